Background: an optimization exercise with open tools, aiming at a short achievable clock period and few clock cycles. Do not read the settings as production practice. Only simulation tests tie the RTL to the original design; equivalence was not proved. Order is by start time. A run may have started before the one above it ended, and the first run may already hold edits. Some runs may be left out. An edit can pass the tests and still lose a function that they never use. No activity file was given, so power comes from the tool's default toggle rates.

[config.mk]
export PLATFORM = sky130hd
export DESIGN_NAME = processor_gen2
export DESIGN_NICKNAME = processor_gen2
export VERILOG_FILES = /design/flow/design.v
export SDC_FILE = /design/flow/constraint.sdc
export NUM_CORES = 4
export LEC_CHECK = 0
export CAP_MARGIN = 20
export CORE_MARGIN = 2
export CORE_UTILIZATION = 40
export SLEW_MARGIN = 20
[constraint.sdc]
create_clock -name core_clock -period 10.0 [get_ports {clk}]
set_input_delay 2.0000 -clock core_clock [delete_from_list [all_inputs] [get_ports {clk}]]
set_output_delay 2.0000 -clock core_clock [all_outputs]
set_load 0.01 [all_outputs]
[design.v]
module processor_gen2 #(
  parameter int DATA_W     = 16,
  parameter int NUM_REGS   = 4,
  parameter int MEM_DEPTH  = 256,
  parameter int APB_ADDR_W = 9,
  parameter int PROG_START = 'h020,
  parameter int INT_VEC    = 'h010,
  localparam int ADDR_W    = $clog2(MEM_DEPTH)
) (
  input  logic              clk,
  input  logic              reset,
  input  logic              init_done,
  input  logic              init_we,
  input  logic [ADDR_W-1:0] init_addr,
  input  logic [DATA_W-1:0] init_data,
  input  logic              irq,
  output logic              irq_ack,
  output logic              halted,
  output logic              illegal,
  output logic                  bus_wr_en,
  output logic [APB_ADDR_W-1:0] bus_wr_addr,
  output logic [DATA_W-1:0]     bus_wr_data,
  input  logic                  bus_wr_done,
  output logic                  bus_rd_en,
  output logic [APB_ADDR_W-1:0] bus_rd_addr,
  input  logic [DATA_W-1:0]     bus_rd_data,
  input  logic                  bus_rd_done
);
  localparam logic [3:0] S_INIT    = 4'd0;
  localparam logic [3:0] S_FETCH   = 4'd1;
  localparam logic [3:0] S_DECODE  = 4'd2;
  localparam logic [3:0] S_OPERAND = 4'd3;
  localparam logic [3:0] S_EXEC    = 4'd4;
  localparam logic [3:0] S_RD_WAIT = 4'd5;
  localparam logic [3:0] S_WR_WAIT = 4'd6;
  localparam logic [3:0] S_IRQ     = 4'd7;
  localparam logic [3:0] S_HALTED  = 4'd8;
  localparam logic [3:0] OP_ADD   = 4'h0;
  localparam logic [3:0] OP_SUB   = 4'h1;
  localparam logic [3:0] OP_MOV   = 4'h2;
  localparam logic [3:0] OP_MVI   = 4'h3;
  localparam logic [3:0] OP_LOAD  = 4'h4;
  localparam logic [3:0] OP_STORE = 4'h5;
  localparam logic [3:0] OP_JMP   = 4'h6;
  localparam logic [3:0] OP_JEZ   = 4'h7;
  localparam logic [3:0] OP_HALT  = 4'h8;
  localparam logic [3:0] OP_RETI  = 4'h9;
  logic [3:0]        state;
  logic [ADDR_W-1:0] pc;
  logic [ADDR_W-1:0] instr_pc;
  logic [ADDR_W-1:0] saved_pc;
  logic [15:0]       instr;
  logic [DATA_W-1:0] mem_q;
  logic              z;
  logic              in_isr;
  logic              illegal_q;
  logic [DATA_W-1:0] regs [16];
  logic [DATA_W-1:0] mem  [MEM_DEPTH];
  logic                  wr_en;
  logic [APB_ADDR_W-1:0] wr_addr;
  logic [DATA_W-1:0]     wr_data;
  logic                  rd_en;
  logic [APB_ADDR_W-1:0] rd_addr;
  logic [3:0]        op;
  logic [3:0]        rd_idx;
  logic [3:0]        rs_idx;
  logic              rd_ok;
  logic              rs_ok;
  logic [DATA_W-1:0] rd_val;
  logic [DATA_W-1:0] rs_val;
  logic [DATA_W-1:0] sum;
  logic [DATA_W-1:0] diff;
  logic              two_word;
  logic              take_irq;
  assign op     = instr[15:12];
  assign rd_idx = instr[11:8];
  assign rs_idx = instr[7:4];
  assign rd_ok  = (int'(rd_idx) < NUM_REGS);
  assign rs_ok  = (int'(rs_idx) < NUM_REGS);
  assign rd_val = rd_ok ? regs[rd_idx] : '0;
  assign rs_val = rs_ok ? regs[rs_idx] : '0;
  assign sum    = rd_val + rs_val;
  assign diff   = rd_val - rs_val;
  assign two_word = (mem_q[15:12] == OP_MVI) || (mem_q[15:12] == OP_LOAD) ||
                    (mem_q[15:12] == OP_STORE);
  assign take_irq = irq && !in_isr;
  assign bus_wr_en   = wr_en;
  assign bus_wr_addr = wr_addr;
  assign bus_wr_data = wr_data;
  assign bus_rd_en   = rd_en;
  assign bus_rd_addr = rd_addr;
  assign halted  = (state == S_HALTED);
  assign irq_ack = (state == S_IRQ);
  assign illegal = illegal_q;
  function automatic logic [ADDR_W-1:0] pc_inc(input logic [ADDR_W-1:0] p);
    if (p == ADDR_W'(MEM_DEPTH - 1)) pc_inc = '0;
    else pc_inc = p + 1'b1;
  endfunction
  always_ff @(posedge clk) begin
    if (state == S_INIT && init_we) mem[init_addr] <= init_data;
    mem_q <= mem[pc];
  end
  always_ff @(posedge clk or posedge reset) begin
    if (reset) begin
      state     <= S_INIT;
      pc        <= ADDR_W'(PROG_START);
      instr_pc  <= '0;
      saved_pc  <= '0;
      instr     <= '0;
      z         <= 1'b0;
      in_isr    <= 1'b0;
      illegal_q <= 1'b0;
      wr_en     <= 1'b0;
      wr_addr   <= '0;
      wr_data   <= '0;
      rd_en     <= 1'b0;
      rd_addr   <= '0;
      for (int i = 0; i < 16; i++) regs[i] <= '0;
    end else if (!init_done && state != S_INIT) begin
      state     <= S_INIT;
      wr_en     <= 1'b0;
      rd_en     <= 1'b0;
      illegal_q <= 1'b0;
    end else begin
      case (state)
        S_INIT: begin
          if (init_done) begin
            pc     <= ADDR_W'(PROG_START);
            in_isr <= 1'b0;
            state  <= S_FETCH;
          end
        end
        S_FETCH: begin
          if (take_irq) begin
            saved_pc <= pc;
            state    <= S_IRQ;
          end else begin
            instr_pc <= pc;
            pc       <= pc_inc(pc);
            state    <= S_DECODE;
          end
        end
        S_DECODE: begin
          instr <= mem_q[15:0];
          state <= two_word ? S_OPERAND : S_EXEC;
        end
        S_OPERAND: begin
          pc    <= pc_inc(pc);
          state <= S_EXEC;
        end
        S_EXEC: begin
          state <= S_FETCH;
          case (op)
            OP_ADD: begin
              if (rd_ok) regs[rd_idx] <= sum;
              z <= (sum == '0);
            end
            OP_SUB: begin
              if (rd_ok) regs[rd_idx] <= diff;
              z <= (diff == '0);
            end
            OP_MOV: begin
              if (rd_ok) regs[rd_idx] <= rs_val;
            end
            OP_MVI: begin
              if (rd_ok) regs[rd_idx] <= mem_q;
            end
            OP_LOAD: begin
              rd_addr <= mem_q[APB_ADDR_W-1:0];
              rd_en   <= 1'b1;
              state   <= S_RD_WAIT;
            end
            OP_STORE: begin
              wr_addr <= mem_q[APB_ADDR_W-1:0];
              wr_data <= rs_val;
              wr_en   <= 1'b1;
              state   <= S_WR_WAIT;
            end
            OP_JMP: begin
              pc <= instr[ADDR_W-1:0];
            end
            OP_JEZ: begin
              if (z) pc <= instr[ADDR_W-1:0];
            end
            OP_HALT: begin
              illegal_q <= 1'b0;
              state     <= S_HALTED;
            end
            OP_RETI: begin
              if (in_isr) begin
                pc     <= saved_pc;
                in_isr <= 1'b0;
              end else begin
                illegal_q <= 1'b1;
                state     <= S_HALTED;
              end
            end
            default: begin
              illegal_q <= 1'b1;
              state     <= S_HALTED;
            end
          endcase
        end
        S_RD_WAIT: begin
          if (bus_rd_done) begin
            if (rd_ok) regs[rd_idx] <= bus_rd_data;
            rd_en <= 1'b0;
            state <= S_FETCH;
          end
        end
        S_WR_WAIT: begin
          if (bus_wr_done) begin
            wr_en <= 1'b0;
            state <= S_FETCH;
          end
        end
        S_IRQ: begin
          pc     <= ADDR_W'(INT_VEC);
          in_isr <= 1'b1;
          state  <= S_FETCH;
        end
        S_HALTED: begin
          if (take_irq) begin
            saved_pc  <= instr_pc;
            illegal_q <= 1'b0;
            state     <= S_IRQ;
          end
        end
        default: state <= S_INIT;
      endcase
    end
  end
endmodule
[run.sh]
#!/bin/bash
# synth_recipe.tcl (not shown) runs the flow's synth.tcl, then flattens the netlist and writes it again
# the make line also repeats each setting of config.mk as NAME=value (left out here)
make -C /OpenROAD-flow-scripts/flow DESIGN_CONFIG=/design/flow/config.mk WORK_HOME=/design/flow/orfs CLKGATE_MAP_FILE= SYNTH_SCRIPT=/design/flow/synth_recipe.tcl finish
==> notes.md, run 1 <==
Worst R2R Setup Slack=3350 ps; clock-pin slew on the worst setup and hold paths=70 ps; Period minus WS final=6650 ps; largest family of logic cells by synthesized area=multiplexers; clock latency (worst-skew pair)=1010 ps; worst path arrival time=7580 ps; Layout Nets=8,306; IO Pins=86; Final period util=0.665; Die Y=664 microns; Avg Vias per Cell=5.83; fraction of the mapped netlist area in simple logic gates=0.0199; vias in the first global route=84,800; H-tree depth=5; YS warnings=2; CTS tree=built; CTS Sinks=4,451; WHS Path Cells=0; Hold Path Origin=regs[14][15]; Worst Path Required=10,930 ps; GPL Wtd Cong=0.885; Slew Limit Headroom=0.204; P_leak=0.0613 uW; Worst Reg2Reg Path Length in Cells=16; Async SR Flop Fraction=0.0762; status=timing/DRC/antenna clean; post-route cell area=198,000 sq um; via count=83,900; terminus of the critical flop-to-flop path=z; CP max stage cell=nor2_2; antenna violations before repair=45; core area=434,000 sq um; largest net degree at the start of global routing=170; RSZ-0062 raised after global routing=no; critical path type=reg -> reg; aggregate global routing overflow=0; Hold WC Path Type=reg -> reg; DPL Wire Length=275 mm; xor and xnor area share after synthesis=0.00116; FF-to-FF Start=instr[4]; synthesized instance count=7,938; number of port buffers=85; Avg Inst Size Synth=21.9 sq um; Setup WS pre-CTS=3420 ps; Slew @ Worst Pin=1190 ps; Cell Area, Placed=183,000 sq um; number of flops mapped to enable cells by yosys=4,096; mux contribution to synthesized area=0.182; worst clock skew=109 ps; share of layout cells above drive strength 1=0.300; All-Layer GR Usage=0.205; #FFs+latches synth=4,451; Hold Path End=regs[14][15]; wire length per cell=31.8 microns; root buf cell=clkbuf_16; Max Cap Viol=0; setup ws final=3350 ps; Syn Nets=8,017; # rows=242; worst vdd ir=0.000179 V; Die W=664 microns; Largest stage delay, worst path=980 ps; CP dominant cell by count=nand3_1; PD cells=235 nW/um^2; Hold Buf Count CTS=0; CTS Buffer Depth=4; top_reg_cell synth=edfxtp_1; DRC viols=0; crit-path cells=or2_0 > nor2_2 > a221oi_1 > nand3_1 > o221a_2 > inv_1 > ha_1 > or2_2 > nor4_1 > nand3_1 > a2111oi_1 > nor4_2 > xnor2_1 > or4b_1 > or4_1 > o31ai_2; compound-gate portion of the synthesized area=0.0224; Antenna Nets Post-Route=0; Area Growth Syn to Fin=13.6%; global-route wire length before repair=648 mm; Final TNS setup=0 ps; Initial Utilization=0.401; Critical Path End Type=flip-flop; final hold slack=379 ps; Fin. Hold Viols=0; Seq/Total Area, Yosys=0.758; Max FO, Critical Path=24; DR iter-0 viols=10,600; Die ar.=440,000 sq um; Post-Syn Area=174,000 sq um; total wire length=458 mm; drt pass-1 iters=7; adder-cell share of the synthesized area=0.00236; final core occ=0.456; TritonCTS Buffers=448; CTS resizes=0; Final Slew Violations=0; # Post-CTS Setup Buffers=0; FMAX=0.150 GHz; Final setup viols=0; number of library cell types mapped by synthesis=93; CP Launch Type=flip-flop
==> final cells by class <==
| class | count | area (sq um) |
|---|---|---|
| repair buffers | 471 | 4100 |
| well taps | 5734 | 7170 |
| fillers | 35900 | 236000 |
| multi-input cells | 2815 | 39900 |
| clock inverters | 274 | 2610 |
| flip-flops and latches | 4451 | 132000 |
| clock buffers | 562 | 11800 |
| diodes | 31 | 77.6 |
| inverters | 40 | 154 |
==> report_power, final <==
part | total (uW) | internal [uW] | switching [uW]
sequential | 21100 | 20600 | 546
clock | 16500 | 9350 | 7110
combinational | 8830 | 3770 | 5070
total | 46400 | 33700 | 12700
==> logic make-up (layout without fill, tap and decap cells) <==
kind of cell,after synthesis,after routing
multiplexers,1457,1457
XOR/XNOR,23,23
other,0,31
AO/OA/AOI/OAI,553,553
flip-flops,4451,4451
buffers and inverters,672,1347
AND/OR/NAND/NOR,749,749
adder cells (fa/ha/maj),33,33
==> cells in the final DEF (no fill, tap or decap), drive strengths merged, types with 33 or more instances in the layout <==
cell,instances
a21oi,87
a221oi,33
a22oi,112
buf,401
bufinv,37
clkbuf,563
clkdlybuf4s50,69
clkinv,207
dfrtp,338
edfxtp,4096
inv,52
mux2,70
mux4,1360
nand2,160
nand3,72
nor2,345
o21ai,121
==> Yosys cell counts, types with 39 or more instances <==
cell type / number / share of area
edfxtp_1: 4096 / 0.71
mux4_2: 1360 / 0.18
clkbuf_1: 509 / 0.011
nor2_1: 345 / 0.0074
dfrtp_1: 338 / 0.049
nand2_1: 160 / 0.0035
o21ai_0: 113 / 0.0033
a22oi_1: 112 / 0.0048
buf_1: 112 / 0.0024
a21oi_1: 87 / 0.0025
nand3_1: 72 / 0.0021
mux2_2: 67 / 0.0043
inv_1: 39 / 0.00084
==> per-layer routing <==
| metal | track usage | vias to the layer above | part of all wire |
|---|---|---|---|
| li1 | - | 34000 | - |
| met2 | 0.325 | 3519 | 0.47 |
| met1 | 0.294 | 45600 | 0.42 |
| met5 | 0 | - | 0.000050 |
| met3 | 0.0327 | 699 | 0.075 |
| met4 | 0.0602 | 4 | 0.033 |
==> registers in the layout, summed over array words and instances (netlist names), 9 cells and up <==
name	flops
mem_q	16
mem	4096
regs	256
wr_data	16
wr_addr	9
rd_addr	9
instr	16
==> critical path: cells and delay by family (launching register included) <==
kind / cells / cell delay (ps)
and+or+nand+nor: 9 / 3790
AOI/OAI and AO/OA: 4 / 1400
DFF: 1 / 670
adders and majority gates: 1 / 390
xor gates and xnor gates: 1 / 210
buffers and inverters: 1 / 110
==> through the flow <==
stage / cells / total power [uW]
floorplan: 7938 / 26800
global placement: 13500 / 30300
detailed placement: 13500 / 30400
CTS: 14300 / 46800
global route: 14400 / 47900
finish: 14400 / 46400
==> how the worst max path moves through the flow <==
| stage | start | to | slack, ps | cells past startpoint |
|---|---|---|---|---|
| 2_1_floorplan | reset | illegal_q | 3470 | 1 |
| 4_1_cts | instr[4] | z | 3420 | 14 |
| 5_1_grt | instr[4] | regs[0][14] | 3080 | 20 |
| 6_report | instr[4] | z | 3350 | 16 |
| 3_5_place_dp | instr[4] | z | 3420 | 14 |
| 3_3_place_gp | instr[4] | z | 3350 | 18 |
Testbench counts, summed over its fixed seeds: cycles 49,303.
==> run 2, diff against run 1 <==
==> design.v (replaced) <==
module processor_gen2 #(
  parameter int DATA_W     = 16,
  parameter int NUM_REGS   = 4,
  parameter int MEM_DEPTH  = 256,
  parameter int APB_ADDR_W = 9,
  parameter int PROG_START = 'h020,
  parameter int INT_VEC    = 'h010,
  localparam int ADDR_W    = $clog2(MEM_DEPTH)
) (
  input  logic              clk,
  input  logic              reset,
  input  logic              init_done,
  input  logic              init_we,
  input  logic [ADDR_W-1:0] init_addr,
  input  logic [DATA_W-1:0] init_data,
  input  logic              irq,
  output logic              irq_ack,
  output logic              halted,
  output logic              illegal,
  output logic                  bus_wr_en,
  output logic [APB_ADDR_W-1:0] bus_wr_addr,
  output logic [DATA_W-1:0]     bus_wr_data,
  input  logic                  bus_wr_done,
  output logic                  bus_rd_en,
  output logic [APB_ADDR_W-1:0] bus_rd_addr,
  input  logic [DATA_W-1:0]     bus_rd_data,
  input  logic                  bus_rd_done
);
  function automatic logic [31:0] oh_addr(input logic [7:0] a);
    logic [31:0] r;
    r = '0;
    r[a[3:0]]      = 1'b1;
    r[16 + a[7:4]] = 1'b1;
    oh_addr = r;
  endfunction
  function automatic logic [31:0] oh_add(input logic [31:0] p, input int m);
    logic [31:0] r;
    logic        c;
    c = 1'b0;
    for (int i = 0; i < 16; i++)
      if (i >= 16 - m) c = c | p[i];
    for (int i = 0; i < 16; i++) r[i] = p[(i - m + 16) % 16];
    r[31:16] = c ? {p[30:16], p[31]} : p[31:16];
    oh_add = r;
  endfunction
  function automatic logic [3:0] oh4(input logic [3:0] idx);
    oh4 = (idx[3:2] == 2'b00) ? (4'b0001 << idx[1:0]) : 4'b0000;
  endfunction
  logic [255:0][15:0] mem;
  logic        run;        
  logic        f_act;      
  logic        in_isr;
  logic        z;
  logic [15:0] regs [4];
  logic [31:0] p [6];      
  logic [31:0] saved;      
  logic        x1_add, x1_sub, x1_mov, x1_mvi, x1_ld;
  logic [3:0]  x1_wd, x1_a, x1_b;
  logic        x2_add, x2_sub, x2_mov, x2_mvi, x2_ld;
  logic [3:0]  x2_wd, x2_a, x2_b;
  logic        x2_ai, x2_bi;
  logic [15:0] x_imm1, x_imm2;
  logic        x_ld, x_st, x_bus1;
  logic [8:0]  x_baddr;
  logic [15:0] wr_data_q;
  logic        x_halt;
  logic [31:0] x_ret;
  logic        x_jp;
  logic [7:0]  x_t;
  logic        ack_q, ill_q;
  logic [15:0] w [6];
  always_comb begin
    logic [15:0] r [6][16];
    for (int j = 0; j < 6; j++) begin
      for (int h = 0; h < 16; h++) begin
        r[j][h] = '0;
        for (int l = 0; l < 16; l++)
          r[j][h] = r[j][h] | (mem[16*h+l] & {16{p[j][l]}});
      end
      w[j] = '0;
      for (int h = 0; h < 16; h++)
        w[j] = w[j] | (r[j][h] & {16{p[j][16+h]}});
    end
  end
  logic [3:0] op [6];
  logic [3:0] rdf [6];
  logic [3:0] rsf [6];
  logic       N [6], L2 [6], BUS [6], J [6], Z [6], H [6], ZW [6];
  logic       WR [6];          
  logic       RDA [6];         
  logic       RSB [6];         
  always_comb
    for (int j = 0; j < 6; j++) begin
      op[j]  = w[j][15:12];
      rdf[j] = w[j][11:8];
      rsf[j] = w[j][7:4];
      N[j]   = (op[j] <= 4'h5);
      L2[j]  = (op[j] == 4'h3) || (op[j] == 4'h4) || (op[j] == 4'h5);
      BUS[j] = (op[j] == 4'h4) || (op[j] == 4'h5);
      J[j]   = (op[j] == 4'h6);
      Z[j]   = (op[j] == 4'h7);
      H[j]   = (op[j] == 4'h8) || (op[j] >= 4'hA) || (op[j] == 4'h9 && !in_isr);
      ZW[j]  = (op[j] == 4'h0) || (op[j] == 4'h1);
      WR[j]  = (op[j] <= 4'h4);
      RDA[j] = (op[j] == 4'h0) || (op[j] == 4'h1);
      RSB[j] = (op[j] == 4'h0) || (op[j] == 4'h1) || (op[j] == 4'h2) || (op[j] == 4'h5);
    end
  logic R0;
  assign R0 = (op[0] == 4'h9) && in_isr;
  logic       d1v;           
  logic       d1hard;        
  assign d1v    = WR[0] && (rdf[0][3:2] == 2'b00);
  assign d1hard = (op[0] == 4'h0) || (op[0] == 4'h1) || (op[0] == 4'h4);
  function automatic logic pairable(input int q);
    logic dep_a, dep_b;
    dep_a = RDA[q] && d1v && (rdf[q] == rdf[0]);
    dep_b = RSB[q] && d1v && (rsf[q] == rdf[0]);
    pairable = N[q] && !(BUS[0] && BUS[q]) && !(d1hard && (dep_a || dep_b));
  endfunction
  logic pr1, pr2, hp1, hp2;
  assign pr1 = pairable(1);
  assign pr2 = pairable(2);
  assign hp1 = H[1] && !BUS[0];
  assign hp2 = H[2] && !BUS[0];
  logic pair, hpair;
  assign pair  = N[0] && (L2[0] ? pr2 : pr1);
  assign hpair = N[0] && (L2[0] ? hp2 : hp1);
  logic [4:0] kk;
  always_comb begin
    kk = '0;
    if (!N[0])                 kk[0] = 1'b1;
    else if (!L2[0] && !pr1)   kk[1] = 1'b1;
    else if (!L2[0])           kk[L2[1] ? 3 : 2] = 1'b1;
    else if (!pr2)             kk[2] = 1'b1;
    else                       kk[L2[2] ? 4 : 3] = 1'b1;
  end
  logic zwg;
  assign zwg = N[0] && (ZW[0] || (pair && (L2[0] ? ZW[2] : ZW[1])));
  logic zn;
  logic [5:0] use_t;
  logic [5:0] use_s;           
  logic       pred;            
  logic [7:0] pred_t;
  always_comb begin
    use_t  = '0;
    use_s  = '0;
    pred   = 1'b0;
    pred_t = w[0][7:0];
    for (int k = 0; k < 5; k++)
      if (kk[k]) begin
        pred_t = w[k][7:0];
        if (J[k]) use_t[k] = 1'b1;
        else if (Z[k]) begin
          if (!zwg && zn) use_t[k] = 1'b1;
          else begin
            pred = zwg;
            if (J[k+1]) use_t[k+1] = 1'b1;
            else        use_s[k+1] = 1'b1;
          end
        end else use_s[k] = 1'b1;
      end
  end
  logic [15:0] A1, B1, A2, B2, r1, r2;
  logic        z1, z2;
  always_comb begin
    A1 = '0;
    B1 = '0;
    A2 = x2_ai ? x_imm1 : '0;
    B2 = x2_bi ? x_imm1 : '0;
    for (int i = 0; i < 4; i++) begin
      A1 = A1 | (regs[i] & {16{x1_a[i]}});
      B1 = B1 | (regs[i] & {16{x1_b[i]}});
      A2 = A2 | (regs[i] & {16{x2_a[i]}});
      B2 = B2 | (regs[i] & {16{x2_b[i]}});
    end
  end
  assign r1 = x1_ld  ? bus_rd_data :
              x1_mvi ? x_imm1 :
              x1_mov ? B1 :
              x1_sub ? (A1 - B1) : (A1 + B1);
  assign r2 = x2_ld  ? bus_rd_data :
              x2_mvi ? x_imm2 :
              x2_mov ? B2 :
              x2_sub ? (A2 - B2) : (A2 + B2);
  assign z1 = x1_sub ? (A1 == B1) : ((A1 ^ B1) == {(A1[14:0] | B1[14:0]), 1'b0});
  assign z2 = x2_sub ? (A2 == B2) : ((A2 ^ B2) == {(A2[14:0] | B2[14:0]), 1'b0});
  assign zn = (x2_add || x2_sub) ? z2 : (x1_add || x1_sub) ? z1 : z;
  logic stall, kill2, take_bus, take_halt, take, abort, mis, adv;
  assign stall     = (x_ld && !bus_rd_done) || (x_st && !bus_wr_done);
  assign take_bus  = irq && !in_isr && ((x_ld && bus_rd_done) || (x_st && bus_wr_done));
  assign take_halt = irq && !in_isr && x_halt;
  assign take      = run && (take_bus || take_halt);
  assign kill2     = x_bus1 && irq && !in_isr;
  assign abort     = run && !init_done;
  assign mis       = x_jp && zn;
  assign adv = f_act && (run ? (!stall && !take && !mis && init_done) : (init_done && !init_we));
  logic [15:0] rnext [4];
  logic        znext;
  always_comb begin
    for (int i = 0; i < 4; i++)
      rnext[i] = (x2_wd[i] && !kill2) ? r2 :
                 x1_wd[i] ? r1 : regs[i];
    znext = ((x2_add || x2_sub) && !kill2) ? z2 :
            (x1_add || x1_sub) ? z1 : z;
  end
  function automatic logic [15:0] rsel(input logic [3:0] idx);
    logic [15:0] v;
    v = '0;
    for (int i = 0; i < 4; i++)
      if (idx == 4'(i)) v = rnext[i];
    rsel = v;
  endfunction
  logic [15:0] wq, wq1;        
  assign wq  = L2[0] ? w[2] : w[1];
  assign wq1 = L2[0] ? w[3] : w[2];
  logic [3:0] opq, rdq, rsq;
  assign opq = wq[15:12];
  assign rdq = wq[11:8];
  assign rsq = wq[7:4];
  logic       fwd_a, fwd_b;
  assign fwd_a = d1v && (rdq == rdf[0]);
  assign fwd_b = d1v && (rsq == rdf[0]);
  logic [3:0]  n_x2_a, n_x2_b;
  logic        n_x2_ai, n_x2_bi;
  logic [15:0] st_val;
  always_comb begin
    n_x2_a  = oh4(rdq);
    n_x2_ai = 1'b0;
    if (fwd_a) begin
      n_x2_a  = (op[0] == 4'h2) ? oh4(rsf[0]) : 4'b0000;
      n_x2_ai = (op[0] == 4'h3);
    end
    n_x2_b  = oh4(rsq);
    n_x2_bi = 1'b0;
    if (fwd_b) begin
      n_x2_b  = (op[0] == 4'h2) ? oh4(rsf[0]) : 4'b0000;
      n_x2_bi = (op[0] == 4'h3);
    end
    if (op[0] == 4'h5)                      st_val = rsel(rsf[0]);
    else if (fwd_b && op[0] == 4'h3)        st_val = w[1];
    else if (fwd_b && op[0] == 4'h2)        st_val = rsel(rsf[0]);
    else                                    st_val = rsel(rsq);
  end
  logic [31:0] seqp [11];
  always_comb
    for (int m = 0; m < 11; m++)
      seqp[m] = (m <= 5) ? p[m] : oh_add(p[5], m - 5);
  logic [31:0] n [6];
  always_comb
    for (int m = 0; m < 6; m++) begin
      n[m] = '0;
      for (int j = 0; j < 6; j++)
        if (use_t[j]) n[m] = n[m] | oh_addr(w[j][7:0] + 8'(m));
      for (int s = 1; s < 6; s++)
        if (use_s[s]) n[m] = n[m] | seqp[s + m];
    end
  localparam logic [7:0] START = 8'(PROG_START);
  localparam logic [7:0] VEC   = 8'(INT_VEC);
  logic mem_we;
  assign mem_we = init_we && !run;
  always_ff @(posedge clk)
    for (int i = 0; i < 256; i++)
      if (mem_we && init_addr == 8'(i)) mem[i] <= init_data;
  always_ff @(posedge clk or posedge reset) begin
    if (reset) begin
      run       <= 1'b0;
      f_act     <= 1'b1;
      in_isr    <= 1'b0;
      z         <= 1'b0;
      for (int i = 0; i < 4; i++) regs[i] <= '0;
      for (int m = 0; m < 6; m++) p[m] <= oh_addr(START + 8'(m));
      saved     <= '0;
      x1_add    <= 1'b0;
      x1_sub    <= 1'b0;
      x1_mov    <= 1'b0;
      x1_mvi    <= 1'b0;
      x1_ld     <= 1'b0;
      x1_wd     <= '0;
      x1_a      <= '0;
      x1_b      <= '0;
      x2_add    <= 1'b0;
      x2_sub    <= 1'b0;
      x2_mov    <= 1'b0;
      x2_mvi    <= 1'b0;
      x2_ld     <= 1'b0;
      x2_wd     <= '0;
      x2_a      <= '0;
      x2_b      <= '0;
      x2_ai     <= 1'b0;
      x2_bi     <= 1'b0;
      x_imm1    <= '0;
      x_imm2    <= '0;
      x_ld      <= 1'b0;
      x_st      <= 1'b0;
      x_bus1    <= 1'b0;
      x_baddr   <= '0;
      wr_data_q <= '0;
      x_halt    <= 1'b0;
      x_ret     <= '0;
      x_jp      <= 1'b0;
      x_t       <= '0;
      ack_q     <= 1'b0;
      ill_q     <= 1'b0;
    end else if (abort) begin
      if (!stall) begin
        for (int i = 0; i < 4; i++) regs[i] <= rnext[i];
        z <= znext;
      end
      run    <= 1'b0;
      f_act  <= 1'b1;
      in_isr <= 1'b0;
      for (int m = 0; m < 6; m++) p[m] <= oh_addr(START + 8'(m));
      x1_wd  <= '0;
      x1_add <= 1'b0;
      x1_sub <= 1'b0;
      x2_wd  <= '0;
      x2_add <= 1'b0;
      x2_sub <= 1'b0;
      x_ld   <= 1'b0;
      x_st   <= 1'b0;
      x_bus1 <= 1'b0;
      x_halt <= 1'b0;
      x_jp   <= 1'b0;
      ack_q  <= 1'b0;
      ill_q  <= 1'b0;
    end else if (!(run && stall)) begin
      if (init_done) run <= 1'b1;
      ack_q <= 1'b0;
      if (run) begin
        for (int i = 0; i < 4; i++) regs[i] <= rnext[i];
        z <= znext;
      end
      if (take || mis || !adv) begin
        x1_wd  <= '0;
        x1_add <= 1'b0;
        x1_sub <= 1'b0;
        x2_wd  <= '0;
        x2_add <= 1'b0;
        x2_sub <= 1'b0;
        x_ld   <= 1'b0;
        x_st   <= 1'b0;
        x_bus1 <= 1'b0;
        x_jp   <= 1'b0;
      end
      if (take) begin
        f_act  <= 1'b1;
        in_isr <= 1'b1;
        ack_q  <= 1'b1;
        ill_q  <= 1'b0;
        x_halt <= 1'b0;
        saved  <= x_ret;
        for (int m = 0; m < 6; m++) p[m] <= oh_addr(VEC + 8'(m));
      end else if (mis) begin
        for (int m = 0; m < 6; m++) p[m] <= oh_addr(x_t + 8'(m));
      end else if (adv) begin
        if (R0) begin
          in_isr <= 1'b0;
          p[0] <= saved;
          for (int m = 1; m < 6; m++) p[m] <= oh_add(saved, m);
        end else
          for (int m = 0; m < 6; m++) p[m] <= n[m];
        x1_add <= (op[0] == 4'h0);
        x1_sub <= (op[0] == 4'h1);
        x1_mov <= (op[0] == 4'h2);
        x1_mvi <= (op[0] == 4'h3);
        x1_ld  <= (op[0] == 4'h4);
        x1_wd  <= (N[0] && WR[0]) ? oh4(rdf[0]) : 4'b0000;
        x1_a   <= oh4(rdf[0]);
        x1_b   <= oh4(rsf[0]);
        x_imm1 <= w[1];
        x2_add <= pair && (opq == 4'h0);
        x2_sub <= pair && (opq == 4'h1);
        x2_mov <= (opq == 4'h2);
        x2_mvi <= (opq == 4'h3);
        x2_ld  <= (opq == 4'h4);
        x2_wd  <= (pair && opq <= 4'h4) ? oh4(rdq) : 4'b0000;
        x2_a   <= n_x2_a;
        x2_b   <= n_x2_b;
        x2_ai  <= n_x2_ai;
        x2_bi  <= n_x2_bi;
        x_imm2 <= wq1;
        x_ld      <= (op[0] == 4'h4) || (pair && opq == 4'h4);
        x_st      <= (op[0] == 4'h5) || (pair && opq == 4'h5);
        x_bus1    <= BUS[0];
        x_baddr   <= BUS[0] ? w[1][8:0] : wq1[8:0];
        wr_data_q <= st_val;
        if (H[0]) begin
          x_halt <= 1'b1;
          f_act  <= 1'b0;
          ill_q  <= (op[0] != 4'h8);
          x_ret  <= p[0];
        end else if (hpair) begin
          x_halt <= 1'b1;
          f_act  <= 1'b0;
          ill_q  <= (opq != 4'h8);
          x_ret  <= L2[0] ? p[2] : p[1];
        end else
          x_ret  <= BUS[0] ? p[2] : (L2[0] ? p[4] : p[3]);
        x_jp <= pred;
        x_t  <= pred_t;
      end
    end
  end
  assign bus_rd_en   = x_ld;
  assign bus_rd_addr = x_baddr;
  assign bus_wr_en   = x_st;
  assign bus_wr_addr = x_baddr;
  assign bus_wr_data = wr_data_q;
  assign halted      = x_halt;
  assign irq_ack     = ack_q;
  assign illegal     = ill_q;
endmodule
--- a/config.mk
+++ b/config.mk
@@ -5,7 +5,10 @@
 export SDC_FILE = /design/flow/constraint.sdc
 export NUM_CORES = 4
 export LEC_CHECK = 0
+export ABC_CLOCK_PERIOD_IN_PS = 2500
 export CAP_MARGIN = 20
 export CORE_MARGIN = 2
 export CORE_UTILIZATION = 40
+export SETUP_SLACK_MARGIN = 5
 export SLEW_MARGIN = 20
+export TNS_END_PERCENT = 100
==> notes.md, run 2 <==
number of library cell types mapped by synthesis=109 (was 93); global-route wire length before repair=4780 mm; count leader, synth=a221oi_1 (was edfxtp_1); Hold Buf Count CTS=0 (unchanged); commonest cells in the synthesized netlist=a221oi_1, a22o_1, edfxtp_1, a22oi_1, clkbuf_1 (was edfxtp_1, mux4_2, clkbuf_1, nor2_1, dfrtp_1); aggregate global routing overflow=10,100; top-area cell type share of the netlist area=0.404 (was 0.707); GPL Wtd Cong=1.28 (was 0.885); # rows=320 (was 242); DPL Wire Length=2280 mm (was 275 mm); largest net degree at the start of global routing=168; status=did not finish (was timing/DRC/antenna clean); IO Pins=86 (unchanged); Seq/Total Area, Yosys=0.439 (was 0.758); Avg Inst Size Synth=10.4 sq um (was 21.9 sq um); All-Layer GR Usage=0.911; number of flops mapped to enable cells by yosys=4,096 (unchanged); Placed Instances=39,200 (was 13,500); largest area contributor in the netlist=edfxtp_1 (unchanged); Die Y=877 microns (was 664 microns); vias in the first global route=426,000; root buf cell=clkbuf_16 (unchanged); Stopped at=global routing (5_1_grt); number of port buffers=85 (unchanged); synthesized instance count=29,200 (was 7,938); Initial Utilization=0.401 (about the same); YS warnings=21 (was 2); Async SR Flop Fraction=0.0954 (was 0.0762); Post-Syn Area=305,000 sq um (was 174,000 sq um); CTS Sinks=4,528 (was 4,451); Die W=877 microns (was 664 microns); H-tree depth=6 (was 5); Syn Nets=29,400 (was 8,017); TritonCTS Buffers=545 (was 448); #FFs+latches synth=4,528 (was 4,451); largest cells by area after synthesis=edfxtp_1, a221oi_1, a22o_1 (was edfxtp_1, mux4_2, dfrtp_1); CTS Buffer Depth=4 (unchanged); Error=[ERROR GRT-0116] Global routing finished with congestion. Check the congestion regions in the DRC Viewer.; top_reg_cell synth=edfxtp_1 (unchanged)
==> run 2: changes by cell type after synthesis, moves of 717 or more <==
cell,delta
a221oi_1,+4322
a22o_1,+4175
a22oi_1,+3485
buf_2,+717
clkbuf_1,+1228
mux4_2,-1358
nand2_1,+1066
nand4_1,+1609
o21ai_0,+984
==> run 2: timing repair <==
item,in CTS
resized for setup,2212
hold endpoints to repair,0
setup endpoints to repair,3427
pin swaps,669
setup buffers,845
cloned,92
==> run 2: per-stage QoR <==
step	utilization	setup TNS [ps]	setup slack, ps	instance area, sq um
CTS	0.494	0	2560	375000
floorplan	-	0	2180	305000
global placement	0.441	-132620	-2130	335000
detailed placement	0.443	0	797	336000
==> run 2: cells by family after synthesis <==
logic type / share of synthesized area
AO/OA/AOI/OAI: 0.390
AND/OR/NAND/NOR: 0.0896
flip-flops: 0.439
buffers and inverters: 0.0519
multiplexers: 0.0116
XOR/XNOR: 0.00937
adder cells (fa/ha/maj): 0.00807
==> run 2: per-layer routing <==
layer | track usage | GRT overflow
met3 | 0.881 | 1324
met2 | 0.962 | 4837
met4 | 0.863 | 2520
met1 | 0.919 | 1236
met5 | 0.770 | 161
==> run 2: how the worst min path moves through the flow <==
stage               startpoint          to  slack, ps  cells after the start
floorplan           x_imm2[11]  x_imm2[11]        440                      2
global placement     x_ret[19]   x_ret[19]        460                      2
detailed placement   x_ret[16]   x_ret[16]        470                      2
CTS                      f_act       f_act        480                      2
Testbench counts for the RTL of run 2, summed over its fixed seeds: cycles 6,962.
==> run 3, diff against run 2 <==
--- a/design.v
+++ b/design.v
@@ -26,22 +26,17 @@
   input  logic [DATA_W-1:0]     bus_rd_data,
   input  logic                  bus_rd_done
 );
-  function automatic logic [31:0] oh_addr(input logic [7:0] a);
-    logic [31:0] r;
+  function automatic logic [87:0] pcst(input logic [7:0] v);
+    logic [87:0] r;
+    logic [4:0]  r1;
     r = '0;
-    r[a[3:0]]      = 1'b1;
-    r[16 + a[7:4]] = 1'b1;
-    oh_addr = r;
-  endfunction
-  function automatic logic [31:0] oh_add(input logic [31:0] p, input int m);
-    logic [31:0] r;
-    logic        c;
-    c = 1'b0;
-    for (int i = 0; i < 16; i++)
-      if (i >= 16 - m) c = c | p[i];
-    for (int i = 0; i < 16; i++) r[i] = p[(i - m + 16) % 16];
-    r[31:16] = c ? {p[30:16], p[31]} : p[31:16];
-    oh_add = r;
+    r1 = v[7:3] + 5'd1;
+    r[7:0]         = v;
+    r[8 + v[2:0]]  = 1'b1;
+    r[16 + v[7:3]] = 1'b1;
+    r[48 + r1]     = 1'b1;
+    for (int b = 0; b < 8; b++) r[80 + b] = (3'(b) >= v[2:0]);
+    pcst = r;
   endfunction
   function automatic logic [3:0] oh4(input logic [3:0] idx);
     oh4 = (idx[3:2] == 2'b00) ? (4'b0001 << idx[1:0]) : 4'b0000;
@@ -52,8 +47,10 @@
   logic        in_isr;
   logic        z;
   logic [15:0] regs [4];
-  logic [31:0] p [6];      
-  logic [31:0] saved;      
+  logic [7:0]  pcb;        
+  logic [7:0]  ohL;        
+  logic [31:0] bsel [8];   
+  logic [7:0]  saved;      
   logic        x1_add, x1_sub, x1_mov, x1_mvi, x1_ld;
   logic [3:0]  x1_wd, x1_a, x1_b;
   logic        x2_add, x2_sub, x2_mov, x2_mvi, x2_ld;
@@ -64,22 +61,22 @@
   logic [8:0]  x_baddr;
   logic [15:0] wr_data_q;
   logic        x_halt;
-  logic [31:0] x_ret;
+  logic [7:0]  x_ret;
   logic        x_jp;
   logic [7:0]  x_t;
   logic        ack_q, ill_q;
   logic [15:0] w [6];
   always_comb begin
-    logic [15:0] r [6][16];
+    logic [15:0] bo [8];
+    for (int b = 0; b < 8; b++) begin
+      bo[b] = '0;
+      for (int r = 0; r < 32; r++)
+        bo[b] = bo[b] | (mem[8*r+b] & {16{bsel[b][r]}});
+    end
     for (int j = 0; j < 6; j++) begin
-      for (int h = 0; h < 16; h++) begin
-        r[j][h] = '0;
-        for (int l = 0; l < 16; l++)
-          r[j][h] = r[j][h] | (mem[16*h+l] & {16{p[j][l]}});
-      end
       w[j] = '0;
-      for (int h = 0; h < 16; h++)
-        w[j] = w[j] | (r[j][h] & {16{p[j][16+h]}});
+      for (int b = 0; b < 8; b++)
+        w[j] = w[j] | (bo[b] & {16{ohL[(b - j + 8) % 8]}});
     end
   end
   logic [3:0] op [6];
@@ -241,21 +238,41 @@
     else if (fwd_b && op[0] == 4'h2)        st_val = rsel(rsf[0]);
     else                                    st_val = rsel(rsq);
   end
-  logic [31:0] seqp [11];
-  always_comb
-    for (int m = 0; m < 11; m++)
-      seqp[m] = (m <= 5) ? p[m] : oh_add(p[5], m - 5);
-  logic [31:0] n [6];
-  always_comb
-    for (int m = 0; m < 6; m++) begin
-      n[m] = '0;
-      for (int j = 0; j < 6; j++)
-        if (use_t[j]) n[m] = n[m] | oh_addr(w[j][7:0] + 8'(m));
-      for (int s = 1; s < 6; s++)
-        if (use_s[s]) n[m] = n[m] | seqp[s + m];
-    end
   localparam logic [7:0] START = 8'(PROG_START);
   localparam logic [7:0] VEC   = 8'(INT_VEC);
+  logic [87:0] nst;
+  always_comb begin
+    nst = '0;
+    for (int j = 0; j < 6; j++)
+      if (use_t[j]) nst = nst | pcst(w[j][7:0]);
+    for (int s = 1; s < 6; s++)
+      if (use_s[s]) nst = nst | pcst(pcb + 8'(s));
+  end
+  logic        pc_upd;
+  logic [87:0] pc_ns;
+  always_comb begin
+    pc_upd = 1'b1;
+    pc_ns  = nst;
+    if (abort)              pc_ns = pcst(START);
+    else if (run && stall)  pc_upd = 1'b0;
+    else if (take)          pc_ns = pcst(VEC);
+    else if (mis)           pc_ns = pcst(x_t);
+    else if (adv)           pc_ns = R0 ? pcst(saved) : nst;
+    else                    pc_upd = 1'b0;
+  end
+  always_ff @(posedge clk or posedge reset) begin
+    if (reset) begin
+      pcb <= START;
+      ohL <= 8'b1 << START[2:0];
+      for (int b = 0; b < 8; b++)
+        bsel[b] <= (3'(b) >= START[2:0]) ? (32'b1 << START[7:3]) : (32'b1 << 5'(START[7:3] + 5'd1));
+    end else if (pc_upd) begin
+      pcb <= pc_ns[7:0];
+      ohL <= pc_ns[15:8];
+      for (int b = 0; b < 8; b++)
+        bsel[b] <= pc_ns[80 + b] ? pc_ns[47:16] : pc_ns[79:48];
+    end
+  end
   logic mem_we;
   assign mem_we = init_we && !run;
   always_ff @(posedge clk)
@@ -268,7 +285,6 @@
       in_isr    <= 1'b0;
       z         <= 1'b0;
       for (int i = 0; i < 4; i++) regs[i] <= '0;
-      for (int m = 0; m < 6; m++) p[m] <= oh_addr(START + 8'(m));
       saved     <= '0;
       x1_add    <= 1'b0;
       x1_sub    <= 1'b0;
@@ -309,7 +325,6 @@
       run    <= 1'b0;
       f_act  <= 1'b1;
       in_isr <= 1'b0;
-      for (int m = 0; m < 6; m++) p[m] <= oh_addr(START + 8'(m));
       x1_wd  <= '0;
       x1_add <= 1'b0;
       x1_sub <= 1'b0;
@@ -349,16 +364,9 @@
         ill_q  <= 1'b0;
         x_halt <= 1'b0;
         saved  <= x_ret;
-        for (int m = 0; m < 6; m++) p[m] <= oh_addr(VEC + 8'(m));
       end else if (mis) begin
-        for (int m = 0; m < 6; m++) p[m] <= oh_addr(x_t + 8'(m));
       end else if (adv) begin
-        if (R0) begin
-          in_isr <= 1'b0;
-          p[0] <= saved;
-          for (int m = 1; m < 6; m++) p[m] <= oh_add(saved, m);
-        end else
-          for (int m = 0; m < 6; m++) p[m] <= n[m];
+        if (R0) in_isr <= 1'b0;
         x1_add <= (op[0] == 4'h0);
         x1_sub <= (op[0] == 4'h1);
         x1_mov <= (op[0] == 4'h2);
@@ -388,14 +396,14 @@
           x_halt <= 1'b1;
           f_act  <= 1'b0;
           ill_q  <= (op[0] != 4'h8);
-          x_ret  <= p[0];
+          x_ret  <= pcb;
         end else if (hpair) begin
           x_halt <= 1'b1;
           f_act  <= 1'b0;
           ill_q  <= (opq != 4'h8);
-          x_ret  <= L2[0] ? p[2] : p[1];
+          x_ret  <= pcb + (L2[0] ? 8'd2 : 8'd1);
         end else
-          x_ret  <= BUS[0] ? p[2] : (L2[0] ? p[4] : p[3]);
+          x_ret  <= pcb + (BUS[0] ? 8'd2 : (L2[0] ? 8'd4 : 8'd3));
         x_jp <= pred;
         x_t  <= pred_t;
       end
==> notes.md, run 3 <==
via count=167,000; max FFs per register=4,096; Avg Vias per Cell=6.97; All-Layer GR Usage=0.424; Initial Utilization=0.401 (about the same); share of layout cells above drive strength 1=0.284; RSZ-0062 raised after global routing=yes; drt pass-1 iters=11; Async SR Flop Fraction=0.102 (was 0.0954); Slew Limit Headroom=0.115; commonest non-fill, non-tap cell in the layout=edfxtp_1; number of port buffers=85 (unchanged); largest net degree at the start of global routing=202; core area=501,000 sq um; number of library cell types mapped by synthesis=126 (was 109); Setup WS pre-CTS=1000 ps (was 797 ps); largest area contributor in the netlist=edfxtp_1 (unchanged); Cell Area, Placed=218,000 sq um (was 336,000 sq um); IO Pins=86 (unchanged); Worst Path Required=10,830 ps; global-route wire length before repair=1450 mm; setup ws final=3020 ps; critical path type=reg -> reg; commonest cells in the synthesized netlist=edfxtp_1, a22oi_1, nand2_1, clkbuf_1, nor2_1 (was a221oi_1, a22o_1, edfxtp_1, a22oi_1, clkbuf_1); #FFs+latches synth=4,560 (was 4,528); worst clock skew=148 ps; Avg Inst Size Synth=13.2 sq um (was 10.4 sq um); clock-pin slew on the worst setup and hold paths=60 ps; Regs by FF count=mem: 4096 flops, bsel: 256 flops, regs: 64 flops; Critical Path End Type=flip-flop; H-tree depth=5 (was 6); Seq/Total Area, Yosys=0.670 (was 0.439); number of flops mapped to enable cells by yosys=4,096 (unchanged); # rows=260 (was 320); post-route cell area=255,000 sq um; Final Slew Violations=0; Placed Instances=22,000 (was 39,200); CTS tree=built; FMAX=0.143 GHz; count leader, synth=edfxtp_1 (was a221oi_1); Post-Syn Area=201,000 sq um (was 305,000 sq um); Layout Nets=17,000; GPL Wtd Cong=1.08 (was 1.28); Slew @ Worst Pin=1330 ps; Area Growth Syn to Fin=26.9%; worst path arrival time=7810 ps; CTS Buffer Depth=4 (unchanged); antenna violations before repair=66; Die ar.=508,000 sq um; Max FO, Critical Path=13; Fin. Hold Viols=0; Final setup viols=0; Final Non-Filler Cells=23,900; Final period util=0.698; DPL Wire Length=759 mm (was 2280 mm); commonest cells after routing, fill and taps aside=edfxtp_1, a22oi_1, buf_4; clock latency (worst-skew pair)=1100 ps; CTS Sinks=4,560 (was 4,528); wire length per cell=46.7 microns; Hold WC Path Type=reg -> reg; root buf cell=clkbuf_16 (unchanged); Die Y=713 microns (was 877 microns); top_reg_cell synth=edfxtp_1 (unchanged); CP Launch Type=flip-flop; top-area cell type share of the netlist area=0.612 (was 0.404); DRC viols=0; status=timing/DRC/antenna clean (was did not finish); Die W=713 microns (was 877 microns); vias in the first global route=152,000; Final TNS setup=0 ps; aggregate global routing overflow=0; Period minus WS final=6980 ps; YS warnings=19 (was 21); total wire length=1120 mm; Top reg by flops=mem; synthesized instance count=15,300 (was 29,200); Max Cap Viol=0; largest cells by area after synthesis=edfxtp_1, a22oi_1, dfrtp_1 (was edfxtp_1, a221oi_1, a22o_1); DR iter-0 viols=30,000; Syn Nets=15,500 (was 29,400); TritonCTS Buffers=456 (was 545); Antenna Nets Post-Route=0
## run 3: cell types whose count changed after synthesis, sizes merged, moves of 688 or more
| cell | change |
|---|---|
| a22oi | -1467 |
| a221oi | -4090 |
| buf | -1431 |
| clkbuf | -688 |
| a22o | -3938 |
| nand4 | -1112 |
## run 3: final cells by class
class	count	area (sq um)
clock inverters	260	2730
repair buffers	2244	22900
diodes	67	168
flip-flops and latches	4560	135000
multi-input cells	9233	72800
well taps	6681	8360
clock buffers	594	12200
fillers	42800	246000
inverters	251	972
## run 3: routing by layer
layer / GRT usage / up-vias / routed length, microns
met2: 0.613 / 14000 / 467000
met3: 0.131 / 3099 / 147000
met1: 0.545 / 85100 / 403000
met5: 0 / - / 441
li1: - / 64300 / -
met4: 0.288 / 26 / 98500
## run 3: logic make-up after synthesis
kind of cell	count (synthesis)	synth area share
AOI/OAI and AO/OA	4765	0.173
DFF	4560	0.670
and+or+nand+nor	3732	0.0897
buffers and inverters	1482	0.0287
muxes	309	0.0163
adders and majority gates	227	0.0143
xor gates and xnor gates	191	0.00839
## run 3: path summary, 6_finish.rpt
check                           slack, ps  depth (start not counted)     endpoint         from
worst min register to register        480                          2     x_ret[7]     x_ret[7]
max in group asynchronous            6020                          4  bsel[3][23]        reset
worst max-delay path                 3020                         22  bsel[4][25]  bsel[1][31]
worst min-delay path                  480                          2     x_ret[7]     x_ret[7]
min in group asynchronous            1450                          2  bsel[5][28]        reset
worst max register to register       3020                         22  bsel[4][25]  bsel[1][31]
## run 3: timing repair
action,4_1_cts,5_1_grt
setup buffers,630,284
pin swaps,444,406
setup endpoints to repair,727,515
hold buffers,0,0
resized for setup,1995,818
cloned,55,10
## run 3: critical path, stage by stage (launching register included)
cell       delay (ps)
dfrtp_1           530
buf_6             260
a22oi_1           230
nand4_1           120
or4_4             720
and2_4            210
a2111o_1          530
or2_4             350
a211oi_2          200
buf_4             170
and3_4            180
a22o_4            210
buf_4             160
nor2_4             50
o211ai_1          830
o2111ai_4         310
a311oi_4          450
o2111ai_1         170
buf_4             210
o32ai_4           290
buf_12            250
mux2_4            180
o21ai_2            40
## run 3: metrics by stage
stage          hold WS [ps]   util
2_1_floorplan           433      -
3_3_place_gp            459  0.434
3_5_place_dp            471  0.435
4_1_cts                 479  0.496
5_1_grt                 510  0.509
6_report                482  0.509
Testbench counts for the RTL of run 3, summed over its fixed seeds: cycles 6,962.
Power of run 3 is not shown: the default activity estimate is doubtful for this run.
==> run 4, diff against run 3 <==
--- a/design.v
+++ b/design.v
@@ -26,18 +26,6 @@
   input  logic [DATA_W-1:0]     bus_rd_data,
   input  logic                  bus_rd_done
 );
-  function automatic logic [87:0] pcst(input logic [7:0] v);
-    logic [87:0] r;
-    logic [4:0]  r1;
-    r = '0;
-    r1 = v[7:3] + 5'd1;
-    r[7:0]         = v;
-    r[8 + v[2:0]]  = 1'b1;
-    r[16 + v[7:3]] = 1'b1;
-    r[48 + r1]     = 1'b1;
-    for (int b = 0; b < 8; b++) r[80 + b] = (3'(b) >= v[2:0]);
-    pcst = r;
-  endfunction
   function automatic logic [3:0] oh4(input logic [3:0] idx);
     oh4 = (idx[3:2] == 2'b00) ? (4'b0001 << idx[1:0]) : 4'b0000;
   endfunction
@@ -52,10 +40,11 @@
   logic [31:0] bsel [8];   
   logic [7:0]  saved;      
   logic        x1_add, x1_sub, x1_mov, x1_mvi, x1_ld;
-  logic [3:0]  x1_wd, x1_a, x1_b;
+  logic [3:0]  x1_wd;
   logic        x2_add, x2_sub, x2_mov, x2_mvi, x2_ld;
-  logic [3:0]  x2_wd, x2_a, x2_b;
-  logic        x2_ai, x2_bi;
+  logic [3:0]  x2_wd;
+  logic        x2_al, x2_bl;    
+  logic [15:0] a1_q, b1_q, a2_q, b2_q;
   logic [15:0] x_imm1, x_imm2;
   logic        x_ld, x_st, x_bus1;
   logic [8:0]  x_baddr;
@@ -107,7 +96,7 @@
   logic       d1v;           
   logic       d1hard;        
   assign d1v    = WR[0] && (rdf[0][3:2] == 2'b00);
-  assign d1hard = (op[0] == 4'h0) || (op[0] == 4'h1) || (op[0] == 4'h4);
+  assign d1hard = (op[0] == 4'h0) || (op[0] == 4'h1);
   function automatic logic pairable(input int q);
     logic dep_a, dep_b;
     dep_a = RDA[q] && d1v && (rdf[q] == rdf[0]);
@@ -123,14 +112,11 @@
   assign pair  = N[0] && (L2[0] ? pr2 : pr1);
   assign hpair = N[0] && (L2[0] ? hp2 : hp1);
   logic [4:0] kk;
-  always_comb begin
-    kk = '0;
-    if (!N[0])                 kk[0] = 1'b1;
-    else if (!L2[0] && !pr1)   kk[1] = 1'b1;
-    else if (!L2[0])           kk[L2[1] ? 3 : 2] = 1'b1;
-    else if (!pr2)             kk[2] = 1'b1;
-    else                       kk[L2[2] ? 4 : 3] = 1'b1;
-  end
+  assign kk[0] = !N[0];
+  assign kk[1] = N[0] && !L2[0] && !pr1;
+  assign kk[2] = N[0] && ((!L2[0] && pr1 && !L2[1]) || (L2[0] && !pr2));
+  assign kk[3] = N[0] && ((!L2[0] && pr1 && L2[1]) || (L2[0] && pr2 && !L2[2]));
+  assign kk[4] = N[0] && L2[0] && pr2 && L2[2];
   logic zwg;
   assign zwg = N[0] && (ZW[0] || (pair && (L2[0] ? ZW[2] : ZW[1])));
   logic zn;
@@ -139,38 +125,28 @@
   logic       pred;            
   logic [7:0] pred_t;
   always_comb begin
+    logic tz, ft;
     use_t  = '0;
     use_s  = '0;
     pred   = 1'b0;
-    pred_t = w[0][7:0];
-    for (int k = 0; k < 5; k++)
-      if (kk[k]) begin
-        pred_t = w[k][7:0];
-        if (J[k]) use_t[k] = 1'b1;
-        else if (Z[k]) begin
-          if (!zwg && zn) use_t[k] = 1'b1;
-          else begin
-            pred = zwg;
-            if (J[k+1]) use_t[k+1] = 1'b1;
-            else        use_s[k+1] = 1'b1;
-          end
-        end else use_s[k] = 1'b1;
-      end
+    pred_t = '0;
+    for (int k = 0; k < 5; k++) begin
+      tz = kk[k] && Z[k];
+      ft = tz && !(!zwg && zn);    
+      use_t[k]   = use_t[k] | (kk[k] && J[k]) | (tz && !zwg && zn);
+      use_s[k]   = use_s[k] | (kk[k] && !J[k] && !Z[k]);
+      use_t[k+1] = use_t[k+1] | (ft && J[k+1]);
+      use_s[k+1] = use_s[k+1] | (ft && !J[k+1]);
+      pred       = pred | (tz && zwg);
+      pred_t     = pred_t | (w[k][7:0] & {8{kk[k]}});
+    end
   end
   logic [15:0] A1, B1, A2, B2, r1, r2;
   logic        z1, z2;
-  always_comb begin
-    A1 = '0;
-    B1 = '0;
-    A2 = x2_ai ? x_imm1 : '0;
-    B2 = x2_bi ? x_imm1 : '0;
-    for (int i = 0; i < 4; i++) begin
-      A1 = A1 | (regs[i] & {16{x1_a[i]}});
-      B1 = B1 | (regs[i] & {16{x1_b[i]}});
-      A2 = A2 | (regs[i] & {16{x2_a[i]}});
-      B2 = B2 | (regs[i] & {16{x2_b[i]}});
-    end
-  end
+  assign A1 = a1_q;
+  assign B1 = b1_q;
+  assign A2 = x2_al ? bus_rd_data : a2_q;
+  assign B2 = x2_bl ? bus_rd_data : b2_q;
   assign r1 = x1_ld  ? bus_rd_data :
               x1_mvi ? x_imm1 :
               x1_mov ? B1 :
@@ -204,7 +180,7 @@
     logic [15:0] v;
     v = '0;
     for (int i = 0; i < 4; i++)
-      if (idx == 4'(i)) v = rnext[i];
+      v = v | (rnext[i] & {16{idx == 4'(i)}});
     rsel = v;
   endfunction
   logic [15:0] wq, wq1;        
@@ -217,62 +193,77 @@
   logic       fwd_a, fwd_b;
   assign fwd_a = d1v && (rdq == rdf[0]);
   assign fwd_b = d1v && (rsq == rdf[0]);
-  logic [3:0]  n_x2_a, n_x2_b;
-  logic        n_x2_ai, n_x2_bi;
-  logic [15:0] st_val;
+  logic [15:0] n_a1, n_b1, n_a2, n_b2, st_val;
+  logic        n_x2_al, n_x2_bl;
   always_comb begin
-    n_x2_a  = oh4(rdq);
-    n_x2_ai = 1'b0;
+    n_a1    = rsel(rdf[0]);
+    n_b1    = rsel(rsf[0]);
+    n_a2    = rsel(rdq);
+    n_x2_al = 1'b0;
     if (fwd_a) begin
-      n_x2_a  = (op[0] == 4'h2) ? oh4(rsf[0]) : 4'b0000;
-      n_x2_ai = (op[0] == 4'h3);
+      n_a2    = (op[0] == 4'h2) ? n_b1 : (op[0] == 4'h3) ? w[1] : 16'h0;
+      n_x2_al = (op[0] == 4'h4);
     end
-    n_x2_b  = oh4(rsq);
-    n_x2_bi = 1'b0;
+    n_b2    = rsel(rsq);
+    n_x2_bl = 1'b0;
     if (fwd_b) begin
-      n_x2_b  = (op[0] == 4'h2) ? oh4(rsf[0]) : 4'b0000;
-      n_x2_bi = (op[0] == 4'h3);
+      n_b2    = (op[0] == 4'h2) ? n_b1 : (op[0] == 4'h3) ? w[1] : 16'h0;
+      n_x2_bl = (op[0] == 4'h4);
     end
-    if (op[0] == 4'h5)                      st_val = rsel(rsf[0]);
-    else if (fwd_b && op[0] == 4'h3)        st_val = w[1];
-    else if (fwd_b && op[0] == 4'h2)        st_val = rsel(rsf[0]);
-    else                                    st_val = rsel(rsq);
+    st_val = (op[0] == 4'h5) ? n_b1 : n_b2;
   end
   localparam logic [7:0] START = 8'(PROG_START);
   localparam logic [7:0] VEC   = 8'(INT_VEC);
-  logic [87:0] nst;
+  function automatic logic [55:0] pcst(input logic [7:0] v);
+    logic [55:0] r;
+    r = '0;
+    r[7:0]         = v;
+    r[8 + v[2:0]]  = 1'b1;
+    r[16 + v[7:3]] = 1'b1;
+    for (int b = 0; b < 8; b++) r[48 + b] = (3'(b) >= v[2:0]);
+    pcst = r;
+  endfunction
+  localparam logic [55:0] PC_START = pcst(START);
+  logic       s_start, s_vec, s_mis, s_saved, s_hold;
+  logic [5:0] s_t, s_s;
   always_comb begin
-    nst = '0;
-    for (int j = 0; j < 6; j++)
-      if (use_t[j]) nst = nst | pcst(w[j][7:0]);
-    for (int s = 1; s < 6; s++)
-      if (use_s[s]) nst = nst | pcst(pcb + 8'(s));
+    s_start = abort;
+    s_vec   = !abort && take;
+    s_mis   = !abort && !(run && stall) && !take && mis;
+    s_saved = adv && R0;
+    s_t     = (adv && !R0) ? use_t : 6'b0;
+    s_s     = (adv && !R0) ? use_s : 6'b0;
+    s_hold  = !(s_start || s_vec || s_mis || adv);
   end
-  logic        pc_upd;
-  logic [87:0] pc_ns;
+  logic [55:0] pc_cur, pc_nx;
+  logic [31:0] ohr;
   always_comb begin
-    pc_upd = 1'b1;
-    pc_ns  = nst;
-    if (abort)              pc_ns = pcst(START);
-    else if (run && stall)  pc_upd = 1'b0;
-    else if (take)          pc_ns = pcst(VEC);
-    else if (mis)           pc_ns = pcst(x_t);
-    else if (adv)           pc_ns = R0 ? pcst(saved) : nst;
-    else                    pc_upd = 1'b0;
+    pc_nx = (pcst(START) & {56{s_start}}) |
+            (pcst(VEC)   & {56{s_vec}})   |
+            (pcst(x_t)   & {56{s_mis}})   |
+            (pcst(saved) & {56{s_saved}}) |
+            (pc_cur      & {56{s_hold}});
+    for (int j = 0; j < 6; j++)
+      pc_nx = pc_nx | (pcst(w[j][7:0]) & {56{s_t[j]}});
+    for (int k = 1; k < 6; k++)
+      pc_nx = pc_nx | (pcst(pcb + 8'(k)) & {56{s_s[k]}});
+    ohr = pc_nx[47:16];
+  end
+  always_ff @(posedge clk or posedge reset) begin
+    if (reset) pc_cur <= PC_START;
+    else       pc_cur <= pc_nx;
   end
   always_ff @(posedge clk or posedge reset) begin
     if (reset) begin
-      pcb <= START;
-      ohL <= 8'b1 << START[2:0];
       for (int b = 0; b < 8; b++)
         bsel[b] <= (3'(b) >= START[2:0]) ? (32'b1 << START[7:3]) : (32'b1 << 5'(START[7:3] + 5'd1));
-    end else if (pc_upd) begin
-      pcb <= pc_ns[7:0];
-      ohL <= pc_ns[15:8];
+    end else begin
       for (int b = 0; b < 8; b++)
-        bsel[b] <= pc_ns[80 + b] ? pc_ns[47:16] : pc_ns[79:48];
+        bsel[b] <= pc_nx[48 + b] ? ohr : {ohr[30:0], ohr[31]};
     end
   end
+  assign pcb = pc_cur[7:0];
+  assign ohL = pc_cur[15:8];
   logic mem_we;
   assign mem_we = init_we && !run;
   always_ff @(posedge clk)
@@ -292,18 +283,18 @@
       x1_mvi    <= 1'b0;
       x1_ld     <= 1'b0;
       x1_wd     <= '0;
-      x1_a      <= '0;
-      x1_b      <= '0;
       x2_add    <= 1'b0;
       x2_sub    <= 1'b0;
       x2_mov    <= 1'b0;
       x2_mvi    <= 1'b0;
       x2_ld     <= 1'b0;
       x2_wd     <= '0;
-      x2_a      <= '0;
-      x2_b      <= '0;
-      x2_ai     <= 1'b0;
-      x2_bi     <= 1'b0;
+      x2_al     <= 1'b0;
+      x2_bl     <= 1'b0;
+      a1_q      <= '0;
+      b1_q      <= '0;
+      a2_q      <= '0;
+      b2_q      <= '0;
       x_imm1    <= '0;
       x_imm2    <= '0;
       x_ld      <= 1'b0;
@@ -373,8 +364,8 @@
         x1_mvi <= (op[0] == 4'h3);
         x1_ld  <= (op[0] == 4'h4);
         x1_wd  <= (N[0] && WR[0]) ? oh4(rdf[0]) : 4'b0000;
-        x1_a   <= oh4(rdf[0]);
-        x1_b   <= oh4(rsf[0]);
+        a1_q   <= n_a1;
+        b1_q   <= n_b1;
         x_imm1 <= w[1];
         x2_add <= pair && (opq == 4'h0);
         x2_sub <= pair && (opq == 4'h1);
@@ -382,10 +373,10 @@
         x2_mvi <= (opq == 4'h3);
         x2_ld  <= (opq == 4'h4);
         x2_wd  <= (pair && opq <= 4'h4) ? oh4(rdq) : 4'b0000;
-        x2_a   <= n_x2_a;
-        x2_b   <= n_x2_b;
-        x2_ai  <= n_x2_ai;
-        x2_bi  <= n_x2_bi;
+        a2_q   <= n_a2;
+        b2_q   <= n_b2;
+        x2_al  <= n_x2_al;
+        x2_bl  <= n_x2_bl;
         x_imm2 <= wq1;
         x_ld      <= (op[0] == 4'h4) || (pair && opq == 4'h4);
         x_st      <= (op[0] == 4'h5) || (pair && opq == 4'h5);
--- a/config.mk
+++ b/config.mk
@@ -5,10 +5,10 @@
 export SDC_FILE = /design/flow/constraint.sdc
 export NUM_CORES = 4
 export LEC_CHECK = 0
-export ABC_CLOCK_PERIOD_IN_PS = 2500
 export CAP_MARGIN = 20
 export CORE_MARGIN = 2
-export CORE_UTILIZATION = 40
+export CORE_UTILIZATION = 35
+export PLACE_DENSITY = 0.5
 export SETUP_SLACK_MARGIN = 5
 export SLEW_MARGIN = 20
 export TNS_END_PERCENT = 100
==> notes.md, run 4 <==
status=timing/DRC/antenna clean (unchanged); Seq pwr share=0.270; Switching Share=0.438; Worst path depth=20 (was 22); root buf cell=clkbuf_16 (unchanged); via count=135,000 (was 167,000); terminus of the critical flop-to-flop path=bsel[4][31] (was bsel[4][25]); Area Growth Syn to Fin=22.9% (was 26.9%); count leader, synth=edfxtp_1 (unchanged); vias in the first global route=127,000 (was 152,000); Die ar.=548,000 sq um (was 508,000 sq um); Setup WS pre-CTS=962 ps (was 1000 ps); WHS Path Cells=1 (was 2); Initial Utilization=0.351 (was 0.401); Hold WC Path Type=reg -> reg (unchanged); clock latency (worst-skew pair)=1120 ps (was 1100 ps); critical path type=reg -> reg (unchanged); DRC viols=0 (unchanged); Multi-input gate area=55,200 sq um (was 72,800 sq um); Final Slew Violations=0 (unchanged); met3 WL=94.4 mm (was 147 mm); commonest cells after routing, fill and taps aside=edfxtp_1, a22oi_1, buf_4 (unchanged); Critical path buffers and inverters=4 (was 5); YS warnings=19 (unchanged); Period minus WS final=6440 ps (was 6980 ps); Top Metal Used=met5 (unchanged); share of layout cells above drive strength 1=0.246 (was 0.284); Max FO, Critical Path=10 (was 13); RSZ-0062 raised after global routing=yes (unchanged); worst path arrival time=7410 ps (was 7810 ps); Top delay family on crit path=compound AO/OA/AOI/OAI gates (unchanged); DPL Wire Length=548 mm (was 759 mm); max FFs per register=4,096 (unchanged); largest net degree at the start of global routing=155 (was 202); wl on met1=346 mm (was 403 mm); CTS tree=built (unchanged); Top reg by flops=mem (unchanged); number of library cell types mapped by synthesis=111 (was 126); commonest non-fill, non-tap cell in the layout=edfxtp_1 (unchanged); core area=540,000 sq um (was 501,000 sq um); Final Non-Filler Cells=21,300 (was 23,900); Met2 Wirelength=386 mm (was 467 mm); Worst Reg2Reg Path Length in Cells=20 (was 22); setup ws final=3560 ps (was 3020 ps); Layout Nets=13,900 (was 17,000); Avg Inst Size Synth=14.8 sq um (was 13.2 sq um); FMAX=0.155 GHz (was 0.143 GHz); Hold Buf Count CTS=0 (unchanged); crit-path cells=buf_4 > a22oi_1 > nand4_1 > nor2_2 > a21oi_1 > a2111oi_4 > and4_1 > buf_6 > nor4b_4 > inv_2 > o41ai_4 > o211ai_4 > and2_4 > o211a_4 > o21a_4 > and3_4 > a222oi_1 > o2111a_2 > clkinvlp_4 > mux2_4 (was buf_6 > a22oi_1 > nand4_1 > or4_4 > and2_4 > a2111o_1 > or2_4 > a211oi_2 > buf_4 > and3_4 > a22o_4 > buf_4 > nor2_4 > o211ai_1 > o2111ai_4 > a311oi_4 > o2111ai_1 > buf_4 > o32ai_4 > buf_12 > mux2_4 > o21ai_2); Antenna Nets Post-Route=0 (unchanged); Max Cap Viol=0 (unchanged); Async SR Flop Fraction=0.119 (was 0.102); H-tree depth=5 (unchanged); synthesized instance count=12,800 (was 15,300); Fin. Hold Viols=0 (unchanged); antenna violations before repair=54 (was 66); top_reg_cell synth=edfxtp_1 (unchanged); Avg Vias per Cell=6.32 (was 6.97); IO Pins=86 (unchanged); Slew Limit Headroom=0.119 (was 0.115); post-route cell area=233,000 sq um (was 255,000 sq um); drt pass-1 iters=9 (was 11); Worst Path Required=10,970 ps (was 10,830 ps); clock-pin slew on the worst setup and hold paths=70 ps (was 60 ps); largest area contributor in the netlist=edfxtp_1 (unchanged); #FFs+latches synth=4,648 (was 4,560); FF-to-FF Start=bsel[3][2] (was bsel[1][31]); largest cells by area after synthesis=edfxtp_1, a22oi_1, dfrtp_1 (unchanged); combinational share of power=0.515; CP Launch Type=flip-flop (unchanged); global-route wire length before repair=1170 mm (was 1450 mm); GPL Wtd Cong=1.01 (was 1.08); switching power total=36,700 uW; Critical Path End Type=flip-flop (unchanged); Final period util=0.644 (was 0.698); Syn Nets=13,000 (was 15,500); Placed Instances=19,700 (was 22,000); Hold Path Origin=wr_data_q[4] (was x_ret[7]); number of flops mapped to enable cells by yosys=4,096 (unchanged); Worst R2R Setup Slack=3560 ps (was 3020 ps); worst vdd ir=0.000450 V; aggregate global routing overflow=0 (unchanged); Die W=740 microns (was 713 microns); top-area cell type share of the netlist area=0.649 (was 0.612); DR iter-0 viols=20,900 (was 30,000); Regs by FF count=mem: 4096 flops, bsel: 256 flops, regs: 64 flops (unchanged); TritonCTS Buffers=483 (was 456); number of port buffers=85 (unchanged); Final setup viols=0 (unchanged); # rows=270 (was 260); All-Layer GR Usage=0.310 (was 0.424); total wire length=879 mm (was 1120 mm); Largest stage delay, worst path=720 ps (was 830 ps); # fillers=48,600 (was 42,800); internal power=47,200 uW; PD cells=360 nW/um^2; Final TNS setup=0 ps (unchanged); worst clock skew=141 ps (was 148 ps); wire length per cell=41.2 microns (was 46.7 microns); Hold Path End=wr_data_q[4] (was x_ret[7]); final core occ=0.431 (was 0.509); Seq/Total Area, Yosys=0.722 (was 0.670); sequential cell area=137,000 sq um (was 135,000 sq um); P_leak=0.0782 uW; CP max stage cell=dfrtp_1 (was o211ai_1); Die Y=740 microns (was 713 microns); Post-Syn Area=190,000 sq um (was 201,000 sq um); commonest cells in the synthesized netlist=edfxtp_1, a22oi_1, clkbuf_1, nor2_1, nand2_1 (was edfxtp_1, a22oi_1, nand2_1, clkbuf_1, nor2_1); CTS Buffer Depth=4 (unchanged); Slew @ Worst Pin=1320 ps (was 1330 ps); Clock power frac=0.216; CTS Sinks=4,648 (was 4,560); Cell Area, Placed=203,000 sq um (was 218,000 sq um)
run 4: cell families after synthesis:
logic type      synth area share
flops                      0.722
mux                       0.0269
xor+xnor                 0.00596
simple gates              0.0680
compound gates             0.141
fa+ha+maj                 0.0103
buf+inv                   0.0260
run 4: worst max path at each step:
stage                              start          end  slack (ps)
final                         bsel[3][2]  bsel[4][31]        3560
after global routing         bsel[4][15]  bsel[4][31]        3570
after CTS                     bsel[1][7]  bsel[4][31]        3780
after detailed placement  bus_rd_data[7]  bsel[5][31]         960
after global placement    bus_rd_data[7]  bsel[3][11]         890
after floorplan                    reset      a1_q[0]         500
run 4: cell type report:
| class | instances | area share |
|---|---|---|
| Sequential cell | 4648 | 0.588 |
| Multi-Input combinational cell | 6908 | 0.237 |
| Timing Repair Buffer | 1422 | 0.0641 |
| Clock buffer | 630 | 0.0554 |
| Tap cell | 7208 | 0.0387 |
| Clock inverter | 269 | 0.0121 |
| Inverter | 243 | 0.00427 |
| Antenna cell | 19 | 0.000204 |
| Timing Repair inverter | 2 | 0.0000591 |
run 4: per-stage QoR:
| step | total power, uW | hold slack, ps |
|---|---|---|
| global placement | 52600 | 458 |
| floorplan | 37700 | 435 |
| finish | 83900 | 477 |
| detailed placement | 52500 | 455 |
| CTS | 80300 | 476 |
| global route | 85000 | 498 |
run 4: metal layers:
| metal | vias to the layer above | track usage |
|---|---|---|
| met5 | - | 0 |
| met4 | 14 | 0.151 |
| met3 | 1795 | 0.0761 |
| met2 | 8669 | 0.469 |
| met1 | 71100 | 0.419 |
| li1 | 53400 | - |
run 4: timing repair:
item                                     CTS  global route
resized for setup                       1341           353
pin swaps                                299           197
endpoints found under the setup margin  1734           801
setup buffers                            520           116
cloned                                    61             6
run 4: power groups by stage:
stage          registers (uW)  clock network, uW  logic [uW]
6_report                22600              18100       43200
3_3_place_gp            23000                  0       29700
5_1_grt                 22600              18900       43500
3_5_place_dp            23000                  0       29500
2_1_floorplan           22300                  0       15400
4_1_cts                 22600              18200       39500
Testbench counts for the RTL of run 4, summed over its fixed seeds: cycles 6,909.
==> run 5, diff against run 4 <==
--- a/design.v
+++ b/design.v
@@ -43,7 +43,7 @@
   logic [3:0]  x1_wd;
   logic        x2_add, x2_sub, x2_mov, x2_mvi, x2_ld;
   logic [3:0]  x2_wd;
-  logic        x2_al, x2_bl;    
+  logic        x2_bl;           
   logic [15:0] a1_q, b1_q, a2_q, b2_q;
   logic [15:0] x_imm1, x_imm2;
   logic        x_ld, x_st, x_bus1;
@@ -101,7 +101,8 @@
     logic dep_a, dep_b;
     dep_a = RDA[q] && d1v && (rdf[q] == rdf[0]);
     dep_b = RSB[q] && d1v && (rsf[q] == rdf[0]);
-    pairable = N[q] && !(BUS[0] && BUS[q]) && !(d1hard && (dep_a || dep_b));
+    pairable = N[q] && !(BUS[0] && BUS[q]) &&
+               !((d1hard || (op[0] == 4'h4 && ZW[q])) && (dep_a || dep_b));
   endfunction
   logic pr1, pr2, hp1, hp2;
   assign pr1 = pairable(1);
@@ -111,41 +112,61 @@
   logic pair, hpair;
   assign pair  = N[0] && (L2[0] ? pr2 : pr1);
   assign hpair = N[0] && (L2[0] ? hp2 : hp1);
-  logic [4:0] kk;
-  assign kk[0] = !N[0];
-  assign kk[1] = N[0] && !L2[0] && !pr1;
-  assign kk[2] = N[0] && ((!L2[0] && pr1 && !L2[1]) || (L2[0] && !pr2));
-  assign kk[3] = N[0] && ((!L2[0] && pr1 && L2[1]) || (L2[0] && pr2 && !L2[2]));
-  assign kk[4] = N[0] && L2[0] && pr2 && L2[2];
-  logic zwg;
-  assign zwg = N[0] && (ZW[0] || (pair && (L2[0] ? ZW[2] : ZW[1])));
   logic zn;
+  function automatic logic [20:0] tail(input logic [4:0] kk, input logic zw, input logic znv);
+    logic [5:0] ut, us;
+    logic       pr;
+    logic [7:0] pt;
+    logic       tz, ft;
+    ut = '0;
+    us = '0;
+    pr = 1'b0;
+    pt = '0;
+    for (int k = 0; k < 5; k++) begin
+      tz = kk[k] && Z[k];
+      ft = tz && !(!zw && znv);    
+      ut[k]   = ut[k] | (kk[k] && J[k]) | (tz && !zw && znv);
+      us[k]   = us[k] | (kk[k] && !J[k] && !Z[k]);
+      ut[k+1] = ut[k+1] | (ft && J[k+1]);
+      us[k+1] = us[k+1] | (ft && !J[k+1]);
+      pr      = pr | (tz && zw);
+      pt      = pt | (w[k][7:0] & {8{kk[k]}});
+    end
+    tail = {pt, pr, us, ut};
+  endfunction
+  logic [4:0] kk_np, kk_p;
+  assign kk_np[0] = !N[0];
+  assign kk_np[1] = N[0] && !L2[0];
+  assign kk_np[2] = N[0] && L2[0];
+  assign kk_np[3] = 1'b0;
+  assign kk_np[4] = 1'b0;
+  assign kk_p[0]  = 1'b0;
+  assign kk_p[1]  = 1'b0;
+  assign kk_p[2]  = N[0] && !L2[0] && !L2[1];
+  assign kk_p[3]  = N[0] && ((!L2[0] && L2[1]) || (L2[0] && !L2[2]));
+  assign kk_p[4]  = N[0] && L2[0] && L2[2];
+  logic zw_np, zw_p;
+  assign zw_np = N[0] && ZW[0];
+  assign zw_p  = N[0] && (ZW[0] || (L2[0] ? ZW[2] : ZW[1]));
+  logic [20:0] tl_np0, tl_np1, tl_p0, tl_p1, tl;
+  assign tl_np0 = tail(kk_np, zw_np, 1'b0);
+  assign tl_np1 = tail(kk_np, zw_np, 1'b1);
+  assign tl_p0  = tail(kk_p,  zw_p,  1'b0);
+  assign tl_p1  = tail(kk_p,  zw_p,  1'b1);
+  assign tl     = pair ? (zn ? tl_p1 : tl_p0) : (zn ? tl_np1 : tl_np0);
   logic [5:0] use_t;
   logic [5:0] use_s;           
   logic       pred;            
   logic [7:0] pred_t;
-  always_comb begin
-    logic tz, ft;
-    use_t  = '0;
-    use_s  = '0;
-    pred   = 1'b0;
-    pred_t = '0;
-    for (int k = 0; k < 5; k++) begin
-      tz = kk[k] && Z[k];
-      ft = tz && !(!zwg && zn);    
-      use_t[k]   = use_t[k] | (kk[k] && J[k]) | (tz && !zwg && zn);
-      use_s[k]   = use_s[k] | (kk[k] && !J[k] && !Z[k]);
-      use_t[k+1] = use_t[k+1] | (ft && J[k+1]);
-      use_s[k+1] = use_s[k+1] | (ft && !J[k+1]);
-      pred       = pred | (tz && zwg);
-      pred_t     = pred_t | (w[k][7:0] & {8{kk[k]}});
-    end
-  end
+  assign use_t  = tl[5:0];
+  assign use_s  = tl[11:6];
+  assign pred   = tl[12];
+  assign pred_t = tl[20:13];
   logic [15:0] A1, B1, A2, B2, r1, r2;
   logic        z1, z2;
   assign A1 = a1_q;
   assign B1 = b1_q;
-  assign A2 = x2_al ? bus_rd_data : a2_q;
+  assign A2 = a2_q;
   assign B2 = x2_bl ? bus_rd_data : b2_q;
   assign r1 = x1_ld  ? bus_rd_data :
               x1_mvi ? x_imm1 :
@@ -154,9 +175,9 @@
   assign r2 = x2_ld  ? bus_rd_data :
               x2_mvi ? x_imm2 :
               x2_mov ? B2 :
-              x2_sub ? (A2 - B2) : (A2 + B2);
+              x2_sub ? (a2_q - b2_q) : (a2_q + b2_q);
   assign z1 = x1_sub ? (A1 == B1) : ((A1 ^ B1) == {(A1[14:0] | B1[14:0]), 1'b0});
-  assign z2 = x2_sub ? (A2 == B2) : ((A2 ^ B2) == {(A2[14:0] | B2[14:0]), 1'b0});
+  assign z2 = x2_sub ? (a2_q == b2_q) : ((a2_q ^ b2_q) == {(a2_q[14:0] | b2_q[14:0]), 1'b0});
   assign zn = (x2_add || x2_sub) ? z2 : (x1_add || x1_sub) ? z1 : z;
   logic stall, kill2, take_bus, take_halt, take, abort, mis, adv;
   assign stall     = (x_ld && !bus_rd_done) || (x_st && !bus_wr_done);
@@ -194,16 +215,13 @@
   assign fwd_a = d1v && (rdq == rdf[0]);
   assign fwd_b = d1v && (rsq == rdf[0]);
   logic [15:0] n_a1, n_b1, n_a2, n_b2, st_val;
-  logic        n_x2_al, n_x2_bl;
+  logic        n_x2_bl;
   always_comb begin
     n_a1    = rsel(rdf[0]);
     n_b1    = rsel(rsf[0]);
     n_a2    = rsel(rdq);
-    n_x2_al = 1'b0;
-    if (fwd_a) begin
-      n_a2    = (op[0] == 4'h2) ? n_b1 : (op[0] == 4'h3) ? w[1] : 16'h0;
-      n_x2_al = (op[0] == 4'h4);
-    end
+    if (fwd_a)
+      n_a2  = (op[0] == 4'h2) ? n_b1 : (op[0] == 4'h3) ? w[1] : 16'h0;
     n_b2    = rsel(rsq);
     n_x2_bl = 1'b0;
     if (fwd_b) begin
@@ -224,30 +242,44 @@
     pcst = r;
   endfunction
   localparam logic [55:0] PC_START = pcst(START);
-  logic       s_start, s_vec, s_mis, s_saved, s_hold;
-  logic [5:0] s_t, s_s;
+  logic [55:0] pc_cur, pc_nx;
+  logic [31:0] ohr;
+  logic [55:0] cand_t [6];
+  logic [55:0] cand_s [6];
+  always_comb
+    for (int j = 0; j < 6; j++) begin
+      cand_t[j] = pcst(w[j][7:0]);
+      cand_s[j] = pcst(pcb + 8'(j));
+    end
+  function automatic logic [55:0] after(input logic [20:0] t);
+    logic [55:0] r;
+    r = '0;
+    for (int j = 0; j < 6; j++) r = r | (cand_t[j] & {56{t[j]}});
+    for (int k = 1; k < 6; k++) r = r | (cand_s[k] & {56{t[6 + k]}});
+    after = r;
+  endfunction
+  logic [55:0] nx_np0, nx_np1, nx_p0, nx_p1, nx_grp;
+  assign nx_np0 = after(tl_np0);
+  assign nx_np1 = after(tl_np1);
+  assign nx_p0  = after(tl_p0);
+  assign nx_p1  = after(tl_p1);
+  assign nx_grp = pair ? (zn ? nx_p1 : nx_p0) : (zn ? nx_np1 : nx_np0);
+  logic        s_start, s_vec, s_mis, s_saved, s_hold, s_grp;
+  logic [55:0] nx_oth;
   always_comb begin
     s_start = abort;
     s_vec   = !abort && take;
     s_mis   = !abort && !(run && stall) && !take && mis;
     s_saved = adv && R0;
-    s_t     = (adv && !R0) ? use_t : 6'b0;
-    s_s     = (adv && !R0) ? use_s : 6'b0;
+    s_grp   = adv && !R0;
     s_hold  = !(s_start || s_vec || s_mis || adv);
-  end
-  logic [55:0] pc_cur, pc_nx;
-  logic [31:0] ohr;
-  always_comb begin
-    pc_nx = (pcst(START) & {56{s_start}}) |
-            (pcst(VEC)   & {56{s_vec}})   |
-            (pcst(x_t)   & {56{s_mis}})   |
-            (pcst(saved) & {56{s_saved}}) |
-            (pc_cur      & {56{s_hold}});
-    for (int j = 0; j < 6; j++)
-      pc_nx = pc_nx | (pcst(w[j][7:0]) & {56{s_t[j]}});
-    for (int k = 1; k < 6; k++)
-      pc_nx = pc_nx | (pcst(pcb + 8'(k)) & {56{s_s[k]}});
-    ohr = pc_nx[47:16];
+    nx_oth  = (pcst(START) & {56{s_start}}) |
+              (pcst(VEC)   & {56{s_vec}})   |
+              (pcst(x_t)   & {56{s_mis}})   |
+              (pcst(saved) & {56{s_saved}}) |
+              (pc_cur      & {56{s_hold}});
+    pc_nx   = s_grp ? nx_grp : nx_oth;
+    ohr     = pc_nx[47:16];
   end
   always_ff @(posedge clk or posedge reset) begin
     if (reset) pc_cur <= PC_START;
@@ -289,7 +321,6 @@
       x2_mvi    <= 1'b0;
       x2_ld     <= 1'b0;
       x2_wd     <= '0;
-      x2_al     <= 1'b0;
       x2_bl     <= 1'b0;
       a1_q      <= '0;
       b1_q      <= '0;
@@ -375,7 +406,6 @@
         x2_wd  <= (pair && opq <= 4'h4) ? oh4(rdq) : 4'b0000;
         a2_q   <= n_a2;
         b2_q   <= n_b2;
-        x2_al  <= n_x2_al;
         x2_bl  <= n_x2_bl;
         x_imm2 <= wq1;
         x_ld      <= (op[0] == 4'h4) || (pair && opq == 4'h4);
==> notes.md, run 5 <==
status=timing/DRC/antenna clean (unchanged); via count=156,000 (was 135,000); Antenna Nets Post-Route=0 (unchanged); Top reg by flops=mem (unchanged); largest area contributor in the netlist=edfxtp_1 (unchanged); IO Pins=86 (unchanged); largest net degree at the start of global routing=147 (was 155); #FFs+latches synth=4,647 (was 4,648); CP max stage cell=dfrtp_4 (was dfrtp_1); GPL Wtd Cong=1.07 (was 1.01); PD cells=258 nW/um^2 (was 360 nW/um^2); clock latency (worst-skew pair)=1160 ps (was 1120 ps); CTS Buffer Depth=4 (unchanged); YS warnings=21 (was 19); Final period util=0.594 (was 0.644); clock-pin slew on the worst setup and hold paths=60 ps (was 70 ps); top-area cell type share of the netlist area=0.622 (was 0.649); # rows=276 (was 270); count leader, synth=edfxtp_1 (unchanged); TritonCTS Buffers=519 (was 483); Fin. Hold Viols=0 (unchanged); synthesized instance count=14,200 (was 12,800); Async SR Flop Fraction=0.119 (about the same); Avg Vias per Cell=6.60 (was 6.32); CTS Sinks=4,647 (was 4,648); worst vdd ir=0.000204 V (was 0.000450 V); share of layout cells above drive strength 1=0.295 (was 0.246); Placed Instances=21,600 (was 19,700); Critical Path End Type=flip-flop (unchanged); Syn Nets=14,400 (was 13,000); root buf cell=clkbuf_16 (unchanged); Slew Limit Headroom=0.0763 (was 0.119); All-Layer GR Usage=0.375 (was 0.310); aggregate global routing overflow=0 (unchanged); worst clock skew=96.8 ps (was 141 ps); commonest cells in the synthesized netlist=edfxtp_1, a22oi_1, clkbuf_1, nor2_1, nand2_1 (unchanged); global-route wire length before repair=1430 mm (was 1170 mm); Hold Buf Count CTS=0 (unchanged); Area Growth Syn to Fin=28.0% (was 22.9%); Final Non-Filler Cells=23,700 (was 21,300); CP Launch Type=flip-flop (unchanged); FMAX=0.168 GHz (was 0.155 GHz); number of library cell types mapped by synthesis=136 (was 111); # fillers=50,500 (was 48,600); H-tree depth=6 (was 5); Avg Inst Size Synth=13.9 sq um (was 14.8 sq um); drt pass-1 iters=9 (unchanged); final core occ=0.449 (was 0.431); Worst Path Required=10,990 ps (was 10,970 ps); Regs by FF count=mem: 4096 flops, bsel: 256 flops, regs: 64 flops (unchanged); Max Cap Viol=0 (unchanged); P_leak=0.0847 uW (was 0.0782 uW); total wire length=1110 mm (was 879 mm); Die Y=756 microns (was 740 microns); Final Slew Violations=0 (unchanged); wire length per cell=46.9 microns (was 41.2 microns); Final TNS setup=0 ps (unchanged); DRC viols=0 (unchanged); vias in the first global route=145,000 (was 127,000); worst path arrival time=6930 ps (was 7410 ps); top_reg_cell synth=edfxtp_1 (unchanged); number of port buffers=85 (unchanged); Hold WC Path Type=reg -> reg (unchanged); Layout Nets=16,000 (was 13,900); Post-Syn Area=198,000 sq um (was 190,000 sq um); number of flops mapped to enable cells by yosys=4,096 (unchanged); final hold slack=475 ps (was 477 ps); CP dominant cell by count=buf_4; DR iter-0 viols=25,900 (was 20,900); Die W=756 microns (was 740 microns); Period minus WS final=5940 ps (was 6440 ps); core area=564,000 sq um (was 540,000 sq um); largest cells by area after synthesis=edfxtp_1, a22oi_1, dfrtp_1 (unchanged); Slew @ Worst Pin=1380 ps (was 1320 ps); setup ws final=4060 ps (was 3560 ps); CTS tree=built (unchanged); crit-path cells=buf_12 > buf_4 > a22oi_1 > nand4_1 > nor2_4 > nand2_1 > a22oi_1 > nand4_1 > buf_4 > buf_4 > buf_4 > or3b_4 > nor3_1 > a21oi_2 > o22ai_1 > a21oi_1 > nand4_1 > a21oi_2 > buf_6 > a311o_2 > buf_12 > inv_12 > mux2_4 (was buf_4 > a22oi_1 > nand4_1 > nor2_2 > a21oi_1 > a2111oi_4 > and4_1 > buf_6 > nor4b_4 > inv_2 > o41ai_4 > o211ai_4 > and2_4 > o211a_4 > o21a_4 > and3_4 > a222oi_1 > o2111a_2 > clkinvlp_4 > mux2_4); RSZ-0062 raised after global routing=yes (unchanged); critical path type=reg -> reg (unchanged); max FFs per register=4,096 (unchanged); Largest stage delay, worst path=530 ps (was 720 ps); commonest cells after routing, fill and taps aside=edfxtp_1, a22oi_1, buf_4 (unchanged); antenna violations before repair=88 (was 54); DPL Wire Length=728 mm (was 548 mm); commonest non-fill, non-tap cell in the layout=edfxtp_1 (unchanged); Setup WS pre-CTS=1450 ps (was 962 ps); Seq/Total Area, Yosys=0.692 (was 0.722); Initial Utilization=0.351 (about the same); Final setup viols=0 (unchanged); Max FO, Critical Path=8 (was 10); Die ar.=571,000 sq um (was 548,000 sq um)
## run 5: timing repair
item	4_1_cts	5_1_grt
resized for setup	2181	673
endpoints found under the setup margin	466	411
gates cloned	54	9
setup buffers	863	228
pin swaps	380	308
## run 5: cell families (layout without fill, tap and decap cells)
family	after synthesis	count (layout)	share of synthesized area
DFF	4647	4647	0.692
buffers and inverters	1386	3295	0.0281
and+or+nand+nor	3202	3202	0.0807
other	0	48	0
muxes	411	412	0.0223
AOI/OAI and AO/OA	4316	4320	0.162
adders and majority gates	151	151	0.00974
xor gates and xnor gates	131	131	0.00580
## run 5: power breakdown
| group | switching [uW] | internal, uW |
|---|---|---|
| combinational | 15900 | 7240 |
| sequential | 1500 | 21900 |
| clock | 8250 | 10600 |
## run 5: worst max-delay path, delay by kind of cell, from the launching register on
kind / cells / cell delay, ps
multiplexers: 1 / 300
AND/OR/NAND/NOR: 7 / 1800
flip-flops: 1 / 530
buffers and inverters: 8 / 1320
AO/OA/AOI/OAI: 7 / 1830
## run 5: area by class of cell
| cell class | instances | area, sq um | share of cell area |
|---|---|---|---|
| clock buffer | 680 | 13900 | 0.0549 |
| timing repair buffer | 2147 | 22800 | 0.0902 |
| sequential | 4647 | 137000 | 0.541 |
| clock inverter | 243 | 2500 | 0.00986 |
| timing repair inverter | 4 | 55.1 | 0.000217 |
| tap | 7506 | 9390 | 0.0371 |
| multi-input combinational | 8216 | 66400 | 0.262 |
| antenna | 48 | 120 | 0.000474 |
| inverter | 221 | 982 | 0.00388 |
## run 5: path summary, 6_finish.rpt
| path | start | end | slack [ps] | cells after the start |
|---|---|---|---|---|
| setup reg to reg | bsel[4][12] | bsel[5][6] | 4060 | 23 |
| max in group asynchronous | reset | bsel[7][31] | 6980 | 4 |
| hold / removal | x_imm1[2] | x_imm1[2] | 470 | 2 |
| setup / recovery | bsel[4][12] | bsel[5][6] | 4060 | 23 |
| min in group asynchronous | reset | run | 1370 | 3 |
| hold reg to reg | x_imm1[2] | x_imm1[2] | 470 | 2 |
## run 5: layer usage
metal,GRT usage,part of all wire
met1,0.512,0.40
met2,0.541,0.42
met3,0.107,0.12
met4,0.196,0.066
met5,0,0.00021
## run 5: through the flow
step	area [sq um]	power [uW]
after global placement	213000	41800
after detailed placement	213000	41700
final	253000	65400
after floorplan	198000	31200
after global routing	253000	66200
after CTS	248000	63700
Testbench counts for the RTL of run 5, summed over its fixed seeds: cycles 6,958.
==> run 6, diff against run 5 <==
--- a/design.v
+++ b/design.v
@@ -264,21 +264,21 @@
   assign nx_p0  = after(tl_p0);
   assign nx_p1  = after(tl_p1);
   assign nx_grp = pair ? (zn ? nx_p1 : nx_p0) : (zn ? nx_np1 : nx_np0);
-  logic        s_start, s_vec, s_mis, s_saved, s_hold, s_grp;
+  logic        s_start, s_vec, s_mis, s_saved, s_hold, s_grp, adv_nm;
   logic [55:0] nx_oth;
   always_comb begin
+    adv_nm  = f_act && (run ? (!stall && !take && init_done) : (init_done && !init_we));
     s_start = abort;
     s_vec   = !abort && take;
     s_mis   = !abort && !(run && stall) && !take && mis;
-    s_saved = adv && R0;
-    s_grp   = adv && !R0;
-    s_hold  = !(s_start || s_vec || s_mis || adv);
+    s_saved = adv_nm && R0;
+    s_grp   = adv_nm && !R0;
+    s_hold  = !(s_start || s_vec || adv_nm);
     nx_oth  = (pcst(START) & {56{s_start}}) |
               (pcst(VEC)   & {56{s_vec}})   |
-              (pcst(x_t)   & {56{s_mis}})   |
               (pcst(saved) & {56{s_saved}}) |
               (pc_cur      & {56{s_hold}});
-    pc_nx   = s_grp ? nx_grp : nx_oth;
+    pc_nx   = s_mis ? pcst(x_t) : s_grp ? nx_grp : nx_oth;
     ohr     = pc_nx[47:16];
   end
   always_ff @(posedge clk or posedge reset) begin
@@ -422,9 +422,9 @@
           x_halt <= 1'b1;
           f_act  <= 1'b0;
           ill_q  <= (opq != 4'h8);
-          x_ret  <= pcb + (L2[0] ? 8'd2 : 8'd1);
+          x_ret  <= L2[0] ? cand_s[2][7:0] : cand_s[1][7:0];
         end else
-          x_ret  <= pcb + (BUS[0] ? 8'd2 : (L2[0] ? 8'd4 : 8'd3));
+          x_ret  <= BUS[0] ? cand_s[2][7:0] : (L2[0] ? cand_s[4][7:0] : cand_s[3][7:0]);
         x_jp <= pred;
         x_t  <= pred_t;
       end
==> notes.md, run 6 <==
GPL Wtd Cong=1.04 (was 1.07); Syn Nets=14,500 (was 14,400); FMAX=0.158 GHz (was 0.168 GHz); Die ar.=571,000 sq um (about the same); internal power=40,100 uW (was 39,800 uW); largest net degree at the start of global routing=163 (was 147); worst vdd ir=0.000196 V (was 0.000204 V); CP Launch Type=flip-flop (unchanged); Initial Utilization=0.352 (was 0.351); Slew Limit Headroom=0.0741 (was 0.0763); CTS Buffer Depth=4 (unchanged); clock-pin slew on the worst setup and hold paths=60 ps (about the same); Final Slew Violations=0 (unchanged); root buf cell=clkbuf_16 (unchanged); Tot Pwr=68,500 uW (was 65,400 uW); count leader, synth=edfxtp_1 (unchanged); Max Cap Viol=0 (unchanged); Area Growth Syn to Fin=25.1% (was 28.0%); Layout Nets=15,800 (was 16,000); Final setup viols=0 (unchanged); largest area contributor in the netlist=edfxtp_1 (unchanged); Avg Inst Size Synth=13.8 sq um (was 13.9 sq um); number of port buffers=85 (unchanged); IO Pins=86 (unchanged); commonest non-fill, non-tap cell in the layout=edfxtp_1 (unchanged); number of library cell types mapped by synthesis=135 (was 136); Max FO, Critical Path=9 (was 8); global-route wire length before repair=1390 mm (was 1430 mm); # fillers=51,000 (was 50,500); commonest cells in the synthesized netlist=edfxtp_1, a22oi_1, clkbuf_1, nor2_1, nand2_1 (unchanged); max FFs per register=4,096 (unchanged); switching power total=28,400 uW (was 25,700 uW); P_leak=0.0817 uW (was 0.0847 uW); Avg Vias per Cell=6.56 (was 6.60); # rows=275 (was 276); commonest cells after routing, fill and taps aside=edfxtp_1, a22oi_1, buf_4 (unchanged); Regs by FF count=mem: 4096 flops, bsel: 256 flops, regs: 64 flops (unchanged); critical path type=reg -> reg (unchanged); Clock power frac=0.261 (was 0.288); Slew @ Worst Pin=1380 ps (about the same); Top reg by flops=mem (unchanged); Worst R2R Setup Slack=3670 ps (was 4060 ps); Seq pwr share=0.333 (was 0.358); combinational share of power=0.406 (was 0.354); total wire length=1070 mm (was 1110 mm); All-Layer GR Usage=0.360 (was 0.375); status=timing/DRC/antenna clean (unchanged); Multi-input gate area=63,500 sq um (was 66,400 sq um); Final TNS setup=0 ps (unchanged); aggregate global routing overflow=0 (unchanged); DR iter-0 viols=24,700 (was 25,900); TritonCTS Buffers=482 (was 519); antenna violations before repair=71 (was 88); CTS tree=built (unchanged); Switching Share=0.414 (was 0.392); Post-Syn Area=198,000 sq um (about the same); clock latency (worst-skew pair)=1140 ps (was 1160 ps); Die W=755 microns (was 756 microns); number of flops mapped to enable cells by yosys=4,096 (unchanged); DPL Wire Length=690 mm (was 728 mm); drt pass-1 iters=9 (unchanged); worst path arrival time=7260 ps (was 6930 ps); Final Non-Filler Cells=23,500 (was 23,700); via count=154,000 (was 156,000); Fin. Hold Viols=0 (unchanged); top_reg_cell synth=edfxtp_1 (unchanged); share of layout cells above drive strength 1=0.257 (was 0.295); Async SR Flop Fraction=0.119 (unchanged); Placed Instances=21,700 (was 21,600); largest cells by area after synthesis=edfxtp_1, a22oi_1, dfrtp_1 (unchanged); #FFs+latches synth=4,647 (unchanged); PD cells=277 nW/um^2 (was 258 nW/um^2); Antenna Nets Post-Route=0 (unchanged); DRC viols=0 (unchanged); wire length per cell=45.5 microns (was 46.9 microns); YS warnings=21 (unchanged); top-area cell type share of the netlist area=0.622 (about the same); RSZ-0062 raised after global routing=yes (unchanged); Critical Path End Type=flip-flop (unchanged); H-tree depth=5 (was 6); Hold WC Path Type=reg -> reg (unchanged); CTS Sinks=4,647 (unchanged); Die Y=755 microns (was 756 microns); Final period util=0.633 (was 0.594); Period minus WS final=6330 ps (was 5940 ps); Worst Path Required=10,930 ps (was 10,990 ps); sequential cell area=137,000 sq um (about the same); worst clock skew=137 ps (was 96.8 ps); Seq/Total Area, Yosys=0.692 (about the same); synthesized instance count=14,300 (was 14,200); vias in the first global route=143,000 (was 145,000); core area=562,000 sq um (was 564,000 sq um)
run 6: changes by cell type in the layout (fill, tap and decap cells not counted), moves of 32 or more:
cell / before / now
clkbuf_16: 534 / 502
o21ai_1: 58 / 91
mux2_4: 118 / 21
buf_6: 360 / 278
mux2i_1: 153 / 295
a21oi_1: 298 / 379
buf_4: 1306 / 1195
nand3_1: 212 / 267
run 6: path summary, 6_finish.rpt:
path	startpoint	endpoint	depth (start not counted)
min in group asynchronous	reset	x_imm1[1]	3
max in group asynchronous	reset	bsel[4][6]	4
setup / recovery	bsel[4][11]	bsel[6][11]	26
hold reg to reg	x_imm1[6]	x_imm1[6]	2
hold / removal	x_imm1[6]	x_imm1[6]	2
setup reg to reg	bsel[4][11]	bsel[6][11]	26
run 6: final cells by class:
class	count	share of cell area
flip-flops and latches	4647	0.554
multi-input cells	8294	0.257
repair buffers	1939	0.0847
clock buffers	654	0.0533
well taps	7479	0.0379
clock inverters	243	0.00920
inverters	224	0.00381
diodes	41	0.000415
run 6: cells by family (layout without fill, tap and decap cells):
group / count (synthesis) / after routing / synth area share
and+or+nand+nor: 3182 / 3183 / 0.0791
xor gates and xnor gates: 120 / 120 / 0.00532
DFF: 4647 / 4647 / 0.692
other: 0 / 41 / 0
muxes: 418 / 418 / 0.0218
buffers and inverters: 1397 / 3060 / 0.0285
AOI/OAI and AO/OA: 4426 / 4426 / 0.164
adders and majority gates: 147 / 147 / 0.00946
run 6: what timing repair did:
| item | 4_1_cts | 5_1_grt |
|---|---|---|
| resized for setup | 1610 | 578 |
| endpoints found under the setup margin | 1120 | 449 |
| pin swaps | 356 | 293 |
| gates cloned | 52 | 16 |
| setup buffers | 619 | 204 |
| hold buffers | 0 | 0 |
run 6: worst max-delay path, cell delays in order (launching register included):
cell,delay (ps)
dfrtp_2,460
buf_6,190
a22oi_2,280
nand4_1,250
nor4_2,350
buf_6,260
and2b_1,210
a2111o_1,340
or2_4,330
buf_12,150
buf_4,130
nor2_4,200
and4_1,360
nor2_4,60
buf_12,160
buf_16,170
buf_4,180
a21oi_1,280
o31ai_2,150
nand2_1,230
a31oi_4,100
buf_6,180
o2bb2ai_4,140
a41oi_4,350
clkinv_4,140
buf_4,150
mux2_4,250
run 6: power by group through the flow:
stage               logic (uW)  registers, uW  clock network [uW]
global placement         21700          23200                   0
CTS                      25500          22800               18000
global route             27700          22800               18700
floorplan                10100          22300                   0
finish                   27800          22800               17900
detailed placement       21600          23200                   0
run 6: per-layer routing:
metal / share of wire / vias up / GRT usage
li1: - / 60100 / -
met1: 0.39 / 80900 / 0.481
met2: 0.43 / 10800 / 0.533
met3: 0.12 / 2470 / 0.0953
met4: 0.071 / 36 / 0.199
met5: 0.00024 / - / 0
run 6: per-stage QoR:
step	hold WS, ps	util	setup slack, ps	instance area (sq um)
2_1_floorplan	438	-	518	198000
3_3_place_gp	452	0.379	1710	213000
3_5_place_dp	454	0.379	1800	213000
4_1_cts	469	0.432	3850	242000
5_1_grt	487	0.440	3730	247000
6_report	469	0.440	3670	247000
Testbench counts for the RTL of run 6, summed over its fixed seeds: cycles 6,958.
==> run 7, diff against run 6 <==
--- a/design.v
+++ b/design.v
@@ -36,8 +36,8 @@
   logic        z;
   logic [15:0] regs [4];
   logic [7:0]  pcb;        
-  logic [7:0]  ohL;        
-  logic [31:0] bsel [8];   
+  logic [15:0] ohL;        
+  logic [15:0] bsel [16];  
   logic [7:0]  saved;      
   logic        x1_add, x1_sub, x1_mov, x1_mvi, x1_ld;
   logic [3:0]  x1_wd;
@@ -56,16 +56,16 @@
   logic        ack_q, ill_q;
   logic [15:0] w [6];
   always_comb begin
-    logic [15:0] bo [8];
-    for (int b = 0; b < 8; b++) begin
+    logic [15:0] bo [16];
+    for (int b = 0; b < 16; b++) begin
       bo[b] = '0;
-      for (int r = 0; r < 32; r++)
-        bo[b] = bo[b] | (mem[8*r+b] & {16{bsel[b][r]}});
+      for (int r = 0; r < 16; r++)
+        bo[b] = bo[b] | (mem[16*r+b] & {16{bsel[b][r]}});
     end
     for (int j = 0; j < 6; j++) begin
       w[j] = '0;
-      for (int b = 0; b < 8; b++)
-        w[j] = w[j] | (bo[b] & {16{ohL[(b - j + 8) % 8]}});
+      for (int b = 0; b < 16; b++)
+        w[j] = w[j] | (bo[b] & {16{ohL[(b - j + 16) % 16]}});
     end
   end
   logic [3:0] op [6];
@@ -211,23 +211,31 @@
   assign opq = wq[15:12];
   assign rdq = wq[11:8];
   assign rsq = wq[7:4];
-  logic       fwd_a, fwd_b;
-  assign fwd_a = d1v && (rdq == rdf[0]);
-  assign fwd_b = d1v && (rsq == rdf[0]);
   logic [15:0] n_a1, n_b1, n_a2, n_b2, st_val;
   logic        n_x2_bl;
+  logic [15:0] a2_w [3];
+  logic [15:0] b2_w [3];
+  logic        bl_w [3];
   always_comb begin
-    n_a1    = rsel(rdf[0]);
-    n_b1    = rsel(rsf[0]);
-    n_a2    = rsel(rdq);
-    if (fwd_a)
-      n_a2  = (op[0] == 4'h2) ? n_b1 : (op[0] == 4'h3) ? w[1] : 16'h0;
-    n_b2    = rsel(rsq);
-    n_x2_bl = 1'b0;
-    if (fwd_b) begin
-      n_b2    = (op[0] == 4'h2) ? n_b1 : (op[0] == 4'h3) ? w[1] : 16'h0;
-      n_x2_bl = (op[0] == 4'h4);
+    n_a1 = rsel(rdf[0]);
+    n_b1 = rsel(rsf[0]);
+    for (int q = 1; q < 3; q++) begin
+      a2_w[q] = rsel(rdf[q]);
+      if (d1v && (rdf[q] == rdf[0]))
+        a2_w[q] = (op[0] == 4'h2) ? n_b1 : (op[0] == 4'h3) ? w[1] : 16'h0;
+      b2_w[q] = rsel(rsf[q]);
+      bl_w[q] = 1'b0;
+      if (d1v && (rsf[q] == rdf[0])) begin
+        b2_w[q] = (op[0] == 4'h2) ? n_b1 : (op[0] == 4'h3) ? w[1] : 16'h0;
+        bl_w[q] = (op[0] == 4'h4);
+      end
     end
+    a2_w[0] = '0;
+    b2_w[0] = '0;
+    bl_w[0] = 1'b0;
+    n_a2    = L2[0] ? a2_w[2] : a2_w[1];
+    n_b2    = L2[0] ? b2_w[2] : b2_w[1];
+    n_x2_bl = L2[0] ? bl_w[2] : bl_w[1];
     st_val = (op[0] == 4'h5) ? n_b1 : n_b2;
   end
   localparam logic [7:0] START = 8'(PROG_START);
@@ -236,20 +244,39 @@
     logic [55:0] r;
     r = '0;
     r[7:0]         = v;
-    r[8 + v[2:0]]  = 1'b1;
-    r[16 + v[7:3]] = 1'b1;
-    for (int b = 0; b < 8; b++) r[48 + b] = (3'(b) >= v[2:0]);
+    r[8 + v[3:0]]  = 1'b1;
+    r[24 + v[7:4]] = 1'b1;
+    for (int b = 0; b < 16; b++) r[40 + b] = (4'(b) >= v[3:0]);
     pcst = r;
   endfunction
   localparam logic [55:0] PC_START = pcst(START);
+  function automatic logic [55:0] pcadd(input logic [55:0] p, input int k);
+    logic [55:0] r;
+    logic [15:0] ohl, ohrw, th, thr;
+    logic        wrap;
+    ohl  = p[23:8];
+    ohrw = p[39:24];
+    th   = p[55:40];
+    wrap = 1'b0;
+    for (int i = 0; i < 16; i++)
+      if (i >= 16 - k) wrap = wrap | ohl[i];
+    for (int i = 0; i < 16; i++) begin
+      r[8 + i]  = ohl[(i - k + 16) % 16];
+      thr[i]    = th[(i - k + 16) % 16];
+      r[40 + i] = (i >= k) ? (wrap | thr[i]) : (wrap & thr[i]);
+    end
+    r[39:24] = wrap ? {ohrw[14:0], ohrw[15]} : ohrw;
+    r[7:0]   = p[7:0] + 8'(k);
+    pcadd = r;
+  endfunction
   logic [55:0] pc_cur, pc_nx;
-  logic [31:0] ohr;
+  logic [15:0] ohr;
   logic [55:0] cand_t [6];
   logic [55:0] cand_s [6];
   always_comb
     for (int j = 0; j < 6; j++) begin
       cand_t[j] = pcst(w[j][7:0]);
-      cand_s[j] = pcst(pcb + 8'(j));
+      cand_s[j] = pcadd(pc_cur, j);
     end
   function automatic logic [55:0] after(input logic [20:0] t);
     logic [55:0] r;
@@ -279,7 +306,7 @@
               (pcst(saved) & {56{s_saved}}) |
               (pc_cur      & {56{s_hold}});
     pc_nx   = s_mis ? pcst(x_t) : s_grp ? nx_grp : nx_oth;
-    ohr     = pc_nx[47:16];
+    ohr     = pc_nx[39:24];
   end
   always_ff @(posedge clk or posedge reset) begin
     if (reset) pc_cur <= PC_START;
@@ -287,15 +314,15 @@
   end
   always_ff @(posedge clk or posedge reset) begin
     if (reset) begin
-      for (int b = 0; b < 8; b++)
-        bsel[b] <= (3'(b) >= START[2:0]) ? (32'b1 << START[7:3]) : (32'b1 << 5'(START[7:3] + 5'd1));
+      for (int b = 0; b < 16; b++)
+        bsel[b] <= (4'(b) >= START[3:0]) ? (16'b1 << START[7:4]) : (16'b1 << 4'(START[7:4] + 4'd1));
     end else begin
-      for (int b = 0; b < 8; b++)
-        bsel[b] <= pc_nx[48 + b] ? ohr : {ohr[30:0], ohr[31]};
+      for (int b = 0; b < 16; b++)
+        bsel[b] <= pc_nx[40 + b] ? ohr : {ohr[14:0], ohr[15]};
     end
   end
   assign pcb = pc_cur[7:0];
-  assign ohL = pc_cur[15:8];
+  assign ohL = pc_cur[23:8];
   logic mem_we;
   assign mem_we = init_we && !run;
   always_ff @(posedge clk)
==> notes.md, run 7 <==
Hold Buf Count CTS=0 (unchanged); Regs by FF count=mem: 4096 flops, bsel: 256 flops, regs: 64 flops (unchanged); Async SR Flop Fraction=0.119 (unchanged); largest cells by area after synthesis=edfxtp_1, dfrtp_1, a221oi_1 (was edfxtp_1, a22oi_1, dfrtp_1); via count=164,000 (was 154,000); WHS Path Cells=2 (unchanged); global-route wire length before repair=1360 mm (was 1390 mm); Hold WC Path Type=reg -> reg (unchanged); count leader, synth=edfxtp_1 (unchanged); Slew @ Worst Pin=1370 ps (was 1380 ps); RSZ-0062 raised after global routing=yes (unchanged); P_leak=0.0871 uW (was 0.0817 uW); #FFs+latches synth=4,647 (unchanged); worst clock skew=124 ps (was 137 ps); CTS Buffer Depth=4 (unchanged); All-Layer GR Usage=0.337 (was 0.360); largest area contributor in the netlist=edfxtp_1 (unchanged); top-area cell type share of the netlist area=0.608 (was 0.622); Area Growth Syn to Fin=27.7% (was 25.1%); commonest cells in the synthesized netlist=edfxtp_1, a221oi_1, a22o_1, nor2_1, clkbuf_1 (was edfxtp_1, a22oi_1, clkbuf_1, nor2_1, nand2_1); post-route cell area=258,000 sq um (was 247,000 sq um); Avg Vias per Cell=6.67 (was 6.56); Slew Limit Headroom=0.0819 (was 0.0741); clock latency (worst-skew pair)=1120 ps (was 1140 ps); DPL Wire Length=636 mm (was 690 mm); DRC viols=0 (unchanged); GPL Wtd Cong=1.09 (was 1.04); terminus of the critical flop-to-flop path=bsel[14][3] (was bsel[6][11]); DR iter-0 viols=27,100 (was 24,700); TritonCTS Buffers=477 (was 482); Hold Path End=regs[2][13] (was x_imm1[6]); Initial Utilization=0.351 (was 0.352); Die Y=764 microns (was 755 microns); Worst Path Required=10,980 ps (was 10,930 ps); H-tree depth=5 (unchanged); CP Launch Type=flip-flop (unchanged); Worst R2R Setup Slack=4190 ps (was 3670 ps); Post-Syn Area=202,000 sq um (was 198,000 sq um); Fin. Hold Viols=0 (unchanged); Final setup viols=0 (unchanged); number of port buffers=85 (unchanged); total wire length=1030 mm (was 1070 mm); Die W=764 microns (was 755 microns); YS warnings=24 (was 21); Final period util=0.581 (was 0.633); aggregate global routing overflow=0 (unchanged); drt pass-1 iters=29 (was 9); antenna violations before repair=90 (was 71); Hold Path Origin=regs[2][13] (was x_imm1[6]); CTS Sinks=4,647 (unchanged); critical path type=reg -> reg (unchanged); Seq/Total Area, Yosys=0.676 (was 0.692); commonest non-fill, non-tap cell in the layout=edfxtp_1 (unchanged); # rows=279 (was 275); commonest cells after routing, fill and taps aside=edfxtp_1, buf_4, a22o_1 (was edfxtp_1, a22oi_1, buf_4); max FFs per register=4,096 (unchanged); Die ar.=584,000 sq um (was 571,000 sq um); IO Pins=86 (unchanged); PD cells=356 nW/um^2 (was 277 nW/um^2); FF-to-FF Start=bsel[7][0] (was bsel[4][11]); synthesized instance count=14,600 (was 14,300); number of flops mapped to enable cells by yosys=4,096 (unchanged); Syn Nets=14,800 (was 14,500); number of library cell types mapped by synthesis=128 (was 135); core area=577,000 sq um (was 562,000 sq um); Avg Inst Size Synth=13.8 sq um (about the same); root buf cell=clkbuf_16 (unchanged); clock-pin slew on the worst setup and hold paths=60 ps (about the same); status=timing/DRC/antenna clean (unchanged); Cell Area, Placed=216,000 sq um (was 213,000 sq um); Final Slew Violations=0 (unchanged); Antenna Nets Post-Route=0 (unchanged); Max FO, Critical Path=13 (was 9); Critical Path End Type=flip-flop (unchanged); worst vdd ir=0.000364 V (was 0.000196 V); Top reg by flops=mem (unchanged); worst path arrival time=6790 ps (was 7260 ps); Max Cap Viol=0 (unchanged); Final TNS setup=0 ps (unchanged); largest net degree at the start of global routing=166 (was 163); FMAX=0.172 GHz (was 0.158 GHz); Period minus WS final=5810 ps (was 6330 ps); share of layout cells above drive strength 1=0.286 (was 0.257); top_reg_cell synth=edfxtp_1 (unchanged); vias in the first global route=152,000 (was 143,000); Layout Nets=16,500 (was 15,800); wire length per cell=42.0 microns (was 45.5 microns); Worst Reg2Reg Path Length in Cells=24 (was 26); CTS tree=built (unchanged)
run 7: cell count changes in the layout (fill, tap and decap cells not counted), sizes merged, moves of 46 or more:
cell	previous run	this run
o21ai	497	557
a22o	186	1057
mux2i	328	391
nand2	819	725
nor2	857	921
a221oi	274	1129
or4	117	16
buf	1848	2446
nand3	305	136
a22oi	2106	753
a21oi	456	410
o22ai	77	142
run 7: cells by family after synthesis:
logic type,synth area share
xor+xnor,0.00359
fa+ha+maj,0.00664
buf+inv,0.0314
compound gates,0.191
flops,0.676
mux,0.0231
simple gates,0.0678
run 7: worst max-delay path: stages (launching register included):
cell and delay [ps]:
dfrtp_4 510, buf_12 150, a22o_4 240, a221oi_4 200, nand4_1 260, buf_6 240, buf_4 150, buf_4 130
a22oi_2 160, nand4_1 140, nand2b_4 180, buf_6 180, and4_1 230, o31a_1 370, a211oi_4 470, o21ai_4 100
buf_4 160, buf_6 160, o211ai_1 230, o22ai_1 120, a221oi_2 540, o21ai_4 190, buf_12 200, clkbuf_16 220
mux2i_1 150
run 7: power breakdown:
| group | internal [uW] | leakage [uW] | switching [uW] |
|---|---|---|---|
| registers | 21800 | 0.0438 | 1810 |
| clock network | 10100 | 0.00761 | 7930 |
| logic | 16500 | 0.0356 | 33600 |
run 7: how the worst max path moves through the flow:
stage / startpoint / end / slack [ps] / depth (start not counted)
2_1_floorplan: reset / a1_q[0] / 530 / 1
5_1_grt: bsel[13][13] / bsel[14][3] / 4130 / 22
3_5_place_dp: bsel[8][5] / bsel[5][7] / 1560 / 16
3_3_place_gp: bsel[8][5] / bsel[7][1] / 1490 / 16
4_1_cts: bsel[6][6] / bsel[7][8] / 4560 / 27
6_report: bsel[7][0] / bsel[14][3] / 4190 / 24
run 7: cell type report:
type / count / area (sq um)
clock inverter: 260 / 2670
sequential: 4647 / 137000
timing repair buffer: 2543 / 26900
antenna: 57 / 143
tap: 7727 / 9670
multi-input combinational: 8486 / 67700
inverter: 210 / 842
fill: 51800 / 318000
clock buffer: 631 / 13000
run 7: timing repair:
| item | 4_1_cts | 5_1_grt |
|---|---|---|
| pin swaps | 471 | 265 |
| cloned | 79 | 17 |
| resized for setup | 1797 | 598 |
| setup endpoints to repair | 1266 | 698 |
| setup buffers | 1219 | 245 |
| hold endpoints to repair | 0 | 0 |
run 7: metal layers:
layer / vias to the layer above / share of wire / wire [microns] / global-route usage
li1: 63600 / - / - / -
met1: 84000 / 0.38 / 388000 / 0.427
met2: 12600 / 0.41 / 420000 / 0.476
met3: 3595 / 0.13 / 138000 / 0.139
met4: 64 / 0.081 / 83600 / 0.208
met5: - / 0.0021 / 2150 / 0.00869
run 7: stage by stage:
stage          hold WS [ps]  setup slack (ps)  cells  power, uW   util
2_1_floorplan           442               532  14600      38500      -
3_3_place_gp            456              1490  22000      57400  0.374
3_5_place_dp            463              1560  22100      57200  0.374
4_1_cts                 477              4560  24200      85400  0.438
5_1_grt                 492              4130  24500      91500  0.448
6_report                471              4190  24600      91800  0.448
Testbench counts for the RTL of run 7, summed over its fixed seeds: cycles 6,958.
==> run 8, diff against run 7 <==
--- a/design.v
+++ b/design.v
@@ -291,21 +291,21 @@
   assign nx_p0  = after(tl_p0);
   assign nx_p1  = after(tl_p1);
   assign nx_grp = pair ? (zn ? nx_p1 : nx_p0) : (zn ? nx_np1 : nx_np0);
-  logic        s_start, s_vec, s_mis, s_saved, s_hold, s_grp, adv_nm;
+  logic        s_start, s_vec, s_mis, s_saved, s_hold, s_grp;
   logic [55:0] nx_oth;
   always_comb begin
-    adv_nm  = f_act && (run ? (!stall && !take && init_done) : (init_done && !init_we));
     s_start = abort;
     s_vec   = !abort && take;
     s_mis   = !abort && !(run && stall) && !take && mis;
-    s_saved = adv_nm && R0;
-    s_grp   = adv_nm && !R0;
-    s_hold  = !(s_start || s_vec || adv_nm);
+    s_saved = adv && R0;
+    s_grp   = adv && !R0;
+    s_hold  = !(s_start || s_vec || s_mis || adv);
     nx_oth  = (pcst(START) & {56{s_start}}) |
               (pcst(VEC)   & {56{s_vec}})   |
+              (pcst(x_t)   & {56{s_mis}})   |
               (pcst(saved) & {56{s_saved}}) |
               (pc_cur      & {56{s_hold}});
-    pc_nx   = s_mis ? pcst(x_t) : s_grp ? nx_grp : nx_oth;
+    pc_nx   = s_grp ? nx_grp : nx_oth;
     ohr     = pc_nx[39:24];
   end
   always_ff @(posedge clk or posedge reset) begin
==> notes.md, run 8 <==
Max FO, Critical Path=16 (was 13); critical path type=reg -> reg (unchanged); number of flops mapped to enable cells by yosys=4,096 (unchanged); crit-path cells=a221oi_1 > nand4_1 > buf_4 > buf_4 > a22oi_1 > nand4_1 > buf_4 > nor2_2 > buf_4 > nor3_1 > nand3_2 > o21ai_0 > o22ai_1 > a211oi_1 > o31a_1 > o211ai_1 > buf_6 > buf_12 > buf_16 > mux2i_2 (was buf_12 > a22o_4 > a221oi_4 > nand4_1 > buf_6 > buf_4 > buf_4 > a22oi_2 > nand4_1 > nand2b_4 > buf_6 > and4_1 > o31a_1 > a211oi_4 > o21ai_4 > buf_4 > buf_6 > o211ai_1 > o22ai_1 > a221oi_2 > o21ai_4 > buf_12 > clkbuf_16 > mux2i_1); DRC viols=0 (unchanged); Final TNS setup=0 ps (unchanged); Slew Limit Headroom=0.0900 (was 0.0819); global-route wire length before repair=1370 mm (was 1360 mm); Worst Path Required=10,990 ps (was 10,980 ps); worst path arrival time=6720 ps (was 6790 ps); Largest stage delay, worst path=890 ps (was 540 ps); Async SR Flop Fraction=0.119 (unchanged); YS warnings=24 (unchanged); P_leak=0.0875 uW (was 0.0871 uW); top_reg_cell synth=edfxtp_1 (unchanged); antenna violations before repair=83 (was 90); number of port buffers=85 (unchanged); largest net degree at the start of global routing=156 (was 166); Hold Buf Count CTS=0 (unchanged); number of library cell types mapped by synthesis=123 (was 128); Fin. Hold Viols=0 (unchanged); DPL Wire Length=652 mm (was 636 mm); root buf cell=clkbuf_16 (unchanged); Seq/Total Area, Yosys=0.680 (was 0.676); worst vdd ir=0.000190 V (was 0.000364 V); GPL Wtd Cong=1.06 (was 1.09); Avg Inst Size Synth=13.9 sq um (was 13.8 sq um); CP dominant cell by count=buf_4; Initial Utilization=0.351 (about the same); All-Layer GR Usage=0.342 (was 0.337); Slew @ Worst Pin=1360 ps (was 1370 ps); TritonCTS Buffers=476 (was 477); synthesized instance count=14,500 (was 14,600); Area Growth Syn to Fin=28.1% (was 27.7%); share of layout cells above drive strength 1=0.292 (was 0.286); # fillers=51,300 (was 51,800); CTS Buffer Depth=4 (unchanged); max FFs per register=4,096 (unchanged); clock-pin slew on the worst setup and hold paths=70 ps (was 60 ps); sequential cell area=137,000 sq um (about the same); Final Non-Filler Cells=24,300 (was 24,600); Multi-input gate area=67,900 sq um (was 67,700 sq um); Die W=762 microns (was 764 microns); Tot Pwr=69,600 uW (was 91,800 uW); Hold WC Path Type=reg -> reg (unchanged); wire length per cell=42.5 microns (was 42.0 microns); Avg Vias per Cell=6.61 (was 6.67); PD cells=270 nW/um^2 (was 356 nW/um^2); Worst path depth=20 (was 24); WHS Path Cells=2 (unchanged); top-area cell type share of the netlist area=0.611 (was 0.608); #FFs+latches synth=4,647 (unchanged); CP Launch Type=flip-flop (unchanged); CP max stage cell=dfstp_2 (was a221oi_2); largest area contributor in the netlist=edfxtp_1 (unchanged); total wire length=1030 mm (about the same); Antenna Nets Post-Route=0 (unchanged); Regs by FF count=mem: 4096 flops, bsel: 256 flops, regs: 64 flops (unchanged); core area=573,000 sq um (was 577,000 sq um); count leader, synth=edfxtp_1 (unchanged); Critical path buffers and inverters=7 (was 9); Die ar.=581,000 sq um (was 584,000 sq um); clock latency (worst-skew pair)=1180 ps (was 1120 ps); Placed Instances=21,800 (was 22,100); Final period util=0.574 (was 0.581); commonest non-fill, non-tap cell in the layout=edfxtp_1 (unchanged); via count=161,000 (was 164,000); Max Cap Viol=0 (unchanged); commonest cells in the synthesized netlist=edfxtp_1, a221oi_1, a22o_1, clkbuf_1, nor2_1 (was edfxtp_1, a221oi_1, a22o_1, nor2_1, clkbuf_1); DR iter-0 viols=24,500 (was 27,100); Post-Syn Area=201,000 sq um (was 202,000 sq um); Period minus WS final=5740 ps (was 5810 ps); largest cells by area after synthesis=edfxtp_1, dfrtp_1, a221oi_1 (unchanged); status=timing/DRC/antenna clean (unchanged); vias in the first global route=150,000 (was 152,000); CTS tree=built (unchanged); H-tree depth=5 (unchanged); Critical Path End Type=flip-flop (unchanged); commonest cells after routing, fill and taps aside=edfxtp_1, buf_4, a22o_1 (unchanged); Final setup viols=0 (unchanged); FMAX=0.174 GHz (was 0.172 GHz); Setup WS pre-CTS=1620 ps (was 1560 ps); aggregate global routing overflow=0 (unchanged); IO Pins=86 (unchanged); CTS Sinks=4,647 (unchanged); Final Slew Violations=0 (unchanged); Worst Reg2Reg Path Length in Cells=20 (was 24); Top delay family on crit path=compound AO/OA/AOI/OAI gates (unchanged); Die Y=762 microns (was 764 microns); drt pass-1 iters=10 (was 29); worst clock skew=176 ps (was 124 ps); Layout Nets=16,400 (was 16,500); setup ws final=4260 ps (was 4190 ps); # rows=278 (was 279); RSZ-0062 raised after global routing=yes (unchanged); Syn Nets=14,600 (was 14,800); Top reg by flops=mem (unchanged)
-- run 8: path summary, 6_finish.rpt --
check / end / start / slack, ps
max in group asynchronous: bsel[8][6] / reset / 6880
worst min-delay path: wr_data_q[13] / wr_data_q[13] / 470
worst max register to register: bsel[15][2] / bsel[7][2] / 4260
worst max-delay path: bsel[15][2] / bsel[7][2] / 4260
worst min register to register: wr_data_q[13] / wr_data_q[13] / 470
min in group asynchronous: x_baddr[6] / reset / 1360
-- run 8: layout make-up --
class	instances	share of cell area
diodes	39	0.000379
clock buffers	633	0.0505
clock inverters	263	0.00983
inverters	226	0.00371
multi-input cells	8354	0.263
flip-flops and latches	4647	0.532
well taps	7560	0.0367
repair buffers	2572	0.103
-- run 8: per-layer routing --
metal / track usage / share of wire / vias to the layer above
li1: - / - / 63100
met1: 0.437 / 0.38 / 83200
met2: 0.492 / 0.42 / 11200
met3: 0.112 / 0.12 / 2978
met4: 0.230 / 0.086 / 40
met5: 0 / 0.00032 / -
-- run 8: kinds of logic after synthesis --
family                     after synthesis  share of synthesized area
adders and majority gates              105                    0.00668
AOI/OAI and AO/OA                     4917                      0.190
DFF                                   4647                      0.680
muxes                                  434                     0.0227
buffers and inverters                 1484                     0.0295
xor gates and xnor gates                95                    0.00413
and+or+nand+nor                       2799                     0.0668
-- run 8: worst reg2reg max path: stages, from the launching register on --
cell and delay [ps]:
dfstp_2 890, a221oi_1 240, nand4_1 140, buf_4 320, buf_4 300, a22oi_1 90
nand4_1 140, buf_4 200, nor2_2 70, buf_4 240, nor3_1 460, nand3_2 530
o21ai_0 510, o22ai_1 150, a211oi_1 300, o31a_1 230, o211ai_1 130, buf_6 160
buf_12 150, buf_16 170, mux2i_2 250
-- run 8: what timing repair did --
item | CTS | global route
gates resized for setup | 2011 | 596
setup buffers | 1235 | 240
endpoints found under the hold margin | 0 | 0
setup endpoints to repair | 714 | 614
cloned | 64 | 7
pin swaps | 491 | 236
-- run 8: power by group --
group | switching, uW | internal, uW | leakage [uW]
Combinational | 17800 | 9930 | 0.0362
Sequential | 1960 | 22000 | 0.0437
Clock | 7840 | 10100 | 0.00760
-- run 8: stage by stage --
step,cell area [sq um],hold slack [ps],utilization
after floorplan,201000,441,-
after global placement,215000,455,0.375
after detailed placement,215000,460,0.375
after CTS,252000,475,0.441
after global routing,258000,494,0.450
final,258000,472,0.450
Testbench counts for the RTL of run 8, summed over its fixed seeds: cycles 6,958.
==> run 9, diff against run 8 <==
--- a/design.v
+++ b/design.v
@@ -113,23 +113,22 @@
   assign pair  = N[0] && (L2[0] ? pr2 : pr1);
   assign hpair = N[0] && (L2[0] ? hp2 : hp1);
   logic zn;
-  function automatic logic [20:0] tail(input logic [4:0] kk, input logic zw, input logic znv);
+  function automatic logic [20:0] tail(input logic [4:0] kk);
     logic [5:0] ut, us;
     logic       pr;
     logic [7:0] pt;
-    logic       tz, ft;
+    logic       tz;
     ut = '0;
     us = '0;
     pr = 1'b0;
     pt = '0;
     for (int k = 0; k < 5; k++) begin
-      tz = kk[k] && Z[k];
-      ft = tz && !(!zw && znv);    
-      ut[k]   = ut[k] | (kk[k] && J[k]) | (tz && !zw && znv);
+      tz = kk[k] && Z[k];          
+      ut[k]   = ut[k] | (kk[k] && J[k]);
       us[k]   = us[k] | (kk[k] && !J[k] && !Z[k]);
-      ut[k+1] = ut[k+1] | (ft && J[k+1]);
-      us[k+1] = us[k+1] | (ft && !J[k+1]);
-      pr      = pr | (tz && zw);
+      ut[k+1] = ut[k+1] | (tz && J[k+1]);
+      us[k+1] = us[k+1] | (tz && !J[k+1]);
+      pr      = pr | tz;
       pt      = pt | (w[k][7:0] & {8{kk[k]}});
     end
     tail = {pt, pr, us, ut};
@@ -145,15 +144,10 @@
   assign kk_p[2]  = N[0] && !L2[0] && !L2[1];
   assign kk_p[3]  = N[0] && ((!L2[0] && L2[1]) || (L2[0] && !L2[2]));
   assign kk_p[4]  = N[0] && L2[0] && L2[2];
-  logic zw_np, zw_p;
-  assign zw_np = N[0] && ZW[0];
-  assign zw_p  = N[0] && (ZW[0] || (L2[0] ? ZW[2] : ZW[1]));
-  logic [20:0] tl_np0, tl_np1, tl_p0, tl_p1, tl;
-  assign tl_np0 = tail(kk_np, zw_np, 1'b0);
-  assign tl_np1 = tail(kk_np, zw_np, 1'b1);
-  assign tl_p0  = tail(kk_p,  zw_p,  1'b0);
-  assign tl_p1  = tail(kk_p,  zw_p,  1'b1);
-  assign tl     = pair ? (zn ? tl_p1 : tl_p0) : (zn ? tl_np1 : tl_np0);
+  logic [20:0] tl_np, tl_p, tl;
+  assign tl_np = tail(kk_np);
+  assign tl_p  = tail(kk_p);
+  assign tl    = pair ? tl_p : tl_np;
   logic [5:0] use_t;
   logic [5:0] use_s;           
   logic       pred;            
@@ -285,12 +279,10 @@
     for (int k = 1; k < 6; k++) r = r | (cand_s[k] & {56{t[6 + k]}});
     after = r;
   endfunction
-  logic [55:0] nx_np0, nx_np1, nx_p0, nx_p1, nx_grp;
-  assign nx_np0 = after(tl_np0);
-  assign nx_np1 = after(tl_np1);
-  assign nx_p0  = after(tl_p0);
-  assign nx_p1  = after(tl_p1);
-  assign nx_grp = pair ? (zn ? nx_p1 : nx_p0) : (zn ? nx_np1 : nx_np0);
+  logic [55:0] nx_np, nx_p, nx_grp;
+  assign nx_np  = after(tl_np);
+  assign nx_p   = after(tl_p);
+  assign nx_grp = pair ? nx_p : nx_np;
   logic        s_start, s_vec, s_mis, s_saved, s_hold, s_grp;
   logic [55:0] nx_oth;
   always_comb begin
==> notes.md, run 9 <==
status=timing/DRC/antenna clean (unchanged); Seq/Total Area, Yosys=0.701 (was 0.680); YS warnings=24 (unchanged); Die Y=751 microns (was 762 microns); top_reg_cell synth=edfxtp_1 (unchanged); P_leak=0.0808 uW (was 0.0875 uW); number of flops mapped to enable cells by yosys=4,096 (unchanged); DR iter-0 viols=22,400 (was 24,500); DRC viols=0 (unchanged); antenna violations before repair=65 (was 83); Syn Nets=13,500 (was 14,600); synthesized instance count=13,400 (was 14,500); Final TNS setup=0 ps (unchanged); largest net degree at the start of global routing=162 (was 156); WHS Path Cells=2 (unchanged); #FFs+latches synth=4,647 (unchanged); number of library cell types mapped by synthesis=115 (was 123); Period minus WS final=5670 ps (was 5740 ps); Tot Pwr=67,100 uW (was 69,600 uW); commonest cells after routing, fill and taps aside=edfxtp_1, buf_4, a22o_1 (unchanged); clock latency (worst-skew pair)=1180 ps (about the same); Fin. Hold Viols=0 (unchanged); Final Slew Violations=0 (unchanged); Max Cap Viol=0 (unchanged); CTS tree=built (unchanged); top-area cell type share of the netlist area=0.630 (was 0.611); Layout Nets=14,800 (was 16,400); post-route cell area=241,000 sq um (was 258,000 sq um); worst clock skew=144 ps (was 176 ps); Initial Utilization=0.351 (about the same); largest cells by area after synthesis=edfxtp_1, dfrtp_1, a221oi_1 (unchanged); Final setup viols=0 (unchanged); commonest non-fill, non-tap cell in the layout=edfxtp_1 (unchanged); Top reg by flops=mem (unchanged); Hold WC Path Type=reg -> reg (unchanged); Async SR Flop Fraction=0.119 (unchanged); FMAX=0.176 GHz (was 0.174 GHz); TritonCTS Buffers=482 (was 476); Slew @ Worst Pin=1270 ps (was 1360 ps); total wire length=909 mm (was 1030 mm); Slew Limit Headroom=0.145 (was 0.0900); IO Pins=86 (unchanged); wire length per cell=40.3 microns (was 42.5 microns); Die ar.=564,000 sq um (was 581,000 sq um); # rows=274 (was 278); largest area contributor in the netlist=edfxtp_1 (unchanged); DPL Wire Length=561 mm (was 652 mm); worst vdd ir=0.000205 V (was 0.000190 V); CTS Buffer Depth=4 (unchanged); Worst Path Required=10,960 ps (was 10,990 ps); Critical Path End Type=flip-flop (unchanged); via count=145,000 (was 161,000); share of layout cells above drive strength 1=0.256 (was 0.292); drt pass-1 iters=8 (was 10); CTS Sinks=4,647 (unchanged); max FFs per register=4,096 (unchanged); Final period util=0.567 (was 0.574); RSZ-0062 raised after global routing=yes (unchanged); GPL Wtd Cong=1.05 (was 1.06); aggregate global routing overflow=0 (unchanged); H-tree depth=5 (unchanged); global-route wire length before repair=1210 mm (was 1370 mm); All-Layer GR Usage=0.309 (was 0.342); number of port buffers=85 (unchanged); Cell Area, Placed=208,000 sq um (was 215,000 sq um); Worst Reg2Reg Path Length in Cells=21 (was 20); PD cells=278 nW/um^2 (was 270 nW/um^2); CP Launch Type=flip-flop (unchanged); Hold Buf Count CTS=0 (unchanged); Regs by FF count=mem: 4096 flops, bsel: 256 flops, regs: 64 flops (unchanged); Avg Vias per Cell=6.45 (was 6.61); commonest cells in the synthesized netlist=edfxtp_1, a221oi_1, a22o_1, clkbuf_1, nor2_1 (unchanged); Antenna Nets Post-Route=0 (unchanged); count leader, synth=edfxtp_1 (unchanged); Avg Inst Size Synth=14.6 sq um (was 13.9 sq um); vias in the first global route=136,000 (was 150,000); Die W=751 microns (was 762 microns); Post-Syn Area=195,000 sq um (was 201,000 sq um); core area=556,000 sq um (was 573,000 sq um); root buf cell=clkbuf_16 (unchanged); clock-pin slew on the worst setup and hold paths=70 ps (about the same); critical path type=reg -> reg (unchanged); Max FO, Critical Path=17 (was 16); worst path arrival time=6620 ps (was 6720 ps); Area Growth Syn to Fin=23.6% (was 28.1%)
==> run 9: layout make-up <==
class,instances,area (sq um)
diodes,36,90.1
clock buffers,621,12900
clock inverters,283,2660
fillers,50400,315000
inverters,199,790
multi-input cells,7411,58900
flip-flops and latches,4647,137000
well taps,7452,9320
repair buffers,1900,19400
==> run 9: worst paths after layout <==
path,from,endpoint,slack [ps]
hold / removal,f_act,f_act,470
setup reg to reg,bsel[8][6],bsel[3][10],4330
min in group asynchronous,reset,b2_q[3],1390
setup / recovery,bsel[8][6],bsel[3][10],4330
max in group asynchronous,reset,bsel[9][12],6410
hold reg to reg,f_act,f_act,470
==> run 9: critical path, cell delays in order, from the launching register on <==
cell       delay (ps)
dfrtp_1           390
buf_12            170
a22oi_1           170
nand2_1           110
or4_4             700
buf_6             190
a22oi_2           160
nand4_1           130
or4_4             560
or4_4             600
buf_6             140
a32oi_4           190
buf_6             140
buf_12            120
buf_12            110
o22ai_4            60
a311oi_2          220
o211ai_1          180
o31ai_4           270
a31oi_4           100
clkbuf_16         300
mux2_2            360
==> run 9: metal layers <==
| layer | vias up | wire length [microns] | global-route usage |
|---|---|---|---|
| met5 | - | 254 | 0.000337 |
| met1 | 76000 | 354000 | 0.410 |
| met2 | 9381 | 385000 | 0.451 |
| met4 | 36 | 70000 | 0.189 |
| met3 | 2261 | 99800 | 0.0830 |
| li1 | 57800 | - | - |
==> run 9: what timing repair did <==
| item | in CTS | in global routing |
|---|---|---|
| pin swaps | 368 | 108 |
| cloned | 60 | 17 |
| setup endpoints to repair | 549 | 495 |
| gates resized for setup | 1249 | 422 |
| setup buffers | 805 | 133 |
==> run 9: power by group <==
| part | internal (uW) | switching (uW) | total, uW |
|---|---|---|---|
| Sequential | 22000 | 2150 | 24100 |
| Clock | 10000 | 7920 | 17900 |
| Combinational | 9230 | 15800 | 25000 |
==> run 9: metrics by stage <==
step                utilization  hold WS (ps)  cells  worst slack, ps
floorplan                     -           439  13400              532
global placement          0.374           452  20600             1860
detailed placement        0.375           458  20600             1890
CTS                       0.427           469  22400             4450
global route              0.434           492  22500             4330
finish                    0.434           468  22500             4330
==> run 9: cells by family (layout without fill, tap and decap cells) <==
| logic type | count (synthesis) | after routing | synth area share |
|---|---|---|---|
| XOR/XNOR | 77 | 77 | 0.00345 |
| AND/OR/NAND/NOR | 2372 | 2376 | 0.0595 |
| multiplexers | 447 | 447 | 0.0249 |
| flip-flops | 4647 | 4647 | 0.701 |
| adder cells (fa/ha/maj) | 105 | 105 | 0.00688 |
| other | 0 | 36 | 0 |
| AO/OA/AOI/OAI | 4405 | 4406 | 0.177 |
| buffers and inverters | 1337 | 3003 | 0.0271 |
Testbench counts for the RTL of run 9, summed over its fixed seeds: cycles 7,076.
==> run 10, diff against run 9 <==
--- a/design.v
+++ b/design.v
@@ -113,22 +113,23 @@
   assign pair  = N[0] && (L2[0] ? pr2 : pr1);
   assign hpair = N[0] && (L2[0] ? hp2 : hp1);
   logic zn;
-  function automatic logic [20:0] tail(input logic [4:0] kk);
+  function automatic logic [20:0] tail(input logic [4:0] kk, input logic zw, input logic znv);
     logic [5:0] ut, us;
     logic       pr;
     logic [7:0] pt;
-    logic       tz;
+    logic       tz, ft;
     ut = '0;
     us = '0;
     pr = 1'b0;
     pt = '0;
     for (int k = 0; k < 5; k++) begin
-      tz = kk[k] && Z[k];          
-      ut[k]   = ut[k] | (kk[k] && J[k]);
+      tz = kk[k] && Z[k];
+      ft = tz && !(!zw && znv);    
+      ut[k]   = ut[k] | (kk[k] && J[k]) | (tz && !zw && znv);
       us[k]   = us[k] | (kk[k] && !J[k] && !Z[k]);
-      ut[k+1] = ut[k+1] | (tz && J[k+1]);
-      us[k+1] = us[k+1] | (tz && !J[k+1]);
-      pr      = pr | tz;
+      ut[k+1] = ut[k+1] | (ft && J[k+1]);
+      us[k+1] = us[k+1] | (ft && !J[k+1]);
+      pr      = pr | (tz && zw);
       pt      = pt | (w[k][7:0] & {8{kk[k]}});
     end
     tail = {pt, pr, us, ut};
@@ -144,10 +145,15 @@
   assign kk_p[2]  = N[0] && !L2[0] && !L2[1];
   assign kk_p[3]  = N[0] && ((!L2[0] && L2[1]) || (L2[0] && !L2[2]));
   assign kk_p[4]  = N[0] && L2[0] && L2[2];
-  logic [20:0] tl_np, tl_p, tl;
-  assign tl_np = tail(kk_np);
-  assign tl_p  = tail(kk_p);
-  assign tl    = pair ? tl_p : tl_np;
+  logic zw_np, zw_p;
+  assign zw_np = N[0] && ZW[0];
+  assign zw_p  = N[0] && (ZW[0] || (L2[0] ? ZW[2] : ZW[1]));
+  logic [20:0] tl_np0, tl_np1, tl_p0, tl_p1, tl;
+  assign tl_np0 = tail(kk_np, zw_np, 1'b0);
+  assign tl_np1 = tail(kk_np, zw_np, 1'b1);
+  assign tl_p0  = tail(kk_p,  zw_p,  1'b0);
+  assign tl_p1  = tail(kk_p,  zw_p,  1'b1);
+  assign tl     = pair ? (zn ? tl_p1 : tl_p0) : (zn ? tl_np1 : tl_np0);
   logic [5:0] use_t;
   logic [5:0] use_s;           
   logic       pred;            
@@ -279,10 +285,12 @@
     for (int k = 1; k < 6; k++) r = r | (cand_s[k] & {56{t[6 + k]}});
     after = r;
   endfunction
-  logic [55:0] nx_np, nx_p, nx_grp;
-  assign nx_np  = after(tl_np);
-  assign nx_p   = after(tl_p);
-  assign nx_grp = pair ? nx_p : nx_np;
+  logic [55:0] nx_np0, nx_np1, nx_p0, nx_p1, nx_grp;
+  assign nx_np0 = after(tl_np0);
+  assign nx_np1 = after(tl_np1);
+  assign nx_p0  = after(tl_p0);
+  assign nx_p1  = after(tl_p1);
+  assign nx_grp = pair ? (zn ? nx_p1 : nx_p0) : (zn ? nx_np1 : nx_np0);
   logic        s_start, s_vec, s_mis, s_saved, s_hold, s_grp;
   logic [55:0] nx_oth;
   always_comb begin
@@ -300,17 +308,24 @@
     pc_nx   = s_grp ? nx_grp : nx_oth;
     ohr     = pc_nx[39:24];
   end
+  logic [55:0] pc_q;
+  assign pc_cur = pc_q ^ PC_START;
   always_ff @(posedge clk or posedge reset) begin
-    if (reset) pc_cur <= PC_START;
-    else       pc_cur <= pc_nx;
+    if (reset) pc_q <= '0;
+    else       pc_q <= pc_nx ^ PC_START;
   end
+  function automatic logic [15:0] bsel_rst(input int b);
+    bsel_rst = (4'(b) >= START[3:0]) ? (16'b1 << START[7:4]) : (16'b1 << 4'(START[7:4] + 4'd1));
+  endfunction
+  logic [15:0] bsel_q [16];
+  always_comb
+    for (int b = 0; b < 16; b++) bsel[b] = bsel_q[b] ^ bsel_rst(b);
   always_ff @(posedge clk or posedge reset) begin
     if (reset) begin
-      for (int b = 0; b < 16; b++)
-        bsel[b] <= (4'(b) >= START[3:0]) ? (16'b1 << START[7:4]) : (16'b1 << 4'(START[7:4] + 4'd1));
+      for (int b = 0; b < 16; b++) bsel_q[b] <= '0;
     end else begin
       for (int b = 0; b < 16; b++)
-        bsel[b] <= pc_nx[40 + b] ? ohr : {ohr[14:0], ohr[15]};
+        bsel_q[b] <= (pc_nx[40 + b] ? ohr : {ohr[14:0], ohr[15]}) ^ bsel_rst(b);
     end
   end
   assign pcb = pc_cur[7:0];
==> notes.md, run 10 <==
worst path arrival time=6830 ps (was 6620 ps); Max Cap Viol=0 (unchanged); Die Y=762 microns (was 751 microns); via count=160,000 (was 145,000); sequential cell area=137,000 sq um (about the same); FF-to-FF Start=bsel_q[1][10] (was bsel[8][6]); commonest cells in the synthesized netlist=edfxtp_1, a221oi_1, a22o_1, clkbuf_1, nor2_1 (unchanged); CTS Buffer Depth=4 (unchanged); Final TNS setup=0 ps (unchanged); Hold Path Origin=wr_data_q[5] (was f_act); status=timing/DRC/antenna clean (unchanged); Switching Share=0.387 (was 0.386); Hold WC Path Type=reg -> reg (unchanged); clock latency (worst-skew pair)=1110 ps (was 1180 ps); top_reg_cell synth=edfxtp_1 (unchanged); root buf cell=clkbuf_16 (unchanged); Clock power frac=0.274 (was 0.267); Critical Path End Type=flip-flop (unchanged); number of port buffers=85 (unchanged); top-area cell type share of the netlist area=0.612 (was 0.630); switching power total=25,900 uW (about the same); Met2 Wirelength=425 mm (was 385 mm); worst vdd ir=0.000185 V (was 0.000205 V); DR iter-0 viols=25,500 (was 22,400); drt pass-1 iters=11 (was 8); RSZ-0062 raised after global routing=yes (unchanged); Area Growth Syn to Fin=27.0% (was 23.6%); CP Launch Type=flip-flop (unchanged); antenna violations before repair=77 (was 65); largest area contributor in the netlist=edfxtp_1 (unchanged); Worst Path Required=10,920 ps (was 10,960 ps); Top reg by flops=mem (unchanged); FMAX=0.169 GHz (was 0.176 GHz); Avg Inst Size Synth=13.9 sq um (was 14.6 sq um); core area=573,000 sq um (was 556,000 sq um); Fin. Hold Viols=0 (unchanged); Initial Utilization=0.351 (about the same); crit path from=bsel_q[1][10] (was bsel[8][6]); wl on met1=388 mm (was 354 mm); CP dominant cell by count=buf_6; critical path type=reg -> reg (unchanged); GPL Wtd Cong=1.03 (was 1.05); Seq/Total Area, Yosys=0.680 (was 0.701); CP max stage cell=dfrtp_4 (was or4_4); Seq pwr share=0.357 (was 0.360); Worst R2R Setup Slack=4100 ps (was 4330 ps); Cell Area, Placed=215,000 sq um (was 208,000 sq um); share of layout cells above drive strength 1=0.282 (was 0.256); DPL Wire Length=645 mm (was 561 mm); YS warnings=25 (was 24); Async SR Flop Fraction=0.119 (unchanged); DRC viols=0 (unchanged); final core occ=0.446 (was 0.434); # rows=278 (was 274); global-route wire length before repair=1360 mm (was 1210 mm); post-route cell area=255,000 sq um (was 241,000 sq um); commonest non-fill, non-tap cell in the layout=edfxtp_1 (unchanged); largest cells by area after synthesis=edfxtp_1, dfrtp_1, a221oi_1 (unchanged); # fillers=51,700 (was 50,400); worst clock skew=142 ps (was 144 ps); Post-Syn Area=201,000 sq um (was 195,000 sq um); Final Slew Violations=0 (unchanged); internal power=41,100 uW (was 41,200 uW); number of flops mapped to enable cells by yosys=4,096 (unchanged); Avg Vias per Cell=6.63 (was 6.45); All-Layer GR Usage=0.338 (was 0.309); Multi-input gate area=67,100 sq um (was 58,900 sq um); Final setup viols=0 (unchanged); P_leak=0.0860 uW (was 0.0808 uW); Slew Limit Headroom=0.0859 (was 0.145); combinational share of power=0.369 (was 0.373); Critical path buffers and inverters=11 (was 7); H-tree depth=5 (unchanged); number of library cell types mapped by synthesis=114 (was 115); Slew @ Worst Pin=1360 ps (was 1270 ps); Regs by FF count=mem: 4096 flops, bsel_q: 256 flops, regs: 64 flops (was mem: 4096 flops, bsel: 256 flops, regs: 64 flops); Die W=762 microns (was 751 microns); TritonCTS Buffers=480 (was 482); Layout Nets=16,300 (was 14,800); Max FO, Critical Path=11 (was 17); Top delay family on crit path=compound AO/OA/AOI/OAI gates (was simple AND/OR/NAND/NOR gates); Die ar.=580,000 sq um (was 564,000 sq um); clock-pin slew on the worst setup and hold paths=60 ps (was 70 ps); Top Metal Used=met5 (unchanged); PD cells=262 nW/um^2 (was 278 nW/um^2); Largest stage delay, worst path=530 ps (was 700 ps); largest net degree at the start of global routing=149 (was 162); aggregate global routing overflow=0 (unchanged); total wire length=1020 mm (was 909 mm); IO Pins=86 (unchanged); count leader, synth=edfxtp_1 (unchanged); CTS tree=built (unchanged); max FFs per register=4,096 (unchanged); #FFs+latches synth=4,647 (unchanged); Syn Nets=14,700 (was 13,500); Period minus WS final=5900 ps (was 5670 ps); met3 WL=125 mm (was 99.8 mm); vias in the first global route=149,000 (was 136,000); synthesized instance count=14,500 (was 13,400); Final period util=0.590 (was 0.567); wire length per cell=42.3 microns (was 40.3 microns); commonest cells after routing, fill and taps aside=edfxtp_1, buf_4, a22o_1 (unchanged); CTS Sinks=4,647 (unchanged); Antenna Nets Post-Route=0 (unchanged)
==> run 10: layout make-up <==
cell class / instances / area share
sequential: 4647 / 0.537
multi-input combinational: 8358 / 0.263
timing repair buffer: 2425 / 0.0962
clock buffer: 644 / 0.0512
tap: 7560 / 0.0370
clock inverter: 257 / 0.0112
inverter: 240 / 0.00401
antenna: 43 / 0.000421
timing repair inverter: 2 / 0.0000784
==> run 10: per-layer routing <==
metal,vias up,GRT usage
li1,63000,-
met2,11500,0.486
met4,40,0.214
met5,-,0.00197
met1,82700,0.440
met3,3117,0.107
==> run 10: final timing paths <==
kind / end / cells after the start
max: bsel_q[12][4] / 25
min: wr_data_q[5] / 2
max reg2reg: bsel_q[12][4] / 25
min reg2reg: wr_data_q[5] / 2
max in group asynchronous: bsel_q[6][15] / 4
min in group asynchronous: wr_data_q[13] / 2
==> run 10: stage by stage <==
step	cells	total power, uW	setup slack [ps]	hold WS, ps
floorplan	14500	32600	503	440
global placement	21800	42300	1650	455
detailed placement	21800	42300	1490	463
CTS	23800	64700	4190	477
global route	24100	68000	4090	500
finish	24200	67000	4100	476
==> run 10: what timing repair did <==
action                     in CTS  in global routing
setup buffers                1015                316
resized for setup            1831                657
gates cloned                   66                  9
hold buffers                    0                  0
setup endpoints to repair    1329                413
pin swaps                     461                257
==> run 10: cell families after synthesis <==
logic type | Yosys count | share of synthesized area
buffers and inverters | 1515 | 0.0304
flip-flops | 4647 | 0.680
XOR/XNOR | 87 | 0.00379
multiplexers | 433 | 0.0220
AND/OR/NAND/NOR | 2748 | 0.0651
AO/OA/AOI/OAI | 4976 | 0.192
adder cells (fa/ha/maj) | 105 | 0.00668
==> run 10: power groups by stage <==
stage / clock network (uW) / registers (uW) / logic [uW]
floorplan: 0 / 22400 / 10100
detailed placement: 0 / 24500 / 17800
global route: 19200 / 23900 / 24900
global placement: 0 / 24500 / 17800
finish: 18300 / 23900 / 24700
CTS: 18500 / 23900 / 22300
==> run 10: tightest hold or removal path, stage by stage, from the launching register on <==
cell     delay (ps)
dfrtp_1         340
nand2_1          40
o21ai_0          60
Testbench counts for the RTL of run 10, summed over its fixed seeds: cycles 6,958.
==> run 11, diff against run 10 <==
==> design.v: back to that of run 9 <==
--- a/config.mk
+++ b/config.mk
@@ -7,8 +7,8 @@
 export LEC_CHECK = 0
 export CAP_MARGIN = 20
 export CORE_MARGIN = 2
-export CORE_UTILIZATION = 35
-export PLACE_DENSITY = 0.5
+export CORE_UTILIZATION = 40
+export PLACE_DENSITY = 0.6
 export SETUP_SLACK_MARGIN = 5
 export SLEW_MARGIN = 20
 export TNS_END_PERCENT = 100
==> notes.md, run 11 <==
drt pass-1 iters=15 (was 11); Seq/Total Area, Yosys=0.701 (was 0.680); max FFs per register=4,096 (unchanged); worst clock skew=155 ps (was 142 ps); Slew @ Worst Pin=1400 ps (was 1360 ps); share of layout cells above drive strength 1=0.276 (was 0.282); worst path arrival time=6460 ps (was 6830 ps); global-route wire length before repair=1200 mm (was 1360 mm); largest cells by area after synthesis=edfxtp_1, dfrtp_1, a221oi_1 (unchanged); Max FO, Critical Path=16 (was 11); core area=486,000 sq um (was 573,000 sq um); Fin. Hold Viols=0 (unchanged); total wire length=892 mm (was 1020 mm); aggregate global routing overflow=0 (unchanged); Avg Vias per Cell=6.82 (was 6.63); Async SR Flop Fraction=0.119 (unchanged); number of port buffers=85 (unchanged); clock-pin slew on the worst setup and hold paths=60 ps (about the same); RSZ-0062 raised after global routing=yes (unchanged); Hold Path Origin=f_act (was wr_data_q[5]); CTS tree=built (unchanged); Area Growth Syn to Fin=24.8% (was 27.0%); All-Layer GR Usage=0.350 (was 0.338); PD cells=279 nW/um^2 (was 262 nW/um^2); Worst R2R Setup Slack=4430 ps (was 4100 ps); FMAX=0.180 GHz (was 0.169 GHz); WHS Path Cells=2 (unchanged); Top delay family on crit path=compound AO/OA/AOI/OAI gates (unchanged); CP max stage cell=or4_4 (was dfrtp_4); Syn Nets=13,500 (was 14,700); Worst path depth=23 (was 25); antenna violations before repair=55 (was 77); CTS Sinks=4,647 (unchanged); Hold Buf Count CTS=0 (unchanged); Final Slew Violations=0 (unchanged); terminus of the critical flop-to-flop path=bsel[15][11] (was bsel_q[12][4]); via count=148,000 (was 160,000); DPL Wire Length=546 mm (was 645 mm); wire length per cell=41.0 microns (was 42.3 microns); synthesized instance count=13,400 (was 14,500); largest area contributor in the netlist=edfxtp_1 (unchanged); Max Cap Viol=0 (unchanged); GPL Wtd Cong=1.04 (was 1.03); crit-path cells=buf_6 > a22o_1 > a221oi_2 > and4_4 > buf_4 > o21ai_0 > or4_4 > buf_6 > buf_6 > nor4b_4 > buf_4 > o31a_1 > o21ai_4 > buf_6 > buf_6 > nor4_4 > a22o_1 > a2111oi_4 > a31oi_4 > buf_12 > buf_12 > buf_16 > mux2_2; TritonCTS Buffers=465 (was 480); Initial Utilization=0.402 (was 0.351); vias in the first global route=139,000 (was 149,000); count leader, synth=edfxtp_1 (unchanged); Avg Inst Size Synth=14.6 sq um (was 13.9 sq um); Worst Reg2Reg Path Length in Cells=23 (was 25); CP Launch Type=flip-flop (unchanged); root buf cell=clkbuf_16 (unchanged); Die W=703 microns (was 762 microns); commonest non-fill, non-tap cell in the layout=edfxtp_1 (unchanged); DRC viols=0 (unchanged); Worst Path Required=10,890 ps (was 10,920 ps); DR iter-0 viols=24,200 (was 25,500); clock latency (worst-skew pair)=1130 ps (was 1110 ps); Regs by FF count=mem: 4096 flops, bsel: 256 flops, regs: 64 flops (was mem: 4096 flops, bsel_q: 256 flops, regs: 64 flops); Hold WC Path Type=reg -> reg (unchanged); Largest stage delay, worst path=620 ps (was 530 ps); # rows=256 (was 278); number of library cell types mapped by synthesis=115 (was 114); #FFs+latches synth=4,647 (unchanged); Top reg by flops=mem (unchanged); top_reg_cell synth=edfxtp_1 (unchanged); Critical Path End Type=flip-flop (unchanged); CP dominant cell by count=buf_6 (unchanged); Period minus WS final=5570 ps (was 5900 ps); H-tree depth=5 (unchanged); P_leak=0.0826 uW (was 0.0860 uW); commonest cells in the synthesized netlist=edfxtp_1, a221oi_1, a22o_1, clkbuf_1, nor2_1 (unchanged); Die Y=703 microns (was 762 microns); Die ar.=494,000 sq um (was 580,000 sq um); YS warnings=24 (was 25); Slew Limit Headroom=0.0637 (was 0.0859); Critical path buffers and inverters=10 (was 11); FF-to-FF Start=bsel[6][15] (was bsel_q[1][10]); largest net degree at the start of global routing=144 (was 149); top-area cell type share of the netlist area=0.630 (was 0.612); Final setup viols=0 (unchanged); Hold Path End=f_act (was wr_data_q[5]); worst vdd ir=0.000179 V (was 0.000185 V); status=timing/DRC/antenna clean (unchanged); Final TNS setup=0 ps (unchanged); number of flops mapped to enable cells by yosys=4,096 (unchanged); CTS Buffer Depth=4 (unchanged); IO Pins=86 (unchanged); final hold slack=466 ps (was 476 ps); Layout Nets=15,000 (was 16,300); Post-Syn Area=195,000 sq um (was 201,000 sq um); Antenna Nets Post-Route=0 (unchanged); Final period util=0.557 (was 0.590); commonest cells after routing, fill and taps aside=edfxtp_1, buf_4, a22o_1 (unchanged); critical path type=reg -> reg (unchanged)
[run 11: routing by layer]
metal,global-route usage,routed length [microns],vias to the layer above
li1,-,-,58300
met1,0.446,322000,75900
met2,0.499,370000,11400
met3,0.116,117000,2899
met4,0.252,82600,30
met5,0,222,-
[run 11: layout make-up]
type / instances / area, sq um
Clock inverter: 258 / 3160
Timing Repair Buffer: 2141 / 21700
Antenna cell: 34 / 85.1
Fill cell: 40800 / 242000
Clock buffer: 614 / 12700
Timing Repair inverter: 1 / 16.3
Sequential cell: 4647 / 137000
Multi-Input combinational cell: 7414 / 59900
Tap cell: 6450 / 8070
Inverter: 199 / 793
[run 11: repair_timing]
item                       4_1_cts  5_1_grt
gates resized for setup       1571      411
setup endpoints to repair      715      901
setup buffers                 1057      201
pin swaps                      391      142
cloned                          76        9
[run 11: worst max-delay path by stage]
stage / from / endpoint / slack (ps)
3_3_place_gp: bsel[9][15] / bsel[10][9] / 1580
3_5_place_dp: bsel[9][15] / bsel[10][9] / 1660
4_1_cts: bsel[9][4] / bsel[11][13] / 4580
2_1_floorplan: reset / a1_q[0] / 530
6_report: bsel[6][15] / bsel[15][11] / 4430
5_1_grt: bsel[2][6] / bsel[9][7] / 4390
[run 11: through the flow]
step | cell area (sq um) | total power [uW] | utilization | instances | setup slack (ps)
floorplan | 195000 | 33100 | - | 13400 | 532
global placement | 206000 | 42300 | 0.424 | 19500 | 1580
detailed placement | 206000 | 42300 | 0.425 | 19500 | 1660
CTS | 240000 | 65800 | 0.493 | 21500 | 4580
global route | 244000 | 68900 | 0.501 | 21700 | 4390
finish | 244000 | 68000 | 0.501 | 21800 | 4430
[run 11: power breakdown]
group | switching (uW) | leakage [uW] | total [uW] | internal [uW]
combinational | 15500 | 0.0311 | 25200 | 9720
sequential | 2540 | 0.0437 | 24500 | 22000
clock | 7720 | 0.00775 | 18300 | 10600
total | 25700 | 0.0826 | 68000 | 42300
[run 11: kinds of logic (layout without fill, tap and decap cells)]
logic type,after synthesis,after routing,synth area share
AOI/OAI and AO/OA,4405,4408,0.177
xor gates and xnor gates,77,77,0.00345
adders and majority gates,105,105,0.00688
buffers and inverters,1337,3213,0.0271
DFF,4647,4647,0.701
muxes,447,447,0.0249
other,0,34,0
and+or+nand+nor,2372,2377,0.0595
[run 11: tightest hold or removal path, delay by kind of cell, from the launching register on]
family,cells,cell delay (ps)
buffers and inverters,1,40
AOI/OAI and AO/OA,1,50
DFF,1,370
Testbench counts for the RTL of run 11, summed over its fixed seeds: cycles 7,076.
==> run 12, diff against run 11 <==
==> design.v: back to that of run 8 <==
==> notes.md, run 12 <==
status=timing/DRC/antenna clean (unchanged); synthesized instance count=14,500 (was 13,400); YS warnings=24 (unchanged); CP Launch Type=input port (was flip-flop); core area=501,000 sq um (was 486,000 sq um); Antenna Nets Post-Route=0 (unchanged); Regs by FF count=mem: 4096 flops, bsel: 256 flops, regs: 64 flops (unchanged); Die W=713 microns (was 703 microns); FMAX=0.163 GHz (was 0.180 GHz); DRC viols=0 (unchanged); via count=161,000 (was 148,000); TritonCTS Buffers=464 (was 465); Die Y=713 microns (was 703 microns); worst clock skew=150 ps (was 155 ps); Avg Vias per Cell=6.98 (was 6.82); CTS Buffer Depth=4 (unchanged); Max FO, Critical Path=10 (was 16); Worst R2R Setup Slack=3970 ps (was 4430 ps); number of port buffers=85 (unchanged); commonest cells after routing, fill and taps aside=edfxtp_1, buf_4, a22o_1 (unchanged); H-tree depth=5 (unchanged); count leader, synth=edfxtp_1 (unchanged); Final setup viols=0 (unchanged); All-Layer GR Usage=0.368 (was 0.350); GPL Wtd Cong=1.07 (was 1.04); global-route wire length before repair=1300 mm (was 1200 mm); Period minus WS final=6150 ps (was 5570 ps); met2 track utilization from global routing=0.517 (was 0.499); Critical Path End Type=flip-flop (unchanged); largest area contributor in the netlist=edfxtp_1 (unchanged); IO Pins=86 (unchanged); Syn Nets=14,600 (was 13,500); DR iter-0 viols=28,300 (was 24,200); Layout Nets=16,000 (was 15,000); worst vdd ir=0.000202 V (was 0.000179 V); # rows=260 (was 256); max FFs per register=4,096 (unchanged); antenna violations before repair=89 (was 55); Async SR Flop Fraction=0.119 (unchanged); RSZ-0062 raised after global routing=yes (unchanged); GR peak layer=met2 (unchanged); number of flops mapped to enable cells by yosys=4,096 (unchanged); vias in the first global route=148,000 (was 139,000); root buf cell=clkbuf_16 (unchanged); Initial Utilization=0.401 (was 0.402); CTS Sinks=4,647 (unchanged); terminus of the critical flop-to-flop path=bsel[12][1] (was bsel[15][11]); critical path type=in -> reg (was reg -> reg); aggregate global routing overflow=0 (unchanged); largest cells by area after synthesis=edfxtp_1, dfrtp_1, a221oi_1 (unchanged); #FFs+latches synth=4,647 (unchanged); clock latency (worst-skew pair)=1160 ps (was 1130 ps); CTS tree=built (unchanged); final hold slack=478 ps (was 466 ps); Post-Syn Area=201,000 sq um (was 195,000 sq um); Multi-input gate area=65,700 sq um (was 59,900 sq um); clock-pin slew on the worst setup and hold paths=60 ps (about the same); share of layout cells above drive strength 1=0.257 (was 0.276); Final Slew Violations=0 (unchanged); DPL Wire Length=608 mm (was 546 mm); Final period util=0.615 (was 0.557); Die ar.=509,000 sq um (was 494,000 sq um); top_reg_cell synth=edfxtp_1 (unchanged); P_leak=0.0839 uW (was 0.0826 uW); commonest cells in the synthesized netlist=edfxtp_1, a221oi_1, a22o_1, clkbuf_1, nor2_1 (unchanged); number of library cell types mapped by synthesis=123 (was 115); Worst Path Required=10,990 ps (was 10,890 ps); met3 usage in global routing=0.137 (was 0.116); largest net degree at the start of global routing=145 (was 144); commonest non-fill, non-tap cell in the layout=edfxtp_1 (unchanged); Hold Buf Count CTS=0 (unchanged); Final TNS setup=0 ps (unchanged); Max Cap Viol=0 (unchanged); # fillers=42,600 (was 40,800); Worst Reg2Reg Path Length in Cells=17 (was 23); CP Capture Point=bsel[8][15] (was bsel[15][11]); Top reg by flops=mem (unchanged); wire length per cell=42.2 microns (was 41.0 microns); FF-to-FF Start=pc_cur[8] (was bsel[6][15]); PD cells=266 nW/um^2 (was 279 nW/um^2); crit path from=init_we (was bsel[6][15]); worst path arrival time=7140 ps (was 6460 ps); Seq/Total Area, Yosys=0.680 (was 0.701); Area Growth Syn to Fin=23.9% (was 24.8%); Hold WC Path Type=reg -> reg (unchanged); drt pass-1 iters=11 (was 15); sequential cell area=137,000 sq um (about the same); Avg Inst Size Synth=13.9 sq um (was 14.6 sq um); Slew Limit Headroom=0.103 (was 0.0637); top-area cell type share of the netlist area=0.611 (was 0.630); Slew @ Worst Pin=1350 ps (was 1400 ps); Fin. Hold Viols=0 (unchanged); GR Layer Usage met1=0.460 (was 0.446); total wire length=973 mm (was 892 mm)
run 12: changes by cell type after synthesis, sizes merged, moves of 93 or more:
| cell | previous run | this run |
|---|---|---|
| clkbuf | 890 | 986 |
| mux2 | 302 | 141 |
| a21oi | 276 | 369 |
| o21ai | 430 | 538 |
| nor2 | 702 | 875 |
| nand2 | 600 | 764 |
| mux2i | 144 | 289 |
run 12: worst min path at each step:
stage | cells after the start | from | endpoint
final | 2 | wr_data_q[13] | wr_data_q[13]
after global routing | 2 | wr_data_q[13] | wr_data_q[13]
after CTS | 1 | wr_data_q[1] | wr_data_q[1]
after detailed placement | 1 | wr_data_q[1] | wr_data_q[1]
after global placement | 2 | wr_data_q[13] | wr_data_q[13]
after floorplan | 2 | x_imm1[15] | x_imm1[15]
run 12: kinds of logic after synthesis:
logic type                 count (synthesis)  share of synthesized area
DFF                                     4647                      0.680
muxes                                    434                     0.0227
xor gates and xnor gates                  95                    0.00413
adders and majority gates                105                    0.00668
buffers and inverters                   1484                     0.0295
and+or+nand+nor                         2799                     0.0668
AOI/OAI and AO/OA                       4917                      0.190
run 12: what timing repair did:
item | in CTS | in global routing
gates resized for setup | 1613 | 544
setup buffers | 1000 | 191
pin swaps | 444 | 207
gates cloned | 59 | 11
setup endpoints to repair | 1366 | 587
run 12: critical path, cell delays in order:
cell and delay (ps):
clkdlybuf4s50_1 440, nand2b_1 930, nand4_1 530, a21oi_1 290, buf_4 270, nor2b_4 410
nand3_1 450, o21ai_1 650, o31ai_4 190, a31oi_4 200, buf_12 180, buf_12 170
buf_16 190, mux2_4 160
run 12: metal layers:
layer	routed length, microns	share of wire
met1	345000	0.35
met2	398000	0.41
met5	585	0.00060
met3	134000	0.14
met4	95200	0.098
run 12: metrics by stage:
step | worst slack, ps | power (uW) | instance area, sq um | std cells | utilization
3_5_place_dp | 1810 | 42900 | 213000 | 20800 | 0.425
5_1_grt | 4070 | 67100 | 249000 | 23000 | 0.497
6_report | 3850 | 66400 | 249000 | 23000 | 0.498
4_1_cts | 4280 | 64100 | 245000 | 22800 | 0.488
3_3_place_gp | 1650 | 42900 | 213000 | 20800 | 0.424
2_1_floorplan | 532 | 33200 | 201000 | 14500 | -
run 12: area by class of cell:
| class | instances | area share |
|---|---|---|
| tap | 6681 | 0.0335 |
| clock inverter | 255 | 0.00945 |
| sequential | 4647 | 0.550 |
| timing repair buffer | 2178 | 0.0888 |
| clock buffer | 617 | 0.0500 |
| inverter | 226 | 0.00383 |
| antenna | 77 | 0.000773 |
| multi-input combinational | 8357 | 0.264 |
run 12: power by group:
part | total, uW | switching (uW) | internal, uW
Sequential | 24600 | 2620 | 22000
Clock | 17300 | 7750 | 9520
Combinational | 24500 | 15800 | 8710
Total | 66400 | 26200 | 40200
Testbench counts for the RTL of run 12, summed over its fixed seeds: cycles 6,958.
==> run 13, diff against run 12 <==
==> design.v: back to that of run 9 <==
--- a/config.mk
+++ b/config.mk
@@ -7,8 +7,8 @@
 export LEC_CHECK = 0
 export CAP_MARGIN = 20
 export CORE_MARGIN = 2
-export CORE_UTILIZATION = 40
-export PLACE_DENSITY = 0.6
+export CORE_UTILIZATION = 45
+export PLACE_DENSITY = 0.65
 export SETUP_SLACK_MARGIN = 5
 export SLEW_MARGIN = 20
 export TNS_END_PERCENT = 100
==> notes.md, run 13 <==
status=timing/DRC/antenna clean (unchanged); vias in the first global route=139,000 (was 148,000); largest net degree at the start of global routing=161 (was 145); max FFs per register=4,096 (unchanged); count leader, synth=edfxtp_1 (unchanged); crit-path cells=clkdlybuf4s50_1 > nand2_1 > o211ai_1 > o211ai_1 > a21oi_1 > a21oi_2 > nor2_1 > a21oi_1 > o22ai_1 > nor2_2 > a2bb2oi_2 > mux2i_1 > o211ai_1 > o21ai_0 (was clkdlybuf4s50_1 > nand2b_1 > nand4_1 > a21oi_1 > buf_4 > nor2b_4 > nand3_1 > o21ai_1 > o31ai_4 > a31oi_4 > buf_12 > buf_12 > buf_16 > mux2_4); Setup WS pre-CTS=2080 ps (was 1810 ps); top_reg_cell synth=edfxtp_1 (unchanged); Max FO, Critical Path=7 (was 10); GPL Wtd Cong=1.07 (about the same); Slew Limit Headroom=0.132 (was 0.103); share of layout cells above drive strength 1=0.266 (was 0.257); PD cells=278 nW/um^2 (was 266 nW/um^2); commonest non-fill, non-tap cell in the layout=edfxtp_1 (unchanged); commonest cells after routing, fill and taps aside=edfxtp_1, buf_4, a22o_1 (unchanged); Slew @ Worst Pin=1290 ps (was 1350 ps); #FFs+latches synth=4,647 (unchanged); DRC viols=0 (unchanged); P_leak=0.0811 uW (was 0.0839 uW); Final Slew Violations=0 (unchanged); Worst Path Required=10,850 ps (was 10,990 ps); # fillers=33,900 (was 42,600); wire length per cell=42.3 microns (was 42.2 microns); critical path type=in -> reg (unchanged); Final TNS setup=0 ps (unchanged); worst path arrival time=6530 ps (was 7140 ps); Avg Vias per Cell=7.17 (was 6.98); via count=150,000 (was 161,000); total wire length=884 mm (was 973 mm); number of flops mapped to enable cells by yosys=4,096 (unchanged); IO Pins=86 (unchanged); Die ar.=439,000 sq um (was 509,000 sq um); Die W=663 microns (was 713 microns); drt pass-1 iters=14 (was 11); core area=432,000 sq um (was 501,000 sq um); Final setup viols=0 (unchanged); CP dominant cell by count=o211ai_1 (was buf_12); CTS tree=built (unchanged); DPL Wire Length=534 mm (was 608 mm); CTS Buffer Depth=4 (unchanged); Layout Nets=14,900 (was 16,000); number of port buffers=85 (unchanged); global-route wire length before repair=1180 mm (was 1300 mm); Initial Utilization=0.452 (was 0.401); Area Growth Syn to Fin=23.0% (was 23.9%); commonest cells in the synthesized netlist=edfxtp_1, a221oi_1, a22o_1, clkbuf_1, nor2_1 (unchanged); Period minus WS final=5680 ps (was 6150 ps); Placed Instances=18,700 (was 20,800); top-area cell type share of the netlist area=0.630 (was 0.611); Seq/Total Area, Yosys=0.701 (was 0.680); CP Launch Type=input port (unchanged); Largest stage delay, worst path=920 ps (was 930 ps); clock-pin slew on the worst setup and hold paths=60 ps (about the same); Avg Inst Size Synth=14.6 sq um (was 13.9 sq um); Async SR Flop Fraction=0.119 (unchanged); FMAX=0.176 GHz (was 0.163 GHz); sequential cell area=137,000 sq um (about the same); Die Y=663 microns (was 713 microns); Max Cap Viol=0 (unchanged); Hold WC Path Type=reg -> reg (unchanged); setup ws final=4320 ps (was 3850 ps); largest area contributor in the netlist=edfxtp_1 (unchanged); Multi-input gate area=59,700 sq um (was 65,700 sq um); CP max stage cell=o211ai_1 (was nand2b_1); # rows=241 (was 260); Critical path buffers and inverters=1 (was 5); worst clock skew=130 ps (was 150 ps); clock latency (worst-skew pair)=1120 ps (was 1160 ps); largest cells by area after synthesis=edfxtp_1, dfrtp_1, a221oi_1 (unchanged); Regs by FF count=mem: 4096 flops, bsel: 256 flops, regs: 64 flops (unchanged); Antenna Nets Post-Route=0 (unchanged); YS warnings=24 (unchanged); worst vdd ir=0.000191 V (was 0.000202 V); CTS Sinks=4,647 (unchanged); H-tree depth=5 (unchanged); TritonCTS Buffers=457 (was 464); aggregate global routing overflow=0 (unchanged); DR iter-0 viols=26,200 (was 28,300); antenna violations before repair=75 (was 89); Final Non-Filler Cells=20,900 (was 23,000); All-Layer GR Usage=0.387 (was 0.368); synthesized instance count=13,400 (was 14,500); root buf cell=clkbuf_16 (unchanged); Top delay family on crit path=compound AO/OA/AOI/OAI gates (was simple AND/OR/NAND/NOR gates); Final period util=0.568 (was 0.615); Critical Path End Type=flip-flop (unchanged); Syn Nets=13,500 (was 14,600); Top reg by flops=mem (unchanged); Post-Syn Area=195,000 sq um (was 201,000 sq um); RSZ-0062 raised after global routing=yes (unchanged); number of library cell types mapped by synthesis=115 (was 123); Fin. Hold Viols=0 (unchanged)
-- run 13: timing repair --
| action | 4_1_cts | 5_1_grt |
|---|---|---|
| setup buffers | 1005 | 143 |
| pin swaps | 399 | 144 |
| hold buffers | 0 | 0 |
| endpoints found under the setup margin | 1934 | 505 |
| resized for setup | 1479 | 468 |
| gates cloned | 62 | 12 |
-- run 13: worst paths after layout --
| check | startpoint | to | slack [ps] | depth (start not counted) |
|---|---|---|---|---|
| worst min-delay path | f_act | f_act | 470 | 2 |
| worst max register to register | bsel[3][0] | bsel[14][15] | 4400 | 24 |
| min in group asynchronous | reset | b1_q[11] | 1300 | 2 |
| worst max-delay path | bus_rd_data[2] | a2_q[2] | 4320 | 14 |
| max in group asynchronous | reset | bsel[6][14] | 6610 | 4 |
| worst min register to register | f_act | f_act | 470 | 2 |
-- run 13: stage by stage --
step / hold WS [ps] / area, sq um / utilization / total power [uW]
floorplan: 439 / 195000 / - / 33100
global placement: 451 / 205000 / 0.475 / 42100
detailed placement: 455 / 205000 / 0.476 / 42100
CTS: 465 / 236000 / 0.547 / 64000
global route: 487 / 240000 / 0.556 / 67400
finish: 465 / 240000 / 0.556 / 66700
-- run 13: area by class of cell --
class / instances / area share
timing repair buffer: 2003 / 0.0846
sequential: 4647 / 0.572
inverter: 199 / 0.00330
clock inverter: 254 / 0.00930
tap: 5710 / 0.0298
multi-input combinational: 7412 / 0.249
clock buffer: 599 / 0.0517
antenna: 65 / 0.000678
-- run 13: report_power, final --
| part | switching (uW) | internal, uW |
|---|---|---|
| Combinational | 15600 | 9580 |
| Sequential | 2540 | 22000 |
| Clock | 7570 | 9460 |
-- run 13: worst reg2reg max path, stage by stage (launching register included) --
cell and delay, ps:
dfrtp_4 530, buf_6 140, buf_4 130, a22o_1 210
a221oi_2 270, nand4_1 170, buf_6 200, a22oi_1 150
nand4_1 290, nor2_4 310, buf_4 170, xnor2_1 120
nand4_1 220, o22a_1 310, o21a_4 230, or3_4 370
buf_12 150, buf_6 110, buf_12 120, buf_8 130
o31a_1 330, o31ai_4 70, buf_6 200, buf_12 160
mux2_2 330
-- run 13: cell families (layout without fill, tap and decap cells) --
group,Yosys count,after routing,share of synthesized area
AO/OA/AOI/OAI,4405,4408,0.177
multiplexers,447,447,0.0249
AND/OR/NAND/NOR,2372,2375,0.0595
other,0,65,0
flip-flops,4647,4647,0.701
buffers and inverters,1337,3055,0.0271
XOR/XNOR,77,77,0.00345
adder cells (fa/ha/maj),105,105,0.00688
-- run 13: metal layers --
metal | global-route usage | vias to the layer above | share of wire
li1 | - | 57900 | -
met1 | 0.486 | 76000 | 0.35
met2 | 0.540 | 12600 | 0.41
met3 | 0.148 | 3234 | 0.15
met4 | 0.289 | 36 | 0.094
met5 | 0.00673 | - | 0.00077
Testbench counts for the RTL of run 13, summed over its fixed seeds: cycles 7,076.

## port drivers added, routing unchanged
Ports are ideal in the flow. The routed layouts listed here were re-timed in OpenROAD. Step 1 sets driving cells, clkbuf_16 on the clock port and buf_2 on the other inputs (assumed; they add their load-dependent delay and slew). Step 2 adds t to the input delays and takes it off the output delays; t is the mean of the earliest and latest rising clock arrival at the registers after step 1. Input paths then give back, and output paths get back, about the clock's delay inside the block. a / b / c = ideal / step 1 / step 2; a / b = the first two.
run | t (ns) | setup slack, ns | worst register clock-pin slew, ns
run 1 | 1.071 | 3.353 / 3.353 / 3.353 | 0.07 / 0.07
run 3 | 1.151 | 3.021 / 3.021 / 2.257 | 0.09 / 0.09
run 4 | 1.180 | 3.561 / 3.561 / 2.635 | 0.08 / 0.08
run 5 | 1.244 | 4.060 / 4.060 / 3.119 | 0.08 / 0.08
run 6 | 1.206 | 3.674 / 3.674 / 2.892 | 0.08 / 0.08
run 7 | 1.194 | 4.185 / 4.185 / 3.519 | 0.09 / 0.09
run 8 | 1.225 | 4.263 / 4.263 / 3.509 | 0.08 / 0.08
run 9 | 1.245 | 4.333 / 4.333 / 3.357 | 0.08 / 0.08
run 10 | 1.178 | 4.096 / 4.096 / 3.272 | 0.07 / 0.07
run 11 | 1.179 | 4.431 / 4.431 / 3.468 | 0.07 / 0.07
run 12 | 1.216 | 3.849 / 3.959 / 2.742 | 0.08 / 0.08
run 13 | 1.175 | 4.321 / 4.402 / 3.232 | 0.08 / 0.08
After both steps every run listed still meets setup and hold. The setup slack of run 12, which loses most, moves by +0.110 ns with the drivers and by -1.107 ns with both steps.
